Background: an optimization exercise with open tools, aiming at a short achievable clock period and few clock cycles. Do not read the settings as production practice.
In this exercise RTL edits were held to simulation tests only and were not proved equivalent to the original.
Order is by start time. A run may have started before the one above it ended, and the first run may already hold edits.
The series may have gaps, and a smaller design here may also do less where the tests do not look.
Power is estimated from default activity; no workload was simulated.

[flow/run.sh]
#!/bin/bash
# synth_recipe.tcl (not shown) runs the flow's synth.tcl, then flattens the netlist and writes it again
# the make line also repeats each setting of config.mk as NAME=value (left out here)
make -C /OpenROAD-flow-scripts/flow DESIGN_CONFIG=/design/flow/config.mk WORK_HOME=/design/flow/orfs CLKGATE_MAP_FILE= SYNTH_SCRIPT=/design/flow/synth_recipe.tcl finish
[flow/config.mk]
export PLATFORM = sky130hd
export DESIGN_NAME = cpu_top
export DESIGN_NICKNAME = cpu_top
export VERILOG_FILES = /design/flow/design.v
export SDC_FILE = /design/flow/constraint.sdc
export NUM_CORES = 4
export LEC_CHECK = 0
export ABC_CLOCK_PERIOD_IN_PS = 7000
export CAP_MARGIN = 20
export CORE_MARGIN = 2
export CORE_UTILIZATION = 30
export SETUP_SLACK_MARGIN = 0.3
export SLEW_MARGIN = 20
[flow/constraint.sdc]
create_clock -name core_clock -period 14.0 [get_ports {CLK}]
set_input_delay 2.8000 -clock core_clock [delete_from_list [all_inputs] [get_ports {CLK}]]
set_output_delay 2.8000 -clock core_clock [all_outputs]
set_load 0.01 [all_outputs]
[flow/design.v]
`timescale 1ns/1ps
package mips_pkg;
   typedef logic [31:0] word_t;
   typedef logic [4:0]  reg_addr_t;
   typedef enum logic [5:0] {
      OP_RTYPE = 6'h00, OP_J     = 6'h02, OP_JAL  = 6'h03, OP_BEQ   = 6'h04,
      OP_BNE   = 6'h05, OP_ADDIU = 6'h09, OP_SLTI = 6'h0a, OP_SLTIU = 6'h0b,
      OP_ANDI  = 6'h0c, OP_ORI   = 6'h0d, OP_XORI = 6'h0e, OP_LUI   = 6'h0f,
      OP_LB    = 6'h20, OP_LH    = 6'h21, OP_LW   = 6'h23, OP_LBU   = 6'h24,
      OP_LHU   = 6'h25, OP_SB    = 6'h28, OP_SH   = 6'h29, OP_SW    = 6'h2b
   } opcode_e;
   typedef enum logic [5:0] {
      FN_SLL  = 6'h00, FN_SRL  = 6'h02, FN_SRA = 6'h03, FN_JR   = 6'h08,
      FN_ADDU = 6'h21, FN_SUBU = 6'h23, FN_AND = 6'h24, FN_OR   = 6'h25,
      FN_XOR  = 6'h26, FN_NOR  = 6'h27, FN_SLT = 6'h2a, FN_SLTU = 6'h2b
   } funct_e;
   typedef enum logic [3:0] {
      ALU_ADD, ALU_SUB, ALU_AND, ALU_OR, ALU_XOR, ALU_NOR,
      ALU_SLT, ALU_SLTU, ALU_SLL, ALU_SRL, ALU_SRA, ALU_LUI
   } alu_op_e;
   typedef enum logic [1:0] {MEM_BYTE = 2'b00, MEM_HALF = 2'b01, MEM_WORD = 2'b11} mem_size_e;
   typedef enum logic       {SRC_A_REG, SRC_A_SHAMT} src_a_e;
   typedef enum logic [1:0] {SRC_B_REG, SRC_B_IMM, SRC_B_EIGHT} src_b_e;
   typedef enum logic [1:0] {DST_RT, DST_RD, DST_R31} reg_dst_e;
   typedef enum logic [2:0] {FLOW_NONE, FLOW_BEQ, FLOW_BNE, FLOW_J, FLOW_JR} flow_e;
   typedef struct packed {
      alu_op_e   alu_op;
      src_a_e    src_a;
      src_b_e    src_b;
      reg_dst_e  reg_dst;
      flow_e     flow;
      logic      reg_write;
      logic      imm_signed;   
      logic      mem_read;
      logic      mem_write;
      mem_size_e mem_size;
      logic      mem_signed;   
      logic      link;         
   } ctrl_t;
endpackage
`timescale 1ns/1ps
module alu (
   input  mips_pkg::word_t   a,
   input  mips_pkg::word_t   b,
   input  mips_pkg::alu_op_e op,
   output mips_pkg::word_t   y
);
   logic [4:0] shamt;
   assign shamt = a[4:0];   
   always_comb begin
      case (op)
         mips_pkg::ALU_ADD:  y = a + b;
         mips_pkg::ALU_SUB:  y = a - b;
         mips_pkg::ALU_AND:  y = a & b;
         mips_pkg::ALU_OR:   y = a | b;
         mips_pkg::ALU_XOR:  y = a ^ b;
         mips_pkg::ALU_NOR:  y = ~(a | b);
         mips_pkg::ALU_SLT:  y = {31'b0, $signed(a) < $signed(b)};
         mips_pkg::ALU_SLTU: y = {31'b0, a < b};
         mips_pkg::ALU_SLL:  y = b << shamt;
         mips_pkg::ALU_SRL:  y = b >> shamt;
         mips_pkg::ALU_SRA:  y = $signed(b) >>> shamt;
         mips_pkg::ALU_LUI:  y = {b[15:0], 16'h0000};
         default:  y = '0;
      endcase
   end
endmodule
`timescale 1ns/1ps
module reg_file (
   input  logic                CLK,
   input  logic                we,
   input  mips_pkg::reg_addr_t ra1,
   input  mips_pkg::reg_addr_t ra2,
   input  mips_pkg::reg_addr_t wa,
   input  mips_pkg::word_t     wd,
   output mips_pkg::word_t     rd1,
   output mips_pkg::word_t     rd2
);
   mips_pkg::word_t regs [0:31];
   always_ff @(posedge CLK) begin
      if (we && wa != 5'd0)
         regs[wa] <= wd;
   end
   assign rd1 = (ra1 == 5'd0) ? '0 : regs[ra1];
   assign rd2 = (ra2 == 5'd0) ? '0 : regs[ra2];
endmodule
`timescale 1ns/1ps
module branch_unit (
   input  mips_pkg::flow_e flow,
   input  mips_pkg::word_t rs_val,
   input  mips_pkg::word_t rt_val,
   input  mips_pkg::word_t pc_ex,
   input  logic [15:0]     imm,
   input  logic [25:0]     jtarget,
   output logic            taken,
   output mips_pkg::word_t target
);
   mips_pkg::word_t pc_plus4;
   assign pc_plus4 = pc_ex + 32'd4;   
   always_comb begin
      taken  = 1'b0;
      target = pc_plus4 + {{14{imm[15]}}, imm, 2'b00};
      case (flow)
         mips_pkg::FLOW_BEQ: taken = (rs_val == rt_val);
         mips_pkg::FLOW_BNE: taken = (rs_val != rt_val);
         mips_pkg::FLOW_J: begin
            taken  = 1'b1;
            target = {pc_plus4[31:28], jtarget, 2'b00};   
         end
         mips_pkg::FLOW_JR: begin
            taken  = 1'b1;
            target = rs_val;
         end
         default: taken = 1'b0;
      endcase
   end
endmodule
`timescale 1ns/1ps
module load_store_align (
   input  mips_pkg::word_t     st_data,
   input  mips_pkg::mem_size_e st_size,
   input  logic [1:0]          st_offset,
   output mips_pkg::word_t     wdata,
   output logic [3:0]          be,
   input  mips_pkg::word_t     ld_raw,
   input  mips_pkg::mem_size_e ld_size,
   input  logic                ld_signed,
   input  logic [1:0]          ld_offset,
   output mips_pkg::word_t     ld_data
);
   mips_pkg::word_t       ld_shifted;
   logic [7:0]  byte_lane;
   logic [15:0] half_lane;
   always_comb begin
      case (st_size)
         mips_pkg::MEM_BYTE: begin
            wdata = {24'b0, st_data[7:0]} << {~st_offset, 3'b000};
            be    = 4'b1000 >> st_offset;
         end
         mips_pkg::MEM_HALF: begin
            wdata = st_offset[1] ? {16'b0, st_data[15:0]} : {st_data[15:0], 16'b0};
            be    = st_offset[1] ? 4'b0011 : 4'b1100;
         end
         default: begin
            wdata = st_data;
            be    = 4'b1111;
         end
      endcase
   end
   assign ld_shifted = ld_raw >> {~ld_offset, 3'b000};
   assign byte_lane  = ld_shifted[7:0];
   assign half_lane  = ld_offset[1] ? ld_raw[15:0] : ld_raw[31:16];
   always_comb begin
      case (ld_size)
         mips_pkg::MEM_BYTE: ld_data = {{24{ld_signed & byte_lane[7]}}, byte_lane};
         mips_pkg::MEM_HALF: ld_data = {{16{ld_signed & half_lane[15]}}, half_lane};
         default:  ld_data = ld_raw;
      endcase
   end
endmodule
`timescale 1ns/1ps
module control_decode (
   input  mips_pkg::word_t instr,
   output mips_pkg::ctrl_t ctrl
);
   mips_pkg::opcode_e opcode;
   mips_pkg::funct_e  funct;
   assign opcode = mips_pkg::opcode_e'(instr[31:26]);
   assign funct  = mips_pkg::funct_e'(instr[5:0]);
   always_comb begin
      ctrl.alu_op     = mips_pkg::ALU_ADD;
      ctrl.src_a      = mips_pkg::SRC_A_REG;
      ctrl.src_b      = mips_pkg::SRC_B_IMM;
      ctrl.reg_dst    = mips_pkg::DST_RT;
      ctrl.flow       = mips_pkg::FLOW_NONE;
      ctrl.reg_write  = 1'b0;
      ctrl.imm_signed = 1'b1;
      ctrl.mem_read   = 1'b0;
      ctrl.mem_write  = 1'b0;
      ctrl.mem_size   = mips_pkg::MEM_WORD;
      ctrl.mem_signed = 1'b0;
      ctrl.link       = 1'b0;
      case (opcode)
         mips_pkg::OP_RTYPE: begin
            ctrl.src_b     = mips_pkg::SRC_B_REG;
            ctrl.reg_dst   = mips_pkg::DST_RD;
            ctrl.reg_write = 1'b1;
            case (funct)
               mips_pkg::FN_ADDU: ctrl.alu_op = mips_pkg::ALU_ADD;
               mips_pkg::FN_SUBU: ctrl.alu_op = mips_pkg::ALU_SUB;
               mips_pkg::FN_AND:  ctrl.alu_op = mips_pkg::ALU_AND;
               mips_pkg::FN_OR:   ctrl.alu_op = mips_pkg::ALU_OR;
               mips_pkg::FN_XOR:  ctrl.alu_op = mips_pkg::ALU_XOR;
               mips_pkg::FN_NOR:  ctrl.alu_op = mips_pkg::ALU_NOR;
               mips_pkg::FN_SLT:  ctrl.alu_op = mips_pkg::ALU_SLT;
               mips_pkg::FN_SLTU: ctrl.alu_op = mips_pkg::ALU_SLTU;
               mips_pkg::FN_SLL:  ctrl.alu_op = mips_pkg::ALU_SLL;
               mips_pkg::FN_SRL:  ctrl.alu_op = mips_pkg::ALU_SRL;
               mips_pkg::FN_SRA:  ctrl.alu_op = mips_pkg::ALU_SRA;
               mips_pkg::FN_JR: begin
                  ctrl.flow      = mips_pkg::FLOW_JR;
                  ctrl.reg_write = 1'b0;
               end
               default: ctrl.reg_write = 1'b0;   
            endcase
            if (instr[5:2] == 4'b0000)
               ctrl.src_a = mips_pkg::SRC_A_SHAMT;   
         end
         mips_pkg::OP_ADDIU, mips_pkg::OP_SLTI, mips_pkg::OP_SLTIU, mips_pkg::OP_ANDI, mips_pkg::OP_ORI, mips_pkg::OP_XORI, mips_pkg::OP_LUI: begin
            ctrl.reg_write  = 1'b1;
            ctrl.imm_signed = ~instr[28];   
            case (opcode)
               mips_pkg::OP_SLTI:  ctrl.alu_op = mips_pkg::ALU_SLT;
               mips_pkg::OP_SLTIU: ctrl.alu_op = mips_pkg::ALU_SLTU;
               mips_pkg::OP_ANDI:  ctrl.alu_op = mips_pkg::ALU_AND;
               mips_pkg::OP_ORI:   ctrl.alu_op = mips_pkg::ALU_OR;
               mips_pkg::OP_XORI:  ctrl.alu_op = mips_pkg::ALU_XOR;
               mips_pkg::OP_LUI:   ctrl.alu_op = mips_pkg::ALU_LUI;
               default:  ctrl.alu_op = mips_pkg::ALU_ADD;
            endcase
         end
         mips_pkg::OP_LB, mips_pkg::OP_LH, mips_pkg::OP_LW, mips_pkg::OP_LBU, mips_pkg::OP_LHU: begin
            ctrl.mem_read   = 1'b1;
            ctrl.reg_write  = 1'b1;
            ctrl.mem_size   = mips_pkg::mem_size_e'(instr[27:26]);
            ctrl.mem_signed = ~instr[28];   
         end
         mips_pkg::OP_SB, mips_pkg::OP_SH, mips_pkg::OP_SW: begin
            ctrl.mem_write = 1'b1;
            ctrl.mem_size  = mips_pkg::mem_size_e'(instr[27:26]);
         end
         mips_pkg::OP_BEQ: ctrl.flow = mips_pkg::FLOW_BEQ;
         mips_pkg::OP_BNE: ctrl.flow = mips_pkg::FLOW_BNE;
         mips_pkg::OP_J:   ctrl.flow = mips_pkg::FLOW_J;
         mips_pkg::OP_JAL: begin
            ctrl.flow      = mips_pkg::FLOW_J;
            ctrl.link      = 1'b1;
            ctrl.src_b     = mips_pkg::SRC_B_EIGHT;   
            ctrl.reg_dst   = mips_pkg::DST_R31;
            ctrl.reg_write = 1'b1;
         end
         default: ctrl.flow = mips_pkg::FLOW_NONE;
      endcase
   end
endmodule
`timescale 1ns/1ps
module datapath #(
   parameter mips_pkg::word_t RESET_PC = 32'h0000_0000
) (
   input  logic            CLK,
   input  logic            rst,
   output mips_pkg::word_t imem_addr,
   input  mips_pkg::word_t imem_rdata,
   output mips_pkg::word_t instr,
   input  mips_pkg::ctrl_t ctrl,
   output mips_pkg::word_t dmem_addr,
   output mips_pkg::word_t dmem_wdata,
   output logic [3:0]      dmem_be,
   output logic            dmem_we,
   output logic            dmem_re,
   input  mips_pkg::word_t dmem_rdata   
);
   mips_pkg::word_t      pc;         
   mips_pkg::word_t      pc_ex;      
   logic       rst_q;
   mips_pkg::reg_addr_t  rs;
   mips_pkg::reg_addr_t  rt;
   mips_pkg::reg_addr_t  dest;
   mips_pkg::word_t      rd1;
   mips_pkg::word_t      rd2;
   mips_pkg::word_t      rs_val;
   mips_pkg::word_t      rt_val;
   mips_pkg::word_t      imm_ext;
   mips_pkg::word_t      op_a;
   mips_pkg::word_t      op_b;
   mips_pkg::word_t      alu_y;
   mips_pkg::word_t      br_target;
   logic       br_taken;
   mips_pkg::word_t      st_wdata;
   logic [3:0] st_be;
   mips_pkg::word_t      ld_data;
   mips_pkg::word_t      wb_value;
   logic       wb_we;
   logic       wb_load;
   mips_pkg::reg_addr_t  wb_dest;
   mips_pkg::word_t      wb_alu;
   mips_pkg::mem_size_e  wb_size;
   logic       wb_signed;
   assign imem_addr = pc;
   assign instr     = (rst || rst_q) ? '0 : imem_rdata;   
   assign rs = instr[25:21];
   assign rt = instr[20:16];
   always_comb begin
      case (ctrl.reg_dst)
         mips_pkg::DST_RD:  dest = instr[15:11];
         mips_pkg::DST_R31: dest = 5'd31;
         default: dest = instr[20:16];
      endcase
   end
   reg_file regs_i (
      .CLK (CLK),
      .we  (wb_we),
      .ra1 (rs),
      .ra2 (rt),
      .wa  (wb_dest),
      .wd  (wb_value),
      .rd1 (rd1),
      .rd2 (rd2)
   );
   assign wb_value = wb_load ? ld_data : wb_alu;
   assign rs_val   = (wb_we && wb_dest != 5'd0 && wb_dest == rs) ? wb_value : rd1;
   assign rt_val   = (wb_we && wb_dest != 5'd0 && wb_dest == rt) ? wb_value : rd2;
   assign imm_ext = ctrl.imm_signed ? {{16{instr[15]}}, instr[15:0]} : {16'b0, instr[15:0]};
   always_comb begin
      if (ctrl.link)
         op_a = pc_ex;
      else if (ctrl.src_a == mips_pkg::SRC_A_SHAMT)
         op_a = {27'b0, instr[10:6]};
      else
         op_a = rs_val;
      case (ctrl.src_b)
         mips_pkg::SRC_B_IMM:   op_b = imm_ext;
         mips_pkg::SRC_B_EIGHT: op_b = 32'd8;
         default:     op_b = rt_val;
      endcase
   end
   alu alu_i (.a(op_a), .b(op_b), .op(ctrl.alu_op), .y(alu_y));
   branch_unit branch_i (
      .flow    (ctrl.flow),
      .rs_val  (rs_val),
      .rt_val  (rt_val),
      .pc_ex   (pc_ex),
      .imm     (instr[15:0]),
      .jtarget (instr[25:0]),
      .taken   (br_taken),
      .target  (br_target)
   );
   load_store_align align_i (
      .st_data   (rt_val),
      .st_size   (ctrl.mem_size),
      .st_offset (alu_y[1:0]),
      .wdata     (st_wdata),
      .be        (st_be),
      .ld_raw    (dmem_rdata),
      .ld_size   (wb_size),
      .ld_signed (wb_signed),
      .ld_offset (wb_alu[1:0]),
      .ld_data   (ld_data)
   );
   assign dmem_addr  = alu_y;
   assign dmem_wdata = st_wdata;
   assign dmem_be    = ctrl.mem_write ? st_be : 4'b0000;
   assign dmem_we    = ctrl.mem_write;
   assign dmem_re    = ctrl.mem_read;
   always_ff @(posedge CLK) begin
      if (rst) begin
         pc      <= RESET_PC;
         wb_we   <= 1'b0;
         wb_load <= 1'b0;
      end else begin
         pc      <= br_taken ? br_target : pc + 32'd4;   
         wb_we   <= ctrl.reg_write;
         wb_load <= ctrl.mem_read;
      end
   end
   always_ff @(posedge CLK) begin
      rst_q     <= rst;
      pc_ex     <= pc;
      wb_dest   <= dest;
      wb_alu    <= alu_y;
      wb_size   <= ctrl.mem_size;
      wb_signed <= ctrl.mem_signed;
   end
endmodule
`timescale 1ns/1ps
module cpu_top #(
   parameter mips_pkg::word_t RESET_PC = 32'h0000_0000
) (
   input  logic            CLK,
   input  logic            rst,
   output mips_pkg::word_t imem_addr,
   input  mips_pkg::word_t imem_rdata,
   output mips_pkg::word_t dmem_addr,
   output mips_pkg::word_t dmem_wdata,
   output logic [3:0]      dmem_be,
   output logic            dmem_we,
   output logic            dmem_re,
   input  mips_pkg::word_t dmem_rdata
);
   mips_pkg::word_t instr;   
   mips_pkg::ctrl_t ctrl;
   control_decode decode_i (.instr(instr), .ctrl(ctrl));
   datapath #(.RESET_PC(RESET_PC)) datapath_i (
      .CLK        (CLK),
      .rst        (rst),
      .imem_addr  (imem_addr),
      .imem_rdata (imem_rdata),
      .instr      (instr),
      .ctrl       (ctrl),
      .dmem_addr  (dmem_addr),
      .dmem_wdata (dmem_wdata),
      .dmem_be    (dmem_be),
      .dmem_we    (dmem_we),
      .dmem_re    (dmem_re),
      .dmem_rdata (dmem_rdata)
   );
endmodule
==> results of run 1 <==
[cells by family (layout without fill, tap and decap cells)]
group	after synthesis	count (layout)	share of synthesized area
simple gates	2115	2119	0.142
compound gates	2100	2100	0.209
flops	1131	1131	0.471
buf+inv	703	1006	0.0484
mux	500	500	0.0895
fa+ha+maj	138	138	0.0250
xor+xnor	117	117	0.0148
other cells	1	48	0.0000537
[stage by stage]
step / TNS [ns] / setup slack (ns) / total power [mW] / instances
global placement: -0.0125 / -0.0125 / 6.61 / 9941
CTS: 0 / 0.364 / 10.1 / 10200
floorplan: 0 / 1.53 / 5.36 / 6836
detailed placement: 0 / 0.0239 / 6.61 / 9946
finish: 0 / 0.298 / 10.3 / 10200
global route: 0 / 0.329 / 10.5 / 10200
[worst paths after layout]
check	start	endpoint	cells past startpoint
setup / recovery	imem_rdata[18]	dmem_addr[30]	26
hold reg to reg	datapath_i.pc[20]	datapath_i.pc_ex[20]	0
hold / removal	datapath_i.pc[20]	datapath_i.pc_ex[20]	0
setup reg to reg	datapath_i.rst_q	datapath_i.wb_alu[22]	23
[what timing repair did]
| item | in CTS | in global routing |
|---|---|---|
| setup buffers | 0 | 0 |
| endpoints found under the setup margin | 30 | 37 |
| gates resized for setup | 4 | 12 |
| cloned | 2 | 2 |
| pin swaps | 1 | 2 |
[where the power goes]
part	switching (mW)	leakage, nW	total, mW	internal [mW]
Combinational	1.90	15.8	2.62	0.728
Sequential	0.0472	10.2	4.06	4.01
Clock	1.53	2.10	3.57	2.04
[cell usage after synthesis (42+ instances only)]
library cell	instances
mux2i_1	314
o22ai_1	137
ha_1	135
clkbuf_1	217
a221oi_1	105
nor2_1	458
mux2_2	76
xnor2_1	76
o21ai_0	319
nor3_1	123
a31oi_1	138
dfxtp_1	107
buf_2	209
o211ai_1	67
o221ai_1	95
edfxtp_1	1024
nor2b_1	178
or3_1	66
and2_1	42
a22oi_1	58
a311oi_1	51
inv_1	134
nand3_1	154
a211oi_1	231
a21o_1	54
mux4_2	80
buf_4	65
nand2_1	858
a21oi_1	422
[placed cells by master (no fill, tap or decap), types with 40 or more instances in the layout]
cell type        count
inv_1              134
a31oi_1            137
dfxtp_1            106
nand3_1            154
ha_1               135
and2_1              40
mux2_2              76
nor2b_1            178
clkbuf_16          134
o221ai_1            94
edfxtp_1          1024
o21ai_0            308
buf_4              425
nor2_1             420
a311oi_1            49
xnor2_1             76
xor2_1              40
o211ai_1            67
clkdlybuf4s50_1    159
a22oi_1             58
a21o_1              54
nand2_1            855
mux4_2              80
or3_1               66
a221oi_1           102
mux2i_1            314
nor3_1             121
o22ai_1            136
a211oi_1           230
a21oi_1            418
[layout make-up]
cell class	instances	area, sq um	area share
repair buffers	627	5580	0.0685
inverters	145	544	0.00668
well taps	3043	3810	0.0467
diodes	16	40.0	0.000491
clock buffers	163	3470	0.0426
clock inverters	71	878	0.0108
multi-input cells	5006	34300	0.421
flip-flops and latches	1131	32900	0.404
[layer usage]
metal	up-vias	GRT usage	wire length, microns
li1	26600	-	-
met1	32500	0.387	140000
met2	5319	0.440	155000
met3	1353	0.108	51800
met4	22	0.204	30600
met5	-	0	150
[registers in the layout, summed over array words and instances (netlist names)]
name                    count
datapath_i.wb_load          1
datapath_i.wb_dest          5
datapath_i.wb_we            1
datapath_i.regs_i.regs   1024
datapath_i.rst_q            1
datapath_i.wb_alu          32
datapath_i.wb_signed        1
datapath_i.wb_size          2
datapath_i.pc_ex           32
datapath_i.pc              32
==> flow_metrics.py, run 1 <==
metrics = {
    "synthesis": {
        "synth.distinct_cells": 123,
        "synth_top_area_share": 0.440,
        "seq_area_frac_synth": 0.471,
        "synth_edf_count": 1024,
        "syn_area_sq_um": 69800,
        "syn_area_per_cell_sq_um": 10.3,
        "yosysTopAreaCell": "edfxtp_1",
        "yosysWarnings": 6,
        "synthArstFlopShare": 0,
        "synthesis.instances": 6805,
        "synth_flop_cell": "edfxtp_1",
        "yosys-top-cells-area": "edfxtp_1 44%, nand2_1 4.6%, mux2i_1 4.5%",
        "ys_seq_elements": 1131,
    },
    "worst_setup_path": {
        "cp_top_family": "compound AO/OA/AOI/OAI gates",
        "crit_top_cell": "a21o_1",
        "crit_type": "in2out",
        "ff2ff_setup_slack_ns": 5.54,
        "required_ns": 11.20,
        "crit_path_start_kind": "input port",
        "cp.arrival_ns": 10.90,
        "path_buf_inv": 6,
        "cpPeakStageDelay_ns": 0.73,
        "slowest_stage": "nor2_1",
        "crit_path_end_kind": "output pin",
        "cp_max_fo": 34,
    },
    "timing": {
        "clock_skew_ns": 0.0728,
        "max_freq_ghz": 0.0730,
        "holdWs_ns": 0.398,
        "worst_slew_pin_slew_ns": 1.29,
        "max-slew-margin-rel": 0.138,
        "setup_viol": 0,
        "fin_crit_ns": 13.70,
        "hold_viol": 0,
        "finalCritPeriodShare": 0.979,
        "rsz0062_at_grt": "no",
        "drv_slew": 0,
    },
    "finish": {
        "drive_gt1_frac": 0.146,
        "area_growth_pct": 16.7,
        "final_util": 0.351,
        "postLayoutCellArea_sq_um": 81500,
        "fillers": 23000,
        "nets": 7245,
    },
    "drt": {
        "drtIter0Drc": 10700,
        "ant_nets": 0,
        "wl_per_cell_microns": 37.0,
        "via_per_inst": 6.46,
        "vias": 65900,
        "dr.pass1.iters": 7,
        "drt_wl_total_mm": 378,
        "drc": 0,
    },
    "clocking": {
        "htreeDepth": 4,
        "cts_sinks": 1131,
        "hold_buffers": 0,
        "clk_latency_ns": 0.84,
        "clkTransAtPathRegs_ns": 0.06,
        "clock_tree.buffer_depth": 3,
        "cts_buffers": 130,
        "cts_tree": "built",
        "cts-root-buf": "clkbuf_16",
    },
    "floorplanning": {
        "die_x_microns": 487,
        "dieArea_sq_um": 237000,
        "dieHeight_microns": 487,
        "io_pins": 168,
        "num_rows": 177,
        "initial_utilization": 0.301,
        "core_sq_um": 232000,
    },
    "run": {
        "cap_violations": 0,
    },
    "global_route": {
        "grt_pass1_vias": 61200,
        "grt_max_degree": 98,
        "grt-ovfl-total": 0,
        "antenna_found_initial": 26,
        "grt_pass1_wl_mm": 510,
        "grt_usage": 0.307,
    },
    "hold_path": {
        "hp-class": "reg2reg",
    },
    "place": {
        "place_hpwl_mm": 261,
        "place_area_sq_um": 77000,
        "io_buffers": 167,
        "place_congestion": 1.04,
    },
    "run_status": {
        "status": "timing/DRC/antenna clean",
    },
    "pwr": {
        "power_density_nw_per_um2": 126,
        "irDropWorstVdd_mv": 0.145,
        "power.leakage_nw": 28.1,
    },
}
Testbench counts, summed over its fixed seeds: cycles 81,871.
==> run 2: changes to the inputs <==
==> flow/design.v (replaced) <==
`timescale 1ns/1ps
package mips_pkg;
   typedef logic [31:0] word_t;
   typedef logic [4:0]  reg_addr_t;
   typedef enum logic [5:0] {
      OP_RTYPE = 6'h00, OP_J     = 6'h02, OP_JAL  = 6'h03, OP_BEQ   = 6'h04,
      OP_BNE   = 6'h05, OP_ADDIU = 6'h09, OP_SLTI = 6'h0a, OP_SLTIU = 6'h0b,
      OP_ANDI  = 6'h0c, OP_ORI   = 6'h0d, OP_XORI = 6'h0e, OP_LUI   = 6'h0f,
      OP_LB    = 6'h20, OP_LH    = 6'h21, OP_LW   = 6'h23, OP_LBU   = 6'h24,
      OP_LHU   = 6'h25, OP_SB    = 6'h28, OP_SH   = 6'h29, OP_SW    = 6'h2b
   } opcode_e;
   typedef enum logic [5:0] {
      FN_SLL  = 6'h00, FN_SRL  = 6'h02, FN_SRA = 6'h03, FN_JR   = 6'h08,
      FN_ADDU = 6'h21, FN_SUBU = 6'h23, FN_AND = 6'h24, FN_OR   = 6'h25,
      FN_XOR  = 6'h26, FN_NOR  = 6'h27, FN_SLT = 6'h2a, FN_SLTU = 6'h2b
   } funct_e;
   typedef enum logic [3:0] {
      ALU_ADD, ALU_SUB, ALU_AND, ALU_OR, ALU_XOR, ALU_NOR,
      ALU_SLT, ALU_SLTU, ALU_SLL, ALU_SRL, ALU_SRA, ALU_LUI
   } alu_op_e;
   typedef enum logic [1:0] {MEM_BYTE = 2'b00, MEM_HALF = 2'b01, MEM_WORD = 2'b11} mem_size_e;
   typedef enum logic [1:0] {SRC_A_REG, SRC_A_SHAMT, SRC_A_ZERO} src_a_e;
   typedef enum logic [1:0] {SRC_B_REG, SRC_B_IMM, SRC_B_UPPER, SRC_B_LINK} src_b_e;
   typedef enum logic [1:0] {DST_RT, DST_RD, DST_R31} reg_dst_e;
   typedef enum logic [2:0] {FLOW_NONE, FLOW_BEQ, FLOW_BNE, FLOW_J, FLOW_JR} flow_e;
   typedef struct packed {
      alu_op_e   alu_op;
      src_a_e    src_a;
      src_b_e    src_b;
      reg_dst_e  reg_dst;
      flow_e     flow;
      logic      reg_write;
      logic      imm_signed;   
      logic      mem_read;
      logic      mem_write;
      mem_size_e mem_size;
      logic      mem_signed;   
      logic      link;         
      logic      uses_rs;      
      logic      uses_rt;      
   } ctrl_t;
endpackage
`timescale 1ns/1ps
module alu (
   input  mips_pkg::word_t   a,
   input  mips_pkg::word_t   b,
   input  mips_pkg::alu_op_e op,
   output mips_pkg::word_t   y
);
   logic [4:0] shamt;
   assign shamt = a[4:0];   
   always_comb begin
      case (op)
         mips_pkg::ALU_ADD:  y = a + b;
         mips_pkg::ALU_SUB:  y = a - b;
         mips_pkg::ALU_AND:  y = a & b;
         mips_pkg::ALU_OR:   y = a | b;
         mips_pkg::ALU_XOR:  y = a ^ b;
         mips_pkg::ALU_NOR:  y = ~(a | b);
         mips_pkg::ALU_SLT:  y = {31'b0, $signed(a) < $signed(b)};
         mips_pkg::ALU_SLTU: y = {31'b0, a < b};
         mips_pkg::ALU_SLL:  y = b << shamt;
         mips_pkg::ALU_SRL:  y = b >> shamt;
         mips_pkg::ALU_SRA:  y = $signed(b) >>> shamt;
         mips_pkg::ALU_LUI:  y = {b[15:0], 16'h0000};
         default:  y = '0;
      endcase
   end
endmodule
`timescale 1ns/1ps
module reg_file (
   input  logic                CLK,
   input  logic                we,
   input  mips_pkg::reg_addr_t ra1,
   input  mips_pkg::reg_addr_t ra2,
   input  mips_pkg::reg_addr_t wa,
   input  mips_pkg::word_t     wd,
   output mips_pkg::word_t     rd1,
   output mips_pkg::word_t     rd2
);
   mips_pkg::word_t regs [0:31];
   always_ff @(posedge CLK) begin
      if (we && wa != 5'd0)
         regs[wa] <= wd;
   end
   assign rd1 = (ra1 == 5'd0) ? '0 : regs[ra1];
   assign rd2 = (ra2 == 5'd0) ? '0 : regs[ra2];
endmodule
`timescale 1ns/1ps
module branch_unit (
   input  mips_pkg::flow_e flow,
   input  mips_pkg::word_t pc_ds,      
   input  mips_pkg::word_t pc_after,   
   input  mips_pkg::word_t ras,        
   input  logic [15:0]     imm,
   input  logic [25:0]     jtarget,
   output logic            pred_taken,
   output mips_pkg::word_t pred_target,
   output mips_pkg::word_t alt
);
   mips_pkg::word_t br_target;
   assign br_target = pc_ds + {{14{imm[15]}}, imm, 2'b00};
   always_comb begin
      pred_taken  = 1'b0;
      pred_target = br_target;
      alt         = br_target;
      case (flow)
         mips_pkg::FLOW_BEQ, mips_pkg::FLOW_BNE: begin
            pred_taken = imm[15];
            alt        = imm[15] ? pc_after : br_target;
         end
         mips_pkg::FLOW_J: begin
            pred_taken  = 1'b1;
            pred_target = {pc_ds[31:28], jtarget, 2'b00};
         end
         mips_pkg::FLOW_JR: begin
            pred_taken  = 1'b1;
            pred_target = ras;
            alt         = ras;
         end
         default: pred_taken = 1'b0;
      endcase
   end
endmodule
`timescale 1ns/1ps
module load_store_align (
   input  mips_pkg::word_t     st_data,
   input  mips_pkg::mem_size_e st_size,
   input  logic [1:0]          st_offset,
   output mips_pkg::word_t     wdata,
   output logic [3:0]          be,
   input  mips_pkg::word_t     ld_raw,
   input  mips_pkg::mem_size_e ld_size,
   input  logic                ld_signed,
   input  logic [1:0]          ld_offset,
   output mips_pkg::word_t     ld_data
);
   mips_pkg::word_t       ld_shifted;
   logic [7:0]  byte_lane;
   logic [15:0] half_lane;
   always_comb begin
      case (st_size)
         mips_pkg::MEM_BYTE: begin
            wdata = {24'b0, st_data[7:0]} << {~st_offset, 3'b000};
            be    = 4'b1000 >> st_offset;
         end
         mips_pkg::MEM_HALF: begin
            wdata = st_offset[1] ? {16'b0, st_data[15:0]} : {st_data[15:0], 16'b0};
            be    = st_offset[1] ? 4'b0011 : 4'b1100;
         end
         default: begin
            wdata = st_data;
            be    = 4'b1111;
         end
      endcase
   end
   assign ld_shifted = ld_raw >> {~ld_offset, 3'b000};
   assign byte_lane  = ld_shifted[7:0];
   assign half_lane  = ld_offset[1] ? ld_raw[15:0] : ld_raw[31:16];
   always_comb begin
      case (ld_size)
         mips_pkg::MEM_BYTE: ld_data = {{24{ld_signed & byte_lane[7]}}, byte_lane};
         mips_pkg::MEM_HALF: ld_data = {{16{ld_signed & half_lane[15]}}, half_lane};
         default:  ld_data = ld_raw;
      endcase
   end
endmodule
`timescale 1ns/1ps
module control_decode (
   input  mips_pkg::word_t   instr,
   output mips_pkg::ctrl_t   ctrl
);
   logic [5:0] opcode;
   logic [5:0] funct;
   assign opcode = instr[31:26];
   assign funct  = instr[5:0];
   always_comb begin
      ctrl.alu_op     = mips_pkg::ALU_ADD;
      ctrl.src_a      = mips_pkg::SRC_A_REG;
      ctrl.src_b      = mips_pkg::SRC_B_IMM;
      ctrl.reg_dst    = mips_pkg::DST_RT;
      ctrl.flow       = mips_pkg::FLOW_NONE;
      ctrl.reg_write  = 1'b0;
      ctrl.imm_signed = 1'b1;
      ctrl.mem_read   = 1'b0;
      ctrl.mem_write  = 1'b0;
      ctrl.mem_size   = mips_pkg::mem_size_e'(instr[27:26]);
      ctrl.mem_signed = ~instr[28];
      ctrl.link       = 1'b0;
      ctrl.uses_rs    = 1'b1;
      ctrl.uses_rt    = 1'b0;
      case (opcode)
         mips_pkg::OP_RTYPE: begin
            ctrl.src_b     = mips_pkg::SRC_B_REG;
            ctrl.reg_dst   = mips_pkg::DST_RD;
            ctrl.reg_write = 1'b1;
            ctrl.uses_rt   = 1'b1;
            case (funct)
               mips_pkg::FN_ADDU: ctrl.alu_op = mips_pkg::ALU_ADD;
               mips_pkg::FN_SUBU: ctrl.alu_op = mips_pkg::ALU_SUB;
               mips_pkg::FN_AND:  ctrl.alu_op = mips_pkg::ALU_AND;
               mips_pkg::FN_OR:   ctrl.alu_op = mips_pkg::ALU_OR;
               mips_pkg::FN_XOR:  ctrl.alu_op = mips_pkg::ALU_XOR;
               mips_pkg::FN_NOR:  ctrl.alu_op = mips_pkg::ALU_NOR;
               mips_pkg::FN_SLT:  ctrl.alu_op = mips_pkg::ALU_SLT;
               mips_pkg::FN_SLTU: ctrl.alu_op = mips_pkg::ALU_SLTU;
               mips_pkg::FN_SLL:  ctrl.alu_op = mips_pkg::ALU_SLL;
               mips_pkg::FN_SRL:  ctrl.alu_op = mips_pkg::ALU_SRL;
               mips_pkg::FN_SRA:  ctrl.alu_op = mips_pkg::ALU_SRA;
               mips_pkg::FN_JR: begin
                  ctrl.flow      = mips_pkg::FLOW_JR;
                  ctrl.reg_write = 1'b0;
               end
               default: ctrl.reg_write = 1'b0;
            endcase
            if (instr[5:2] == 4'b0000) begin
               ctrl.src_a   = mips_pkg::SRC_A_SHAMT;
               ctrl.uses_rs = 1'b0;
            end
         end
         mips_pkg::OP_ADDIU, mips_pkg::OP_SLTI, mips_pkg::OP_SLTIU, mips_pkg::OP_ANDI,
         mips_pkg::OP_ORI, mips_pkg::OP_XORI: begin
            ctrl.reg_write  = 1'b1;
            ctrl.imm_signed = ~instr[28];
            case (opcode)
               mips_pkg::OP_SLTI:  ctrl.alu_op = mips_pkg::ALU_SLT;
               mips_pkg::OP_SLTIU: ctrl.alu_op = mips_pkg::ALU_SLTU;
               mips_pkg::OP_ANDI:  ctrl.alu_op = mips_pkg::ALU_AND;
               mips_pkg::OP_ORI:   ctrl.alu_op = mips_pkg::ALU_OR;
               mips_pkg::OP_XORI:  ctrl.alu_op = mips_pkg::ALU_XOR;
               default:            ctrl.alu_op = mips_pkg::ALU_ADD;
            endcase
         end
         mips_pkg::OP_LUI: begin
            ctrl.reg_write = 1'b1;
            ctrl.alu_op    = mips_pkg::ALU_OR;
            ctrl.src_a     = mips_pkg::SRC_A_ZERO;
            ctrl.src_b     = mips_pkg::SRC_B_UPPER;
            ctrl.uses_rs   = 1'b0;
         end
         mips_pkg::OP_LB, mips_pkg::OP_LH, mips_pkg::OP_LW, mips_pkg::OP_LBU, mips_pkg::OP_LHU: begin
            ctrl.mem_read  = 1'b1;
            ctrl.reg_write = 1'b1;
         end
         mips_pkg::OP_SB, mips_pkg::OP_SH, mips_pkg::OP_SW: begin
            ctrl.mem_write = 1'b1;
            ctrl.uses_rt   = 1'b1;
         end
         mips_pkg::OP_BEQ: begin
            ctrl.flow    = mips_pkg::FLOW_BEQ;
            ctrl.src_b   = mips_pkg::SRC_B_REG;
            ctrl.uses_rt = 1'b1;
         end
         mips_pkg::OP_BNE: begin
            ctrl.flow    = mips_pkg::FLOW_BNE;
            ctrl.src_b   = mips_pkg::SRC_B_REG;
            ctrl.uses_rt = 1'b1;
         end
         mips_pkg::OP_J: begin
            ctrl.flow    = mips_pkg::FLOW_J;
            ctrl.uses_rs = 1'b0;
         end
         mips_pkg::OP_JAL: begin
            ctrl.flow      = mips_pkg::FLOW_J;
            ctrl.link      = 1'b1;
            ctrl.src_a     = mips_pkg::SRC_A_ZERO;
            ctrl.src_b     = mips_pkg::SRC_B_LINK;
            ctrl.reg_dst   = mips_pkg::DST_R31;
            ctrl.reg_write = 1'b1;
            ctrl.uses_rs   = 1'b0;
         end
         default: ctrl.flow = mips_pkg::FLOW_NONE;
      endcase
   end
endmodule
`timescale 1ns/1ps
module datapath #(
   parameter mips_pkg::word_t RESET_PC = 32'h0000_0000
) (
   input  logic            CLK,
   input  logic            rst,
   output mips_pkg::word_t imem_addr,
   input  mips_pkg::word_t imem_rdata,
   output mips_pkg::word_t dmem_addr,
   output mips_pkg::word_t dmem_wdata,
   output logic [3:0]      dmem_be,
   output logic            dmem_we,
   output logic            dmem_re,
   input  mips_pkg::word_t dmem_rdata
);
   mips_pkg::word_t pc;         
   mips_pkg::word_t pc_q;       
   logic            rst_q;
   logic            squash_q;   
   logic            skid_v;     
   mips_pkg::word_t skid;
   mips_pkg::word_t skid_pc;
   mips_pkg::word_t ras;
   mips_pkg::word_t instr;
   mips_pkg::word_t a_pc;
   logic            a_valid;
   mips_pkg::ctrl_t ctrl;
   mips_pkg::reg_addr_t rs, rt, dest;
   mips_pkg::word_t rd1, rd2, rs_val, rt_val, imm_ext, op_a, op_b;
   mips_pkg::word_t a_pc4, a_pc8;
   logic            pred_taken;
   mips_pkg::word_t pred_target, alt;
   logic            stall, adv;
   logic            e_we, e_load, e_store, e_signed, e_br, e_bne, e_jr, e_pred;
   mips_pkg::alu_op_e e_op;
   mips_pkg::mem_size_e e_size;
   mips_pkg::reg_addr_t e_dest;
   mips_pkg::word_t e_a, e_b, e_st, e_y, e_addr, e_alt, st_wdata;
   logic [3:0]      st_be;
   logic            e_taken, redirect;
   mips_pkg::word_t redirect_pc;
   logic            m_we, m_load, m_store, m_signed;
   mips_pkg::mem_size_e m_size;
   mips_pkg::reg_addr_t m_dest;
   mips_pkg::word_t m_y, m_wdata;
   logic [3:0]      m_be;
   logic            w_we, w_load, w_signed;
   mips_pkg::mem_size_e w_size;
   mips_pkg::reg_addr_t w_dest;
   mips_pkg::word_t w_y, ld_data, w_value;
   assign imem_addr = pc;
   assign instr     = skid_v ? skid : imem_rdata;
   assign a_pc      = skid_v ? skid_pc : pc_q;
   assign a_valid   = skid_v || !(rst_q || squash_q);
   assign a_pc4     = a_pc + 32'd4;
   assign a_pc8     = a_pc + 32'd8;
   control_decode decode_i (.instr(instr), .ctrl(ctrl));
   assign rs = instr[25:21];
   assign rt = instr[20:16];
   always_comb begin
      case (ctrl.reg_dst)
         mips_pkg::DST_RD:  dest = instr[15:11];
         mips_pkg::DST_R31: dest = 5'd31;
         default:           dest = instr[20:16];
      endcase
   end
   reg_file regs_i (
      .CLK (CLK),
      .we  (w_we),
      .ra1 (rs),
      .ra2 (rt),
      .wa  (w_dest),
      .wd  (w_value),
      .rd1 (rd1),
      .rd2 (rd2)
   );
   always_comb begin
      if (e_we && e_dest == rs)      rs_val = e_y;
      else if (m_we && m_dest == rs) rs_val = m_y;
      else if (w_we && w_dest == rs) rs_val = w_value;
      else                           rs_val = rd1;
      if (e_we && e_dest == rt)      rt_val = e_y;
      else if (m_we && m_dest == rt) rt_val = m_y;
      else if (w_we && w_dest == rt) rt_val = w_value;
      else                           rt_val = rd2;
   end
   assign stall = a_valid &&
                  ((e_load && e_we && ((ctrl.uses_rs && e_dest == rs) || (ctrl.uses_rt && e_dest == rt))) ||
                   (m_load && m_we && ((ctrl.uses_rs && m_dest == rs) || (ctrl.uses_rt && m_dest == rt))));
   assign adv   = a_valid && !stall;
   branch_unit branch_i (
      .flow        (ctrl.flow),
      .pc_ds       (a_pc4),
      .pc_after    (a_pc8),
      .ras         (ras),
      .imm         (instr[15:0]),
      .jtarget     (instr[25:0]),
      .pred_taken  (pred_taken),
      .pred_target (pred_target),
      .alt         (alt)
   );
   assign imm_ext = ctrl.imm_signed ? {{16{instr[15]}}, instr[15:0]} : {16'b0, instr[15:0]};
   always_comb begin
      case (ctrl.src_a)
         mips_pkg::SRC_A_SHAMT: op_a = {27'b0, instr[10:6]};
         mips_pkg::SRC_A_ZERO:  op_a = '0;
         default:               op_a = rs_val;
      endcase
      case (ctrl.src_b)
         mips_pkg::SRC_B_IMM:   op_b = imm_ext;
         mips_pkg::SRC_B_UPPER: op_b = {instr[15:0], 16'h0000};
         mips_pkg::SRC_B_LINK:  op_b = a_pc8;
         default:               op_b = rt_val;
      endcase
   end
   always_ff @(posedge CLK) begin
      rst_q <= rst;
      pc_q  <= pc;
      if (rst) begin
         pc       <= RESET_PC;
         skid_v   <= 1'b0;
         squash_q <= 1'b0;
      end else begin
         squash_q <= redirect;
         skid_v   <= stall;
         if (redirect)                pc <= redirect_pc;
         else if (stall)              pc <= pc;   
         else if (adv && pred_taken)  pc <= pred_target;
         else                         pc <= pc + 32'd4;
      end
      skid    <= instr;
      skid_pc <= a_pc;
      if (adv && ctrl.link) ras <= a_pc8;
   end
   always_ff @(posedge CLK) begin
      if (rst || !adv) begin
         e_we    <= 1'b0;
         e_load  <= 1'b0;
         e_store <= 1'b0;
         e_br    <= 1'b0;
         e_jr    <= 1'b0;
      end else begin
         e_we    <= ctrl.reg_write && dest != 5'd0;
         e_load  <= ctrl.mem_read;
         e_store <= ctrl.mem_write;
         e_br    <= ctrl.flow == mips_pkg::FLOW_BEQ || ctrl.flow == mips_pkg::FLOW_BNE;
         e_jr    <= ctrl.flow == mips_pkg::FLOW_JR;
      end
      e_bne    <= ctrl.flow == mips_pkg::FLOW_BNE;
      e_pred   <= pred_taken;
      e_alt    <= alt;
      e_op     <= ctrl.alu_op;
      e_size   <= ctrl.mem_size;
      e_signed <= ctrl.mem_signed;
      e_dest   <= dest;
      e_a      <= op_a;
      e_b      <= op_b;
      e_st     <= rt_val;
   end
   alu alu_i (.a(e_a), .b(e_b), .op(e_op), .y(e_y));
   assign e_addr  = e_a + e_b;
   assign e_taken = (e_a == e_b) ^ e_bne;
   always_comb begin
      redirect    = 1'b0;
      redirect_pc = e_alt;
      if (e_br) begin
         redirect = e_taken != e_pred;
      end else if (e_jr) begin
         redirect    = e_a != e_alt;
         redirect_pc = e_a;
      end
   end
   load_store_align align_i (
      .st_data   (e_st),
      .st_size   (e_size),
      .st_offset (e_addr[1:0]),
      .wdata     (st_wdata),
      .be        (st_be),
      .ld_raw    (dmem_rdata),
      .ld_size   (w_size),
      .ld_signed (w_signed),
      .ld_offset (w_y[1:0]),
      .ld_data   (ld_data)
   );
   always_ff @(posedge CLK) begin
      if (rst) begin
         m_we    <= 1'b0;
         m_load  <= 1'b0;
         m_store <= 1'b0;
      end else begin
         m_we    <= e_we;
         m_load  <= e_load;
         m_store <= e_store;
      end
      m_dest   <= e_dest;
      m_y      <= (e_load || e_store) ? e_addr : e_y;
      m_wdata  <= st_wdata;
      m_be     <= st_be;
      m_size   <= e_size;
      m_signed <= e_signed;
   end
   assign dmem_addr  = m_y;
   assign dmem_wdata = m_wdata;
   assign dmem_be    = m_be;
   assign dmem_we    = m_store && !rst;
   assign dmem_re    = m_load && !rst;
   always_ff @(posedge CLK) begin
      if (rst) begin
         w_we   <= 1'b0;
         w_load <= 1'b0;
      end else begin
         w_we   <= m_we;
         w_load <= m_load;
      end
      w_dest   <= m_dest;
      w_y      <= m_y;
      w_size   <= m_size;
      w_signed <= m_signed;
   end
   assign w_value = w_load ? ld_data : w_y;
endmodule
`timescale 1ns/1ps
module cpu_top #(
   parameter mips_pkg::word_t RESET_PC = 32'h0000_0000
) (
   input  logic            CLK,
   input  logic            rst,
   output mips_pkg::word_t imem_addr,
   input  mips_pkg::word_t imem_rdata,
   output mips_pkg::word_t dmem_addr,
   output mips_pkg::word_t dmem_wdata,
   output logic [3:0]      dmem_be,
   output logic            dmem_we,
   output logic            dmem_re,
   input  mips_pkg::word_t dmem_rdata
);
   datapath #(.RESET_PC(RESET_PC)) datapath_i (
      .CLK        (CLK),
      .rst        (rst),
      .imem_addr  (imem_addr),
      .imem_rdata (imem_rdata),
      .dmem_addr  (dmem_addr),
      .dmem_wdata (dmem_wdata),
      .dmem_be    (dmem_be),
      .dmem_we    (dmem_we),
      .dmem_re    (dmem_re),
      .dmem_rdata (dmem_rdata)
   );
endmodule
==> flow/flow/run.sh (new file) <==
#!/bin/bash
set -euo pipefail
bash standard.sh SETUP_SLACK_MARGIN=8 finish > standard.log 2>&1
==> flow/standard.sh (new file) <==
#!/bin/bash
# synth_recipe.tcl (not shown) runs the flow's synth.tcl, then flattens the netlist and writes it again
# the make line also repeats each setting of config.mk as NAME=value (left out here)
make -C /OpenROAD-flow-scripts/flow DESIGN_CONFIG=/design/flow/config.mk WORK_HOME=/design/flow/orfs CLKGATE_MAP_FILE= SYNTH_SCRIPT=/design/flow/synth_recipe.tcl "${@:-finish}"
==> flow/config.mk (replaced) <==
export PLATFORM = sky130hd
export DESIGN_NAME = cpu_top
export DESIGN_NICKNAME = cpu_top
export VERILOG_FILES = /design/flow/design.v
export SDC_FILE = /design/flow/constraint.sdc
export NUM_CORES = 4
export LEC_CHECK = 0
export ABC_CLOCK_PERIOD_IN_PS = 3000
export CAP_MARGIN = 20
export CORE_MARGIN = 2
export CORE_UTILIZATION = 30
export SLEW_MARGIN = 20
removed: flow/run.sh
==> run 2 against run 1 <==
  * Area after synthesis rose by 16%
  * Non-clock buffer count fell by 194
  * First-iteration DRC count rose by 15%
  * Largest power group unchanged
  * Critical endpoint is now datapath_i.e_a[3]
==> flow_metrics.py, run 2 <==
metrics = {
    "run_status": {
        "status": "timing/DRC/antenna clean",
    },
    "global_route": {
        "grt_use_met2": 0.388,
        "grt_use_met3": 0.0667,
        "top_usage_layer": "met2",
        "grt_pass1_wl_mm": 527,
        "grt_use_met1": 0.343,
        "grt_max_degree": 125,
        "grt_usage": 0.264,
        "antenna_found_initial": 14,
        "grt-ovfl-total": 0,
        "grt_pass1_vias": 70000,
    },
    "clocking": {
        "clk_latency_ns": 0.86,
        "cts_buffers": 161,
        "clkTransAtPathRegs_ns": 0.06,
        "cts_sinks": 1453,
        "hold_buffers": 0,
        "htreeDepth": 4,
        "cts-root-buf": "clkbuf_16",
        "cts_tree": "built",
        "clock_tree.buffer_depth": 3,
    },
    "timing": {
        "clock_skew_ns": 0.0848,
        "hold_viol": 0,
        "rsz0062_at_grt": "yes",
        "max_freq_ghz": 0.160,
        "setup_viol": 0,
        "fin_setup_tns_ns": 0,
        "max-slew-margin-rel": 0.145,
        "finalCritPeriodShare": 0.446,
        "fin_crit_ns": 6.24,
        "worst_slew_pin_slew_ns": 1.27,
        "drv_slew": 0,
    },
    "synthesis": {
        "synth_xor_area_frac": 0.0191,
        "synth_comb_area_leader": "simple AND/OR/NAND/NOR gates",
        "synthesis.instances": 8829,
        "synthAdderAreaFrac": 0.0214,
        "ys_seq_elements": 1453,
        "synth_compound_area_frac": 0.150,
        "synth.distinct_cells": 119,
        "synth.most_common_cell": "nand2_1",
        "yosysTopAreaCell": "edfxtp_1",
        "syn_area_per_cell_sq_um": 9.20,
        "yosysWarnings": 6,
        "syn_area_sq_um": 81200,
        "synth_edf_count": 1056,
        "seq_area_frac_synth": 0.488,
        "synthTopCellsByCount": "2298 x nand2_1, 1056 x edfxtp_1, 903 x nand3_1",
        "muxShareOfSynthArea": 0.0490,
        "yosys-top-cells-area": "edfxtp_1 39%, nand2_1 11%, dfxtp_1 9.8%",
        "synth_flop_cell": "edfxtp_1",
        "synth_top_area_share": 0.390,
        "yosys.area_share.simple": 0.224,
        "synthArstFlopShare": 0,
    },
    "floorplanning": {
        "initial_utilization": 0.301,
        "io_pins": 168,
        "dieArea_sq_um": 275000,
        "core_sq_um": 270000,
        "num_rows": 191,
        "die_x_microns": 524,
        "dieHeight_microns": 524,
    },
    "finish": {
        "nets": 8952,
        "drive_gt1_frac": 0.0987,
        "final_util": 0.346,
        "regMostFlops": "datapath_i.regs_i.regs",
        "fin_cells": 12500,
        "final_common_cell": "nand2_1",
        "final_cell_mix": "2294 x nand2_1, 1056 x edfxtp_1, 899 x nand3_1, 390 x dfxtp_1, 346 x a21oi_1",
        "area_growth_pct": 15.1,
        "largest_reg_flops": 1024,
    },
    "run": {
        "cap_violations": 0,
    },
    "worst_setup_path": {
        "worstRegToRegCells": 18,
        "crit_type": "in2reg",
        "crit_path_start_kind": "input port",
        "cp_max_fo": 92,
        "crit_path_end_kind": "flop",
        "ff2ff_setup_slack_ns": 8.24,
        "r2r-start": "datapath_i.skid_v",
        "cp.arrival_ns": 6.90,
        "required_ns": 14.66,
        "rr_endpoint": "datapath_i.pc[29]",
    },
    "pwr": {
        "power.leakage_nw": 34.0,
        "power_density_nw_per_um2": 133,
        "irDropWorstVdd_mv": 0.113,
        "finalPower_mw": 12.5,
    },
    "place": {
        "place_hpwl_mm": 241,
        "io_buffers": 167,
        "place_congestion": 0.990,
        "dp.cells": 12100,
    },
    "drt": {
        "ant_nets": 0,
        "drt_wl_total_mm": 381,
        "vias": 76200,
        "dr.pass1.iters": 9,
        "drtIter0Drc": 12300,
        "wl_per_cell_microns": 30.6,
        "via_per_inst": 6.12,
        "drc": 0,
    },
    "hold_path": {
        "min-delay-start": "datapath_i.m_signed",
        "hold_end": "datapath_i.w_signed",
        "hp-class": "reg2reg",
        "hold_depth": 0,
    },
}
## run 2: logic make-up after synthesis
| logic type | count (synthesis) |
|---|---|
| XOR/XNOR | 176 |
| multiplexers | 289 |
| AO/OA/AOI/OAI | 1717 |
| AND/OR/NAND/NOR | 4154 |
| adder cells (fa/ha/maj) | 137 |
| buffers and inverters | 902 |
| other | 1 |
| flip-flops | 1453 |
## run 2: cell type report
cell class	instances	area (sq um)
multi-input combinational	6505	38800
antenna	8	20.0
clock inverter	79	958
inverter	193	797
timing repair inverter	2	17.5
tap	3570	4470
clock buffer	212	4390
fill	27000	177000
timing repair buffer	433	4360
sequential	1453	39700
## run 2: worst max path at each step
stage / start / endpoint / slack [ns]
after floorplan: imem_rdata[0] / datapath_i.pc[28] / 8.01
after global placement: imem_rdata[19] / datapath_i.e_b[17] / 5.18
after detailed placement: imem_rdata[21] / datapath_i.e_a[17] / 6.08
after CTS: imem_rdata[16] / datapath_i.e_b[24] / 7.73
after global routing: imem_rdata[1] / datapath_i.pc[29] / 7.84
final: imem_rdata[23] / datapath_i.e_a[3] / 7.76
## run 2: per-layer routing
metal  vias to the layer above  wire (microns)
li1                      32100               -
met4                         6           29300
met1                     37000          141000
met3                      1194           49700
met5                         -              28
met2                      5933          161000
## run 2: through the flow
| step | worst slack [ns] | instance area [sq um] | hold slack [ns] |
|---|---|---|---|
| final | 7.76 | 93500 | 0.336 |
| after global routing | 7.84 | 93500 | 0.359 |
| after CTS | 7.73 | 93000 | 0.343 |
| after detailed placement | 6.08 | 86900 | 0.322 |
| after global placement | 5.18 | 86800 | 0.325 |
| after floorplan | 8.01 | 81400 | 0.310 |
## run 2: report_power, final
part | switching [mW] | leakage (nW) | internal, mW
combinational | 1.88 | 18.6 | 0.828
sequential | 0.316 | 12.8 | 5.09
clock | 1.88 | 2.59 | 2.47
total | 4.08 | 34.0 | 8.39
## run 2: critical path, cell delays in order
cell             delay [ns]
clkdlybuf4s50_1        0.70
mux2i_4                0.53
buf_12                 0.47
nand2_1                0.11
and3_1                 0.19
a311oi_1               0.27
a311oi_1               0.13
o41ai_1                0.69
o221ai_1               0.40
a31oi_1                0.48
## run 2: repair_timing
item / 4_1_cts / 5_1_grt
resized for setup: 119 / 88
gates cloned: 6 / 5
setup buffers: 14 / 9
setup endpoints to repair: 125 / 108
pin swaps: 5 / 7
Testbench counts for the RTL of run 2, summed over its fixed seeds: cycles 86,797.
==> run 3: changes to the inputs <==
--- a/flow/design.v
+++ b/flow/design.v
@@ -94,6 +94,8 @@
    input  mips_pkg::word_t ras,        
    input  logic [15:0]     imm,
    input  logic [25:0]     jtarget,
+   input  logic            early_known,
+   input  logic            early_taken,
    output logic            pred_taken,
    output mips_pkg::word_t pred_target,
    output mips_pkg::word_t alt
@@ -106,8 +108,8 @@
       alt         = br_target;
       case (flow)
          mips_pkg::FLOW_BEQ, mips_pkg::FLOW_BNE: begin
-            pred_taken = imm[15];
-            alt        = imm[15] ? pc_after : br_target;
+            pred_taken = early_known ? early_taken : imm[15];
+            alt        = pred_taken ? pc_after : br_target;
          end
          mips_pkg::FLOW_J: begin
             pred_taken  = 1'b1;
@@ -306,6 +308,9 @@
    logic            pred_taken;
    mips_pkg::word_t pred_target, alt;
    logic            stall, adv;
+   logic [31:1]     zf;         
+   logic            rs_z, rs_z_known, early_known, early_taken;
+   logic            e_zero, w_zero, w_value_zero;
    logic            e_we, e_load, e_store, e_signed, e_br, e_bne, e_jr, e_pred;
    mips_pkg::alu_op_e e_op;
    mips_pkg::mem_size_e e_size;
@@ -314,11 +319,6 @@
    logic [3:0]      st_be;
    logic            e_taken, redirect;
    mips_pkg::word_t redirect_pc;
-   logic            m_we, m_load, m_store, m_signed;
-   mips_pkg::mem_size_e m_size;
-   mips_pkg::reg_addr_t m_dest;
-   mips_pkg::word_t m_y, m_wdata;
-   logic [3:0]      m_be;
    logic            w_we, w_load, w_signed;
    mips_pkg::mem_size_e w_size;
    mips_pkg::reg_addr_t w_dest;
@@ -351,18 +351,36 @@
    );
    always_comb begin
       if (e_we && e_dest == rs)      rs_val = e_y;
-      else if (m_we && m_dest == rs) rs_val = m_y;
       else if (w_we && w_dest == rs) rs_val = w_value;
       else                           rs_val = rd1;
       if (e_we && e_dest == rt)      rt_val = e_y;
-      else if (m_we && m_dest == rt) rt_val = m_y;
       else if (w_we && w_dest == rt) rt_val = w_value;
       else                           rt_val = rd2;
    end
-   assign stall = a_valid &&
-                  ((e_load && e_we && ((ctrl.uses_rs && e_dest == rs) || (ctrl.uses_rt && e_dest == rt))) ||
-                   (m_load && m_we && ((ctrl.uses_rs && m_dest == rs) || (ctrl.uses_rt && m_dest == rt))));
+   assign stall = a_valid && e_load && e_we &&
+                  ((ctrl.uses_rs && e_dest == rs) || (ctrl.uses_rt && e_dest == rt));
    assign adv   = a_valid && !stall;
+   assign e_zero = e_y == 32'd0;
+   assign w_value_zero = w_load ? (ld_data == 32'd0) : w_zero;
+   always_comb begin
+      rs_z_known = 1'b1;
+      if (rs == 5'd0)                rs_z = 1'b1;
+      else if (e_we && e_dest == rs) begin
+         rs_z       = e_zero;
+         rs_z_known = !e_load;
+      end
+      else if (w_we && w_dest == rs) rs_z = w_value_zero;
+      else                           rs_z = zf[rs];
+      early_known = 1'b0;
+      early_taken = 1'b0;
+      if (rs == rt) begin
+         early_known = 1'b1;
+         early_taken = ctrl.flow == mips_pkg::FLOW_BEQ;
+      end else if (rt == 5'd0 && rs_z_known) begin
+         early_known = 1'b1;
+         early_taken = rs_z ^ (ctrl.flow == mips_pkg::FLOW_BNE);
+      end
+   end
    branch_unit branch_i (
       .flow        (ctrl.flow),
       .pc_ds       (a_pc4),
@@ -370,6 +388,8 @@
       .ras         (ras),
       .imm         (instr[15:0]),
       .jtarget     (instr[25:0]),
+      .early_known (early_known),
+      .early_taken (early_taken),
       .pred_taken  (pred_taken),
       .pred_target (pred_target),
       .alt         (alt)
@@ -405,7 +425,9 @@
       end
       skid    <= instr;
       skid_pc <= a_pc;
-      if (adv && ctrl.link) ras <= a_pc8;
+      if (rst)                   ras <= '0;
+      else if (adv && ctrl.link) ras <= a_pc8;
+      if (w_we) zf[w_dest] <= w_value_zero;
    end
    always_ff @(posedge CLK) begin
       if (rst || !adv) begin
@@ -457,40 +479,24 @@
       .ld_offset (w_y[1:0]),
       .ld_data   (ld_data)
    );
-   always_ff @(posedge CLK) begin
-      if (rst) begin
-         m_we    <= 1'b0;
-         m_load  <= 1'b0;
-         m_store <= 1'b0;
-      end else begin
-         m_we    <= e_we;
-         m_load  <= e_load;
-         m_store <= e_store;
-      end
-      m_dest   <= e_dest;
-      m_y      <= (e_load || e_store) ? e_addr : e_y;
-      m_wdata  <= st_wdata;
-      m_be     <= st_be;
-      m_size   <= e_size;
-      m_signed <= e_signed;
-   end
-   assign dmem_addr  = m_y;
-   assign dmem_wdata = m_wdata;
-   assign dmem_be    = m_be;
-   assign dmem_we    = m_store && !rst;
-   assign dmem_re    = m_load && !rst;
+   assign dmem_addr  = e_addr;
+   assign dmem_wdata = st_wdata;
+   assign dmem_be    = st_be;
+   assign dmem_we    = e_store && !rst;
+   assign dmem_re    = e_load && !rst;
    always_ff @(posedge CLK) begin
       if (rst) begin
          w_we   <= 1'b0;
          w_load <= 1'b0;
       end else begin
-         w_we   <= m_we;
-         w_load <= m_load;
+         w_we   <= e_we;
+         w_load <= e_load;
       end
-      w_dest   <= m_dest;
-      w_y      <= m_y;
-      w_size   <= m_size;
-      w_signed <= m_signed;
+      w_dest   <= e_dest;
+      w_y      <= (e_load || e_store) ? e_addr : e_y;
+      w_size   <= e_size;
+      w_signed <= e_signed;
+      w_zero   <= e_zero;
    end
    assign w_value = w_load ? ld_data : w_y;
 endmodule
==> run 3 against run 2 <==
  * Still clean
  * Register-to-register slack worse by 0.59 ns
  * Sequential share of layout area is 4.0 points lower
  * Critical path depth is 2 higher
  * Clock power is 2% lower
  * Sequential cell count is 47 lower
  * Fmax is 7.2% lower
  * First-iteration DRC count is 0.31% higher
  * Synthesized cell count is 5.5% higher
  * Via count is 8.0% higher
  * Utilization is 2.3 points higher
  * Largest cell class is now multi-input gates
==> flow_metrics.py, run 3 <==
metrics = {
    "synthesis": {
        "seq_area_frac_synth": 0.472,
        "syn_area_per_cell_sq_um": 8.82,
        "ys_seq_elements": 1406,
        "syn_area_sq_um": 82100,
        "synth_edf_count": 1055,
        "synthTopCellsByCount": "2494 x nand2_1, 1131 x nand3_1, 1055 x edfxtp_1",
        "yosysTopAreaCell": "edfxtp_1",
        "synth.most_common_cell": "nand2_1",
        "synth.distinct_cells": 103,
        "synthesis.instances": 9311,
        "synth_flop_cell": "edfxtp_1",
        "yosysWarnings": 6,
        "synth_top_area_share": 0.386,
        "yosys-top-cells-area": "edfxtp_1 39%, nand2_1 11%, dfxtp_1 8.6%",
        "synthArstFlopShare": 0,
    },
    "timing": {
        "finalCritPeriodShare": 0.480,
        "drv_slew": 0,
        "hold_viol": 0,
        "rsz0062_at_grt": "yes",
        "max_freq_ghz": 0.149,
        "clock_skew_ns": 0.0720,
        "setup_viol": 0,
        "fin_crit_ns": 6.72,
        "worst_slew_pin_slew_ns": 1.19,
        "fin_setup_tns_ns": 0,
        "max-slew-margin-rel": 0.201,
    },
    "finish": {
        "largest_reg_flops": 1024,
        "final_util": 0.370,
        "area_growth_pct": 22.9,
        "postLayoutCellArea_sq_um": 101000,
        "fin_cells": 13200,
        "final_cell_mix": "2485 x nand2_1, 1122 x nand3_1, 1055 x edfxtp_1, 416 x buf_4, 326 x a21oi_1",
        "nets": 9722,
        "regMostFlops": "datapath_i.regs_i.regs",
        "drive_gt1_frac": 0.157,
        "final_common_cell": "nand2_1",
    },
    "floorplanning": {
        "dieHeight_microns": 527,
        "core_sq_um": 273000,
        "die_x_microns": 527,
        "io_pins": 168,
        "initial_utilization": 0.301,
        "dieArea_sq_um": 278000,
        "num_rows": 192,
    },
    "place": {
        "place_area_sq_um": 88100,
        "place_hpwl_mm": 261,
        "dp.cells": 12600,
        "io_buffers": 167,
        "place_congestion": 1.08,
    },
    "run": {
        "cap_violations": 0,
    },
    "hold_path": {
        "min-delay-start": "datapath_i.pc[0]",
        "hp-class": "reg2reg",
    },
    "pwr": {
        "power_density_nw_per_um2": 129,
        "finalPower_mw": 13.0,
        "power.leakage_nw": 37.1,
        "irDropWorstVdd_mv": 0.0882,
    },
    "global_route": {
        "grt_pass1_wl_mm": 581,
        "grt-ovfl-total": 0,
        "grt_pass1_vias": 75000,
        "grt_max_degree": 114,
        "grt_usage": 0.288,
        "antenna_found_initial": 32,
    },
    "worst_setup_path": {
        "crit_path_start_kind": "flop",
        "cp-startpoint": "datapath_i.e_b[7]",
        "crit_type": "reg2out",
        "crit_path_end_kind": "output pin",
        "cp_max_fo": 9,
        "required_ns": 11.20,
        "r2r-start": "datapath_i.e_a[0]",
        "cp.arrival_ns": 3.92,
    },
    "drt": {
        "drt_wl_total_mm": 428,
        "drtIter0Drc": 12400,
        "wl_per_cell_microns": 32.3,
        "highest_layer": "met5",
        "met1_length_mm": 157,
        "wl_met2_mm": 184,
        "drc": 0,
        "wl_met3_mm": 52.1,
        "via_per_inst": 6.22,
        "ant_nets": 0,
        "vias": 82300,
        "dr.pass1.iters": 9,
    },
    "clocking": {
        "htreeDepth": 4,
        "cts-root-buf": "clkbuf_16",
        "cts_sinks": 1406,
        "cts_buffers": 165,
        "clkTransAtPathRegs_ns": 0.07,
        "clk_latency_ns": 0.87,
        "cts_tree": "built",
        "clock_tree.buffer_depth": 4,
    },
    "run_status": {
        "status": "timing/DRC/antenna clean",
    },
}
[run 3: cell types whose count changed after synthesis, sizes merged, moves of 56 or more]
cell,before,now
buf,306,164
o21ai,267,169
nand3,905,1131
a31oi,84,140
nand2,2300,2494
clkbuf,403,608
[run 3: worst paths after layout]
check             slack [ns]  depth (start not counted)                  to
hold / removal          0.37                          0  datapath_i.pc_q[0]
setup / recovery        7.28                         12       dmem_addr[28]
setup reg to reg        7.65                         20   datapath_i.pc[21]
hold reg to reg         0.37                          0  datapath_i.pc_q[0]
[run 3: cell type report]
cell class | count | area (sq um)
tap | 3589 | 4490
antenna | 12 | 30.0
inverter | 217 | 1000
timing repair inverter | 3 | 28.8
timing repair buffer | 763 | 8280
multi-input combinational | 6953 | 43100
sequential | 1406 | 38800
clock inverter | 80 | 731
fill | 26900 | 172000
clock buffer | 208 | 4430
[run 3: worst max-delay path: stages, from the launching register on]
cell       delay [ns]
dfxtp_2          0.34
buf_12           0.14
inv_1            0.10
ha_4             0.30
a2111oi_4        0.42
o21ai_4          0.17
a31oi_4          0.32
o311ai_2         0.12
buf_6            0.18
a2111oi_4        0.43
nor3_2           0.13
xnor2_2          0.20
buf_4            0.22
[run 3: where the power goes]
group	leakage (nW)	switching, mW	internal (mW)
clock	2.52	1.84	2.45
combinational	22.1	2.38	1.23
sequential	12.4	0.187	4.95
[run 3: through the flow]
step                      hold slack [ns]  setup WS [ns]
final                               0.372           7.28
after global routing                0.391           7.27
after CTS                           0.379           7.24
after detailed placement            0.372           5.44
after global placement              0.379           5.40
after floorplan                     0.310           7.39
[run 3: metal layers]
metal  up-vias  GRT usage
met4        14      0.183
met1     40300      0.366
met2      6217      0.438
met3      1417     0.0706
met5         -          0
li1      34300          -
[run 3: repair_timing]
item                       4_1_cts  5_1_grt
gates resized for setup        781      325
setup buffers                  167      137
setup endpoints to repair      268      194
pin swaps                       85      101
gates cloned                    31       18
hold buffers                     0        0
[run 3: cells by family (layout without fill, tap and decap cells)]
group / Yosys count / in the layout / share of synthesized area
compound gates: 1689 / 1693 / 0.147
simple gates: 4609 / 4611 / 0.248
fa+ha+maj: 147 / 147 / 0.0227
flops: 1406 / 1406 / 0.472
other cells: 1 / 44 / 0.0000457
xor+xnor: 195 / 195 / 0.0208
mux: 275 / 275 / 0.0438
buf+inv: 989 / 1271 / 0.0465
Testbench counts for the RTL of run 3, summed over its fixed seeds: cycles 83,362.
==> run 4: changes to the inputs <==
--- a/flow/design.v
+++ b/flow/design.v
@@ -67,6 +67,29 @@
       endcase
    end
 endmodule
+module addr_adder (
+   input  mips_pkg::word_t a,
+   input  mips_pkg::word_t b,
+   output mips_pkg::word_t s
+);
+   logic [31:0] g [0:5];
+   logic [31:0] p [0:5];
+   assign g[0] = a & b;
+   assign p[0] = a ^ b;
+   for (genvar k = 1; k <= 5; k++) begin : lvl
+      localparam int D = 1 << (k - 1);
+      for (genvar i = 0; i < 32; i++) begin : bit_
+         if (i >= D) begin : pair
+            assign g[k][i] = g[k-1][i] | (p[k-1][i] & g[k-1][i-D]);
+            assign p[k][i] = p[k-1][i] & p[k-1][i-D];
+         end else begin : pass
+            assign g[k][i] = g[k-1][i];
+            assign p[k][i] = p[k-1][i];
+         end
+      end
+   end
+   assign s = p[0] ^ {g[5][30:0], 1'b0};
+endmodule
 `timescale 1ns/1ps
 module reg_file (
    input  logic                CLK,
@@ -78,50 +101,113 @@
    output mips_pkg::word_t     rd1,
    output mips_pkg::word_t     rd2
 );
-   mips_pkg::word_t regs [0:31];
+   mips_pkg::word_t regs [1:31];
    always_ff @(posedge CLK) begin
       if (we && wa != 5'd0)
          regs[wa] <= wd;
    end
-   assign rd1 = (ra1 == 5'd0) ? '0 : regs[ra1];
-   assign rd2 = (ra2 == 5'd0) ? '0 : regs[ra2];
+   always_comb begin
+      rd1 = '0;
+      rd2 = '0;
+      for (int i = 1; i < 32; i++) begin
+         if (ra1 == i[4:0]) rd1 = regs[i];
+         if (ra2 == i[4:0]) rd2 = regs[i];
+      end
+   end
 endmodule
 `timescale 1ns/1ps
 module branch_unit (
-   input  mips_pkg::flow_e flow,
-   input  mips_pkg::word_t pc_ds,      
-   input  mips_pkg::word_t pc_after,   
-   input  mips_pkg::word_t ras,        
-   input  logic [15:0]     imm,
-   input  logic [25:0]     jtarget,
-   input  logic            early_known,
-   input  logic            early_taken,
-   output logic            pred_taken,
-   output mips_pkg::word_t pred_target,
-   output mips_pkg::word_t alt
+   input  mips_pkg::word_t instr,
+   input  mips_pkg::word_t pc_ds,        
+   input  mips_pkg::word_t ras,          
+   output logic            is_br,        
+   output logic            jump,         
+   output logic            back,         
+   output mips_pkg::word_t br_target,
+   output mips_pkg::word_t jump_target
+);
+   logic [5:0]  op;
+   logic [15:0] lo;
+   logic        c;
+   logic [13:0] hi_inc, hi_dec;
+   assign op    = instr[31:26];
+   assign is_br = op == 6'h04 || op == 6'h05;
+   assign jump  = op == 6'h02 || op == 6'h03 || (op == 6'h00 && instr[5:0] == 6'h08);
+   assign back  = instr[15];
+   add16c lo_i (.a(pc_ds[17:2]), .b(instr[15:0]), .s(lo), .c(c));
+   inc_dec14 hi_i (.a(pc_ds[31:18]), .inc(hi_inc), .dec(hi_dec));
+   hi_select sel_i (.hi(pc_ds[31:18]), .inc(hi_inc), .dec(hi_dec), .c(c), .neg(instr[15]),
+                    .lo(lo), .low2(pc_ds[1:0]), .target(br_target));
+   assign jump_target = (op == 6'h00) ? ras : {pc_ds[31:28], instr[25:0], 2'b00};
+endmodule
+module add16c (
+   input  logic [15:0] a,
+   input  logic [15:0] b,
+   output logic [15:0] s,
+   output logic        c
+);
+   assign {c, s} = {1'b0, a} + {1'b0, b};
+endmodule
+module inc_dec14 (
+   input  logic [13:0] a,
+   output logic [13:0] inc,
+   output logic [13:0] dec
+);
+   assign inc = a + 14'd1;
+   assign dec = a - 14'd1;
+endmodule
+module hi_select (
+   input  logic [13:0] hi,
+   input  logic [13:0] inc,
+   input  logic [13:0] dec,
+   input  logic        c,
+   input  logic        neg,
+   input  logic [15:0] lo,
+   input  logic [1:0]  low2,
+   output mips_pkg::word_t target
+);
+   assign target = {(c == neg) ? hi : c ? inc : dec, lo, low2};
+endmodule
+module early_br (
+   input  mips_pkg::reg_addr_t rs,
+   input  mips_pkg::reg_addr_t rt,
+   input  logic                bne,
+   input  logic                e_hit,    
+   input  logic                e_known,
+   input  logic                e_zero,
+   input  logic                m_hit,
+   input  logic                m_known,
+   input  logic                m_zero,
+   input  logic                w_hit,
+   input  logic                w_known,
+   input  logic                w_zero,
+   input  logic [31:1]         zf,
+   output logic                known,
+   output logic                taken
 );
-   mips_pkg::word_t br_target;
-   assign br_target = pc_ds + {{14{imm[15]}}, imm, 2'b00};
+   logic rs_z, rs_known;
    always_comb begin
-      pred_taken  = 1'b0;
-      pred_target = br_target;
-      alt         = br_target;
-      case (flow)
-         mips_pkg::FLOW_BEQ, mips_pkg::FLOW_BNE: begin
-            pred_taken = early_known ? early_taken : imm[15];
-            alt        = pred_taken ? pc_after : br_target;
-         end
-         mips_pkg::FLOW_J: begin
-            pred_taken  = 1'b1;
-            pred_target = {pc_ds[31:28], jtarget, 2'b00};
-         end
-         mips_pkg::FLOW_JR: begin
-            pred_taken  = 1'b1;
-            pred_target = ras;
-            alt         = ras;
-         end
-         default: pred_taken = 1'b0;
-      endcase
+      rs_known = 1'b1;
+      if (rs == 5'd0)   rs_z = 1'b1;
+      else if (e_hit) begin
+         rs_z     = e_zero;
+         rs_known = e_known;
+      end else if (m_hit) begin
+         rs_z     = m_zero;
+         rs_known = m_known;
+      end else if (w_hit) begin
+         rs_z     = w_zero;
+         rs_known = w_known;
+      end else            rs_z = zf[rs];
+      known = 1'b0;
+      taken = 1'b0;
+      if (rs == rt) begin
+         known = 1'b1;
+         taken = !bne;
+      end else if (rt == 5'd0 && rs_known) begin
+         known = 1'b1;
+         taken = rs_z ^ bne;
+      end
    end
 endmodule
 `timescale 1ns/1ps
@@ -290,48 +376,57 @@
    output logic            dmem_re,
    input  mips_pkg::word_t dmem_rdata
 );
-   mips_pkg::word_t pc;         
-   mips_pkg::word_t pc_q;       
+   mips_pkg::word_t pc;                    
+   mips_pkg::word_t pc_q4, pc_q8;          
    logic            rst_q;
-   logic            squash_q;   
-   logic            skid_v;     
+   logic            squash_q;              
+   logic            skid_v;                
    mips_pkg::word_t skid;
-   mips_pkg::word_t skid_pc;
+   mips_pkg::word_t skid_pc4, skid_pc8;
    mips_pkg::word_t ras;
-   mips_pkg::word_t instr;
-   mips_pkg::word_t a_pc;
-   logic            a_valid;
-   mips_pkg::ctrl_t ctrl;
-   mips_pkg::reg_addr_t rs, rt, dest;
-   mips_pkg::word_t rd1, rd2, rs_val, rt_val, imm_ext, op_a, op_b;
-   mips_pkg::word_t a_pc4, a_pc8;
-   logic            pred_taken;
-   mips_pkg::word_t pred_target, alt;
-   logic            stall, adv;
-   logic [31:1]     zf;         
-   logic            rs_z, rs_z_known, early_known, early_taken;
-   logic            e_zero, w_zero, w_value_zero;
+   logic            in_valid, a_valid, stall, stall_in, stall_sk, adv, take;
+   mips_pkg::word_t instr, a_pc8;
+   mips_pkg::ctrl_t ctrl, ctrl_in, ctrl_sk;
+   mips_pkg::reg_addr_t rs_in, rt_in, rs_sk, rt_sk, dest;
+   mips_pkg::word_t rd1, rd2, rs_val_in, rt_val_in, rs_val, rt_val, h_rs, h_rt;
+   mips_pkg::word_t imm_ext, op_a, op_b;
+   logic            e_hit_s, m_hit_s, w_hit_s, e_hit_t, m_hit_t, w_hit_t;
+   logic            is_br_in, jump_in, back_in, is_br_sk, jump_sk, back_sk;
+   logic            early_known, early_taken, pt_in, pt_sk, pred_taken, a_is_br;
+   mips_pkg::word_t br_target_in, jump_target_in, br_target_sk, jump_target_sk;
+   mips_pkg::word_t br_target, jump_target;
+   logic [31:1]     zf;                    
    logic            e_we, e_load, e_store, e_signed, e_br, e_bne, e_jr, e_pred;
    mips_pkg::alu_op_e e_op;
    mips_pkg::mem_size_e e_size;
    mips_pkg::reg_addr_t e_dest;
-   mips_pkg::word_t e_a, e_b, e_st, e_y, e_addr, e_alt, st_wdata;
+   mips_pkg::word_t e_a, e_b, e_st, e_y, e_addr, e_target, e_after, st_wdata;
+   mips_pkg::word_t e_ma, e_mi;            
    logic [3:0]      st_be;
-   logic            e_taken, redirect;
+   logic            e_taken, e_zero, redirect;
    mips_pkg::word_t redirect_pc;
-   logic            w_we, w_load, w_signed;
+   logic            m_we, m_load, m_store, m_signed, m_zero;
+   mips_pkg::mem_size_e m_size;
+   mips_pkg::reg_addr_t m_dest;
+   mips_pkg::word_t m_y, m_addr, m_wdata;
+   logic [3:0]      m_be;
+   logic            w_we, w_load, w_signed, w_zero, w_value_zero;
    mips_pkg::mem_size_e w_size;
    mips_pkg::reg_addr_t w_dest;
    mips_pkg::word_t w_y, ld_data, w_value;
+   logic [1:0]      w_off;
    assign imem_addr = pc;
+   assign in_valid  = !(rst_q || squash_q);
+   assign a_valid   = skid_v || in_valid;
    assign instr     = skid_v ? skid : imem_rdata;
-   assign a_pc      = skid_v ? skid_pc : pc_q;
-   assign a_valid   = skid_v || !(rst_q || squash_q);
-   assign a_pc4     = a_pc + 32'd4;
-   assign a_pc8     = a_pc + 32'd8;
-   control_decode decode_i (.instr(instr), .ctrl(ctrl));
-   assign rs = instr[25:21];
-   assign rt = instr[20:16];
+   assign a_pc8     = skid_v ? skid_pc8 : pc_q8;
+   control_decode decode_i    (.instr(instr),      .ctrl(ctrl));
+   control_decode decode_in_i (.instr(imem_rdata), .ctrl(ctrl_in));
+   control_decode decode_sk_i (.instr(skid),       .ctrl(ctrl_sk));
+   assign rs_in = imem_rdata[25:21];
+   assign rt_in = imem_rdata[20:16];
+   assign rs_sk = skid[25:21];
+   assign rt_sk = skid[20:16];
    always_comb begin
       case (ctrl.reg_dst)
          mips_pkg::DST_RD:  dest = instr[15:11];
@@ -342,58 +437,89 @@
    reg_file regs_i (
       .CLK (CLK),
       .we  (w_we),
-      .ra1 (rs),
-      .ra2 (rt),
+      .ra1 (rs_in),
+      .ra2 (rt_in),
       .wa  (w_dest),
       .wd  (w_value),
       .rd1 (rd1),
       .rd2 (rd2)
    );
+   assign e_hit_s = e_we && e_dest == rs_in;
+   assign m_hit_s = m_we && m_dest == rs_in;
+   assign w_hit_s = w_we && w_dest == rs_in;
+   assign e_hit_t = e_we && e_dest == rt_in;
+   assign m_hit_t = m_we && m_dest == rt_in;
+   assign w_hit_t = w_we && w_dest == rt_in;
    always_comb begin
-      if (e_we && e_dest == rs)      rs_val = e_y;
-      else if (w_we && w_dest == rs) rs_val = w_value;
-      else                           rs_val = rd1;
-      if (e_we && e_dest == rt)      rt_val = e_y;
-      else if (w_we && w_dest == rt) rt_val = w_value;
-      else                           rt_val = rd2;
-   end
-   assign stall = a_valid && e_load && e_we &&
-                  ((ctrl.uses_rs && e_dest == rs) || (ctrl.uses_rt && e_dest == rt));
-   assign adv   = a_valid && !stall;
-   assign e_zero = e_y == 32'd0;
-   assign w_value_zero = w_load ? (ld_data == 32'd0) : w_zero;
-   always_comb begin
-      rs_z_known = 1'b1;
-      if (rs == 5'd0)                rs_z = 1'b1;
-      else if (e_we && e_dest == rs) begin
-         rs_z       = e_zero;
-         rs_z_known = !e_load;
-      end
-      else if (w_we && w_dest == rs) rs_z = w_value_zero;
-      else                           rs_z = zf[rs];
-      early_known = 1'b0;
-      early_taken = 1'b0;
-      if (rs == rt) begin
-         early_known = 1'b1;
-         early_taken = ctrl.flow == mips_pkg::FLOW_BEQ;
-      end else if (rt == 5'd0 && rs_z_known) begin
-         early_known = 1'b1;
-         early_taken = rs_z ^ (ctrl.flow == mips_pkg::FLOW_BNE);
-      end
-   end
-   branch_unit branch_i (
-      .flow        (ctrl.flow),
-      .pc_ds       (a_pc4),
-      .pc_after    (a_pc8),
+      if (e_hit_s)      rs_val_in = e_y;
+      else if (m_hit_s) rs_val_in = m_y;
+      else if (w_hit_s) rs_val_in = w_value;
+      else              rs_val_in = rd1;
+      if (e_hit_t)      rt_val_in = e_y;
+      else if (m_hit_t) rt_val_in = m_y;
+      else if (w_hit_t) rt_val_in = w_value;
+      else              rt_val_in = rd2;
+      if (!skid_v)                      rs_val = rs_val_in;
+      else if (m_we && m_dest == rs_sk) rs_val = m_y;
+      else if (w_we && w_dest == rs_sk) rs_val = w_value;
+      else                              rs_val = h_rs;
+      if (!skid_v)                      rt_val = rt_val_in;
+      else if (m_we && m_dest == rt_sk) rt_val = m_y;
+      else if (w_we && w_dest == rt_sk) rt_val = w_value;
+      else                              rt_val = h_rt;
+   end
+   assign stall_in = (e_load && ((ctrl_in.uses_rs && e_hit_s) || (ctrl_in.uses_rt && e_hit_t))) ||
+                     (m_load && ((ctrl_in.uses_rs && m_hit_s) || (ctrl_in.uses_rt && m_hit_t)));
+   assign stall_sk = (e_load && e_we && ((ctrl_sk.uses_rs && e_dest == rs_sk) ||
+                                         (ctrl_sk.uses_rt && e_dest == rt_sk))) ||
+                     (m_load && m_we && ((ctrl_sk.uses_rs && m_dest == rs_sk) ||
+                                         (ctrl_sk.uses_rt && m_dest == rt_sk)));
+   assign stall    = skid_v ? stall_sk : (in_valid && stall_in);
+   assign adv      = a_valid && !stall;
+   branch_unit bu_in_i (
+      .instr       (imem_rdata),
+      .pc_ds       (pc_q4),
+      .ras         (ras),
+      .is_br       (is_br_in),
+      .jump        (jump_in),
+      .back        (back_in),
+      .br_target   (br_target_in),
+      .jump_target (jump_target_in)
+   );
+   branch_unit bu_sk_i (
+      .instr       (skid),
+      .pc_ds       (skid_pc4),
       .ras         (ras),
-      .imm         (instr[15:0]),
-      .jtarget     (instr[25:0]),
-      .early_known (early_known),
-      .early_taken (early_taken),
-      .pred_taken  (pred_taken),
-      .pred_target (pred_target),
-      .alt         (alt)
+      .is_br       (is_br_sk),
+      .jump        (jump_sk),
+      .back        (back_sk),
+      .br_target   (br_target_sk),
+      .jump_target (jump_target_sk)
+   );
+   early_br early_i (
+      .rs      (rs_in),
+      .rt      (rt_in),
+      .bne     (imem_rdata[26]),
+      .e_hit   (e_hit_s),
+      .e_known (!e_load),
+      .e_zero  (e_zero),
+      .m_hit   (m_hit_s),
+      .m_known (!m_load),
+      .m_zero  (m_zero),
+      .w_hit   (w_hit_s),
+      .w_known (!w_load),
+      .w_zero  (w_zero),
+      .zf      (zf),
+      .known   (early_known),
+      .taken   (early_taken)
    );
+   assign pt_in       = jump_in || (is_br_in && (early_known ? early_taken : back_in));
+   assign pt_sk       = jump_sk || (is_br_sk && back_sk);
+   assign pred_taken  = skid_v ? pt_sk : pt_in;
+   assign a_is_br     = skid_v ? is_br_sk : is_br_in;
+   assign br_target   = skid_v ? br_target_sk : br_target_in;
+   assign jump_target = skid_v ? jump_target_sk : jump_target_in;
+   assign take        = adv && pred_taken;
    assign imm_ext = ctrl.imm_signed ? {{16{instr[15]}}, instr[15:0]} : {16'b0, instr[15:0]};
    always_comb begin
       case (ctrl.src_a)
@@ -410,7 +536,8 @@
    end
    always_ff @(posedge CLK) begin
       rst_q <= rst;
-      pc_q  <= pc;
+      pc_q4 <= pc + 32'd4;
+      pc_q8 <= pc + 32'd8;
       if (rst) begin
          pc       <= RESET_PC;
          skid_v   <= 1'b0;
@@ -418,13 +545,16 @@
       end else begin
          squash_q <= redirect;
          skid_v   <= stall;
-         if (redirect)                pc <= redirect_pc;
-         else if (stall)              pc <= pc;   
-         else if (adv && pred_taken)  pc <= pred_target;
-         else                         pc <= pc + 32'd4;
+         if (redirect)       pc <= redirect_pc;
+         else if (!take)     pc <= stall ? pc : pc + 32'd4;
+         else if (a_is_br)   pc <= br_target;
+         else                pc <= jump_target;
       end
-      skid    <= instr;
-      skid_pc <= a_pc;
+      skid     <= instr;
+      skid_pc4 <= skid_v ? skid_pc4 : pc_q4;
+      skid_pc8 <= a_pc8;
+      h_rs     <= rs_val;
+      h_rt     <= rt_val;
       if (rst)                   ras <= '0;
       else if (adv && ctrl.link) ras <= a_pc8;
       if (w_we) zf[w_dest] <= w_value_zero;
@@ -445,7 +575,8 @@
       end
       e_bne    <= ctrl.flow == mips_pkg::FLOW_BNE;
       e_pred   <= pred_taken;
-      e_alt    <= alt;
+      e_target <= a_is_br ? br_target : jump_target;
+      e_after  <= a_pc8;
       e_op     <= ctrl.alu_op;
       e_size   <= ctrl.mem_size;
       e_signed <= ctrl.mem_signed;
@@ -453,17 +584,20 @@
       e_a      <= op_a;
       e_b      <= op_b;
       e_st     <= rt_val;
+      e_ma     <= rs_val;
+      e_mi     <= {{16{instr[15]}}, instr[15:0]};
    end
    alu alu_i (.a(e_a), .b(e_b), .op(e_op), .y(e_y));
-   assign e_addr  = e_a + e_b;
+   addr_adder addr_i (.a(e_ma), .b(e_mi), .s(e_addr));
+   assign e_zero  = e_y == 32'd0;
    assign e_taken = (e_a == e_b) ^ e_bne;
    always_comb begin
       redirect    = 1'b0;
-      redirect_pc = e_alt;
+      redirect_pc = e_pred ? e_after : e_target;
       if (e_br) begin
          redirect = e_taken != e_pred;
       end else if (e_jr) begin
-         redirect    = e_a != e_alt;
+         redirect    = e_a != e_target;
          redirect_pc = e_a;
       end
    end
@@ -476,29 +610,50 @@
       .ld_raw    (dmem_rdata),
       .ld_size   (w_size),
       .ld_signed (w_signed),
-      .ld_offset (w_y[1:0]),
+      .ld_offset (w_off),
       .ld_data   (ld_data)
    );
-   assign dmem_addr  = e_addr;
-   assign dmem_wdata = st_wdata;
-   assign dmem_be    = st_be;
-   assign dmem_we    = e_store && !rst;
-   assign dmem_re    = e_load && !rst;
+   always_ff @(posedge CLK) begin
+      if (rst) begin
+         m_we    <= 1'b0;
+         m_load  <= 1'b0;
+         m_store <= 1'b0;
+      end else begin
+         m_we    <= e_we;
+         m_load  <= e_load;
+         m_store <= e_store;
+      end
+      m_dest   <= e_dest;
+      m_y      <= e_y;
+      m_zero   <= e_zero;
+      m_addr   <= e_addr;
+      m_wdata  <= st_wdata;
+      m_be     <= st_be;
+      m_size   <= e_size;
+      m_signed <= e_signed;
+   end
+   assign dmem_addr  = m_addr;
+   assign dmem_wdata = m_wdata;
+   assign dmem_be    = m_be;
+   assign dmem_we    = m_store && !rst;
+   assign dmem_re    = m_load && !rst;
    always_ff @(posedge CLK) begin
       if (rst) begin
          w_we   <= 1'b0;
          w_load <= 1'b0;
       end else begin
-         w_we   <= e_we;
-         w_load <= e_load;
+         w_we   <= m_we;
+         w_load <= m_load;
       end
-      w_dest   <= e_dest;
-      w_y      <= (e_load || e_store) ? e_addr : e_y;
-      w_size   <= e_size;
-      w_signed <= e_signed;
-      w_zero   <= e_zero;
+      w_dest   <= m_dest;
+      w_y      <= m_y;
+      w_zero   <= m_zero;
+      w_off    <= m_addr[1:0];
+      w_size   <= m_size;
+      w_signed <= m_signed;
    end
-   assign w_value = w_load ? ld_data : w_y;
+   assign w_value      = w_load ? ld_data : w_y;
+   assign w_value_zero = w_load ? ld_data == 32'd0 : w_zero;
 endmodule
 `timescale 1ns/1ps
 module cpu_top #(
==> flow/flow/run.sh (replaced) <==
#!/bin/bash
# Standard ORFS layout, with
#  - timing repair aimed 8.2 ns below the clock period (the design is
#    expected to close near 6 ns; the constraint stays the design's),
#  - ports buffered with plain buffers rather than delay cells,
#  - rst placed beside dmem_we and dmem_re.
set -euo pipefail
here=$(pwd)
bash standard.sh \
   SETUP_SLACK_MARGIN=8.2 \
   "BUFFER_PORTS_ARGS=-buffer_cell sky130_fd_sc_hd__buf_6" \
   IO_CONSTRAINTS=$here/flow/io.tcl \
   finish > standard.log 2>&1
==> flow/flow/io.tcl (new file) <==
# rst reaches dmem_we and dmem_re through one gate: keep the three pins together
set_io_pin_constraint -group -order -pin_names {dmem_we rst dmem_re}
==> flow/config.mk (replaced) <==
export PLATFORM = sky130hd
export DESIGN_NAME = cpu_top
export DESIGN_NICKNAME = cpu_top
export VERILOG_FILES = /design/flow/design.v
export SDC_FILE = /design/flow/constraint.sdc
export NUM_CORES = 4
export LEC_CHECK = 0
export CAP_MARGIN = 20
export CORE_MARGIN = 2
export CORE_UTILIZATION = 40
export SLEW_MARGIN = 20
export SYNTH_HIERARCHICAL = 1
export SYNTH_MINIMUM_KEEP_SIZE = 0
==> run 4 against run 3 <==
  * Combinational power is 22% higher
  * Via count is 14% higher
  * Sequential cell count is 178 higher
  * First-iteration DRC count is 40% higher
  * Register-to-register slack worse by 0.08 ns
  * Power is 20% higher
  * Global-route usage is 17 points higher
  * Clock power is 23% higher
  * Critical endpoint is now datapath_i.pc[12]
  * Highest routed layer unchanged
==> flow_metrics.py, run 4 <==
metrics = {
    "pwr": {
        "p_int_mw": 9.99,
        "power_density_nw_per_um2": 140,
        "pwr-share-seq": 0.383,
        "clkPwrFrac": 0.336,
        "irDropWorstVdd_mv": 0.122,
        "combPwrFrac": 0.282,
        "p_switching_mw": 5.64,
        "swShare": 0.361,
        "finalPower_mw": 15.6,
        "power.leakage_nw": 39.7,
    },
    "drt": {
        "drtIter0Drc": 17400,
        "ant_nets": 0,
        "via_per_inst": 7.30,
        "vias": 94200,
        "wl_per_cell_microns": 43.4,
        "drc": 0,
        "dr.pass1.iters": 13,
        "drt_wl_total_mm": 560,
    },
    "global_route": {
        "grt_pass1_wl_mm": 747,
        "grt_usage": 0.455,
        "antenna_found_initial": 61,
        "grt-ovfl-total": 0,
        "grt_pass1_vias": 85800,
        "grt_max_degree": 139,
    },
    "place": {
        "io_buffers": 167,
        "place_hpwl_mm": 382,
        "place_congestion": 1.11,
        "dp.cells": 12300,
    },
    "finish": {
        "seq_area_sq_um": 42300,
        "largest_reg_flops": 992,
        "area_growth_pct": 19.6,
        "fin_cells": 12900,
        "multi_input_area_sq_um": 49000,
        "fillers": 21300,
        "regMostFlops": "datapath_i.regs_i.regs",
        "nets": 9896,
        "drive_gt1_frac": 0.203,
        "final_cell_mix": "1055 x edfxtp_1, 711 x nand2_1, 678 x a21oi_1, 661 x nor2_1, 648 x o21ai_0",
        "final_common_cell": "edfxtp_1",
    },
    "timing": {
        "hold_viol": 0,
        "setup_viol": 0,
        "fin_setup_tns_ns": 0,
        "fin_crit_ns": 6.43,
        "worst_slew_pin_slew_ns": 1.32,
        "rsz0062_at_grt": "yes",
        "max_freq_ghz": 0.155,
        "finalCritPeriodShare": 0.459,
        "clock_skew_ns": 0.0693,
        "drv_slew": 0,
        "max-slew-margin-rel": 0.117,
    },
    "synthesis": {
        "syn_area_sq_um": 93000,
        "syn_area_per_cell_sq_um": 9.83,
        "yosysWarnings": 15,
        "synthesis.instances": 9468,
    },
    "floorplanning": {
        "dieHeight_microns": 486,
        "num_rows": 177,
        "die_x_microns": 486,
        "io_pins": 168,
        "dieArea_sq_um": 236000,
        "core_sq_um": 232000,
        "initial_utilization": 0.401,
    },
    "clocking": {
        "cts_tree": "built",
        "cts_buffers": 181,
        "cts_sinks": 1584,
        "cts-root-buf": "clkbuf_16",
        "clkTransAtPathRegs_ns": 0.07,
        "hold_buffers": 0,
        "clk_latency_ns": 0.89,
        "htreeDepth": 4,
        "clock_tree.buffer_depth": 3,
    },
    "hold_path": {
        "hp-class": "reg2reg",
        "min-delay-start": "datapath_i.m_signed",
        "hold_depth": 0,
    },
    "run": {
        "cap_violations": 0,
    },
    "worst_setup_path": {
        "slowest_stage": "a221o_2",
        "cp.arrival_ns": 7.27,
        "crit_path_end_kind": "flop",
        "path_buf_inv": 8,
        "crit_path_start_kind": "flop",
        "cp.depth": 33,
        "required_ns": 14.84,
        "cp-startpoint": "datapath_i.e_a[16]",
        "worstRegToRegCells": 33,
        "r2r-start": "datapath_i.e_a[16]",
        "crit_top_cell": "nand4_1",
        "cp_top_family": "compound AO/OA/AOI/OAI gates",
        "cp_max_fo": 10,
        "crit_type": "reg2reg",
        "cpPeakStageDelay_ns": 0.46,
    },
    "run_status": {
        "status": "timing/DRC/antenna clean",
    },
}
==> run 4: path summary, 6_finish.rpt <==
kind                    endpoint  slack [ns]
max            datapath_i.pc[12]        7.57
min          datapath_i.w_signed        0.32
max reg2reg    datapath_i.pc[12]        7.57
min reg2reg  datapath_i.w_signed        0.32
==> run 4: power by group through the flow <==
stage	registers [mW]	logic (mW)	clock network, mW
final	5.98	4.40	5.25
after global routing	5.98	4.41	5.41
after CTS	5.96	3.98	5.23
after detailed placement	6.06	3.69	0
after global placement	6.06	3.67	0
after floorplan	5.87	1.90	0
==> run 4: final cells by class <==
| class | count | share of cell area |
|---|---|---|
| multi-input combinational | 6867 | 0.440 |
| sequential | 1584 | 0.380 |
| timing repair buffer | 785 | 0.0779 |
| clock buffer | 220 | 0.0435 |
| tap | 3043 | 0.0342 |
| clock inverter | 119 | 0.0145 |
| inverter | 224 | 0.00816 |
| antenna | 55 | 0.00124 |
==> run 4: routing by layer <==
metal	up-vias	wire length [microns]	track usage	part of all wire
met5	-	831	0.0108	0.0015
met1	45700	192000	0.534	0.34
met4	46	62400	0.379	0.11
met3	2931	79500	0.185	0.14
li1	36400	-	-	-
met2	9196	225000	0.645	0.40
==> run 4: through the flow <==
step	area (sq um)	hold slack (ns)	worst slack (ns)	utilization
final	111000	0.324	7.57	0.480
after global routing	111000	0.332	7.41	0.479
after CTS	109000	0.325	7.80	0.468
after detailed placement	98300	0.319	5.81	0.424
after global placement	98300	0.316	5.67	0.424
after floorplan	93300	0.310	8.00	-
==> run 4: worst reg2reg max path: cells and delay by family (launching register included) <==
family | cells | cell delay (ns)
DFF | 1 | 0.35
muxes | 1 | 0.24
buffers and inverters | 8 | 1.23
adders and majority gates | 1 | 0.31
AOI/OAI and AO/OA | 12 | 2.63
and+or+nand+nor | 11 | 1.64
==> run 4: what timing repair did <==
| item | in CTS | in global routing |
|---|---|---|
| endpoints found under the setup margin | 167 | 174 |
| setup buffers | 96 | 109 |
| resized for setup | 574 | 306 |
| pin swaps | 88 | 102 |
| cloned | 27 | 8 |
Testbench counts for the RTL of run 4, summed over its fixed seeds: cycles 84,661.
==> run 5: changes to the inputs <==
--- a/flow/design.v
+++ b/flow/design.v
@@ -90,6 +90,35 @@
    end
    assign s = p[0] ^ {g[5][30:0], 1'b0};
 endmodule
+module zero_flag (
+   input  mips_pkg::word_t   a,
+   input  mips_pkg::word_t   b,
+   input  mips_pkg::alu_op_e op,
+   output logic              zero,
+   output logic              known
+);
+   logic lt_s, lt_u;
+   assign lt_u = a < b;
+   assign lt_s = $signed(a) < $signed(b);
+   always_comb begin
+      known = 1'b1;
+      case (op)
+         mips_pkg::ALU_ADD:  zero = (a ^ b) == {a[30:0] | b[30:0], 1'b0};
+         mips_pkg::ALU_SUB:  zero = a == b;
+         mips_pkg::ALU_AND:  zero = (a & b) == 32'd0;
+         mips_pkg::ALU_OR:   zero = (a | b) == 32'd0;
+         mips_pkg::ALU_XOR:  zero = a == b;
+         mips_pkg::ALU_NOR:  zero = (a | b) == 32'hffff_ffff;
+         mips_pkg::ALU_SLT:  zero = !lt_s;
+         mips_pkg::ALU_SLTU: zero = !lt_u;
+         mips_pkg::ALU_LUI:  zero = b[15:0] == 16'd0;
+         default: begin
+            zero  = 1'b0;
+            known = 1'b0;
+         end
+      endcase
+   end
+endmodule
 `timescale 1ns/1ps
 module reg_file (
    input  logic                CLK,
@@ -133,7 +162,7 @@
    assign op    = instr[31:26];
    assign is_br = op == 6'h04 || op == 6'h05;
    assign jump  = op == 6'h02 || op == 6'h03 || (op == 6'h00 && instr[5:0] == 6'h08);
-   assign back  = instr[15];
+   assign back  = instr[15] || op[0];   
    add16c lo_i (.a(pc_ds[17:2]), .b(instr[15:0]), .s(lo), .c(c));
    inc_dec14 hi_i (.a(pc_ds[31:18]), .inc(hi_inc), .dec(hi_dec));
    hi_select sel_i (.hi(pc_ds[31:18]), .inc(hi_inc), .dec(hi_dec), .c(c), .neg(instr[15]),
@@ -384,7 +413,7 @@
    mips_pkg::word_t skid;
    mips_pkg::word_t skid_pc4, skid_pc8;
    mips_pkg::word_t ras;
-   logic            in_valid, a_valid, stall, stall_in, stall_sk, adv, take;
+   logic            in_valid, a_valid, stall, stall_in, adv, take;
    mips_pkg::word_t instr, a_pc8;
    mips_pkg::ctrl_t ctrl, ctrl_in, ctrl_sk;
    mips_pkg::reg_addr_t rs_in, rt_in, rs_sk, rt_sk, dest;
@@ -394,8 +423,10 @@
    logic            is_br_in, jump_in, back_in, is_br_sk, jump_sk, back_sk;
    logic            early_known, early_taken, pt_in, pt_sk, pred_taken, a_is_br;
    mips_pkg::word_t br_target_in, jump_target_in, br_target_sk, jump_target_sk;
-   mips_pkg::word_t br_target, jump_target;
+   mips_pkg::word_t br_target, jump_target, a_target, pc_seq;
    logic [31:1]     zf;                    
+   logic            e_slow, eld_s_in, eld_t_in, mld_s_in, mld_t_in, mld_s_sk, mld_t_sk;
+   logic            late_s, late_t;
    logic            e_we, e_load, e_store, e_signed, e_br, e_bne, e_jr, e_pred;
    mips_pkg::alu_op_e e_op;
    mips_pkg::mem_size_e e_size;
@@ -404,6 +435,9 @@
    mips_pkg::word_t e_ma, e_mi;            
    logic [3:0]      st_be;
    logic            e_taken, e_zero, redirect;
+   logic            e_zf, e_zf_known;      
+   logic            e_late_a, e_late_b, e_late_ma, e_late_st;
+   mips_pkg::word_t a_eff, b_eff, ma_eff, st_eff, e_y_late;
    mips_pkg::word_t redirect_pc;
    logic            m_we, m_load, m_store, m_signed, m_zero;
    mips_pkg::mem_size_e m_size;
@@ -468,13 +502,17 @@
       else if (w_we && w_dest == rt_sk) rt_val = w_value;
       else                              rt_val = h_rt;
    end
-   assign stall_in = (e_load && ((ctrl_in.uses_rs && e_hit_s) || (ctrl_in.uses_rt && e_hit_t))) ||
-                     (m_load && ((ctrl_in.uses_rs && m_hit_s) || (ctrl_in.uses_rt && m_hit_t)));
-   assign stall_sk = (e_load && e_we && ((ctrl_sk.uses_rs && e_dest == rs_sk) ||
-                                         (ctrl_sk.uses_rt && e_dest == rt_sk))) ||
-                     (m_load && m_we && ((ctrl_sk.uses_rs && m_dest == rs_sk) ||
-                                         (ctrl_sk.uses_rt && m_dest == rt_sk)));
-   assign stall    = skid_v ? stall_sk : (in_valid && stall_in);
+   assign e_slow   = e_load || e_late_a || e_late_b;
+   assign eld_s_in = ctrl_in.uses_rs && e_slow && e_hit_s;
+   assign eld_t_in = ctrl_in.uses_rt && e_slow && e_hit_t;
+   assign mld_s_in = ctrl_in.uses_rs && m_load && m_hit_s && !e_hit_s;
+   assign mld_t_in = ctrl_in.uses_rt && m_load && m_hit_t && !e_hit_t;
+   assign mld_s_sk = ctrl_sk.uses_rs && m_load && m_we && m_dest == rs_sk;
+   assign mld_t_sk = ctrl_sk.uses_rt && m_load && m_we && m_dest == rt_sk;
+   assign stall_in = eld_s_in || eld_t_in;
+   assign stall    = !skid_v && in_valid && stall_in;
+   assign late_s   = skid_v ? mld_s_sk : mld_s_in;
+   assign late_t   = skid_v ? mld_t_sk : mld_t_in;
    assign adv      = a_valid && !stall;
    branch_unit bu_in_i (
       .instr       (imem_rdata),
@@ -501,8 +539,8 @@
       .rt      (rt_in),
       .bne     (imem_rdata[26]),
       .e_hit   (e_hit_s),
-      .e_known (!e_load),
-      .e_zero  (e_zero),
+      .e_known (!e_slow && e_zf_known),
+      .e_zero  (e_zf),
       .m_hit   (m_hit_s),
       .m_known (!m_load),
       .m_zero  (m_zero),
@@ -520,6 +558,8 @@
    assign br_target   = skid_v ? br_target_sk : br_target_in;
    assign jump_target = skid_v ? jump_target_sk : jump_target_in;
    assign take        = adv && pred_taken;
+   assign a_target    = a_is_br ? br_target : jump_target;
+   assign pc_seq      = redirect ? redirect_pc : stall ? pc : pc + 32'd4;
    assign imm_ext = ctrl.imm_signed ? {{16{instr[15]}}, instr[15:0]} : {16'b0, instr[15:0]};
    always_comb begin
       case (ctrl.src_a)
@@ -545,10 +585,7 @@
       end else begin
          squash_q <= redirect;
          skid_v   <= stall;
-         if (redirect)       pc <= redirect_pc;
-         else if (!take)     pc <= stall ? pc : pc + 32'd4;
-         else if (a_is_br)   pc <= br_target;
-         else                pc <= jump_target;
+         pc <= (take && !redirect) ? a_target : pc_seq;
       end
       skid     <= instr;
       skid_pc4 <= skid_v ? skid_pc4 : pc_q4;
@@ -574,8 +611,12 @@
          e_jr    <= ctrl.flow == mips_pkg::FLOW_JR;
       end
       e_bne    <= ctrl.flow == mips_pkg::FLOW_BNE;
+      e_late_a  <= late_s && ctrl.src_a == mips_pkg::SRC_A_REG;
+      e_late_b  <= late_t && ctrl.src_b == mips_pkg::SRC_B_REG;
+      e_late_ma <= late_s;
+      e_late_st <= late_t;
       e_pred   <= pred_taken;
-      e_target <= a_is_br ? br_target : jump_target;
+      e_target <= a_target;
       e_after  <= a_pc8;
       e_op     <= ctrl.alu_op;
       e_size   <= ctrl.mem_size;
@@ -587,22 +628,28 @@
       e_ma     <= rs_val;
       e_mi     <= {{16{instr[15]}}, instr[15:0]};
    end
-   alu alu_i (.a(e_a), .b(e_b), .op(e_op), .y(e_y));
-   addr_adder addr_i (.a(e_ma), .b(e_mi), .s(e_addr));
+   alu alu_i      (.a(e_a),   .b(e_b),   .op(e_op), .y(e_y));
+   alu alu_late_i (.a(a_eff), .b(b_eff), .op(e_op), .y(e_y_late));
+   assign a_eff  = e_late_a ? ld_data : e_a;
+   assign b_eff  = e_late_b ? ld_data : e_b;
+   assign ma_eff = e_late_ma ? ld_data : e_ma;
+   assign st_eff = e_late_st ? ld_data : e_st;
+   addr_adder addr_i (.a(ma_eff), .b(e_mi), .s(e_addr));
    assign e_zero  = e_y == 32'd0;
-   assign e_taken = (e_a == e_b) ^ e_bne;
+   zero_flag zf_i (.a(e_a), .b(e_b), .op(e_op), .zero(e_zf), .known(e_zf_known));
+   assign e_taken = (a_eff == b_eff) ^ e_bne;
    always_comb begin
       redirect    = 1'b0;
       redirect_pc = e_pred ? e_after : e_target;
       if (e_br) begin
          redirect = e_taken != e_pred;
       end else if (e_jr) begin
-         redirect    = e_a != e_target;
-         redirect_pc = e_a;
+         redirect    = a_eff != e_target;
+         redirect_pc = a_eff;
       end
    end
    load_store_align align_i (
-      .st_data   (e_st),
+      .st_data   (st_eff),
       .st_size   (e_size),
       .st_offset (e_addr[1:0]),
       .wdata     (st_wdata),
@@ -624,14 +671,14 @@
          m_store <= e_store;
       end
       m_dest   <= e_dest;
-      m_y      <= e_y;
-      m_zero   <= e_zero;
+      m_y      <= e_y_late;
       m_addr   <= e_addr;
       m_wdata  <= st_wdata;
       m_be     <= st_be;
       m_size   <= e_size;
       m_signed <= e_signed;
    end
+   assign m_zero     = m_y == 32'd0;
    assign dmem_addr  = m_addr;
    assign dmem_wdata = m_wdata;
    assign dmem_be    = m_be;
==> run 5 against run 4 <==
  * Area after synthesis up 13%
  * Fmax up 6.9%
  * Register-to-register slack better by 0.60 ns
  * Critical path type is now in2reg
  * Non-clock buffer count up 151
  * Utilization down 0.24 points
  * Clock skew down 0.019 ns
  * Synthesized cell count up 19%
  * Critical path depth down 17
  * Sequential cell count up 3
  * Via count up 16%
  * Count of clock-buffer cells in the layout up 1
  * Power up 7.7%
==> flow_metrics.py, run 5 <==
metrics = {
    "run_status": {
        "status": "timing/DRC/antenna clean",
    },
    "place": {
        "place_congestion": 1.07,
        "place_area_sq_um": 112000,
        "place_hpwl_mm": 414,
        "io_buffers": 167,
        "pre_cts_slack_ns": 5.85,
    },
    "clocking": {
        "clkTransAtPathRegs_ns": 0.06,
        "hold_buffers": 0,
        "cts_sinks": 1587,
        "htreeDepth": 4,
        "cts_buffers": 179,
        "cts_tree": "built",
        "cts-root-buf": "clkbuf_16",
        "clock_tree.buffer_depth": 4,
        "clk_latency_ns": 0.88,
    },
    "drt": {
        "ant_nets": 0,
        "drc": 0,
        "vias": 109000,
        "via_per_inst": 7.18,
        "dr.pass1.iters": 13,
        "drtIter0Drc": 20400,
        "wl_per_cell_microns": 39.9,
        "drt_wl_total_mm": 606,
    },
    "synthesis": {
        "syn_area_sq_um": 106000,
        "syn_area_per_cell_sq_um": 9.37,
        "yosysWarnings": 16,
        "synthesis.instances": 11300,
    },
    "worst_setup_path": {
        "crit_path_start_kind": "input port",
        "r2r-start": "datapath_i.e_a[30]",
        "ff2ff_setup_slack_ns": 8.17,
        "crit_type": "in2reg",
        "cp.arrival_ns": 6.77,
        "required_ns": 14.75,
        "crit_path_end_kind": "flop",
        "cp_top_family": "compound AO/OA/AOI/OAI gates",
        "slowest_stage": "a221o_2",
        "crit_top_cell": "inv_2",
        "cp_max_fo": 8,
        "rr_endpoint": "datapath_i.pc[24]",
        "path_buf_inv": 4,
        "cp_cell_sequence": "buf_12 -> mux4_2 -> nor4b_4 -> a221o_2 -> mux2_4 -> inv_2 -> ha_4 -> inv_2 -> nand2_1 -> or3_4 -> nand3b_1 -> buf_4 -> o211ai_4 -> a311oi_2 -> a221o_1 -> a21o_1",
        "cpPeakStageDelay_ns": 0.50,
        "worstRegToRegCells": 23,
    },
    "timing": {
        "finalCritPeriodShare": 0.430,
        "worst_slew_pin_slew_ns": 1.26,
        "fin_crit_ns": 6.02,
        "drv_slew": 0,
        "setup_viol": 0,
        "hold_viol": 0,
        "clock_skew_ns": 0.0501,
        "fin_ws_ns": 7.98,
        "rsz0062_at_grt": "yes",
        "fin_setup_tns_ns": 0,
        "max-slew-margin-rel": 0.157,
        "max_freq_ghz": 0.166,
    },
    "global_route": {
        "grt_pass1_vias": 98500,
        "antenna_found_initial": 66,
        "grt_pass1_wl_mm": 804,
        "grt-ovfl-total": 0,
        "grt_usage": 0.420,
        "grt_max_degree": 88,
    },
    "hold_path": {
        "hold_end": "datapath_i.m_signed",
        "hp-class": "reg2reg",
        "hold_depth": 0,
        "min-delay-start": "datapath_i.e_signed",
    },
    "floorplanning": {
        "io_pins": 168,
        "die_x_microns": 518,
        "dieHeight_microns": 518,
        "core_sq_um": 262000,
        "dieArea_sq_um": 268000,
        "initial_utilization": 0.402,
        "num_rows": 188,
    },
    "finish": {
        "fillers": 24400,
        "final_cell_mix": "1055 x edfxtp_1, 854 x nor2_1, 848 x nand2_1, 807 x a21oi_1, 700 x o21ai_0",
        "postLayoutCellArea_sq_um": 125000,
        "final_common_cell": "edfxtp_1",
        "area_growth_pct": 18.7,
        "drive_gt1_frac": 0.195,
        "nets": 11900,
        "largest_reg_flops": 992,
        "regMostFlops": "datapath_i.regs_i.regs",
    },
    "run": {
        "cap_violations": 0,
    },
    "pwr": {
        "finalPower_mw": 16.8,
        "power.leakage_nw": 45.8,
        "power_density_nw_per_um2": 134,
        "irDropWorstVdd_mv": 0.100,
    },
}
[run 5: cell type report]
class | count | area (sq um) | share of cell area
diodes | 46 | 115 | 0.000919
repair buffers | 936 | 9940 | 0.0794
clock inverters | 98 | 1090 | 0.00873
flip-flops and latches | 1587 | 42400 | 0.338
repair inverters | 1 | 11.3 | 0.0000899
well taps | 3515 | 4400 | 0.0351
multi-input cells | 8272 | 60400 | 0.482
inverters | 501 | 1980 | 0.0158
clock buffers | 221 | 4920 | 0.0393
[run 5: power by group]
group / switching (mW) / total, mW / internal [mW] / leakage (nW)
Sequential: 0.448 / 6.07 / 5.62 / 14.0
Clock: 2.10 / 4.99 / 2.88 / 2.92
Combinational: 3.95 / 5.78 / 1.82 / 28.9
[run 5: timing repair]
item / CTS / global route
gates cloned: 22 / 32
resized for setup: 565 / 295
setup buffers: 167 / 132
endpoints found under the setup margin: 198 / 167
pin swaps: 82 / 120
[run 5: how the worst max path moves through the flow]
| stage | end | cells past startpoint | startpoint |
|---|---|---|---|
| floorplan | datapath_i.m_y[18] | 21 | dmem_rdata[8] |
| global placement | datapath_i.e_a[31] | 13 | imem_rdata[21] |
| detailed placement | datapath_i.e_a[31] | 13 | imem_rdata[21] |
| CTS | dmem_we | 3 | rst |
| global route | datapath_i.m_y[24] | 17 | dmem_rdata[31] |
| finish | datapath_i.m_y[26] | 16 | dmem_rdata[31] |
[run 5: metal layers]
layer | global-route usage | part of all wire
met2 | 0.596 | 0.40
met1 | 0.510 | 0.35
met4 | 0.333 | 0.11
met3 | 0.156 | 0.15
met5 | 0.00409 | 0.00064
[run 5: through the flow]
stage               std cells  utilization  hold WS [ns]
global placement        14500        0.425         0.319
global route            15100        0.477         0.342
CTS                     15000        0.465         0.340
finish                  15200        0.478         0.337
detailed placement      14500        0.426         0.314
floorplan               11300            -         0.310
Testbench counts for the RTL of run 5, summed over its fixed seeds: cycles 83,047.
==> run 6: changes to the inputs <==
--- a/flow/design.v
+++ b/flow/design.v
@@ -119,29 +119,48 @@
       endcase
    end
 endmodule
+module word_mux2 (
+   input  logic            sel,
+   input  mips_pkg::word_t a,
+   input  mips_pkg::word_t b,
+   output mips_pkg::word_t y
+);
+   assign y = sel ? a : b;
+endmodule
 `timescale 1ns/1ps
 module reg_file (
    input  logic                CLK,
    input  logic                we,
-   input  mips_pkg::reg_addr_t ra1,
-   input  mips_pkg::reg_addr_t ra2,
+   input  logic [31:1]         sel1,
+   input  logic [31:1]         sel2,
    input  mips_pkg::reg_addr_t wa,
    input  mips_pkg::word_t     wd,
    output mips_pkg::word_t     rd1,
    output mips_pkg::word_t     rd2
 );
-   mips_pkg::word_t regs [1:31];
+   logic [31:1][31:0] regs;
    always_ff @(posedge CLK) begin
-      if (we && wa != 5'd0)
-         regs[wa] <= wd;
+      for (int i = 1; i < 32; i++)
+         if (we && wa == i[4:0]) regs[i] <= wd;
    end
+   rf_mux mux1_i (.sel(sel1), .q(regs), .y(rd1));
+   rf_mux mux2_i (.sel(sel2), .q(regs), .y(rd2));
+endmodule
+module onehot5 (
+   input  mips_pkg::reg_addr_t a,
+   output logic [31:1]         sel
+);
+   always_comb
+      for (int i = 1; i < 32; i++) sel[i] = a == i[4:0];
+endmodule
+module rf_mux (
+   input  logic [31:1]        sel,
+   input  logic [31:1][31:0]  q,
+   output mips_pkg::word_t    y
+);
    always_comb begin
-      rd1 = '0;
-      rd2 = '0;
-      for (int i = 1; i < 32; i++) begin
-         if (ra1 == i[4:0]) rd1 = regs[i];
-         if (ra2 == i[4:0]) rd2 = regs[i];
-      end
+      y = '0;
+      for (int i = 1; i < 32; i++) y = y | ({32{sel[i]}} & q[i]);
    end
 endmodule
 `timescale 1ns/1ps
@@ -197,37 +216,55 @@
 );
    assign target = {(c == neg) ? hi : c ? inc : dec, lo, low2};
 endmodule
-module early_br (
-   input  mips_pkg::reg_addr_t rs,
-   input  mips_pkg::reg_addr_t rt,
-   input  logic                bne,
-   input  logic                e_hit,    
+module zero_view (
+   input  logic                e_we,
+   input  mips_pkg::reg_addr_t e_dest,
    input  logic                e_known,
    input  logic                e_zero,
-   input  logic                m_hit,
+   input  logic                m_we,
+   input  mips_pkg::reg_addr_t m_dest,
    input  logic                m_known,
    input  logic                m_zero,
-   input  logic                w_hit,
+   input  logic                w_we,
+   input  mips_pkg::reg_addr_t w_dest,
    input  logic                w_known,
    input  logic                w_zero,
    input  logic [31:1]         zf,
+   output logic [31:1]         z,
+   output logic [31:1]         k
+);
+   always_comb begin
+      for (int i = 1; i < 32; i++) begin
+         if (e_we && e_dest == i[4:0]) begin
+            z[i] = e_zero;
+            k[i] = e_known;
+         end else if (m_we && m_dest == i[4:0]) begin
+            z[i] = m_zero;
+            k[i] = m_known;
+         end else if (w_we && w_dest == i[4:0]) begin
+            z[i] = w_zero;
+            k[i] = w_known;
+         end else begin
+            z[i] = zf[i];
+            k[i] = 1'b1;
+         end
+      end
+   end
+endmodule
+module early_br (
+   input  mips_pkg::reg_addr_t rs,
+   input  mips_pkg::reg_addr_t rt,
+   input  logic [31:1]         sel_s,    
+   input  logic                bne,
+   input  logic [31:1]         z,
+   input  logic [31:1]         k,
    output logic                known,
    output logic                taken
 );
    logic rs_z, rs_known;
+   assign rs_z     = (rs == 5'd0) || |(sel_s & z);
+   assign rs_known = (rs == 5'd0) || |(sel_s & k);
    always_comb begin
-      rs_known = 1'b1;
-      if (rs == 5'd0)   rs_z = 1'b1;
-      else if (e_hit) begin
-         rs_z     = e_zero;
-         rs_known = e_known;
-      end else if (m_hit) begin
-         rs_z     = m_zero;
-         rs_known = m_known;
-      end else if (w_hit) begin
-         rs_z     = w_zero;
-         rs_known = w_known;
-      end else            rs_z = zf[rs];
       known = 1'b0;
       taken = 1'b0;
       if (rs == rt) begin
@@ -423,8 +460,10 @@
    logic            is_br_in, jump_in, back_in, is_br_sk, jump_sk, back_sk;
    logic            early_known, early_taken, pt_in, pt_sk, pred_taken, a_is_br;
    mips_pkg::word_t br_target_in, jump_target_in, br_target_sk, jump_target_sk;
-   mips_pkg::word_t br_target, jump_target, a_target, pc_seq;
+   mips_pkg::word_t br_target, jump_target, a_target, pc_seq, pc_d;
    logic [31:1]     zf;                    
+   logic [31:1]     sel_s, sel_t;          
+   logic [31:1]     zv, kv;                
    logic            e_slow, eld_s_in, eld_t_in, mld_s_in, mld_t_in, mld_s_sk, mld_t_sk;
    logic            late_s, late_t;
    logic            e_we, e_load, e_store, e_signed, e_br, e_bne, e_jr, e_pred;
@@ -447,7 +486,7 @@
    logic            w_we, w_load, w_signed, w_zero, w_value_zero;
    mips_pkg::mem_size_e w_size;
    mips_pkg::reg_addr_t w_dest;
-   mips_pkg::word_t w_y, ld_data, w_value;
+   mips_pkg::word_t w_y, ld_data, ld_alu, w_value;
    logic [1:0]      w_off;
    assign imem_addr = pc;
    assign in_valid  = !(rst_q || squash_q);
@@ -468,11 +507,13 @@
          default:           dest = instr[20:16];
       endcase
    end
+   onehot5 dec_s_i (.a(rs_in), .sel(sel_s));
+   onehot5 dec_t_i (.a(rt_in), .sel(sel_t));
    reg_file regs_i (
-      .CLK (CLK),
-      .we  (w_we),
-      .ra1 (rs_in),
-      .ra2 (rt_in),
+      .CLK  (CLK),
+      .we   (w_we),
+      .sel1 (sel_s),
+      .sel2 (sel_t),
       .wa  (w_dest),
       .wd  (w_value),
       .rd1 (rd1),
@@ -534,20 +575,30 @@
       .br_target   (br_target_sk),
       .jump_target (jump_target_sk)
    );
-   early_br early_i (
-      .rs      (rs_in),
-      .rt      (rt_in),
-      .bne     (imem_rdata[26]),
-      .e_hit   (e_hit_s),
+   zero_view zview_i (
+      .e_we    (e_we),
+      .e_dest  (e_dest),
       .e_known (!e_slow && e_zf_known),
       .e_zero  (e_zf),
-      .m_hit   (m_hit_s),
+      .m_we    (m_we),
+      .m_dest  (m_dest),
       .m_known (!m_load),
       .m_zero  (m_zero),
-      .w_hit   (w_hit_s),
+      .w_we    (w_we),
+      .w_dest  (w_dest),
       .w_known (!w_load),
       .w_zero  (w_zero),
       .zf      (zf),
+      .z       (zv),
+      .k       (kv)
+   );
+   early_br early_i (
+      .rs      (rs_in),
+      .rt      (rt_in),
+      .sel_s   (sel_s),
+      .bne     (imem_rdata[26]),
+      .z       (zv),
+      .k       (kv),
       .known   (early_known),
       .taken   (early_taken)
    );
@@ -560,6 +611,7 @@
    assign take        = adv && pred_taken;
    assign a_target    = a_is_br ? br_target : jump_target;
    assign pc_seq      = redirect ? redirect_pc : stall ? pc : pc + 32'd4;
+   word_mux2 pc_mux_i (.sel(take && !redirect), .a(a_target), .b(pc_seq), .y(pc_d));
    assign imm_ext = ctrl.imm_signed ? {{16{instr[15]}}, instr[15:0]} : {16'b0, instr[15:0]};
    always_comb begin
       case (ctrl.src_a)
@@ -585,7 +637,7 @@
       end else begin
          squash_q <= redirect;
          skid_v   <= stall;
-         pc <= (take && !redirect) ? a_target : pc_seq;
+         pc <= pc_d;
       end
       skid     <= instr;
       skid_pc4 <= skid_v ? skid_pc4 : pc_q4;
@@ -630,8 +682,8 @@
    end
    alu alu_i      (.a(e_a),   .b(e_b),   .op(e_op), .y(e_y));
    alu alu_late_i (.a(a_eff), .b(b_eff), .op(e_op), .y(e_y_late));
-   assign a_eff  = e_late_a ? ld_data : e_a;
-   assign b_eff  = e_late_b ? ld_data : e_b;
+   assign a_eff  = e_late_a ? ld_alu : e_a;
+   assign b_eff  = e_late_b ? ld_alu : e_b;
    assign ma_eff = e_late_ma ? ld_data : e_ma;
    assign st_eff = e_late_st ? ld_data : e_st;
    addr_adder addr_i (.a(ma_eff), .b(e_mi), .s(e_addr));
@@ -648,6 +700,18 @@
          redirect_pc = a_eff;
       end
    end
+   load_store_align align_alu_i (
+      .st_data   (st_eff),
+      .st_size   (e_size),
+      .st_offset (e_addr[1:0]),
+      .wdata     (),
+      .be        (),
+      .ld_raw    (dmem_rdata),
+      .ld_size   (w_size),
+      .ld_signed (w_signed),
+      .ld_offset (w_off),
+      .ld_data   (ld_alu)
+   );
    load_store_align align_i (
       .st_data   (st_eff),
       .st_size   (e_size),
==> run 6 against run 5 <==
  * Still clean on timing, DRC and antenna
  * First-iteration DRC count is 24% lower
  * Non-clock buffer count down 293
  * Clock skew up 0.057 ns
  * Final area shrank 6.1%
  * Via count down 13%
  * Synthesized cell count fell by 9.0%
  * Cell count fell by 9.2%
  * Utilization fell by 1.8 points
  * Power fell by 6.3%
  * Die area is 2.7% lower
  * Sequential power is 2% lower
  * Combinational power down 13%
  * Critical path type unchanged
  * Critical endpoint is now datapath_i.pc[15]
  * Largest cell class unchanged
  * Largest power group unchanged
==> flow_metrics.py, run 6 <==
metrics = {
    "run_status": {
        "status": "timing/DRC/antenna clean",
    },
    "worst_setup_path": {
        "crit_top_cell": "buf_12",
        "cp.arrival_ns": 6.90,
        "cp_max_fo": 8,
        "required_ns": 14.73,
        "cpPeakStageDelay_ns": 0.56,
        "cp_top_family": "simple AND/OR/NAND/NOR gates",
        "crit_path_start_kind": "input port",
        "crit_type": "in2reg",
        "slowest_stage": "or4_4",
        "path_buf_inv": 6,
        "crit_path_end_kind": "flop",
        "cp_cell_sequence": "buf_12 -> mux4_2 -> nor4b_4 -> a221o_1 -> mux2i_2 -> buf_4 -> xor2_1 -> nor4_2 -> nand2_1 -> or4_4 -> nand4_4 -> clkbuf_16 -> a2111oi_4 -> buf_6 -> buf_12 -> buf_16 -> mux2_4 -> nor2b_1",
    },
    "clocking": {
        "cts-root-buf": "clkbuf_16",
        "clkTransAtPathRegs_ns": 0.06,
        "cts_buffers": 172,
        "clock_tree.buffer_depth": 3,
        "cts_tree": "built",
        "hold_buffers": 0,
        "cts_sinks": 1587,
        "htreeDepth": 4,
        "clk_latency_ns": 0.91,
    },
    "floorplanning": {
        "num_rows": 186,
        "die_x_microns": 511,
        "core_sq_um": 256000,
        "io_pins": 168,
        "initial_utilization": 0.401,
        "dieArea_sq_um": 261000,
        "dieHeight_microns": 511,
    },
    "drt": {
        "wl_per_cell_microns": 38.4,
        "drt_wl_total_mm": 529,
        "vias": 95100,
        "drtIter0Drc": 15400,
        "ant_nets": 0,
        "dr.pass1.iters": 10,
        "drc": 0,
        "via_per_inst": 6.90,
    },
    "synthesis": {
        "syn_area_sq_um": 103000,
        "synthesis.instances": 10200,
        "yosysWarnings": 19,
        "syn_area_per_cell_sq_um": 10.0,
    },
    "global_route": {
        "grt_pass1_vias": 87600,
        "grt_pass1_wl_mm": 718,
        "grt_max_degree": 113,
        "grt-ovfl-total": 0,
        "grt_usage": 0.387,
        "antenna_found_initial": 47,
    },
    "timing": {
        "max-slew-margin-rel": 0.0883,
        "fin_setup_tns_ns": 0,
        "setup_viol": 0,
        "clock_skew_ns": 0.107,
        "finalCritPeriodShare": 0.441,
        "fin_crit_ns": 6.17,
        "worst_slew_pin_slew_ns": 1.35,
        "rsz0062_at_grt": "yes",
        "drv_slew": 0,
        "holdWs_ns": 0.322,
        "max_freq_ghz": 0.162,
        "hold_viol": 0,
    },
    "finish": {
        "area_growth_pct": 14.6,
        "regMostFlops": "datapath_i.regs_i.regs",
        "final_common_cell": "edfxtp_1",
        "drive_gt1_frac": 0.186,
        "final_util": 0.459,
        "nets": 10700,
        "largest_reg_flops": 992,
        "fillers": 23900,
        "final_cell_mix": "1055 x edfxtp_1, 816 x a22oi_1, 644 x nand2_1, 559 x nor2_1, 508 x dfxtp_1",
    },
    "pwr": {
        "power.leakage_nw": 42.2,
        "power_density_nw_per_um2": 134,
        "irDropWorstVdd_mv": 0.157,
    },
    "place": {
        "place_hpwl_mm": 370,
        "io_buffers": 167,
        "place_congestion": 1.14,
    },
    "run": {
        "cap_violations": 0,
    },
    "hold_path": {
        "hp-class": "reg2reg",
    },
}
[run 6: changes by cell type in the layout (fill, tap and decap cells not counted), moves of 161 or more]
cell,before,now
a22oi_1,175,816
a21oi_1,807,425
o21ai_0,700,319
nor2_1,854,559
nand2_1,848,644
o22ai_1,241,39
buf_4,567,406
[run 6: per-layer routing]
layer  global-route usage  up-vias  share of wire
met4                0.291       20          0.095
li1                     -    39400              -
met5                    0        -        0.00027
met2                0.572     6992           0.42
met3               0.0997     1542           0.12
met1                0.485    47100           0.37
[run 6: path summary, 6_finish.rpt]
path                                          start                  end  slack, ns  depth (start not counted)
worst max-delay path                  dmem_rdata[7]    datapath_i.pc[15]       7.83                         18
worst min-delay path            datapath_i.m_signed  datapath_i.w_signed       0.32                          0
worst max register to register   datapath_i.e_op[0]    datapath_i.pc[15]       7.89                         24
worst min register to register  datapath_i.m_signed  datapath_i.w_signed       0.32                          0
[run 6: worst reg2reg max path: stages, from the launching register on]
cell and delay (ns):
dfxtp_2 0.74, buf_4 0.64, nor2_1 0.21, nand4b_1 0.14
o31ai_1 0.13, nor4_1 0.49, o21ai_4 0.15, buf_12 0.17
buf_12 0.15, nand2_1 0.17, o21ai_1 0.07, a22o_1 0.26
a221oi_2 0.18, nand4_1 0.26, nor4_4 0.46, xnor2_1 0.10
and2_1 0.16, mux2_2 0.29, a211oi_4 0.26, a2111oi_4 0.07
buf_6 0.18, buf_12 0.14, buf_16 0.15, mux2_4 0.30
nor2b_1 0.13
[run 6: metrics by stage]
stage	std cells	total power [mW]	area, sq um	setup WS, ns
floorplan	10200	8.37	103000	7.61
global placement	13200	10.4	108000	5.70
detailed placement	13200	10.5	108000	5.65
CTS	13700	15.4	116000	7.93
global route	13800	16.1	118000	7.78
finish	13800	15.8	118000	7.83
[run 6: layout make-up]
class | count | area [sq um] | share of cell area
Clock buffer | 224 | 4710 | 0.0400
Sequential cell | 1587 | 42400 | 0.360
Multi-Input combinational cell | 7387 | 57100 | 0.485
Timing Repair inverter | 2 | 15.0 | 0.000128
Timing Repair Buffer | 643 | 6240 | 0.0530
Antenna cell | 27 | 67.6 | 0.000574
Inverter | 430 | 1730 | 0.0147
Clock inverter | 97 | 1180 | 0.0100
Tap cell | 3384 | 4230 | 0.0360
[run 6: power breakdown]
| part | switching [mW] | total [mW] | leakage, nW | internal (mW) |
|---|---|---|---|---|
| logic | 3.47 | 5.05 | 25.3 | 1.58 |
| clock network | 2.11 | 4.77 | 2.83 | 2.67 |
| registers | 0.379 | 5.96 | 14.0 | 5.58 |
| total | 5.95 | 15.8 | 42.2 | 9.83 |
[run 6: what timing repair did]
action,in CTS,in global routing
cloned,11,5
pin swaps,55,52
setup endpoints to repair,138,112
gates resized for setup,298,208
setup buffers,122,58
Testbench counts for the RTL of run 6, summed over its fixed seeds: cycles 83,047.
==> run 7: changes to the inputs <==
--- a/flow/config.mk
+++ b/flow/config.mk
@@ -7,7 +7,7 @@
 export LEC_CHECK = 0
 export CAP_MARGIN = 20
 export CORE_MARGIN = 2
-export CORE_UTILIZATION = 40
+export CORE_UTILIZATION = 30
 export SLEW_MARGIN = 20
 export SYNTH_HIERARCHICAL = 1
 export SYNTH_MINIMUM_KEEP_SIZE = 0
==> run 7 against run 6 <==
  * Still clean
  * Combinational power down 4.8%
  * Critical path depth down 15
  * Routed wire length decreased by 7.9%
  * Clock skew rose by 0.0053 ns
  * Largest cell class unchanged
  * Highest routed layer unchanged
==> flow_metrics.py, run 7 <==
metrics = {
    "drt": {
        "vias": 92800,
        "drtIter0Drc": 14900,
        "dr.pass1.iters": 10,
        "drc": 0,
        "ant_nets": 0,
        "via_per_inst": 6.23,
        "drt_wl_total_mm": 488,
        "wl_per_cell_microns": 32.7,
    },
    "global_route": {
        "grt_pass1_wl_mm": 668,
        "grt_pass1_vias": 84000,
        "antenna_found_initial": 41,
        "grt_max_degree": 81,
        "grt-ovfl-total": 0,
        "grt_usage": 0.267,
    },
    "finish": {
        "area_growth_pct": 15.5,
        "fillers": 34200,
        "nets": 10700,
        "multi_input_area_sq_um": 56900,
        "final_util": 0.349,
        "final_common_cell": "edfxtp_1",
        "drive_gt1_frac": 0.184,
        "seq_area_sq_um": 42400,
        "largest_reg_flops": 992,
        "regMostFlops": "datapath_i.regs_i.regs",
        "postLayoutCellArea_sq_um": 119000,
        "final_cell_mix": "1055 x edfxtp_1, 816 x a22oi_1, 646 x nand2_1, 560 x nor2_1, 512 x dfxtp_1",
    },
    "pwr": {
        "irDropWorstVdd_mv": 0.0983,
        "power.leakage_nw": 42.0,
        "power_density_nw_per_um2": 132,
    },
    "hold_path": {
        "hold_depth": 0,
        "hp-class": "reg2reg",
        "hold_end": "datapath_i.w_size[1]",
        "min-delay-start": "datapath_i.m_size[1]",
    },
    "floorplanning": {
        "initial_utilization": 0.302,
        "io_pins": 168,
        "core_sq_um": 340000,
        "die_x_microns": 589,
        "dieHeight_microns": 589,
        "num_rows": 214,
        "dieArea_sq_um": 347000,
    },
    "worst_setup_path": {
        "cp_top_family": "buffers and inverters",
        "crit_path_start_kind": "input port",
        "cp.arrival_ns": 3.40,
        "crit_path_end_kind": "output pin",
        "cp_cell_sequence": "buf_16 -> nor2_4 -> buf_6",
        "worstRegToRegCells": 25,
        "cpPeakStageDelay_ns": 0.28,
        "path_buf_inv": 2,
        "r2r-start": "datapath_i.e_op[2]",
        "cp_max_fo": 3,
        "rr_endpoint": "datapath_i.pc[29]",
        "ff2ff_setup_slack_ns": 8.06,
        "slowest_stage": "nor2_4",
        "crit_type": "in2out",
        "required_ns": 11.20,
    },
    "timing": {
        "fin_setup_tns_ns": 0,
        "drv_slew": 0,
        "worst_slew_pin_slew_ns": 1.29,
        "rsz0062_at_grt": "yes",
        "finalCritPeriodShare": 0.443,
        "setup_viol": 0,
        "max_freq_ghz": 0.161,
        "hold_viol": 0,
        "clock_skew_ns": 0.113,
        "fin_crit_ns": 6.20,
        "max-slew-margin-rel": 0.116,
    },
    "clocking": {
        "clkTransAtPathRegs_ns": 0.05,
        "htreeDepth": 4,
        "cts-root-buf": "clkbuf_16",
        "clk_latency_ns": 0.91,
        "cts_buffers": 184,
        "hold_buffers": 0,
        "clock_tree.buffer_depth": 4,
        "cts_tree": "built",
        "cts_sinks": 1587,
    },
    "synthesis": {
        "syn_area_per_cell_sq_um": 10.0,
        "synthesis.instances": 10200,
        "syn_area_sq_um": 103000,
        "yosysWarnings": 19,
    },
    "place": {
        "place_area_sq_um": 109000,
        "io_buffers": 167,
        "place_congestion": 1.06,
        "place_hpwl_mm": 341,
    },
    "run_status": {
        "status": "timing/DRC/antenna clean",
    },
    "run": {
        "cap_violations": 0,
    },
}
[run 7: cell types whose count changed in the layout (fill, tap and decap cells not counted), moves of 11 or more]
cell	previous run	this run
buf_4	406	387
inv_1	373	361
mux2i_1	453	441
mux2i_2	8	19
[run 7: final cells by class]
type                    instances  share of cell area
repair inverters                4            0.000243
inverters                     430              0.0146
diodes                         17            0.000359
flip-flops and latches       1587               0.357
repair buffers                614              0.0496
well taps                    4536              0.0478
clock buffers                 226              0.0420
multi-input cells            7386               0.480
clock inverters                98             0.00875
[run 7: stage by stage]
| step | setup WS, ns | hold WS, ns | total power, mW | std cells |
|---|---|---|---|---|
| 4_1_cts | 7.81 | 0.325 | 15.3 | 14800 |
| 3_5_place_dp | 5.91 | 0.312 | 10.2 | 14400 |
| 5_1_grt | 7.78 | 0.328 | 16.0 | 14900 |
| 6_report | 7.80 | 0.325 | 15.6 | 14900 |
| 3_3_place_gp | 5.91 | 0.311 | 10.2 | 14400 |
| 2_1_floorplan | 7.61 | 0.310 | 8.37 | 10200 |
[run 7: what timing repair did]
action / in CTS / in global routing
setup endpoints to repair: 101 / 128
resized for setup: 275 / 209
pin swaps: 26 / 57
setup buffers: 92 / 56
gates cloned: 12 / 3
[run 7: worst max-delay path by stage]
stage	from	end	slack (ns)	cells after the start
floorplan	dmem_rdata[7]	datapath_i.m_y[27]	7.61	17
CTS	rst	dmem_re	7.81	3
global route	rst	dmem_re	7.78	3
finish	rst	dmem_re	7.80	3
detailed placement	dmem_rdata[9]	datapath_i.m_y[25]	5.91	18
global placement	dmem_rdata[9]	datapath_i.m_y[25]	5.91	18
[run 7: power breakdown]
part / internal (mW) / leakage (nW) / switching (mW)
logic: 1.55 / 25.0 / 3.26
clock network: 2.87 / 2.95 / 2.06
registers: 5.58 / 14.0 / 0.313
[run 7: worst register-to-register path: stages, from the launching register on]
cell	delay, ns
dfxtp_2	0.31
buf_4	0.29
buf_4	0.50
nand3b_1	0.53
nor4b_1	0.13
nand4_1	0.12
o31ai_1	0.08
nor4_1	0.45
o21ai_2	0.14
buf_8	0.20
nand2_1	0.19
o21ai_1	0.10
a22o_1	0.25
a221oi_1	0.23
nand4_1	0.14
nor4_2	0.26
xnor2_1	0.09
and2_1	0.15
mux2_2	0.32
a211oi_4	0.32
a2111oi_4	0.09
buf_6	0.21
buf_12	0.14
buf_16	0.15
mux2_4	0.30
nor2b_1	0.12
[run 7: layer usage]
metal | vias to the layer above | share of wire | track usage
met5 | - | 0.00028 | 0
met4 | 20 | 0.070 | 0.154
met3 | 1091 | 0.13 | 0.0828
met2 | 6294 | 0.41 | 0.379
met1 | 46000 | 0.40 | 0.356
li1 | 39400 | - | -
==> run 8: changes to the inputs <==
--- a/flow/design.v
+++ b/flow/design.v
@@ -465,6 +465,7 @@
    logic [31:1]     sel_s, sel_t;          
    logic [31:1]     zv, kv;                
    logic            e_slow, eld_s_in, eld_t_in, mld_s_in, mld_t_in, mld_s_sk, mld_t_sk;
+   logic            late_ok_s_in, late_ok_t_in, late_ok_s_sk, late_ok_t_sk, stall_sk;
    logic            late_s, late_t;
    logic            e_we, e_load, e_store, e_signed, e_br, e_bne, e_jr, e_pred;
    mips_pkg::alu_op_e e_op;
@@ -475,8 +476,8 @@
    logic [3:0]      st_be;
    logic            e_taken, e_zero, redirect;
    logic            e_zf, e_zf_known;      
-   logic            e_late_a, e_late_b, e_late_ma, e_late_st;
-   mips_pkg::word_t a_eff, b_eff, ma_eff, st_eff, e_y_late;
+   logic            e_late_ma, e_late_st;
+   mips_pkg::word_t ma_eff, st_eff;
    mips_pkg::word_t redirect_pc;
    logic            m_we, m_load, m_store, m_signed, m_zero;
    mips_pkg::mem_size_e m_size;
@@ -486,7 +487,7 @@
    logic            w_we, w_load, w_signed, w_zero, w_value_zero;
    mips_pkg::mem_size_e w_size;
    mips_pkg::reg_addr_t w_dest;
-   mips_pkg::word_t w_y, ld_data, ld_alu, w_value;
+   mips_pkg::word_t w_y, ld_data, w_value;
    logic [1:0]      w_off;
    assign imem_addr = pc;
    assign in_valid  = !(rst_q || squash_q);
@@ -543,15 +544,20 @@
       else if (w_we && w_dest == rt_sk) rt_val = w_value;
       else                              rt_val = h_rt;
    end
-   assign e_slow   = e_load || e_late_a || e_late_b;
-   assign eld_s_in = ctrl_in.uses_rs && e_slow && e_hit_s;
-   assign eld_t_in = ctrl_in.uses_rt && e_slow && e_hit_t;
+   assign late_ok_s_in = ctrl_in.mem_read || ctrl_in.mem_write;
+   assign late_ok_t_in = ctrl_in.mem_write;
+   assign late_ok_s_sk = ctrl_sk.mem_read || ctrl_sk.mem_write;
+   assign late_ok_t_sk = ctrl_sk.mem_write;
+   assign e_slow   = e_load;
+   assign eld_s_in = ctrl_in.uses_rs && e_load && e_hit_s;
+   assign eld_t_in = ctrl_in.uses_rt && e_load && e_hit_t;
    assign mld_s_in = ctrl_in.uses_rs && m_load && m_hit_s && !e_hit_s;
    assign mld_t_in = ctrl_in.uses_rt && m_load && m_hit_t && !e_hit_t;
    assign mld_s_sk = ctrl_sk.uses_rs && m_load && m_we && m_dest == rs_sk;
    assign mld_t_sk = ctrl_sk.uses_rt && m_load && m_we && m_dest == rt_sk;
-   assign stall_in = eld_s_in || eld_t_in;
-   assign stall    = !skid_v && in_valid && stall_in;
+   assign stall_in = eld_s_in || eld_t_in || (mld_s_in && !late_ok_s_in) || (mld_t_in && !late_ok_t_in);
+   assign stall_sk = (mld_s_sk && !late_ok_s_sk) || (mld_t_sk && !late_ok_t_sk);
+   assign stall    = skid_v ? stall_sk : (in_valid && stall_in);
    assign late_s   = skid_v ? mld_s_sk : mld_s_in;
    assign late_t   = skid_v ? mld_t_sk : mld_t_in;
    assign adv      = a_valid && !stall;
@@ -663,8 +669,6 @@
          e_jr    <= ctrl.flow == mips_pkg::FLOW_JR;
       end
       e_bne    <= ctrl.flow == mips_pkg::FLOW_BNE;
-      e_late_a  <= late_s && ctrl.src_a == mips_pkg::SRC_A_REG;
-      e_late_b  <= late_t && ctrl.src_b == mips_pkg::SRC_B_REG;
       e_late_ma <= late_s;
       e_late_st <= late_t;
       e_pred   <= pred_taken;
@@ -680,38 +684,23 @@
       e_ma     <= rs_val;
       e_mi     <= {{16{instr[15]}}, instr[15:0]};
    end
-   alu alu_i      (.a(e_a),   .b(e_b),   .op(e_op), .y(e_y));
-   alu alu_late_i (.a(a_eff), .b(b_eff), .op(e_op), .y(e_y_late));
-   assign a_eff  = e_late_a ? ld_alu : e_a;
-   assign b_eff  = e_late_b ? ld_alu : e_b;
+   alu alu_i (.a(e_a), .b(e_b), .op(e_op), .y(e_y));
    assign ma_eff = e_late_ma ? ld_data : e_ma;
    assign st_eff = e_late_st ? ld_data : e_st;
    addr_adder addr_i (.a(ma_eff), .b(e_mi), .s(e_addr));
    assign e_zero  = e_y == 32'd0;
    zero_flag zf_i (.a(e_a), .b(e_b), .op(e_op), .zero(e_zf), .known(e_zf_known));
-   assign e_taken = (a_eff == b_eff) ^ e_bne;
+   assign e_taken = (e_a == e_b) ^ e_bne;
    always_comb begin
       redirect    = 1'b0;
       redirect_pc = e_pred ? e_after : e_target;
       if (e_br) begin
          redirect = e_taken != e_pred;
       end else if (e_jr) begin
-         redirect    = a_eff != e_target;
-         redirect_pc = a_eff;
+         redirect    = e_a != e_target;
+         redirect_pc = e_a;
       end
    end
-   load_store_align align_alu_i (
-      .st_data   (st_eff),
-      .st_size   (e_size),
-      .st_offset (e_addr[1:0]),
-      .wdata     (),
-      .be        (),
-      .ld_raw    (dmem_rdata),
-      .ld_size   (w_size),
-      .ld_signed (w_signed),
-      .ld_offset (w_off),
-      .ld_data   (ld_alu)
-   );
    load_store_align align_i (
       .st_data   (st_eff),
       .st_size   (e_size),
@@ -735,7 +724,7 @@
          m_store <= e_store;
       end
       m_dest   <= e_dest;
-      m_y      <= e_y_late;
+      m_y      <= e_y;
       m_addr   <= e_addr;
       m_wdata  <= st_wdata;
       m_be     <= st_be;
--- a/flow/config.mk
+++ b/flow/config.mk
@@ -7,7 +7,7 @@
 export LEC_CHECK = 0
 export CAP_MARGIN = 20
 export CORE_MARGIN = 2
-export CORE_UTILIZATION = 30
+export CORE_UTILIZATION = 40
 export SLEW_MARGIN = 20
 export SYNTH_HIERARCHICAL = 1
 export SYNTH_MINIMUM_KEEP_SIZE = 0
==> run 8 against run 7 <==
  * Critical endpoint unchanged
  * Cell count fell by 20%
  * Register-to-register slack improved by 0.08 ns
  * Worst setup slack improved by 0.22 ns
  * Critical path type unchanged
  * Power fell by 10%
  * Hold slack improved by 0.0045 ns
  * Final area fell by 12%
  * Still clean on timing, DRC and antenna
  * Sequential cell count fell by 2
  * Critical path depth did not move
  * Fmax rose by 3.7%
==> flow_metrics.py, run 8 <==
metrics = {
    "worst_setup_path": {
        "slowest_stage": "nor2_4",
        "worstRegToRegCells": 23,
        "cp.arrival_ns": 3.18,
        "r2r-start": "datapath_i.e_b[26]",
        "path_buf_inv": 2,
        "crit_path_end_kind": "output pin",
        "required_ns": 11.20,
        "ff2ff_setup_slack_ns": 8.14,
        "cpPeakStageDelay_ns": 0.13,
        "cp_top_family": "buffers and inverters",
        "crit_type": "in2out",
        "crit_path_start_kind": "input port",
        "rr_endpoint": "datapath_i.pc[2]",
        "cp_max_fo": 3,
        "cp_cell_sequence": "buf_16 -> nor2_4 -> buf_6",
    },
    "finish": {
        "final_common_cell": "edfxtp_1",
        "regMostFlops": "datapath_i.regs_i.regs",
        "largest_reg_flops": 992,
        "multi_input_area_sq_um": 46300,
        "seq_area_sq_um": 42400,
        "final_cell_mix": "1055 x edfxtp_1, 820 x a22oi_1, 548 x nand2_1, 504 x dfxtp_1, 473 x nor2_1",
        "area_growth_pct": 13.5,
        "drive_gt1_frac": 0.170,
        "nets": 9071,
        "fillers": 21300,
    },
    "timing": {
        "fin_setup_tns_ns": 0,
        "clock_skew_ns": 0.0745,
        "finalCritPeriodShare": 0.427,
        "fin_crit_ns": 5.98,
        "setup_viol": 0,
        "max_freq_ghz": 0.167,
        "rsz0062_at_grt": "yes",
        "worst_slew_pin_slew_ns": 1.27,
        "drv_slew": 0,
        "max-slew-margin-rel": 0.141,
        "holdWs_ns": 0.329,
        "hold_viol": 0,
    },
    "global_route": {
        "grt_max_degree": 75,
        "grt_pass1_wl_mm": 579,
        "grt-ovfl-total": 0,
        "grt_usage": 0.341,
        "antenna_found_initial": 51,
        "grt_pass1_vias": 74900,
    },
    "clocking": {
        "cts_sinks": 1585,
        "htreeDepth": 4,
        "cts_tree": "built",
        "clk_latency_ns": 0.87,
        "clkTransAtPathRegs_ns": 0.06,
        "clock_tree.buffer_depth": 3,
        "cts_buffers": 173,
        "cts-root-buf": "clkbuf_16",
    },
    "drt": {
        "ant_nets": 0,
        "drtIter0Drc": 12100,
        "drt_wl_total_mm": 420,
        "vias": 80600,
        "wl_per_cell_microns": 35.2,
        "via_per_inst": 6.76,
        "drc": 0,
        "dr.pass1.iters": 10,
    },
    "synthesis": {
        "yosysWarnings": 19,
        "syn_area_per_cell_sq_um": 10.5,
        "synthesis.instances": 8747,
        "syn_area_sq_um": 92200,
    },
    "floorplanning": {
        "dieHeight_microns": 484,
        "dieArea_sq_um": 234000,
        "core_sq_um": 229000,
        "initial_utilization": 0.402,
        "num_rows": 176,
        "die_x_microns": 484,
        "io_pins": 168,
    },
    "place": {
        "io_buffers": 167,
        "place_congestion": 1.01,
        "place_hpwl_mm": 284,
    },
    "pwr": {
        "finalPower_mw": 14.0,
        "irDropWorstVdd_mv": 0.107,
        "power_density_nw_per_um2": 134,
        "power.leakage_nw": 36.9,
    },
    "hold_path": {
        "hp-class": "reg2reg",
        "hold_depth": 0,
        "min-delay-start": "datapath_i.m_size[1]",
        "hold_end": "datapath_i.w_size[1]",
    },
    "run_status": {
        "status": "timing/DRC/antenna clean",
    },
    "run": {
        "cap_violations": 0,
    },
}
run 8: layout make-up:
| cell class | count | share of cell area |
|---|---|---|
| tap | 3026 | 0.0362 |
| sequential | 1585 | 0.405 |
| multi-input combinational | 6174 | 0.443 |
| inverter | 271 | 0.00976 |
| clock inverter | 105 | 0.0114 |
| timing repair buffer | 520 | 0.0497 |
| clock buffer | 218 | 0.0447 |
| antenna | 21 | 0.000502 |
run 8: where the power goes:
| group | switching (mW) | internal [mW] | leakage [nW] |
|---|---|---|---|
| clock network | 2.09 | 2.66 | 2.83 |
| logic | 2.37 | 1.07 | 20.1 |
| registers | 0.291 | 5.56 | 14.0 |
| total | 4.74 | 9.28 | 36.9 |
run 8: how the worst max path moves through the flow:
| stage | start | endpoint | slack (ns) | cells after the start |
|---|---|---|---|---|
| 4_1_cts | rst | dmem_re | 7.99 | 3 |
| 6_report | rst | dmem_re | 8.02 | 3 |
| 2_1_floorplan | rst | dmem_we | 8.01 | 3 |
| 3_5_place_dp | imem_rdata[25] | datapath_i.pc[31] | 6.58 | 17 |
| 3_3_place_gp | imem_rdata[25] | datapath_i.pc[29] | 6.57 | 17 |
| 5_1_grt | rst | dmem_re | 8.02 | 3 |
run 8: timing repair:
| action | 4_1_cts | 5_1_grt |
|---|---|---|
| hold buffers | 0 | 0 |
| gates resized for setup | 53 | 167 |
| cloned | 2 | 6 |
| pin swaps | 4 | 17 |
| setup buffers | 11 | 64 |
| endpoints found under the setup margin | 70 | 81 |
run 8: per-stage QoR:
stage	util	setup WS, ns	instances	instance area [sq um]
floorplan	-	8.01	8747	92300
global placement	0.422	6.57	11500	96900
detailed placement	0.422	6.58	11500	96900
CTS	0.449	7.99	11800	103000
global route	0.456	8.02	11900	105000
finish	0.456	8.02	11900	105000
run 8: per-layer routing:
| metal | part of all wire | GRT usage |
|---|---|---|
| met5 | 0.00056 | 0 |
| met4 | 0.069 | 0.198 |
| met3 | 0.11 | 0.0870 |
| met2 | 0.43 | 0.512 |
| met1 | 0.39 | 0.445 |
Testbench counts for the RTL of run 8, summed over its fixed seeds: cycles 83,948.

what the ideal ports hide:
The flow's constraints put no driver on any port. The routed layouts listed below were extracted and timed again, unchanged, in two steps. Step 1 (the two cells are an assumption about what drives the block):
set clk [get_ports {CLK}]
set_driving_cell -lib_cell sky130_fd_sc_hd__clkbuf_16 $clk
set_driving_cell -lib_cell sky130_fd_sc_hd__buf_2 [delete_from_list [all_inputs] $clk]
Step 2, shift: input delay + t, output delay - t, t = (earliest + latest rising clock arrival at the registers) / 2. This alone moves slack from input paths to output paths. a / b / c = ideal ports / drivers / drivers and shift; a / b = the first two.
| run | shift t [ns] | setup slack, ns | worst hold slack (ns) | clock arrival spread, ns | cell pins on the clock port's net |
|---|---|---|---|---|---|
| run 1 | 0.898 | 0.298 / 0.250 / 0.250 | 0.398 / 0.398 / 0.398 | 0.074 / 0.074 | 1 |
| run 2 | 0.909 | 7.761 / 7.826 / 6.916 | 0.336 / 0.336 / 0.336 | 0.085 / 0.085 | 1 |
| run 3 | 0.931 | 7.278 / 7.178 / 7.021 | 0.372 / 0.372 / 0.372 | 0.077 / 0.077 | 1 |
| run 4 | 0.957 | 7.567 / 7.565 / 6.608 | 0.324 / 0.324 / 0.324 | 0.071 / 0.072 | 1 |
| run 5 | 0.957 | 7.980 / 7.663 / 6.706 | 0.337 / 0.337 / 0.337 | 0.071 / 0.072 | 1 |
| run 6 | 0.953 | 7.832 / 7.872 / 6.920 | 0.322 / 0.322 / 0.322 | 0.108 / 0.107 | 1 |
| run 7 | 0.948 | 7.796 / 7.566 / 6.959 | 0.325 / 0.325 / 0.325 | 0.115 / 0.116 | 1 |
| run 8 | 0.923 | 8.019 / 7.908 / 7.300 | 0.329 / 0.329 / 0.329 | 0.084 / 0.085 | 1 |
After both steps every run listed still meets setup and hold. The setup slack of run 5, which loses most, moves by -0.317 ns with the drivers and by -1.274 ns with both steps.
